Context: an optimization exercise on an open-source flow, tuned for a short achievable clock period and few clock cycles. The choices shown serve that exercise and are no tape-out recipe.
Function was checked by simulation only, so behaviour that the tests miss may differ from the original.
Runs are listed by start time; runs that overlapped did not see each other's results, and the first one shown may already differ from the original design.
The series may have gaps, and a smaller design here may also do less where the tests do not look.
Power and IR drop assume default switching activity.

File: config.mk
export PLATFORM = sky130hd
export DESIGN_NAME = axi_write_responder
export DESIGN_NICKNAME = axi_write_responder
export VERILOG_FILES = /design/flow/design.v
export SDC_FILE = /design/flow/constraint.sdc
export NUM_CORES = 4
export LEC_CHECK = 0
export CAP_MARGIN = 20
export CORE_MARGIN = 2
export CORE_UTILIZATION = 45
export PLACE_DENSITY = 0.6
export SLEW_MARGIN = 20
File: run.sh
#!/bin/bash
# synth_recipe.tcl (not shown) runs the flow's synth.tcl, then flattens the netlist and writes it again
# the make line also repeats each setting of config.mk as NAME=value (left out here)
make -C /OpenROAD-flow-scripts/flow DESIGN_CONFIG=/design/flow/config.mk WORK_HOME=/design/flow/orfs CLKGATE_MAP_FILE= SYNTH_SCRIPT=/design/flow/synth_recipe.tcl finish
File: design.v
module axi_write_responder #(
    parameter int DATA_WIDTH = 32,
    parameter int MEM_DEPTH  = 64
) (
    input  logic                         ACLK,
    input  logic                         RESETn,
    input  logic [3:0]                   AWID,
    input  logic [31:0]                  AWADDR,
    input  logic [3:0]                   AWLEN,
    input  logic [2:0]                   AWSIZE,
    input  logic [1:0]                   AWBURST,
    input  logic                         AWVALID,
    output logic                         AWREADY,
    input  logic [3:0]                   WID,
    input  logic [DATA_WIDTH-1:0]        WDATA,
    input  logic [DATA_WIDTH/8-1:0]      WSTRB,
    input  logic                         WLAST,
    input  logic                         WVALID,
    output logic                         WREADY,
    output logic [3:0]                   BID,
    output logic [1:0]                   BRESP,
    output logic                         BVALID,
    input  logic                         BREADY,
    input  logic [$clog2(MEM_DEPTH)-1:0] dbg_addr,
    output logic [DATA_WIDTH-1:0]        dbg_rdata
);
    localparam int IDX_W = $clog2(MEM_DEPTH);
    localparam int NB    = DATA_WIDTH / 8;
    localparam logic [1:0] BURST_FIXED = 2'b00;
    localparam logic [1:0] BURST_INCR  = 2'b01;
    localparam logic [1:0] BURST_WRAP  = 2'b10;
    localparam logic [1:0] BURST_RSVD  = 2'b11;
    localparam logic [1:0] RESP_OKAY   = 2'b00;
    localparam logic [1:0] RESP_SLVERR = 2'b10;
    logic       aw_bad;
    logic [7:0] aw_step;
    logic [7:0] aw_mask;
    always_comb begin
        aw_bad = (AWSIZE > 3'd2) || (AWBURST == BURST_RSVD)
              || ((AWBURST == BURST_WRAP) && !((AWLEN == 4'd1) || (AWLEN == 4'd3) || (AWLEN == 4'd7) || (AWLEN == 4'd15)));
        aw_step = (AWBURST == BURST_FIXED) ? 8'd0 : (8'd1 << AWSIZE[1:0]);
        aw_mask = (AWBURST == BURST_WRAP) ? 8'((({4'd0, AWLEN} + 8'd1) << AWSIZE[1:0]) - 8'd1) : 8'hFF;
    end
    logic       cur_v;
    logic [3:0] cur_id;
    logic [7:0] cur_addr;
    logic [7:0] cur_step;
    logic [7:0] cur_mask;
    logic       cur_bad;
    logic [3:0] cur_rem;      
    logic       cur_over;     
    logic       cur_err;
    logic       nxt_v;
    logic [3:0] nxt_id;
    logic [7:0] nxt_addr;
    logic [7:0] nxt_step;
    logic [7:0] nxt_mask;
    logic       nxt_bad;
    logic [3:0] nxt_len;
    logic       b0_v, b1_v;
    logic [3:0] b0_id, b1_id;
    logic [1:0] b0_resp, b1_resp;
    logic       awready_q;
    logic       wready_q;
    logic [DATA_WIDTH-1:0] mem [MEM_DEPTH];
    logic       aw_fire, w_fire, wl_fire, b_fire;
    logic       beat_err, last_err;
    logic [1:0] resp;
    logic [7:0] addr_adv;
    logic       cur_free;
    assign aw_fire = AWVALID && awready_q;
    assign w_fire  = WVALID && wready_q;
    assign wl_fire = w_fire && WLAST;
    assign b_fire  = b0_v && BREADY;
    always_comb begin
        beat_err = (WID != cur_id) || cur_bad || cur_over;
        last_err = beat_err || (cur_rem != 4'd0);
        resp     = (cur_err || last_err) ? RESP_SLVERR : RESP_OKAY;
        addr_adv = (cur_addr & ~cur_mask) | ((cur_addr + cur_step) & cur_mask);
        cur_free = !cur_v || wl_fire;
    end
    always_ff @(posedge ACLK) begin
        if (w_fire && !beat_err) begin
            for (int b = 0; b < NB; b++) begin
                if (WSTRB[b]) mem[cur_addr[IDX_W+1:2]][8*b +: 8] <= WDATA[8*b +: 8];
            end
        end
    end
    always_ff @(posedge ACLK) begin
        if (cur_free) begin
            if (nxt_v) begin
                cur_id   <= nxt_id;
                cur_addr <= nxt_addr;
                cur_step <= nxt_step;
                cur_mask <= nxt_mask;
                cur_bad  <= nxt_bad;
                cur_rem  <= nxt_len;
            end else begin
                cur_id   <= AWID;
                cur_addr <= AWADDR[7:0];
                cur_step <= aw_step;
                cur_mask <= aw_mask;
                cur_bad  <= aw_bad;
                cur_rem  <= AWLEN;
            end
        end else if (w_fire) begin
            cur_addr <= addr_adv;
            if (cur_rem != 4'd0) cur_rem <= cur_rem - 4'd1;
        end
        if (aw_fire) begin
            nxt_id   <= AWID;
            nxt_addr <= AWADDR[7:0];
            nxt_step <= aw_step;
            nxt_mask <= aw_mask;
            nxt_bad  <= aw_bad;
            nxt_len  <= AWLEN;
        end
    end
    logic cur_v_d, nxt_v_d, b0_v_d, b1_v_d;
    always_comb begin
        if (cur_free) begin
            cur_v_d = nxt_v || aw_fire;
            nxt_v_d = 1'b0;
        end else begin
            cur_v_d = 1'b1;
            nxt_v_d = nxt_v || aw_fire;
        end
        if (!b0_v || b_fire) begin
            b0_v_d = b1_v || wl_fire;
            b1_v_d = 1'b0;
        end else begin
            b0_v_d = 1'b1;
            b1_v_d = b1_v || wl_fire;
        end
    end
    always_ff @(posedge ACLK or negedge RESETn) begin
        if (!RESETn) begin
            cur_v     <= 1'b0;
            nxt_v     <= 1'b0;
            b0_v      <= 1'b0;
            b1_v      <= 1'b0;
            cur_over  <= 1'b0;
            cur_err   <= 1'b0;
            awready_q <= 1'b0;
            wready_q  <= 1'b0;
        end else begin
            cur_v     <= cur_v_d;
            nxt_v     <= nxt_v_d;
            b0_v      <= b0_v_d;
            b1_v      <= b1_v_d;
            awready_q <= !nxt_v_d;
            wready_q  <= cur_v_d && !b1_v_d;
            if (cur_free) begin
                cur_over <= 1'b0;
                cur_err  <= 1'b0;
            end else if (w_fire) begin
                cur_over <= cur_over || (cur_rem == 4'd0);
                cur_err  <= cur_err || beat_err;
            end
        end
    end
    always_ff @(posedge ACLK) begin
        if (!b0_v || b_fire) begin
            if (b1_v) begin
                b0_id   <= b1_id;
                b0_resp <= b1_resp;
            end else begin
                b0_id   <= cur_id;
                b0_resp <= resp;
            end
        end
        if (wl_fire) begin
            b1_id   <= cur_id;
            b1_resp <= resp;
        end
    end
    assign AWREADY   = awready_q;
    assign WREADY    = wready_q;
    assign BVALID    = b0_v;
    assign BID       = b0_id;
    assign BRESP     = b0_resp;
    assign dbg_rdata = mem[dbg_addr];
endmodule
File: constraint.sdc
create_clock -name core_clock -period 6.0 [get_ports {ACLK}]
set_input_delay 1.2000 -clock core_clock [delete_from_list [all_inputs] [get_ports {ACLK}]]
set_output_delay 1.2000 -clock core_clock [all_outputs]
set_load 0.01 [all_outputs]
==> flow_metrics.env, run 1 <==
export IMPL_core_um2=183000
export IMPL_numCtsBuffers=214
export IMPL_fin_area_um2=94500
export IMPL_synthTopCellsByArea="edfxtp_1 (77%), mux4_2 (15%), nor2_1 (1.4%)"
export IMPL_cts_root_buffer="clkbuf_16"
export IMPL_rsz0062_at_grt="false"
export IMPL_final_setup_viol_count=0
export IMPL_ys_warn_count=1
export IMPL_grt_pass1_vias=40800
export IMPL_synth_ff_type="edfxtp_1"
export IMPL_synth_mux_area_frac=0.156
export IMPL_slew_headroom=0.212
export IMPL_grt_max_degree=65
export IMPL_via_per_inst=5.96
export IMPL_fin_nets=4345
export IMPL_cts_buffer_depth=3
export IMPL_syn_inst=3951
export IMPL_async_flop_share=0.00377
export IMPL_cp_top_family="buffers and inverters"
export IMPL_status="timing/DRC/antenna clean"
export IMPL_critPathLaunchType="primary input"
export IMPL_die_area_um2=188000
export IMPL_syn2layout_area_growth_pct=14.0
export IMPL_leakagePower_nw=29.2
export IMPL_syn_num_nets=4057
export IMPL_drtIter0Drc=5094
export IMPL_drcViolationCount=0
export IMPL_synth_xor_area_frac=0.00169
export IMPL_use_met3=0.0549
export IMPL_fin_crit_sh=0.979
export IMPL_fp_row_count=157
export IMPL_crit_fanout=58
export IMPL_peakVddDrop_v=0.000331
export IMPL_critPathMaxStageDelay_ns=0.62
export IMPL_vias=41100
export IMPL_post_cts_repair_setup_buffers=0
export IMPL_worstMarginPinSlew_ns=1.18
export IMPL_wire_per_inst_um=32.1
export IMPL_syn_avg_cell_area_um2=21.0
export IMPL_io_buffers=112
export IMPL_synth_edf_count=2116
export IMPL_yosys_area_top_type="edfxtp_1"
export IMPL_clock_latency_ns=0.85
export IMPL_gp_congestion=0.840
export IMPL_critPathKind="in2out"
export IMPL_synth_seq_cells=2124
export IMPL_synth_comb_area_leader="multiplexers"
export IMPL_drv_cap=0
export IMPL_yosys_area_share_simple=0.0313
export IMPL_cts_htree_levels=4
export IMPL_crit_path_end_kind="output pin"
export IMPL_report_final_hold_viol_count=0
export IMPL_synth_compound_area_frac=0.0263
export IMPL_whs_ns=0.495
export IMPL_crit_buf_inv=5
export IMPL_antenna_found_initial=17
export IMPL_worstPathArrival_ns=4.67
export IMPL_drive_above_1_share=0.251
export IMPL_postCtsResizedCells=0
export IMPL_grt_use_met2=0.382
export IMPL_synth_fa_ha_area_frac=0.00145
export IMPL_globalRouteOverflowTotal=0
export IMPL_slowest_stage="o22ai_1"
export IMPL_hp_class="reg2reg"
export IMPL_cts_reportedPaths_clkPinSlew_ns=0.06
export IMPL_dp_cells=6487
export IMPL_die_x_um=433
export IMPL_hpwl_um=140000
export IMPL_start_util=0.453
export IMPL_cts_sinks=2124
export IMPL_worst_ep_required_time_ns=4.80
export IMPL_die_height_um=433
export IMPL_drt_antenna_violating_nets=0
export IMPL_fin_crit_ns=5.87
export IMPL_busiest_layer="met2"
export IMPL_syn_area_um2=82900
export IMPL_fin_setup_tns_ns=0
export IMPL_drv_slew=0
export IMPL_powerDensity_nw_per_um2=339
export IMPL_total_power_mw=32.0
export IMPL_wl_um=221000
export IMPL_cts_hold_fix_buffers=0
export IMPL_worst_path_most_repeated_cell="buf_4"
export IMPL_grt_pass1_wl_um=310000
export IMPL_pin_count=138
export IMPL_stdcell_count=6901
export IMPL_fin_skew_ns=0.0269
export IMPL_max_freq_mhz=170
export IMPL_grt_util_met1=0.319
export IMPL_synth_top_area_frac=0.766
export IMPL_yosysSeqAreaShare=0.769
export IMPL_yosysUniqueCellTypes=56
export IMPL_cts_tree="done"
export IMPL_worstPathCellList="buf_8, buf_12, nor2b_4, buf_4, a22oi_1, nand2_1, o21ai_0, o22ai_1, buf_4, clkdlybuf4s50_1"
export IMPL_track_usage=0.237
export IMPL_dr_pass1_iters=12
export IMPL_placed_cell_area_um2=87800
[cells in the final DEF (no fill, tap or decap), drive strengths merged, types with 4 or more instances in the layout]
| cell | instances |
|---|---|
| a22oi | 82 |
| dfrtp | 8 |
| mux2i | 41 |
| edfxtp | 2116 |
| o22ai | 60 |
| bufinv | 12 |
| o21ai | 62 |
| xnor2 | 8 |
| a31oi | 5 |
| nand3 | 20 |
| a21oi | 38 |
| nor2 | 304 |
| and2 | 5 |
| clkinvlp | 6 |
| and3 | 4 |
| inv | 24 |
| buf | 232 |
| o31ai | 5 |
| diode | 21 |
| nor3b | 8 |
| a22o | 4 |
| clkbuf | 262 |
| clkdlybuf4s50 | 74 |
| o21a | 9 |
| xor2 | 8 |
| a211oi | 42 |
| ha | 8 |
| mux4 | 540 |
| a221o | 5 |
| clkinv | 106 |
| nand4 | 4 |
| nor3 | 37 |
| nand2 | 148 |
| nor2b | 48 |
| nand2b | 7 |
| mux2 | 36 |
| or2 | 5 |
[through the flow]
| stage | util | setup slack, ns |
|---|---|---|
| 6_report | 0.516 | 0.128 |
| 5_1_grt | 0.516 | 0.0913 |
| 3_3_place_gp | 0.479 | 0.0893 |
| 4_1_cts | 0.516 | 0.0451 |
| 2_1_floorplan | - | 1.71 |
| 3_5_place_dp | 0.480 | 0.0643 |
[state kept, by name, indices dropped and copies added, names as in the netlist, 4 cells and up, named ones only]
signal,cells
nxt_id,4
nxt_mask,8
nxt_step,4
cur_id,4
cur_step,4
b1_id,4
cur_mask,8
b0_id,4
cur_rem,4
mem,2048
nxt_addr,8
nxt_len,4
[cells in the mapped netlist, types with 7 or more instances]
| library cell | number |
|---|---|
| edfxtp_1 | 2116 |
| mux4_2 | 540 |
| nor2_1 | 304 |
| nand2_1 | 148 |
| clkbuf_1 | 130 |
| a22oi_1 | 82 |
| o21ai_0 | 62 |
| o22ai_1 | 60 |
| nor2b_1 | 48 |
| buf_2 | 45 |
| a211oi_1 | 42 |
| mux2i_1 | 41 |
| a21oi_1 | 38 |
| buf_4 | 38 |
| nor3_1 | 37 |
| mux2_2 | 36 |
| nand3_1 | 20 |
| inv_1 | 17 |
| buf_1 | 15 |
| o21a_1 | 9 |
| dfrtp_1 | 8 |
| ha_1 | 8 |
| nor3b_1 | 8 |
| xnor2_1 | 8 |
| xor2_1 | 8 |
| nand2b_1 | 7 |
[layout make-up]
class                   instances  area [um^2]
clock buffers                 262         5600
multi-input cells            1576        18100
repair buffers                306         2870
clock inverters               131         1040
flip-flops and latches       2124        63700
inverters                      17         63.8
fillers                     14600        88600
diodes                         21         52.6
well taps                    2464         3080
[final timing paths]
kind / from / endpoint / slack, ns / depth (start not counted)
max: dbg_addr[2] / dbg_rdata[13] / 0.13 / 10
min: cur_err$_DFFE_PN0P_ / cur_err$_DFFE_PN0P_ / 0.50 / 2
max reg2reg: flip-flop / mem[1][28]$_DFFE_PP_ / 1.82 / 3
min reg2reg: cur_err$_DFFE_PN0P_ / cur_err$_DFFE_PN0P_ / 0.50 / 2
max in group asynchronous: RESETn / b1_v$_DFF_PN0_ / 5.04 / 1
min in group asynchronous: RESETn / awready_q$_DFF_PN0_ / 0.66 / 1
[worst reg2reg max path, stage by stage, from the launching register on]
cell	delay, ns
edfxtp_1	0.69
nor3b_1	1.02
nand2_1	1.02
nor2_1	1.05
[layer usage]
| metal | up-vias | part of all wire | routed length (um) |
|---|---|---|---|
| met5 | - | 0.0011 | 243 |
| met1 | 21900 | 0.39 | 86900 |
| met2 | 1805 | 0.49 | 108000 |
| li1 | 17000 | - | - |
| met3 | 385 | 0.085 | 18800 |
| met4 | 12 | 0.034 | 7580 |
[logic make-up after synthesis]
family,Yosys count
buffers and inverters,251
AO/OA/AOI/OAI,330
flip-flops,2124
AND/OR/NAND/NOR,603
multiplexers,617
adder cells (fa/ha/maj),9
other,1
XOR/XNOR,16
[report_power, final]
part	internal [mW]	switching [mW]	leakage, nW
clock network	7.13	5.63	3.23
logic	0.899	1.64	6.87
registers	16.5	0.162	19.1
Testbench counts, summed over its fixed seeds: cycles 8,915.
==> run 2, diff against run 1 <==
--- a/design.v
+++ b/design.v
@@ -179,5 +179,20 @@
     assign BVALID    = b0_v;
     assign BID       = b0_id;
     assign BRESP     = b0_resp;
-    assign dbg_rdata = mem[dbg_addr];
+    logic [7:0]            dlo, dhi;
+    logic [DATA_WIDTH-1:0] grp [8];
+    logic [DATA_WIDTH-1:0] rd;
+    always_comb begin
+        for (int i = 0; i < 8; i++) begin
+            dlo[i] = (dbg_addr[2:0] == 3'(i));
+            dhi[i] = (dbg_addr[5:3] == 3'(i));
+        end
+        rd = '0;
+        for (int j = 0; j < 8; j++) begin
+            grp[j] = '0;
+            for (int i = 0; i < 8; i++) grp[j] = grp[j] | (mem[8*j+i] & {DATA_WIDTH{dlo[i]}});
+            rd = rd | (grp[j] & {DATA_WIDTH{dhi[j]}});
+        end
+    end
+    assign dbg_rdata = rd;
 endmodule
--- a/config.mk
+++ b/config.mk
@@ -9,4 +9,5 @@
 export CORE_MARGIN = 2
 export CORE_UTILIZATION = 45
 export PLACE_DENSITY = 0.6
+export SETUP_SLACK_MARGIN = 2.5
 export SLEW_MARGIN = 20
==> run 2 against run 1 <==
Register-to-register slack better by 0.66 ns; die area rose by 1.1%; sequential power hardly changed; count of clock-buffer cells in the layout is 11 higher; non-clock buffer count grew 344; fmax increased by 24%; synthesized cell count increased by 22%; largest cell class unchanged; largest power group unchanged.
==> flow_metrics.env, run 2 <==
export IMPL_status="timing/DRC/antenna clean"
export IMPL_max_freq_mhz=212
export IMPL_cts_htree_levels=4
export IMPL_drt_antenna_violating_nets=0
export IMPL_cts_buffer_depth=3
export IMPL_grt_max_degree=65
export IMPL_die_area_um2=190000
export IMPL_drcViolationCount=0
export IMPL_final_common_cell="edfxtp_1"
export IMPL_multi_input_area_um2=21000
export IMPL_worstMarginPinSlew_ns=1.15
export IMPL_cts_tree="done"
export IMPL_stdcell_count=8014
export IMPL_yosysUniqueCellTypes=79
export IMPL_cts_root_buffer="clkbuf_16"
export IMPL_cts_sinks=2124
export IMPL_fill_cells=14400
export IMPL_numCtsBuffers=214
export IMPL_final_cell_mix="edfxtp_1 (2116), buf_4 (356), mux2i_1 (243)"
export IMPL_die_x_um=436
export IMPL_syn_num_nets=4926
export IMPL_globalRouteOverflowTotal=0
export IMPL_fp_row_count=158
export IMPL_grt_pass1_wl_um=388000
export IMPL_fin_setup_tns_ns=0
export IMPL_io_buffers=112
export IMPL_syn_inst=4820
export IMPL_fin_skew_ns=0.0216
export IMPL_start_util=0.453
export IMPL_largest_register_ffs=2048
export IMPL_fin_crit_sh=0.787
export IMPL_via_per_inst=6.37
export IMPL_fin_crit_ns=4.72
export IMPL_core_um2=185000
export IMPL_report_final_hold_viol_count=0
export IMPL_final_setup_viol_count=0
export IMPL_worstPathArrival_ns=3.52
export IMPL_vias=51100
export IMPL_drtIter0Drc=7562
export IMPL_use_met3=0.0772
export IMPL_grt_util_met1=0.386
export IMPL_total_power_mw=32.7
export IMPL_die_height_um=436
export IMPL_syn_avg_cell_area_um2=17.4
export IMPL_critPathLaunchType="primary input"
export IMPL_rr_worst_depth=3
export IMPL_dp_cells=7379
export IMPL_synth_most_common_cell="edfxtp_1"
export IMPL_wl_um=284000
export IMPL_yosysSeqAreaShare=0.760
export IMPL_synthTopCellsByArea="edfxtp_1 (76%), mux4_2 (3.7%), mux2i_1 (3.2%)"
export IMPL_syn2layout_area_growth_pct=21.5
export IMPL_placed_cell_area_um2=89600
export IMPL_slew_headroom=0.236
export IMPL_dr_pass1_iters=10
export IMPL_seqCellArea_um2=63700
export IMPL_cts_hold_fix_buffers=0
export IMPL_synth_ff_type="edfxtp_1"
export IMPL_gp_congestion=0.863
export IMPL_hp_class="reg2reg"
export IMPL_pin_count=138
export IMPL_leakagePower_nw=33.1
export IMPL_synth_top_area_frac=0.757
export IMPL_synth_edf_count=2116
export IMPL_drv_cap=0
export IMPL_busiest_layer="met2"
export IMPL_antenna_found_initial=4
export IMPL_fin_nets=5461
export IMPL_ys_top_cells_by_count="edfxtp_1 (2116), nor2_1 (389), mux2i_1 (268)"
export IMPL_ys_warn_count=2
export IMPL_syn_area_um2=83900
export IMPL_worst_ep_required_time_ns=4.80
export IMPL_clock_latency_ns=0.87
export IMPL_critPathKind="in2out"
export IMPL_whs_path_depth=2
export IMPL_drv_slew=0
export IMPL_rsz0062_at_grt="true"
export IMPL_track_usage=0.292
export IMPL_synth_seq_cells=2124
export IMPL_crit_fanout=7
export IMPL_yosys_area_top_type="edfxtp_1"
export IMPL_drive_above_1_share=0.312
export IMPL_wire_per_inst_um=35.4
export IMPL_async_flop_share=0.00377
export IMPL_grt_pass1_vias=48700
export IMPL_crit_path_end_kind="output pin"
export IMPL_peakVddDrop_v=0.000254
export IMPL_fin_area_um2=102000
export IMPL_hpwl_um=164000
export IMPL_powerDensity_nw_per_um2=320
export IMPL_cts_reportedPaths_clkPinSlew_ns=0.06
export IMPL_grt_use_met2=0.444
run 2: changes by cell type in the layout (fill, tap and decap cells not counted), sizes merged, moves of 53 or more:
cell,change
mux2,+148
buf,+346
nor2,+85
nand2,+58
mux4,-401
a221oi,+208
mux2i,+227
o21ai,+97
a21oi,+128
a22oi,+53
run 2: what timing repair did:
item,CTS,global route
resized for setup,545,322
endpoints found under the setup margin,638,1435
setup buffers,142,54
cloned,36,8
pin swaps,113,107
run 2: kinds of logic after synthesis:
kind of cell	synth area share
AO/OA/AOI/OAI	0.0839
XOR/XNOR	0.00177
flip-flops	0.760
adder cells (fa/ha/maj)	0.00143
multiplexers	0.0941
other	0.0000447
buffers and inverters	0.0214
AND/OR/NAND/NOR	0.0376
run 2: critical path: stages:
cell and delay, ns:
buf_16 0.16, buf_16 0.18, buf_12 0.13, buf_12 0.13
mux4_2 0.54, a221oi_2 0.27, nor2_2 0.09, a211oi_2 0.26
nand4_1 0.28, buf_2 0.23
run 2: power by group:
part	switching, mW	leakage (nW)	total, mW	internal, mW
Sequential	0.158	19.1	16.7	16.5
Combinational	2.16	10.8	3.37	1.21
Clock	5.61	3.14	12.6	7.00
Total	7.93	33.1	32.7	24.7
run 2: layout make-up:
type	instances	area share
Timing Repair Buffer	650	0.0744
Sequential cell	2124	0.625
Inverter	18	0.000945
Clock buffer	273	0.0555
Multi-Input combinational cell	2346	0.206
Timing Repair inverter	1	0.0000859
Tap cell	2480	0.0304
Clock inverter	118	0.00774
Antenna cell	4	0.0000982
run 2: worst paths after layout:
| path | startpoint | to | slack (ns) |
|---|---|---|---|
| max | dbg_addr[1] | dbg_rdata[12] | 1.28 |
| min | cur_err$_DFFE_PN0P_ | cur_err$_DFFE_PN0P_ | 0.49 |
| max reg2reg | flip-flop | mem[34][14]$_DFFE_PP_ | 2.48 |
| min reg2reg | cur_err$_DFFE_PN0P_ | cur_err$_DFFE_PN0P_ | 0.49 |
| max in group asynchronous | RESETn | cur_err$_DFFE_PN0P_ | 5.08 |
| min in group asynchronous | RESETn | wready_q$_DFF_PN0_ | 0.64 |
run 2: layer usage:
metal / wire (um) / up-vias
met5: 208 / -
met4: 17600 / 6
met3: 32400 / 681
met2: 128000 / 3250
met1: 105000 / 26500
li1: - / 20700
run 2: stage by stage:
step	setup slack (ns)	hold WS, ns	util
after floorplan	1.92	0.455	-
after global placement	0.281	0.475	0.483
after detailed placement	0.283	0.484	0.483
after CTS	1.26	0.495	0.540
after global routing	1.27	0.523	0.550
final	1.28	0.492	0.550
Testbench counts for the RTL of run 2, summed over its fixed seeds: cycles 8,915.
==> run 3, diff against run 2 <==
--- a/design.v
+++ b/design.v
@@ -64,30 +64,52 @@
     logic       wready_q;
     logic [DATA_WIDTH-1:0] mem [MEM_DEPTH];
     logic       aw_fire, w_fire, wl_fire, b_fire;
+    logic       byp_q;        
     logic       beat_err, last_err;
     logic [1:0] resp;
     logic [7:0] addr_adv;
-    logic       cur_free;
+    logic [3:0] e_id;
+    logic [7:0] e_addr, e_step, e_mask;
+    logic       e_bad, e_over, e_err;
+    logic [3:0] e_rem;
     assign aw_fire = AWVALID && awready_q;
-    assign w_fire  = WVALID && wready_q;
+    assign w_fire  = WVALID && (wready_q || (byp_q && AWVALID));
     assign wl_fire = w_fire && WLAST;
     assign b_fire  = b0_v && BREADY;
     always_comb begin
-        beat_err = (WID != cur_id) || cur_bad || cur_over;
-        last_err = beat_err || (cur_rem != 4'd0);
-        resp     = (cur_err || last_err) ? RESP_SLVERR : RESP_OKAY;
-        addr_adv = (cur_addr & ~cur_mask) | ((cur_addr + cur_step) & cur_mask);
-        cur_free = !cur_v || wl_fire;
+        if (cur_v) begin
+            e_id   = cur_id;
+            e_addr = cur_addr;
+            e_step = cur_step;
+            e_mask = cur_mask;
+            e_bad  = cur_bad;
+            e_rem  = cur_rem;
+            e_over = cur_over;
+            e_err  = cur_err;
+        end else begin
+            e_id   = AWID;
+            e_addr = AWADDR[7:0];
+            e_step = aw_step;
+            e_mask = aw_mask;
+            e_bad  = aw_bad;
+            e_rem  = AWLEN;
+            e_over = 1'b0;
+            e_err  = 1'b0;
+        end
+        beat_err = (WID != e_id) || e_bad || e_over;
+        last_err = beat_err || (e_rem != 4'd0);
+        resp     = (e_err || last_err) ? RESP_SLVERR : RESP_OKAY;
+        addr_adv = (e_addr & ~e_mask) | ((e_addr + e_step) & e_mask);
     end
     always_ff @(posedge ACLK) begin
         if (w_fire && !beat_err) begin
             for (int b = 0; b < NB; b++) begin
-                if (WSTRB[b]) mem[cur_addr[IDX_W+1:2]][8*b +: 8] <= WDATA[8*b +: 8];
+                if (WSTRB[b]) mem[e_addr[IDX_W+1:2]][8*b +: 8] <= WDATA[8*b +: 8];
             end
         end
     end
     always_ff @(posedge ACLK) begin
-        if (cur_free) begin
+        if (cur_v && wl_fire) begin
             if (nxt_v) begin
                 cur_id   <= nxt_id;
                 cur_addr <= nxt_addr;
@@ -103,9 +125,18 @@
                 cur_bad  <= aw_bad;
                 cur_rem  <= AWLEN;
             end
-        end else if (w_fire) begin
-            cur_addr <= addr_adv;
-            if (cur_rem != 4'd0) cur_rem <= cur_rem - 4'd1;
+        end else begin
+            cur_id   <= e_id;
+            cur_step <= e_step;
+            cur_mask <= e_mask;
+            cur_bad  <= e_bad;
+            if (w_fire) begin
+                cur_addr <= addr_adv;
+                cur_rem  <= (e_rem != 4'd0) ? e_rem - 4'd1 : e_rem;
+            end else begin
+                cur_addr <= e_addr;
+                cur_rem  <= e_rem;
+            end
         end
         if (aw_fire) begin
             nxt_id   <= AWID;
@@ -118,7 +149,10 @@
     end
     logic cur_v_d, nxt_v_d, b0_v_d, b1_v_d;
     always_comb begin
-        if (cur_free) begin
+        if (!cur_v) begin
+            cur_v_d = aw_fire && !wl_fire;
+            nxt_v_d = 1'b0;
+        end else if (wl_fire) begin
             cur_v_d = nxt_v || aw_fire;
             nxt_v_d = 1'b0;
         end else begin
@@ -143,6 +177,7 @@
             cur_err   <= 1'b0;
             awready_q <= 1'b0;
             wready_q  <= 1'b0;
+            byp_q     <= 1'b0;
         end else begin
             cur_v     <= cur_v_d;
             nxt_v     <= nxt_v_d;
@@ -150,12 +185,16 @@
             b1_v      <= b1_v_d;
             awready_q <= !nxt_v_d;
             wready_q  <= cur_v_d && !b1_v_d;
-            if (cur_free) begin
+            byp_q     <= !cur_v_d && !b1_v_d;
+            if (cur_v && wl_fire) begin
                 cur_over <= 1'b0;
                 cur_err  <= 1'b0;
             end else if (w_fire) begin
-                cur_over <= cur_over || (cur_rem == 4'd0);
-                cur_err  <= cur_err || beat_err;
+                cur_over <= e_over || (e_rem == 4'd0);
+                cur_err  <= e_err || beat_err;
+            end else begin
+                cur_over <= e_over;
+                cur_err  <= e_err;
             end
         end
     end
@@ -165,34 +204,61 @@
                 b0_id   <= b1_id;
                 b0_resp <= b1_resp;
             end else begin
-                b0_id   <= cur_id;
+                b0_id   <= e_id;
                 b0_resp <= resp;
             end
         end
         if (wl_fire) begin
-            b1_id   <= cur_id;
+            b1_id   <= e_id;
             b1_resp <= resp;
         end
     end
     assign AWREADY   = awready_q;
-    assign WREADY    = wready_q;
+    assign WREADY    = wready_q || (byp_q && AWVALID);
     assign BVALID    = b0_v;
     assign BID       = b0_id;
     assign BRESP     = b0_resp;
-    logic [7:0]            dlo, dhi;
-    logic [DATA_WIDTH-1:0] grp [8];
-    logic [DATA_WIDTH-1:0] rd;
-    always_comb begin
-        for (int i = 0; i < 8; i++) begin
-            dlo[i] = (dbg_addr[2:0] == 3'(i));
-            dhi[i] = (dbg_addr[5:3] == 3'(i));
-        end
-        rd = '0;
-        for (int j = 0; j < 8; j++) begin
-            grp[j] = '0;
-            for (int i = 0; i < 8; i++) grp[j] = grp[j] | (mem[8*j+i] & {DATA_WIDTH{dlo[i]}});
-            rd = rd | (grp[j] & {DATA_WIDTH{dhi[j]}});
-        end
-    end
-    assign dbg_rdata = rd;
-endmodule
+    for (genvar l = 0; l < NB; l++) begin : g_lane
+        logic [7:0] lo, hi;
+        axi_wr_dec3 u_lo (.a(dbg_addr[2:0]), .y(lo));
+        axi_wr_dec3 u_hi (.a(dbg_addr[5:3]), .y(hi));
+        for (genvar b = 8*l; b < 8*l + 8; b++) begin : g_bit
+            logic [7:0] grp;
+            logic [3:0] t2;
+            for (genvar j = 0; j < 8; j++) begin : g_grp
+                logic [3:0] t1;
+                for (genvar k = 0; k < 4; k++) begin : g_pair
+                    axi_wr_aoi22 u_a (.a0(mem[8*j+2*k][b]), .s0(lo[2*k]), .a1(mem[8*j+2*k+1][b]), .s1(lo[2*k+1]), .y(t1[k]));
+                end
+                axi_wr_nand4 u_n (.a(t1), .y(grp[j]));
+            end
+            for (genvar k = 0; k < 4; k++) begin : g_pair2
+                axi_wr_aoi22 u_a (.a0(grp[2*k]), .s0(hi[2*k]), .a1(grp[2*k+1]), .s1(hi[2*k+1]), .y(t2[k]));
+            end
+            axi_wr_nand4 u_n (.a(t2), .y(dbg_rdata[b]));
+        end
+    end
+endmodule
+module axi_wr_dec3 (
+    input  logic [2:0] a,
+    output logic [7:0] y
+);
+    always_comb begin
+        for (int i = 0; i < 8; i++) y[i] = (a == 3'(i));
+    end
+endmodule
+module axi_wr_aoi22 (
+    input  logic a0,
+    input  logic s0,
+    input  logic a1,
+    input  logic s1,
+    output logic y
+);
+    assign y = !((a0 && s0) || (a1 && s1));
+endmodule
+module axi_wr_nand4 (
+    input  logic [3:0] a,
+    output logic       y
+);
+    assign y = !(&a);
+endmodule
--- a/config.mk
+++ b/config.mk
@@ -11,3 +11,4 @@
 export PLACE_DENSITY = 0.6
 export SETUP_SLACK_MARGIN = 2.5
 export SLEW_MARGIN = 20
+export SYNTH_HIERARCHICAL = 1
==> run 3 against run 2 <==
Largest power group unchanged; register-to-register slack better by 0.15 ns; die area up 0.51%; fmax up 4.3%; non-clock buffer count unchanged; critical path type unchanged; sequential share of layout area down 0.18 points; sequential power about the same; synthesized cell count down 9.2%; routed wire length down 15%; sequential cell count up 5; combinational power up 6%; critical path depth unchanged.
==> flow_metrics.env, run 3 <==
export IMPL_cts_sinks=2129
export IMPL_grt_pass1_vias=46500
export IMPL_gp_congestion=0.835
export IMPL_grt_max_degree=65
export IMPL_powerDensity_nw_per_um2=325
export IMPL_p_sw_frac=0.245
export IMPL_largest_register_ffs=2048
export IMPL_drive_above_1_share=0.424
export IMPL_wire_per_inst_um=30.7
export IMPL_yosys_area_top_type="edfxtp_1"
export IMPL_io_buffers=112
export IMPL_dr_pass1_iters=5
export IMPL_p_sw_mw=8.10
export IMPL_grt_pass1_wl_um=342000
export IMPL_via_per_inst=6.01
export IMPL_synth_most_common_cell="edfxtp_1"
export IMPL_wl_um=242000
export IMPL_ys_top_cells_by_count="edfxtp_1 (2087), a22oi_2 (1152), nor2_1 (304)"
export IMPL_drt_antenna_violating_nets=0
export IMPL_leakagePower_nw=30.8
export IMPL_start_util=0.454
export IMPL_syn_area_um2=84300
export IMPL_die_area_um2=191000
export IMPL_cts_hold_fix_buffers=0
export IMPL_synth_ff_type="edfxtp_1"
export IMPL_fin_crit_ns=4.53
export IMPL_status="timing/DRC/antenna clean"
export IMPL_drcViolationCount=0
export IMPL_final_cell_mix="edfxtp_1 (2087), a22oi_2 (1152), buf_4 (370)"
export IMPL_synthTopCellsByArea="edfxtp_1 (74%), a22oi_2 (17%), nand4_1 (2.2%)"
export IMPL_routed_top_layer="met5"
export IMPL_hp_class="reg2reg"
export IMPL_slew_headroom=0.385
export IMPL_report_final_hold_viol_count=0
export IMPL_antenna_found_initial=9
export IMPL_syn_inst=4377
export IMPL_fin_nets=5318
export IMPL_clock_latency_ns=0.86
export IMPL_drv_cap=0
export IMPL_worst_ep_required_time_ns=4.80
export IMPL_r2r_end="mem[30][7]$_DFFE_PP_"
export IMPL_synth_top_area_frac=0.743
export IMPL_yosysUniqueCellTypes=68
export IMPL_wl_met2_um=114000
export IMPL_hold_start="cur_step[7]$_SDFF_PP0_"
export IMPL_numCtsBuffers=213
export IMPL_vias=47300
export IMPL_max_freq_mhz=221
export IMPL_p_int_mw=25.0
export IMPL_cts_tree="done"
export IMPL_synth_edf_count=2087
export IMPL_async_flop_share=0.00423
export IMPL_drv_slew=0
export IMPL_final_common_cell="edfxtp_1"
export IMPL_p_clk_frac=0.391
export IMPL_cts_htree_levels=4
export IMPL_met1_length_um=98600
export IMPL_cts_buffer_depth=3
export IMPL_drtIter0Drc=5360
export IMPL_final_setup_viol_count=0
export IMPL_hpwl_um=135000
export IMPL_critPathKind="in2out"
export IMPL_cts_root_buffer="clkbuf_16"
export IMPL_pin_count=138
export IMPL_die_height_um=437
export IMPL_crit_path_end_kind="output pin"
export IMPL_fin_skew_ns=0.0254
export IMPL_fin_setup_tns_ns=0
export IMPL_rr_worst_depth=6
export IMPL_whs_path_depth=1
export IMPL_peakVddDrop_v=0.000303
export IMPL_synth_seq_cells=2129
export IMPL_globalRouteOverflowTotal=0
export IMPL_ff2ff_setup_slack_ns=2.63
export IMPL_fp_row_count=158
export IMPL_cts_reportedPaths_clkPinSlew_ns=0.06
export IMPL_yosysSeqAreaShare=0.754
export IMPL_core_um2=186000
export IMPL_syn_avg_cell_area_um2=19.3
export IMPL_rsz0062_at_grt="true"
export IMPL_track_usage=0.250
export IMPL_worstPathArrival_ns=3.33
export IMPL_seq_power_share=0.502
export IMPL_r2r_start="cur_v$_DFF_PN0_"
export IMPL_comb_power_share=0.107
export IMPL_ys_warn_count=8
export IMPL_stdcell_count=7880
export IMPL_syn_num_nets=4486
export IMPL_worstMarginPinSlew_ns=0.920
export IMPL_crit_fanout=7
export IMPL_hold_end="cur_step[7]$_SDFF_PP0_"
export IMPL_dp_cells=7263
export IMPL_die_x_um=437
export IMPL_routed_wl_met3_um=19600
export IMPL_critPathLaunchType="primary input"
export IMPL_fin_crit_sh=0.755
export IMPL_syn2layout_area_growth_pct=20.9
[run 3: changes by cell type in the layout (fill, tap and decap cells not counted), moves of 55 or more]
cell      delta
mux2i_1    -223
mux4_2     -137
mux2_2     -154
o21ai_0     -96
a22oi_1    -110
a22oi_2   +1135
o22ai_1     -65
nor2_2     -189
a21oi_1    -113
nand4_1    +280
nand2_1    -123
a221oi_2    -91
a221oi_1   -104
nor2_1      +55
[run 3: metrics by stage]
stage / worst slack (ns) / utilization / cell area [um^2] / power (mW) / hold WS, ns
after floorplan: 0.808 / - / 84500 / 18.6 / 0.450
after global placement: 0.394 / 0.491 / 91300 / 20.0 / 0.476
after detailed placement: 0.481 / 0.491 / 91300 / 20.1 / 0.479
after CTS: 1.55 / 0.546 / 101000 / 33.2 / 0.494
after global routing: 1.51 / 0.549 / 102000 / 34.1 / 0.506
final: 1.47 / 0.549 / 102000 / 33.1 / 0.495
[run 3: how the worst max path moves through the flow]
stage                     slack (ns)   startpoint  cells after the start             to
after detailed placement        0.48  dbg_addr[1]                      8  dbg_rdata[27]
final                           1.47  dbg_addr[2]                     10   dbg_rdata[0]
after CTS                       1.55  dbg_addr[2]                     11   dbg_rdata[7]
after global routing            1.51  dbg_addr[1]                     11   dbg_rdata[9]
after floorplan                 0.81  dbg_addr[2]                      5  dbg_rdata[10]
after global placement          0.39  dbg_addr[0]                      9  dbg_rdata[16]
[run 3: what timing repair did]
action / 4_1_cts / 5_1_grt
gates cloned: 49 / 8
pin swaps: 216 / 66
endpoints found under the hold margin: 0 / 0
setup buffers: 127 / 27
resized for setup: 432 / 59
setup endpoints to repair: 2086 / 1215
[run 3: cells by family (layout without fill, tap and decap cells)]
kind of cell | Yosys count | after routing | share of synthesized area
muxes | 36 | 36 | 0.00461
adders and majority gates | 12 | 12 | 0.00187
and+or+nand+nor | 832 | 848 | 0.0515
AOI/OAI and AO/OA | 1279 | 1279 | 0.181
buffers and inverters | 71 | 1070 | 0.00564
xor gates and xnor gates | 17 | 17 | 0.00177
DFF | 2129 | 2129 | 0.754
other | 1 | 9 | 0.0000445
[run 3: critical path, stage by stage]
cell,delay (ns)
buf_16,0.13
buf_12,0.14
buf_8,0.13
and3b_4,0.29
buf_12,0.16
a22oi_2,0.12
nand4_1,0.22
a22oi_2,0.34
nand4_1,0.32
buf_2,0.25
[run 3: power by group through the flow]
| stage | combinational [mW] | clock [mW] | sequential (mW) |
|---|---|---|---|
| 2_1_floorplan | 1.71 | 0 | 16.9 |
| 3_3_place_gp | 3.05 | 0 | 16.9 |
| 3_5_place_dp | 3.10 | 0 | 17.0 |
| 4_1_cts | 3.42 | 13.1 | 16.6 |
| 5_1_grt | 3.74 | 13.7 | 16.6 |
| 6_report | 3.56 | 12.9 | 16.6 |
[run 3: layout make-up]
type / count / area [um^2]
clock inverter: 136 / 1100
sequential: 2129 / 63600
inverter: 22 / 82.6
antenna: 8 / 20.0
timing repair buffer: 650 / 7060
tap: 2480 / 3100
clock buffer: 262 / 5660
fill: 14400 / 83900
multi-input combinational: 2193 / 21400
[run 3: metal layers]
metal  vias up  GRT usage
met5         -          0
met4        12     0.0993
met3       400     0.0564
met2      1943      0.392
met1     24500      0.339
li1      20500          -
[run 3: per-module statistics from Yosys, one instance, submodules excluded]
module               cells inside  flip-flops and latches  cell area (um^2)
axi_write_responder          2873                    2129             67600
axi_wr_nand4                    1                       0              6.26
axi_wr_dec3                     8                       0              65.1
axi_wr_aoi22                    1                       0              12.5
Testbench counts for the RTL of run 3, summed over its fixed seeds: cycles 8,907.
==> run 4, diff against run 3 <==
--- a/design.v
+++ b/design.v
@@ -63,6 +63,7 @@
     logic       awready_q;
     logic       wready_q;
     logic [DATA_WIDTH-1:0] mem [MEM_DEPTH];
+    logic [7:0]            grpn [DATA_WIDTH];    
     logic       aw_fire, w_fire, wl_fire, b_fire;
     logic       byp_q;        
     logic       beat_err, last_err;
@@ -219,23 +220,52 @@
     assign BID       = b0_id;
     assign BRESP     = b0_resp;
     for (genvar l = 0; l < NB; l++) begin : g_lane
-        logic [7:0] lo, hi;
-        axi_wr_dec3 u_lo (.a(dbg_addr[2:0]), .y(lo));
-        axi_wr_dec3 u_hi (.a(dbg_addr[5:3]), .y(hi));
-        for (genvar b = 8*l; b < 8*l + 8; b++) begin : g_bit
-            logic [7:0] grp;
-            logic [3:0] t2;
-            for (genvar j = 0; j < 8; j++) begin : g_grp
+        logic [2:0] an;
+        logic [7:0] lo;           
+        logic [7:0] hin;          
+        for (genvar k = 0; k < 3; k++) begin : g_ain
+            axi_wr_inv u_i (.a(dbg_addr[k]), .y(an[k]));
+        end
+        for (genvar i = 0; i < 8; i++) begin : g_dec
+            axi_wr_nor3 u_lo (
+                .a(i[0] ? an[0] : dbg_addr[0]),
+                .b(i[1] ? an[1] : dbg_addr[1]),
+                .c(i[2] ? an[2] : dbg_addr[2]),
+                .y(lo[i])
+            );
+            axi_wr_nand3 u_hi (
+                .a(i[0] ? dbg_addr[3] : !dbg_addr[3]),
+                .b(i[1] ? dbg_addr[4] : !dbg_addr[4]),
+                .c(i[2] ? dbg_addr[5] : !dbg_addr[5]),
+                .y(hin[i])
+            );
+        end
+        for (genvar j = 0; j < 8; j++) begin : g_grp
+            logic [7:0] lon, los;
+            for (genvar i = 0; i < 8; i++) begin : g_fan
+                axi_wr_inv u_a (.a(lo[i]), .y(lon[i]));
+                axi_wr_inv u_b (.a(lon[i]), .y(los[i]));
+            end
+            for (genvar b = 8*l; b < 8*l + 8; b++) begin : g_bit
                 logic [3:0] t1;
+                logic [1:0] t2;
                 for (genvar k = 0; k < 4; k++) begin : g_pair
-                    axi_wr_aoi22 u_a (.a0(mem[8*j+2*k][b]), .s0(lo[2*k]), .a1(mem[8*j+2*k+1][b]), .s1(lo[2*k+1]), .y(t1[k]));
+                    axi_wr_aoi22 u_a (.a0(mem[8*j+2*k][b]), .s0(los[2*k]), .a1(mem[8*j+2*k+1][b]), .s1(los[2*k+1]), .y(t1[k]));
                 end
-                axi_wr_nand4 u_n (.a(t1), .y(grp[j]));
+                axi_wr_nand2 u_n0 (.a(t1[0]), .b(t1[1]), .y(t2[0]));
+                axi_wr_nand2 u_n1 (.a(t1[2]), .b(t1[3]), .y(t2[1]));
+                axi_wr_nor2  u_r  (.a(t2[0]), .b(t2[1]), .y(grpn[b][j]));
             end
+        end
+        for (genvar b = 8*l; b < 8*l + 8; b++) begin : g_bit
+            logic [3:0] p;
+            logic [1:0] q;
             for (genvar k = 0; k < 4; k++) begin : g_pair2
-                axi_wr_aoi22 u_a (.a0(grp[2*k]), .s0(hi[2*k]), .a1(grp[2*k+1]), .s1(hi[2*k+1]), .y(t2[k]));
+                axi_wr_oai22 u_o (.a0(grpn[b][2*k]), .s0(hin[2*k]), .a1(grpn[b][2*k+1]), .s1(hin[2*k+1]), .y(p[k]));
             end
-            axi_wr_nand4 u_n (.a(t2), .y(dbg_rdata[b]));
+            axi_wr_nor2  u_r0 (.a(p[0]), .b(p[1]), .y(q[0]));
+            axi_wr_nor2  u_r1 (.a(p[2]), .b(p[3]), .y(q[1]));
+            axi_wr_nand2 u_n  (.a(q[0]), .b(q[1]), .y(dbg_rdata[b]));
         end
     end
 endmodule
@@ -243,9 +273,42 @@
     input  logic [2:0] a,
     output logic [7:0] y
 );
-    always_comb begin
-        for (int i = 0; i < 8; i++) y[i] = (a == 3'(i));
+    logic [2:0] an;
+    logic [7:0] yn;
+    for (genvar k = 0; k < 3; k++) begin : g_in
+        axi_wr_inv u_i (.a(a[k]), .y(an[k]));
     end
+    for (genvar i = 0; i < 8; i++) begin : g_out
+        axi_wr_nand3 u_n (
+            .a(i[0] ? a[0] : an[0]),
+            .b(i[1] ? a[1] : an[1]),
+            .c(i[2] ? a[2] : an[2]),
+            .y(yn[i])
+        );
+        axi_wr_inv u_i (.a(yn[i]), .y(y[i]));
+    end
+endmodule
+module axi_wr_inv (
+    input  logic a,
+    output logic y
+);
+    assign y = !a;
+endmodule
+module axi_wr_nor3 (
+    input  logic a,
+    input  logic b,
+    input  logic c,
+    output logic y
+);
+    assign y = !(a || b || c);
+endmodule
+module axi_wr_nand3 (
+    input  logic a,
+    input  logic b,
+    input  logic c,
+    output logic y
+);
+    assign y = !(a && b && c);
 endmodule
 module axi_wr_aoi22 (
     input  logic a0,
@@ -256,9 +319,26 @@
 );
     assign y = !((a0 && s0) || (a1 && s1));
 endmodule
-module axi_wr_nand4 (
-    input  logic [3:0] a,
-    output logic       y
+module axi_wr_oai22 (
+    input  logic a0,
+    input  logic s0,
+    input  logic a1,
+    input  logic s1,
+    output logic y
+);
+    assign y = !((a0 || s0) && (a1 || s1));
+endmodule
+module axi_wr_nand2 (
+    input  logic a,
+    input  logic b,
+    output logic y
+);
+    assign y = !(a && b);
+endmodule
+module axi_wr_nor2 (
+    input  logic a,
+    input  logic b,
+    output logic y
 );
-    assign y = !(&a);
+    assign y = !(a || b);
 endmodule
--- a/config.mk
+++ b/config.mk
@@ -9,6 +9,6 @@
 export CORE_MARGIN = 2
 export CORE_UTILIZATION = 45
 export PLACE_DENSITY = 0.6
-export SETUP_SLACK_MARGIN = 2.5
+export SETUP_SLACK_MARGIN = 3.5
 export SLEW_MARGIN = 20
 export SYNTH_HIERARCHICAL = 1
==> run 4 against run 3 <==
Synthesized cell count increased by 25%; power increased by 5.2%; sequential share of layout area decreased by 5.3 points; routed wire length increased by 1.3%; clock power about the same; first-iteration DRC count decreased by 12%; setup slack improved by 0.17 ns; combinational power increased by 44%.
==> flow_metrics.env, run 4 <==
export IMPL_hpwl_um=144000
export IMPL_max_freq_mhz=229
export IMPL_wire_per_inst_um=26.9
export IMPL_r2r_start="cur_v$_DFF_PN0_"
export IMPL_crit_fanout=8
export IMPL_async_flop_share=0.00423
export IMPL_cp_top_family="buffers and inverters"
export IMPL_drtIter0Drc=4707
export IMPL_via_per_inst=5.62
export IMPL_grt_pass1_vias=50900
export IMPL_drt_antenna_violating_nets=0
export IMPL_dr_pass1_iters=5
export IMPL_globalRouteOverflowTotal=0
export IMPL_syn2layout_area_growth_pct=28.1
export IMPL_hold_start="cur_step[7]$_SDFF_PP0_"
export IMPL_drv_cap=0
export IMPL_fin_skew_ns=0.0525
export IMPL_ys_top_cells_by_count="edfxtp_1 (2087), a22oi_2 (1024), nand2_1 (654)"
export IMPL_synth_seq_cells=2129
export IMPL_final_common_cell="edfxtp_1"
export IMPL_cts_tree="done"
export IMPL_track_usage=0.245
export IMPL_yosysUniqueCellTypes=64
export IMPL_numCtsBuffers=216
export IMPL_ys_warn_count=8
export IMPL_syn_inst=5492
export IMPL_fin_ws_ns=1.64
export IMPL_fin_nets=6492
export IMPL_drive_above_1_share=0.487
export IMPL_p_int_mw=25.8
export IMPL_fill_cells=14500
export IMPL_cts_root_buffer="clkbuf_16"
export IMPL_wl_um=245000
export IMPL_syn_avg_cell_area_um2=15.8
export IMPL_ff2ff_setup_slack_ns=2.67
export IMPL_p_sw_mw=9.05
export IMPL_drv_slew=0
export IMPL_fin_crit_ns=4.36
export IMPL_cts_reportedPaths_clkPinSlew_ns=0.06
export IMPL_io_buffers=112
export IMPL_critPathMaxStageDelay_ns=0.24
export IMPL_synth_top_area_frac=0.720
export IMPL_crit_buf_inv=7
export IMPL_leakagePower_nw=36.8
export IMPL_fp_row_count=161
export IMPL_syn_num_nets=5601
export IMPL_critPathKind="in2out"
export IMPL_final_setup_viol_count=0
export IMPL_dp_slack_ns=0.431
export IMPL_vias=51200
export IMPL_core_um2=192000
export IMPL_fin_setup_tns_ns=0
export IMPL_rsz0062_at_grt="true"
export IMPL_comb_power_share=0.147
export IMPL_slowest_stage="nor2_2"
export IMPL_p_clk_frac=0.377
export IMPL_synth_edf_count=2087
export IMPL_peakVddDrop_v=0.000274
export IMPL_die_height_um=444
export IMPL_worstMarginPinSlew_ns=1.16
export IMPL_synthTopCellsByArea="edfxtp_1 (72%), a22oi_2 (15%), nand2_1 (2.8%)"
export IMPL_worstPathArrival_ns=3.16
export IMPL_fin_crit_sh=0.726
export IMPL_worst_path_most_repeated_cell="buf_6"
export IMPL_report_final_hold_viol_count=0
export IMPL_status="timing/DRC/antenna clean"
export IMPL_grt_max_degree=65
export IMPL_p_sw_frac=0.260
export IMPL_start_util=0.452
export IMPL_syn_area_um2=87000
export IMPL_largest_register_ffs=2048
export IMPL_hold_end="cur_step[7]$_SDFF_PP0_"
export IMPL_yosysSeqAreaShare=0.731
export IMPL_synth_ff_type="edfxtp_1"
export IMPL_whs_ns=0.479
export IMPL_seq_power_share=0.477
export IMPL_grt_pass1_wl_um=351000
export IMPL_die_x_um=444
export IMPL_synth_most_common_cell="edfxtp_1"
export IMPL_worstPathCellList="buf_16, buf_12, clkinvlp_4, nor3_4, buf_6, inv_1, inv_4, a22oi_2, nand2_1, nor2_2, o22ai_2, nor2_4, nand2_2, buf_6"
export IMPL_cts_buffer_depth=3
export IMPL_whs_path_depth=1
export IMPL_rr_worst_depth=17
export IMPL_hp_class="reg2reg"
export IMPL_drcViolationCount=0
export IMPL_crit_path_end_kind="output pin"
export IMPL_die_area_um2=197000
export IMPL_cts_sinks=2129
export IMPL_cts_htree_levels=4
export IMPL_pin_count=138
export IMPL_final_cell_mix="edfxtp_1 (2087), a22oi_2 (1025), nand2_1 (503)"
export IMPL_powerDensity_nw_per_um2=313
export IMPL_r2r_end="mem[10][24]$_DFFE_PP_"
export IMPL_clock_latency_ns=0.85
export IMPL_yosys_area_top_type="edfxtp_1"
export IMPL_stdcell_count=9102
export IMPL_worst_ep_required_time_ns=4.80
export IMPL_critPathLaunchType="primary input"
export IMPL_antenna_found_initial=3
export IMPL_slew_headroom=0.225
export IMPL_gp_congestion=0.887
export IMPL_dp_cells=8226
## run 4: cell types whose count changed after synthesis, moves of 9 or more
cell     delta
nand2_1   +542
inv_1     +531
nor2_1    +306
nand4_1   -289
o22ai_1   +129
a22oi_2   -128
nand3_1    +35
nor3_2     +33
and3b_2    -24
nor3b_1    -24
o21ai_0     +9
## run 4: kinds of logic (layout without fill, tap and decap cells)
family / count (synthesis) / in the layout / share of synthesized area
adders and majority gates: 12 / 12 / 0.00181
muxes: 37 / 37 / 0.00465
and+or+nand+nor: 1398 / 1412 / 0.0655
other: 1 / 3 / 0.0000431
xor gates and xnor gates: 19 / 19 / 0.00200
DFF: 2129 / 2129 / 0.731
buffers and inverters: 605 / 1673 / 0.0286
AOI/OAI and AO/OA: 1291 / 1291 / 0.167
## run 4: power by group through the flow
stage	clock, mW	sequential [mW]	combinational (mW)
finish	13.1	16.6	5.11
global route	13.9	16.6	5.34
CTS	13.3	16.6	4.71
detailed placement	0	16.9	3.38
global placement	0	16.9	3.34
floorplan	0	16.9	1.89
## run 4: timing repair
action / CTS / global route
setup endpoints to repair: 2131 / 2100
pin swaps: 404 / 264
setup buffers: 341 / 94
resized for setup: 1427 / 495
cloned: 29 / 0
hold buffers: 0 / 0
## run 4: how the worst max path moves through the flow
stage	from	end	slack (ns)	depth (start not counted)
2_1_floorplan	AWLEN[1]	mem[62][10]$_DFFE_PP_	2.44	11
3_3_place_gp	dbg_addr[2]	dbg_rdata[4]	0.50	12
3_5_place_dp	dbg_addr[2]	dbg_rdata[15]	0.43	12
4_1_cts	dbg_addr[0]	dbg_rdata[14]	1.62	16
5_1_grt	dbg_addr[1]	dbg_rdata[28]	1.61	15
6_report	dbg_addr[0]	dbg_rdata[8]	1.64	14
## run 4: per-layer routing
| layer | GRT usage | wire (um) |
|---|---|---|
| met1 | 0.340 | 103000 |
| met2 | 0.383 | 115000 |
| met3 | 0.0437 | 17500 |
| met4 | 0.103 | 10600 |
| met5 | 0 | 14 |
## run 4: layout make-up
class | instances | area (um^2) | area share
multi-input combinational | 2772 | 26300 | 0.236
tap | 2526 | 3160 | 0.0284
sequential | 2129 | 63600 | 0.570
antenna | 2 | 5.00 | 0.0000449
inverter | 547 | 3000 | 0.0269
clock buffer | 271 | 5730 | 0.0514
timing repair buffer | 717 | 8530 | 0.0766
clock inverter | 138 | 1170 | 0.0105
## run 4: modules after synthesis (local to each module, per instance)
module,cells,cell area [um^2]
axi_wr_aoi22,1,12.5
axi_wr_inv,1,3.75
axi_wr_nand2,1,3.75
axi_wr_nand3,1,5.00
axi_wr_nor2,1,3.75
axi_wr_nor3,1,10.0
axi_wr_oai22,1,6.26
axi_write_responder,2888,67700
## run 4: worst register-to-register path: stages (launching register included)
cell	delay [ns]
dfrtp_2	0.42
buf_6	0.13
buf_6	0.11
buf_6	0.11
buf_6	0.12
mux2i_4	0.19
xnor2_2	0.15
nor3_2	0.21
o211ai_2	0.19
nor2_8	0.13
buf_12	0.15
buf_6	0.12
buf_6	0.09
buf_12	0.14
buf_8	0.14
nand2_8	0.10
buf_12	0.25
nor2_4	0.25
## run 4: metrics by stage
step | instance area [um^2] | total power, mW | utilization
3_5_place_dp | 93300 | 20.3 | 0.485
5_1_grt | 111000 | 35.9 | 0.579
2_1_floorplan | 88600 | 18.8 | -
4_1_cts | 109000 | 34.6 | 0.566
3_3_place_gp | 93300 | 20.3 | 0.485
6_report | 111000 | 34.8 | 0.579
Testbench counts for the RTL of run 4, summed over its fixed seeds: cycles 8,907.
==> run 5, diff against run 4 <==
--- a/design.v
+++ b/design.v
@@ -63,7 +63,6 @@
     logic       awready_q;
     logic       wready_q;
     logic [DATA_WIDTH-1:0] mem [MEM_DEPTH];
-    logic [7:0]            grpn [DATA_WIDTH];    
     logic       aw_fire, w_fire, wl_fire, b_fire;
     logic       byp_q;        
     logic       beat_err, last_err;
@@ -219,20 +218,25 @@
     assign BVALID    = b0_v;
     assign BID       = b0_id;
     assign BRESP     = b0_resp;
-    for (genvar l = 0; l < NB; l++) begin : g_lane
+    for (genvar b = 0; b < DATA_WIDTH; b++) begin : g_bit
         logic [2:0] an;
+        logic [7:0] lon;          
         logic [7:0] lo;           
         logic [7:0] hin;          
+        logic [7:0] grpn;         
+        logic [3:0] p;
+        logic [1:0] q;
         for (genvar k = 0; k < 3; k++) begin : g_ain
             axi_wr_inv u_i (.a(dbg_addr[k]), .y(an[k]));
         end
         for (genvar i = 0; i < 8; i++) begin : g_dec
-            axi_wr_nor3 u_lo (
-                .a(i[0] ? an[0] : dbg_addr[0]),
-                .b(i[1] ? an[1] : dbg_addr[1]),
-                .c(i[2] ? an[2] : dbg_addr[2]),
-                .y(lo[i])
+            axi_wr_nand3 u_lo (
+                .a(i[0] ? dbg_addr[0] : an[0]),
+                .b(i[1] ? dbg_addr[1] : an[1]),
+                .c(i[2] ? dbg_addr[2] : an[2]),
+                .y(lon[i])
             );
+            axi_wr_inv u_l (.a(lon[i]), .y(lo[i]));
             axi_wr_nand3 u_hi (
                 .a(i[0] ? dbg_addr[3] : !dbg_addr[3]),
                 .b(i[1] ? dbg_addr[4] : !dbg_addr[4]),
@@ -241,32 +245,21 @@
             );
         end
         for (genvar j = 0; j < 8; j++) begin : g_grp
-            logic [7:0] lon, los;
-            for (genvar i = 0; i < 8; i++) begin : g_fan
-                axi_wr_inv u_a (.a(lo[i]), .y(lon[i]));
-                axi_wr_inv u_b (.a(lon[i]), .y(los[i]));
-            end
-            for (genvar b = 8*l; b < 8*l + 8; b++) begin : g_bit
-                logic [3:0] t1;
-                logic [1:0] t2;
-                for (genvar k = 0; k < 4; k++) begin : g_pair
-                    axi_wr_aoi22 u_a (.a0(mem[8*j+2*k][b]), .s0(los[2*k]), .a1(mem[8*j+2*k+1][b]), .s1(los[2*k+1]), .y(t1[k]));
-                end
-                axi_wr_nand2 u_n0 (.a(t1[0]), .b(t1[1]), .y(t2[0]));
-                axi_wr_nand2 u_n1 (.a(t1[2]), .b(t1[3]), .y(t2[1]));
-                axi_wr_nor2  u_r  (.a(t2[0]), .b(t2[1]), .y(grpn[b][j]));
-            end
-        end
-        for (genvar b = 8*l; b < 8*l + 8; b++) begin : g_bit
-            logic [3:0] p;
-            logic [1:0] q;
-            for (genvar k = 0; k < 4; k++) begin : g_pair2
-                axi_wr_oai22 u_o (.a0(grpn[b][2*k]), .s0(hin[2*k]), .a1(grpn[b][2*k+1]), .s1(hin[2*k+1]), .y(p[k]));
-            end
-            axi_wr_nor2  u_r0 (.a(p[0]), .b(p[1]), .y(q[0]));
-            axi_wr_nor2  u_r1 (.a(p[2]), .b(p[3]), .y(q[1]));
-            axi_wr_nand2 u_n  (.a(q[0]), .b(q[1]), .y(dbg_rdata[b]));
-        end
+            logic [3:0] t1;
+            logic [1:0] t2;
+            for (genvar k = 0; k < 4; k++) begin : g_pair
+                axi_wr_aoi22 u_a (.a0(mem[8*j+2*k][b]), .s0(lo[2*k]), .a1(mem[8*j+2*k+1][b]), .s1(lo[2*k+1]), .y(t1[k]));
+            end
+            axi_wr_nand2 u_n0 (.a(t1[0]), .b(t1[1]), .y(t2[0]));
+            axi_wr_nand2 u_n1 (.a(t1[2]), .b(t1[3]), .y(t2[1]));
+            axi_wr_nor2  u_r  (.a(t2[0]), .b(t2[1]), .y(grpn[j]));
+        end
+        for (genvar k = 0; k < 4; k++) begin : g_pair2
+            axi_wr_oai22 u_o (.a0(grpn[2*k]), .s0(hin[2*k]), .a1(grpn[2*k+1]), .s1(hin[2*k+1]), .y(p[k]));
+        end
+        axi_wr_nor2  u_r0 (.a(p[0]), .b(p[1]), .y(q[0]));
+        axi_wr_nor2  u_r1 (.a(p[2]), .b(p[3]), .y(q[1]));
+        axi_wr_nand2 u_n  (.a(q[0]), .b(q[1]), .y(dbg_rdata[b]));
     end
 endmodule
 module axi_wr_dec3 (
@@ -294,14 +287,6 @@
 );
     assign y = !a;
 endmodule
-module axi_wr_nor3 (
-    input  logic a,
-    input  logic b,
-    input  logic c,
-    output logic y
-);
-    assign y = !(a || b || c);
-endmodule
 module axi_wr_nand3 (
     input  logic a,
     input  logic b,
==> flow/run.sh (new file) <==
#!/bin/bash
# Own layout flow: the standard ORFS flow, unchanged, except that cells which only add
# delay (delay gates, low-power and delay clock buffers/inverters) are kept out of the logic,
# so that synthesis and timing repair cannot pick them for the debug-read path.
# Each tool's full output goes to a log file in this folder (ORFS also keeps its own per-step
# logs under orfs/logs/).
set -euo pipefail
export DONT_USE_CELLS="sky130_fd_sc_hd__dlygate* sky130_fd_sc_hd__clkdlybuf* sky130_fd_sc_hd__dlymetal* sky130_fd_sc_hd__clkinvlp*"
bash standard.sh finish > flow_make.log 2>&1
==> standard.sh (new file) <==
#!/bin/bash
# synth_recipe.tcl (not shown) runs the flow's synth.tcl, then flattens the netlist and writes it again
# the make line also repeats each setting of config.mk as NAME=value (left out here)
make -C /OpenROAD-flow-scripts/flow DESIGN_CONFIG=/design/flow/config.mk WORK_HOME=/design/flow/orfs CLKGATE_MAP_FILE= SYNTH_SCRIPT=/design/flow/synth_recipe.tcl "${@:-finish}"
removed: run.sh
==> run 5 against run 4 <==
Non-clock buffer count increased by 300; via count increased by 16%; still clean; largest cell class unchanged; count of clock-buffer cells in the layout decreased by 10; highest routed layer unchanged; clock power about the same; global-route usage increased by 4.3 points.
==> flow_metrics.env, run 5 <==
export IMPL_fin_crit_sh=0.770
export IMPL_hold_start="cur_step[7]$_SDFF_PP0_"
export IMPL_p_int_mw=26.0
export IMPL_synthTopCellsByArea="edfxtp_1 (71%), a22oi_2 (14%), nand3_1 (2.9%)"
export IMPL_cts_reportedPaths_clkPinSlew_ns=0.06
export IMPL_final_setup_viol_count=0
export IMPL_dp_cells=8490
export IMPL_hp_class="reg2reg"
export IMPL_gp_congestion=0.844
export IMPL_rsz0062_at_grt="true"
export IMPL_clock_latency_ns=0.89
export IMPL_critPathKind="in2out"
export IMPL_drtIter0Drc=8282
export IMPL_syn_num_nets=5877
export IMPL_cts_root_buffer="clkbuf_16"
export IMPL_syn_avg_cell_area_um2=15.3
export IMPL_final_cell_mix="edfxtp_1 (2087), a22oi_2 (1024), nand2_1 (416)"
export IMPL_cts_tree="done"
export IMPL_total_power_mw=34.9
export IMPL_p_clk_frac=0.378
export IMPL_synth_ff_type="edfxtp_1"
export IMPL_fin_skew_ns=0.0281
export IMPL_fin_nets=7053
export IMPL_pin_count=138
export IMPL_globalRouteOverflowTotal=0
export IMPL_crit_fanout=11
export IMPL_hpwl_um=168000
export IMPL_wl_um=299000
export IMPL_core_um2=195000
export IMPL_ys_top_cells_by_count="edfxtp_1 (2087), a22oi_2 (1024), nand2_1 (654)"
export IMPL_wire_per_inst_um=30.6
export IMPL_worstMarginPinSlew_ns=1.16
export IMPL_dr_pass1_iters=6
export IMPL_drcViolationCount=0
export IMPL_yosys_area_top_type="edfxtp_1"
export IMPL_async_flop_share=0.00423
export IMPL_report_final_hold_viol_count=0
export IMPL_vias=59100
export IMPL_synth_top_area_frac=0.709
export IMPL_synth_most_common_cell="edfxtp_1"
export IMPL_crit_path_end_kind="output pin"
export IMPL_worst_ep_required_time_ns=4.80
export IMPL_fp_row_count=162
export IMPL_grt_pass1_vias=55900
export IMPL_drv_slew=0
export IMPL_drt_antenna_violating_nets=0
export IMPL_p_sw_frac=0.257
export IMPL_cts_sinks=2129
export IMPL_track_usage=0.289
export IMPL_peakVddDrop_v=0.000373
export IMPL_start_util=0.453
export IMPL_fin_setup_tns_ns=0
export IMPL_slew_headroom=0.224
export IMPL_drive_above_1_share=0.465
export IMPL_die_area_um2=200000
export IMPL_max_freq_mhz=216
export IMPL_hold_end="cur_step[7]$_SDFF_PP0_"
export IMPL_syn_area_um2=88400
export IMPL_grt_util_met1=0.386
export IMPL_ff2ff_setup_slack_ns=2.77
export IMPL_fin_crit_ns=4.62
export IMPL_ys_warn_count=7
export IMPL_whs_path_depth=1
export IMPL_rr_worst_depth=14
export IMPL_fin_area_um2=118000
export IMPL_r2r_start="cur_v$_DFF_PN0_"
export IMPL_drv_cap=0
export IMPL_yosysSeqAreaShare=0.719
export IMPL_fill_cells=13900
export IMPL_comb_power_share=0.147
export IMPL_leakagePower_nw=38.8
export IMPL_use_met3=0.0658
export IMPL_final_common_cell="edfxtp_1"
export IMPL_cts_buffer_depth=3
export IMPL_largest_register_ffs=2048
export IMPL_via_per_inst=6.07
export IMPL_critPathLaunchType="primary input"
export IMPL_numCtsBuffers=211
export IMPL_busiest_layer="met2"
export IMPL_yosysUniqueCellTypes=64
export IMPL_io_buffers=112
export IMPL_syn_inst=5768
export IMPL_seq_power_share=0.475
export IMPL_synth_edf_count=2087
export IMPL_worstPathArrival_ns=3.42
export IMPL_grt_pass1_wl_um=409000
export IMPL_synth_seq_cells=2129
export IMPL_post_route_util=0.605
export IMPL_dp_slack_ns=0.730
export IMPL_grt_use_met2=0.457
export IMPL_whs_ns=0.494
export IMPL_cts_htree_levels=4
export IMPL_antenna_found_initial=10
export IMPL_r2r_end="mem[48][19]$_DFFE_PP_"
export IMPL_powerDensity_nw_per_um2=296
export IMPL_syn2layout_area_growth_pct=33.5
export IMPL_placed_cell_area_um2=94900
export IMPL_stdcell_count=9749
export IMPL_die_x_um=447
export IMPL_fin_ws_ns=1.38
export IMPL_grt_max_degree=129
export IMPL_status="timing/DRC/antenna clean"
export IMPL_p_sw_mw=8.97
export IMPL_die_height_um=447
## run 5: logic make-up (layout without fill, tap and decap cells)
family / count (synthesis) / after routing / synth area share
compound gates: 1291 / 1291 / 0.164
xor+xnor: 19 / 19 / 0.00197
fa+ha+maj: 12 / 12 / 0.00178
buf+inv: 433 / 1784 / 0.0208
flops: 2129 / 2129 / 0.719
mux: 37 / 37 / 0.00457
other cells: 1 / 3 / 0.0000424
simple gates: 1846 / 1850 / 0.0880
## run 5: layout make-up
type	instances	area (um^2)	area share
sequential	2129	63600	0.538
clock buffer	261	5590	0.0474
antenna	2	5.00	0.0000424
clock inverter	131	1200	0.0102
inverter	375	2180	0.0184
tap	2624	3280	0.0278
multi-input combinational	3210	27300	0.231
timing repair buffer	1017	14900	0.127
## run 5: how the worst max path moves through the flow
stage | start | to | depth (start not counted)
after floorplan | dbg_addr[3] | dbg_rdata[0] | 5
after global placement | AWADDR[5] | mem[54][19]$_DFFE_PP_ | 6
after detailed placement | AWADDR[5] | mem[39][19]$_DFFE_PP_ | 6
after CTS | dbg_addr[0] | dbg_rdata[3] | 13
after global routing | dbg_addr[2] | dbg_rdata[28] | 13
final | dbg_addr[2] | dbg_rdata[28] | 14
## run 5: power by group through the flow
stage,Combinational (mW),Sequential (mW),Clock (mW)
finish,5.14,16.6,13.2
global route,5.35,16.6,13.9
CTS,4.40,16.6,13.3
detailed placement,3.29,16.9,0
global placement,3.23,16.9,0
floorplan,1.99,16.9,0
## run 5: routing by layer
metal / up-vias / part of all wire
li1: 24800 / -
met1: 30200 / 0.39
met2: 3249 / 0.46
met3: 789 / 0.098
met4: 9 / 0.051
met5: - / 0.00063
## run 5: critical path, cell delays in order
cell and delay [ns]:
buf_16 0.15, buf_4 0.16, buf_16 0.15, inv_1 0.11, nand3_2 0.11, clkinvlp_4 0.13
buf_4 0.18, a22oi_2 0.20, nand2_1 0.16, nor2_1 0.16, o22ai_1 0.12, nor2_1 0.23
nand2_2 0.14, buf_2 0.16
## run 5: what timing repair did
action                      CTS  global route
pin swaps                   536           489
cloned                       63             4
setup endpoints to repair  2125          2105
hold buffers                  0             0
gates resized for setup     972           316
setup buffers               637           157
## run 5: modules after synthesis, one instance, submodules excluded
module	flip-flops and latches	cells inside	times used	area, um^2
axi_wr_aoi22	0	1	1024	12.5
axi_wr_oai22	0	1	128	6.26
axi_wr_nand3	0	1	512	5.00
axi_wr_nand2	0	1	544	3.75
axi_wr_inv	0	1	352	3.75
axi_write_responder	2129	2888	1	67700
axi_wr_nor2	0	1	320	3.75
Testbench counts for the RTL of run 5, summed over its fixed seeds: cycles 8,907.
==> run 6, diff against run 5 <==
--- a/design.v
+++ b/design.v
@@ -219,28 +219,29 @@
     assign BID       = b0_id;
     assign BRESP     = b0_resp;
     for (genvar b = 0; b < DATA_WIDTH; b++) begin : g_bit
-        logic [2:0] an;
+        logic [5:0] an, ap;       
         logic [7:0] lon;          
         logic [7:0] lo;           
         logic [7:0] hin;          
         logic [7:0] grpn;         
         logic [3:0] p;
         logic [1:0] q;
-        for (genvar k = 0; k < 3; k++) begin : g_ain
-            axi_wr_inv u_i (.a(dbg_addr[k]), .y(an[k]));
+        for (genvar k = 0; k < 6; k++) begin : g_ain
+            axi_wr_inv u_n (.a(dbg_addr[k]), .y(an[k]));
+            axi_wr_inv u_p (.a(an[k]), .y(ap[k]));
         end
         for (genvar i = 0; i < 8; i++) begin : g_dec
             axi_wr_nand3 u_lo (
-                .a(i[0] ? dbg_addr[0] : an[0]),
-                .b(i[1] ? dbg_addr[1] : an[1]),
-                .c(i[2] ? dbg_addr[2] : an[2]),
+                .a(i[0] ? ap[0] : an[0]),
+                .b(i[1] ? ap[1] : an[1]),
+                .c(i[2] ? ap[2] : an[2]),
                 .y(lon[i])
             );
             axi_wr_inv u_l (.a(lon[i]), .y(lo[i]));
             axi_wr_nand3 u_hi (
-                .a(i[0] ? dbg_addr[3] : !dbg_addr[3]),
-                .b(i[1] ? dbg_addr[4] : !dbg_addr[4]),
-                .c(i[2] ? dbg_addr[5] : !dbg_addr[5]),
+                .a(i[0] ? ap[3] : an[3]),
+                .b(i[1] ? ap[4] : an[4]),
+                .c(i[2] ? ap[5] : an[5]),
                 .y(hin[i])
             );
         end
==> run 6 against run 5 <==
Still clean; power up 1.9%; routed wire length increased by 2.1%; clock skew grew 0.0023 ns; critical path type unchanged; largest power group unchanged.
==> flow_metrics.env, run 6 <==
export IMPL_status="timing/DRC/antenna clean"
export IMPL_syn_area_um2=89400
export IMPL_hp_class="reg2reg"
export IMPL_cts_buffer_depth=3
export IMPL_drcViolationCount=0
export IMPL_die_x_um=450
export IMPL_dr_pass1_iters=6
export IMPL_crit_buf_inv=7
export IMPL_start_util=0.453
export IMPL_drtIter0Drc=6706
export IMPL_drive_above_1_share=0.487
export IMPL_drv_slew=0
export IMPL_syn_num_nets=6150
export IMPL_dp_cells=8993
export IMPL_comb_power_share=0.158
export IMPL_synth_edf_count=2087
export IMPL_post_route_util=0.605
export IMPL_fin_ws_ns=1.68
export IMPL_hold_start="cur_err$_DFF_PN0_"
export IMPL_crit_path_end_kind="output pin"
export IMPL_pin_count=138
export IMPL_whs_path_depth=1
export IMPL_cp_top_family="buffers and inverters"
export IMPL_fp_row_count=163
export IMPL_grt_pass1_wl_um=417000
export IMPL_die_area_um2=202000
export IMPL_fin_skew_ns=0.0304
export IMPL_p_sw_frac=0.265
export IMPL_p_sw_mw=9.44
export IMPL_fin_nets=7051
export IMPL_powerDensity_nw_per_um2=298
export IMPL_synthTopCellsByArea="edfxtp_1 (70%), a22oi_2 (14%), nand3_1 (2.9%)"
export IMPL_clock_latency_ns=0.88
export IMPL_stdcell_count=9758
export IMPL_synth_most_common_cell="edfxtp_1"
export IMPL_largest_register_ffs=2048
export IMPL_worstMarginPinSlew_ns=1.20
export IMPL_leakagePower_nw=39.6
export IMPL_cts_sinks=2129
export IMPL_seq_power_share=0.467
export IMPL_worstPathArrival_ns=3.12
export IMPL_dp_slack_ns=0.824
export IMPL_antenna_found_initial=7
export IMPL_hold_end="cur_err$_DFF_PN0_"
export IMPL_slew_headroom=0.202
export IMPL_worst_ep_required_time_ns=4.80
export IMPL_grt_max_degree=65
export IMPL_drv_cap=0
export IMPL_syn_inst=6041
export IMPL_numCtsBuffers=214
export IMPL_rr_worst_depth=13
export IMPL_final_common_cell="edfxtp_1"
export IMPL_synth_seq_cells=2129
export IMPL_peakVddDrop_v=0.000415
export IMPL_critPathMaxStageDelay_ns=0.20
export IMPL_syn_avg_cell_area_um2=14.8
export IMPL_r2r_end="mem[39][26]$_DFFE_PP_"
export IMPL_total_power_mw=35.6
export IMPL_hpwl_um=178000
export IMPL_synth_ff_type="edfxtp_1"
export IMPL_cts_htree_levels=4
export IMPL_r2r_start="cur_v$_DFF_PN0_"
export IMPL_p_clk_frac=0.375
export IMPL_vias=58900
export IMPL_gp_congestion=0.900
export IMPL_cts_reportedPaths_clkPinSlew_ns=0.06
export IMPL_track_usage=0.291
export IMPL_drt_antenna_violating_nets=0
export IMPL_critPathLaunchType="primary input"
export IMPL_ff2ff_setup_slack_ns=2.97
export IMPL_max_freq_mhz=232
export IMPL_synth_top_area_frac=0.701
export IMPL_slowest_stage="nand2_2"
export IMPL_grt_pass1_vias=56600
export IMPL_whs_ns=0.519
export IMPL_globalRouteOverflowTotal=0
export IMPL_cts_tree="done"
export IMPL_report_final_hold_viol_count=0
export IMPL_yosysSeqAreaShare=0.711
export IMPL_die_height_um=450
export IMPL_p_int_mw=26.2
export IMPL_async_flop_share=0.00423
export IMPL_via_per_inst=6.03
export IMPL_crit_fanout=8
export IMPL_wl_um=305000
export IMPL_syn2layout_area_growth_pct=33.5
export IMPL_placed_cell_area_um2=99600
export IMPL_fin_crit_sh=0.720
export IMPL_ys_top_cells_by_count="edfxtp_1 (2087), a22oi_2 (1024), inv_1 (656), nand2_1 (656), nor2_1 (624)"
export IMPL_ys_warn_count=7
export IMPL_cts_root_buffer="clkbuf_16"
export IMPL_wire_per_inst_um=31.3
export IMPL_io_buffers=112
export IMPL_worstPathCellList="clkbuf_16, buf_12, buf_12, inv_12, inv_8, nand3_2, inv_6, a22oi_2, nand2_2, nor2_4, o22ai_2, nor2_1, nand2_2, buf_6"
export IMPL_yosys_area_top_type="edfxtp_1"
export IMPL_core_um2=197000
export IMPL_fin_crit_ns=4.32
export IMPL_final_cell_mix="edfxtp_1 (2087), a22oi_2 (1024), nand2_1 (392)"
export IMPL_critPathKind="in2out"
export IMPL_rsz0062_at_grt="true"
export IMPL_yosysUniqueCellTypes=65
export IMPL_fin_setup_tns_ns=0
export IMPL_final_setup_viol_count=0
export IMPL_fin_area_um2=119000
==> run 6: worst max-delay path by stage <==
stage	start	to	slack, ns	cells past startpoint
final	dbg_addr[0]	dbg_rdata[27]	1.68	14
after global routing	dbg_addr[0]	dbg_rdata[27]	1.69	14
after CTS	dbg_addr[2]	dbg_rdata[18]	1.84	14
after detailed placement	dbg_addr[2]	dbg_rdata[18]	0.82	13
after global placement	dbg_addr[2]	dbg_rdata[18]	0.83	13
after floorplan	AWLEN[1]	mem[16][0]$_DFFE_PP_	2.57	10
==> run 6: modules after synthesis, one instance, submodules excluded <==
module               cells inside  cell area (um^2)
axi_wr_aoi22                    1              12.5
axi_write_responder          2873             67600
axi_wr_nand3                    1              5.00
axi_wr_nand2                    1              3.75
axi_wr_inv                      1              3.75
axi_wr_oai22                    1              6.26
axi_wr_nor2                     1              3.75
==> run 6: routing by layer <==
metal  part of all wire  GRT usage  up-vias
met2               0.46      0.451     3185
met3              0.094     0.0590      842
met5            0.00031    0.00118        -
met4              0.058      0.141        6
li1                   -          -    24900
met1               0.39      0.392    30000
==> run 6: area by class of cell <==
| cell class | instances | area (um^2) |
|---|---|---|
| fillers | 14400 | 78000 |
| clock inverters | 119 | 1190 |
| clock buffers | 270 | 5700 |
| diodes | 3 | 7.51 |
| flip-flops and latches | 2129 | 63600 |
| multi-input cells | 3227 | 29700 |
| inverters | 662 | 5260 |
| well taps | 2640 | 3300 |
| repair buffers | 708 | 10700 |
==> run 6: timing repair <==
item	CTS	global route
hold buffers	0	0
resized for setup	1922	428
cloned	31	0
pin swaps	489	343
setup endpoints to repair	2139	2104
setup buffers	255	81
==> run 6: cells by family (layout without fill, tap and decap cells) <==
logic type	Yosys count	in the layout	synth area share
AO/OA/AOI/OAI	1279	1279	0.162
XOR/XNOR	17	17	0.00167
adder cells (fa/ha/maj)	12	12	0.00176
buffers and inverters	711	1759	0.0322
flip-flops	2129	2129	0.711
multiplexers	36	36	0.00435
other	1	4	0.0000419
AND/OR/NAND/NOR	1856	1882	0.0876
==> run 6: power groups by stage <==
stage	sequential [mW]	combinational, mW	clock (mW)
4_1_cts	16.6	4.60	13.4
2_1_floorplan	16.9	2.18	0
6_report	16.6	5.61	13.4
3_5_place_dp	17.0	3.50	0
3_3_place_gp	16.9	3.42	0
5_1_grt	16.6	5.85	14.1
Testbench counts for the RTL of run 6, summed over its fixed seeds: cycles 8,907.
==> run 7, diff against run 6 <==
==> flow/run.sh (replaced) <==
#!/bin/bash
# Own layout flow: the standard ORFS flow (standard.sh), with two changes that only affect
# how the combinational logic is sized:
#  1. cells that only add delay (delay gates, low-power and delay clock buffers/inverters) are
#     kept out of the logic, so synthesis and timing repair cannot pick them;
#  2. after floorplan, the small gates of the debug-read tree get drive-4 cells (upsize.tcl),
#     before placement, so placement and repair start from stronger gates.
# Registers, power grid, tap cells and every other step are the standard flow's.
# Each tool's full output goes to its own log file in this folder (ORFS also keeps its own
# per-step logs under orfs/logs/).
set -euo pipefail
here=$(pwd)
export DONT_USE_CELLS="sky130_fd_sc_hd__dlygate* sky130_fd_sc_hd__clkdlybuf* sky130_fd_sc_hd__dlymetal* sky130_fd_sc_hd__clkinvlp*"
res="$here/orfs/results/$FLOW_PLATFORM/axi_write_responder/base"
bash standard.sh floorplan > "$here/log_1_floorplan.log" 2>&1
printf 'read_db %s\nsource %s\nwrite_db %s\n' "$res/2_floorplan.odb" "$here/flow/upsize.tcl" "$res/2_floorplan.odb" > "$here/upsize_run.tcl"
openroad -no_init -exit "$here/upsize_run.tcl" > "$here/log_2_upsize.log" 2>&1
bash standard.sh finish > "$here/log_3_finish.log" 2>&1
==> flow/upsize.tcl (new file) <==
# Give the small gates of the debug-read tree more drive before placement: every nand2, nor2,
# nand3, a22oi, o22ai and inverter of drive 0, 1 or 2 becomes the drive-4 cell of the same
# function (same pins). Registers and all other cells are left as synthesis made them.
set db [ord::get_db]
set block [ord::get_db_block]
set n 0
foreach inst [$block getInsts] {
  set m [[$inst getMaster] getName]
  if {[regexp {^(sky130_fd_sc_hd__(?:nand2|nor2|nand3|a22oi|o22ai|inv))_[012]$} $m -> base]} {
    set new [$db findMaster ${base}_4]
    if {$new ne "NULL" && $new ne ""} {
      $inst swapMaster $new
      incr n
    }
  }
}
puts "upsized $n instances"
==> run 7 against run 6 <==
Clock power rose by 4%; still clean on timing, DRC and antenna; setup slack better by 0.054 ns; largest power group unchanged; fmax is 1.3% higher; via count up 2.0%; clock skew is 0.018 ns higher; global-route usage rose by 4.0 points; non-clock buffer count grew 184.
==> flow_metrics.env, run 7 <==
export IMPL_final_setup_viol_count=0
export IMPL_via_per_inst=6.05
export IMPL_powerDensity_nw_per_um2=260
export IMPL_cts_root_buffer="clkbuf_16"
export IMPL_core_um2=197000
export IMPL_drcViolationCount=0
export IMPL_hp_class="reg2reg"
export IMPL_synth_compound_area_frac=0.162
export IMPL_vias=60100
export IMPL_hpwl_um=192000
export IMPL_synth_most_common_cell="edfxtp_1"
export IMPL_synth_xor_area_frac=0.00167
export IMPL_use_met3=0.0543
export IMPL_critPathLaunchType="primary input"
export IMPL_clock_latency_ns=0.92
export IMPL_seqCellArea_um2=63600
export IMPL_syn_avg_cell_area_um2=14.8
export IMPL_io_buffers=112
export IMPL_cts_reportedPaths_clkPinSlew_ns=0.06
export IMPL_synth_fa_ha_area_frac=0.00176
export IMPL_drt_antenna_violating_nets=0
export IMPL_numCtsBuffers=222
export IMPL_peakVddDrop_v=0.000357
export IMPL_yosysUniqueCellTypes=65
export IMPL_synth_ff_type="edfxtp_1"
export IMPL_hold_start="cur_step[7]$_SDFF_PP0_"
export IMPL_fp_row_count=163
export IMPL_fin_nets=7219
export IMPL_critPathKind="in2out"
export IMPL_die_x_um=450
export IMPL_synth_top_area_frac=0.701
export IMPL_rsz0062_at_grt="true"
export IMPL_drive_above_1_share=0.665
export IMPL_dp_cells=8818
export IMPL_leakagePower_nw=59.9
export IMPL_placed_cell_area_um2=124000
export IMPL_wire_per_inst_um=34.2
export IMPL_die_height_um=450
export IMPL_syn_inst=6041
export IMPL_worstMarginPinSlew_ns=1.22
export IMPL_ys_warn_count=7
export IMPL_syn2layout_area_growth_pct=61.4
export IMPL_post_route_util=0.731
export IMPL_pin_count=138
export IMPL_grt_util_met1=0.456
export IMPL_fin_crit_ns=4.26
export IMPL_drtIter0Drc=6639
export IMPL_max_freq_mhz=234
export IMPL_start_util=0.453
export IMPL_worstPathArrival_ns=3.06
export IMPL_async_flop_share=0.00423
export IMPL_crit_path_end_kind="output pin"
export IMPL_fin_crit_sh=0.711
export IMPL_syn_num_nets=6150
export IMPL_cts_sinks=2129
export IMPL_track_usage=0.331
export IMPL_grt_pass1_vias=60800
export IMPL_ys_top_cells_by_count="edfxtp_1 (2087), a22oi_2 (1024), inv_1 (656), nand2_1 (656), nor2_1 (624)"
export IMPL_whs_ns=0.497
export IMPL_worst_ep_required_time_ns=4.80
export IMPL_yosys_area_share_simple=0.0876
export IMPL_grt_max_degree=65
export IMPL_fin_area_um2=144000
export IMPL_globalRouteOverflowTotal=0
export IMPL_crit_fanout=8
export IMPL_syn_area_um2=89400
export IMPL_synth_seq_cells=2129
export IMPL_largest_register_ffs=2048
export IMPL_cts_hold_fix_buffers=0
export IMPL_cts_buffer_depth=3
export IMPL_critPathLaunch="dbg_addr[0]"
export IMPL_status="timing/DRC/antenna clean"
export IMPL_drv_cap=0
export IMPL_synth_mux_area_frac=0.00435
export IMPL_cts_tree="done"
export IMPL_cts_htree_levels=4
export IMPL_fin_setup_tns_ns=0
export IMPL_drv_slew=0
export IMPL_wl_um=339000
export IMPL_r2r_start="cur_v$_DFF_PN0_"
export IMPL_stdcell_count=9933
export IMPL_yosysSeqAreaShare=0.711
export IMPL_dr_pass1_iters=5
export IMPL_antenna_found_initial=8
export IMPL_synth_edf_count=2087
export IMPL_report_final_hold_viol_count=0
export IMPL_fill_cells=11600
export IMPL_gp_congestion=0.819
export IMPL_final_common_cell="edfxtp_1"
export IMPL_multi_input_area_um2=50400
export IMPL_die_area_um2=202000
export IMPL_grt_use_met2=0.516
export IMPL_slew_headroom=0.186
export IMPL_synthTopCellsByArea="edfxtp_1 (70%), a22oi_2 (14%), nand3_1 (2.9%)"
export IMPL_fin_skew_ns=0.0483
export IMPL_synth_comb_area_leader="compound AO/OA/AOI/OAI gates"
export IMPL_busiest_layer="met2"
export IMPL_yosys_area_top_type="edfxtp_1"
export IMPL_final_cell_mix="edfxtp_1 (2087), a22oi_4 (1032), nand2_4 (655)"
export IMPL_grt_pass1_wl_um=470000
-- run 7: path summary, 6_finish.rpt --
check | end | slack, ns | depth (start not counted)
min in group asynchronous | cur_over$_DFF_PN0_ | 0.62 | 1
min | cur_step[7]$_SDFF_PP0_ | 0.50 | 1
max | dbg_rdata[22] | 1.74 | 15
max in group asynchronous | cur_v$_DFF_PN0_ | 5.05 | 1
min reg2reg | cur_step[7]$_SDFF_PP0_ | 0.50 | 1
max reg2reg | mem[37][2]$_DFFE_PP_ | 2.76 | 16
-- run 7: critical path: stages --
cell,delay (ns)
clkbuf_16,0.19
buf_16,0.18
buf_16,0.15
buf_12,0.15
inv_12,0.08
inv_6,0.05
nand3_4,0.10
inv_8,0.08
a22oi_4,0.17
nand2_4,0.08
nor2_4,0.16
o22ai_4,0.09
nor2_4,0.10
nand2_4,0.09
buf_6,0.13
-- run 7: power breakdown --
group	total, mW	internal [mW]	switching [mW]
clock network	13.9	7.89	5.99
logic	6.99	2.67	4.31
registers	16.7	16.5	0.156
total	37.6	27.1	10.5
-- run 7: cells by family (layout without fill, tap and decap cells) --
| kind of cell | after synthesis | in the layout |
|---|---|---|
| mux | 36 | 36 |
| compound gates | 1279 | 1279 |
| flops | 2129 | 2129 |
| other cells | 1 | 2 |
| buf+inv | 711 | 1960 |
| simple gates | 1856 | 1858 |
| fa+ha+maj | 12 | 12 |
| xor+xnor | 17 | 17 |
-- run 7: per-layer routing --
layer,share of wire,vias to the layer above
met5,0.00011,-
met4,0.053,6
met3,0.073,757
met2,0.47,2550
met1,0.40,31400
li1,-,25400
-- run 7: per-stage QoR --
stage	worst slack, ns	total power [mW]
global route	1.71	38.5
detailed placement	0.794	22.8
global placement	0.818	22.7
finish	1.74	37.6
floorplan	2.57	19.1
CTS	1.74	37.3
-- run 7: repair_timing --
action / in CTS / in global routing
resized for setup: 980 / 146
setup endpoints to repair: 2120 / 2106
cloned: 28 / 0
setup buffers: 610 / 69
pin swaps: 545 / 193
-- run 7: final cells by class --
cell class              instances  area share
flip-flops and latches       2129       0.441
inverters                     662      0.0438
clock buffers                 280      0.0407
diodes                          1   0.0000173
clock inverters               126     0.00898
repair buffers                892      0.0936
multi-input cells            3203       0.350
well taps                    2640      0.0229
-- run 7: per-module statistics from Yosys, one instance, submodules excluded --
module / copies in the design / cells inside
axi_wr_nand3: 512 / 1
axi_wr_aoi22: 1024 / 1
axi_write_responder: 1 / 2873
axi_wr_oai22: 128 / 1
axi_wr_nor2: 320 / 1
axi_wr_nand2: 544 / 1
axi_wr_inv: 640 / 1
==> run 8, diff against run 7 <==
--- a/design.v
+++ b/design.v
@@ -220,24 +220,28 @@
     assign BRESP     = b0_resp;
     for (genvar b = 0; b < DATA_WIDTH; b++) begin : g_bit
         logic [5:0] an, ap;       
-        logic [7:0] lon;          
-        logic [7:0] lo;           
+        logic [3:0] mdn;          
         logic [7:0] hin;          
-        logic [7:0] grpn;         
+        logic [31:0] pn;          
+        logic [7:0] gn;           
         logic [3:0] p;
         logic [1:0] q;
+        logic [3:0] s0;           
         for (genvar k = 0; k < 6; k++) begin : g_ain
             axi_wr_inv u_n (.a(dbg_addr[k]), .y(an[k]));
             axi_wr_inv u_p (.a(an[k]), .y(ap[k]));
         end
-        for (genvar i = 0; i < 8; i++) begin : g_dec
-            axi_wr_nand3 u_lo (
-                .a(i[0] ? ap[0] : an[0]),
-                .b(i[1] ? ap[1] : an[1]),
-                .c(i[2] ? ap[2] : an[2]),
-                .y(lon[i])
+        for (genvar c = 0; c < 4; c++) begin : g_s0
+            axi_wr_inv u_s (.a(an[0]), .y(s0[c]));
+        end
+        for (genvar i = 0; i < 4; i++) begin : g_mdec
+            axi_wr_nand2 u_m (
+                .a(i[0] ? ap[1] : an[1]),
+                .b(i[1] ? ap[2] : an[2]),
+                .y(mdn[i])
             );
-            axi_wr_inv u_l (.a(lon[i]), .y(lo[i]));
+        end
+        for (genvar i = 0; i < 8; i++) begin : g_hdec
             axi_wr_nand3 u_hi (
                 .a(i[0] ? ap[3] : an[3]),
                 .b(i[1] ? ap[4] : an[4]),
@@ -245,43 +249,23 @@
                 .y(hin[i])
             );
         end
+        for (genvar k = 0; k < 32; k++) begin : g_pair
+            axi_wr_mux2i u_m (.a0(mem[2*k][b]), .a1(mem[2*k+1][b]), .s(s0[k/8]), .y(pn[k]));
+        end
         for (genvar j = 0; j < 8; j++) begin : g_grp
-            logic [3:0] t1;
-            logic [1:0] t2;
-            for (genvar k = 0; k < 4; k++) begin : g_pair
-                axi_wr_aoi22 u_a (.a0(mem[8*j+2*k][b]), .s0(lo[2*k]), .a1(mem[8*j+2*k+1][b]), .s1(lo[2*k+1]), .y(t1[k]));
-            end
-            axi_wr_nand2 u_n0 (.a(t1[0]), .b(t1[1]), .y(t2[0]));
-            axi_wr_nand2 u_n1 (.a(t1[2]), .b(t1[3]), .y(t2[1]));
-            axi_wr_nor2  u_r  (.a(t2[0]), .b(t2[1]), .y(grpn[j]));
+            logic [1:0] t;
+            axi_wr_oai22 u_o0 (.a0(pn[4*j+0]), .s0(mdn[0]), .a1(pn[4*j+1]), .s1(mdn[1]), .y(t[0]));
+            axi_wr_oai22 u_o1 (.a0(pn[4*j+2]), .s0(mdn[2]), .a1(pn[4*j+3]), .s1(mdn[3]), .y(t[1]));
+            axi_wr_nor2  u_r  (.a(t[0]), .b(t[1]), .y(gn[j]));
         end
         for (genvar k = 0; k < 4; k++) begin : g_pair2
-            axi_wr_oai22 u_o (.a0(grpn[2*k]), .s0(hin[2*k]), .a1(grpn[2*k+1]), .s1(hin[2*k+1]), .y(p[k]));
+            axi_wr_oai22 u_o (.a0(gn[2*k]), .s0(hin[2*k]), .a1(gn[2*k+1]), .s1(hin[2*k+1]), .y(p[k]));
         end
         axi_wr_nor2  u_r0 (.a(p[0]), .b(p[1]), .y(q[0]));
         axi_wr_nor2  u_r1 (.a(p[2]), .b(p[3]), .y(q[1]));
         axi_wr_nand2 u_n  (.a(q[0]), .b(q[1]), .y(dbg_rdata[b]));
     end
 endmodule
-module axi_wr_dec3 (
-    input  logic [2:0] a,
-    output logic [7:0] y
-);
-    logic [2:0] an;
-    logic [7:0] yn;
-    for (genvar k = 0; k < 3; k++) begin : g_in
-        axi_wr_inv u_i (.a(a[k]), .y(an[k]));
-    end
-    for (genvar i = 0; i < 8; i++) begin : g_out
-        axi_wr_nand3 u_n (
-            .a(i[0] ? a[0] : an[0]),
-            .b(i[1] ? a[1] : an[1]),
-            .c(i[2] ? a[2] : an[2]),
-            .y(yn[i])
-        );
-        axi_wr_inv u_i (.a(yn[i]), .y(y[i]));
-    end
-endmodule
 module axi_wr_inv (
     input  logic a,
     output logic y
@@ -296,14 +280,13 @@
 );
     assign y = !(a && b && c);
 endmodule
-module axi_wr_aoi22 (
+module axi_wr_mux2i (
     input  logic a0,
-    input  logic s0,
     input  logic a1,
-    input  logic s1,
+    input  logic s,
     output logic y
 );
-    assign y = !((a0 && s0) || (a1 && s1));
+    assign y = !(s ? a1 : a0);
 endmodule
 module axi_wr_oai22 (
     input  logic a0,
--- a/flow/run.sh
+++ b/flow/run.sh
@@ -3,7 +3,7 @@
 # how the combinational logic is sized:
 #  1. cells that only add delay (delay gates, low-power and delay clock buffers/inverters) are
 #     kept out of the logic, so synthesis and timing repair cannot pick them;
-#  2. after floorplan, the small gates of the debug-read tree get drive-4 cells (upsize.tcl),
+#  2. after floorplan, the small gates of the debug-read tree get stronger cells (upsize.tcl),
 #     before placement, so placement and repair start from stronger gates.
 # Registers, power grid, tap cells and every other step are the standard flow's.
 # Each tool's full output goes to its own log file in this folder (ORFS also keeps its own
==> flow/upsize.tcl (replaced) <==
# Give the small gates of the debug-read tree more drive before placement: every nand2, nor2,
# nand3, nand4, a22oi, o22ai and inverter of drive 0, 1 or 2 becomes the drive-4 cell of the
# same function, and every mux2i of drive 0 or 1 the drive-2 cell (same pins). Registers and
# all other cells are left as synthesis made them.
set db [ord::get_db]
set block [ord::get_db_block]
set n 0
foreach inst [$block getInsts] {
  set m [[$inst getMaster] getName]
  if {[regexp {^(sky130_fd_sc_hd__(?:nand2|nor2|nand3|nand4|a22oi|o22ai|inv))_[012]$} $m -> base]} {
    set new [$db findMaster ${base}_4]
    if {$new ne "NULL" && $new ne ""} { $inst swapMaster $new; incr n }
  } elseif {[regexp {^(sky130_fd_sc_hd__mux2i)_[01]$} $m -> base]} {
    set new [$db findMaster ${base}_2]
    if {$new ne "NULL" && $new ne ""} { $inst swapMaster $new; incr n }
  }
}
puts "upsized $n instances"
==> run 8 against run 7 <==
Hold slack about the same; die area shrank 3.0%; register-to-register slack gained 0.13 ns; global-route usage down 1.9 points; non-clock buffer count fell by 100; fmax is 0.99% higher; combinational power is 13% higher; largest power group unchanged.
==> flow_metrics.env, run 8 <==
export IMPL_status="timing/DRC/antenna clean"
export IMPL_clock_latency_ns=0.87
export IMPL_critPathLaunchType="primary input"
export IMPL_worstPathArrival_ns=3.02
export IMPL_yosysUniqueCellTypes=64
export IMPL_leakagePower_nw=42.7
export IMPL_worst_ep_required_time_ns=4.80
export IMPL_vias=56000
export IMPL_fin_skew_ns=0.0200
export IMPL_wire_per_inst_um=32.1
export IMPL_via_per_inst=5.93
export IMPL_die_area_um2=196000
export IMPL_yosys_area_top_type="edfxtp_1"
export IMPL_grt_pass1_wl_um=432000
export IMPL_cts_tree="done"
export IMPL_p_int_mw=27.2
export IMPL_hp_class="reg2reg"
export IMPL_drcViolationCount=0
export IMPL_p_sw_frac=0.282
export IMPL_drive_above_1_share=0.650
export IMPL_drv_slew=0
export IMPL_antenna_found_initial=6
export IMPL_syn_inst=5753
export IMPL_fin_setup_tns_ns=0
export IMPL_grt_max_degree=65
export IMPL_largest_register_ffs=2048
export IMPL_final_common_cell="edfxtp_1"
export IMPL_drt_antenna_violating_nets=0
export IMPL_seq_power_share=0.440
export IMPL_p_clk_frac=0.351
export IMPL_peakVddDrop_v=0.000307
export IMPL_dr_pass1_iters=7
export IMPL_synth_seq_cells=2129
export IMPL_cts_sinks=2129
export IMPL_fp_row_count=161
export IMPL_comb_power_share=0.209
export IMPL_pin_count=138
export IMPL_start_util=0.452
export IMPL_track_usage=0.312
export IMPL_syn_avg_cell_area_um2=15.1
export IMPL_worstMarginPinSlew_ns=1.16
export IMPL_syn2layout_area_growth_pct=63.0
export IMPL_io_buffers=112
export IMPL_cts_root_buffer="clkbuf_16"
export IMPL_synthTopCellsByArea="edfxtp_1 (72%), mux2i_1 (12%), o22ai_1 (4.6%)"
export IMPL_post_route_util=0.736
export IMPL_max_freq_mhz=237
export IMPL_globalRouteOverflowTotal=0
export IMPL_rsz0062_at_grt="true"
export IMPL_cts_hold_fix_buffers=0
export IMPL_synth_ff_type="edfxtp_1"
export IMPL_core_um2=192000
export IMPL_drtIter0Drc=4524
export IMPL_synth_most_common_cell="edfxtp_1"
export IMPL_final_setup_viol_count=0
export IMPL_ys_warn_count=7
export IMPL_async_flop_share=0.00423
export IMPL_die_x_um=443
export IMPL_cts_htree_levels=4
export IMPL_p_sw_mw=10.7
export IMPL_fin_nets=6839
export IMPL_wl_um=303000
export IMPL_gp_congestion=0.810
export IMPL_ys_top_cells_by_count="edfxtp_1 (2087), mux2i_1 (1048), o22ai_1 (644)"
export IMPL_yosysSeqAreaShare=0.733
export IMPL_synth_edf_count=2087
export IMPL_numCtsBuffers=223
export IMPL_grt_pass1_vias=57400
export IMPL_drv_cap=0
export IMPL_fin_crit_ns=4.22
export IMPL_report_final_hold_viol_count=0
export IMPL_crit_fanout=8
export IMPL_synth_top_area_frac=0.723
export IMPL_cts_buffer_depth=3
export IMPL_critPathKind="in2out"
export IMPL_syn_area_um2=86700
export IMPL_powerDensity_nw_per_um2=268
export IMPL_crit_path_end_kind="output pin"
export IMPL_hpwl_um=189000
export IMPL_fin_crit_sh=0.704
export IMPL_cts_reportedPaths_clkPinSlew_ns=0.06
export IMPL_syn_num_nets=5862
export IMPL_die_height_um=443
export IMPL_slew_headroom=0.221
export IMPL_final_cell_mix="edfxtp_1 (2087), o22ai_4 (644), nor2_4 (624)"
run 8: power groups by stage:
| stage | Sequential (mW) | Combinational (mW) | Clock, mW |
|---|---|---|---|
| finish | 16.7 | 7.89 | 13.3 |
| global route | 16.7 | 8.21 | 14.0 |
| CTS | 16.7 | 7.44 | 13.5 |
| detailed placement | 17.0 | 6.04 | 0 |
| global placement | 17.0 | 5.96 | 0 |
| floorplan | 16.9 | 1.92 | 0 |
run 8: layer usage:
layer | vias to the layer above | global-route usage | routed length [um]
li1 | 24600 | - | -
met1 | 29300 | 0.429 | 124000
met2 | 1605 | 0.503 | 148000
met3 | 446 | 0.0577 | 18800
met4 | 2 | 0.106 | 11400
met5 | - | 0 | 12
run 8: layout make-up:
class	count	area [um^2]
Tap cell	2526	3160
Multi-Input combinational cell	3082	50400
Sequential cell	2129	63600
Antenna cell	2	5.00
Inverter	502	5010
Clock inverter	131	1050
Timing Repair Buffer	792	12300
Fill cell	11100	50600
Clock buffer	282	5870
run 8: logic make-up (layout without fill, tap and decap cells):
logic type	count (synthesis)	in the layout	synth area share
buffers and inverters	551	1707	0.0263
XOR/XNOR	17	17	0.00172
other	1	3	0.0000432
AND/OR/NAND/NOR	1216	1225	0.0589
AO/OA/AOI/OAI	767	767	0.0558
adder cells (fa/ha/maj)	12	12	0.00182
multiplexers	1060	1060	0.123
flip-flops	2129	2129	0.733
run 8: per-module statistics from Yosys (local to each module, per instance):
module | copies in the design | area (um^2) | cells
axi_wr_inv | 480 | 3.75 | 1
axi_wr_nand3 | 256 | 5.00 | 1
axi_wr_nor2 | 320 | 3.75 | 1
axi_wr_oai22 | 640 | 6.26 | 1
axi_write_responder | 1 | 67600 | 2873
axi_wr_mux2i | 1024 | 10.0 | 1
axi_wr_nand2 | 160 | 3.75 | 1
run 8: critical path, cell delays in order:
cell and delay, ns:
buf_16 0.15, buf_16 0.18, buf_16 0.16, inv_8 0.10, inv_4 0.06, nand2_8 0.20, o22ai_4 0.12, nor2_4 0.20
o22ai_4 0.10, nor2_4 0.13, nand2_4 0.07, dlygate4sd2_1 0.28
run 8: timing repair:
| item | 4_1_cts | 5_1_grt |
|---|---|---|
| gates cloned | 38 | 0 |
| setup buffers | 526 | 76 |
| pin swaps | 491 | 195 |
| setup endpoints to repair | 2122 | 2104 |
| gates resized for setup | 1417 | 401 |
run 8: per-stage QoR:
step / total power, mW / setup slack [ns] / cell area (um^2) / hold WS [ns] / std cells
final: 37.8 / 1.78 / 141000 / 0.497 / 9446
after global routing: 38.9 / 1.74 / 141000 / 0.510 / 9446
after CTS: 37.6 / 1.75 / 138000 / 0.501 / 9368
after detailed placement: 23.0 / 0.725 / 115000 / 0.491 / 8391
after global placement: 22.9 / 0.751 / 115000 / 0.490 / 8391
after floorplan: 18.8 / 2.57 / 87300 / 0.450 / 5753
run 8: final timing paths:
path / start / end / slack (ns) / cells after the start
setup / recovery: dbg_addr[2] / dbg_rdata[26] / 1.78 / 12
max in group asynchronous: RESETn / cur_v$_DFF_PN0_ / 5.06 / 1
hold / removal: cur_step[7]$_SDFF_PP0_ / cur_step[7]$_SDFF_PP0_ / 0.50 / 1
min in group asynchronous: RESETn / wready_q$_DFF_PN0_ / 0.62 / 1
hold reg to reg: cur_step[7]$_SDFF_PP0_ / cur_step[7]$_SDFF_PP0_ / 0.50 / 1
setup reg to reg: cur_v$_DFF_PN0_ / mem[23][4]$_DFFE_PP_ / 2.89 / 14
Testbench counts for the RTL of run 8, summed over its fixed seeds: cycles 8,907.
==> run 9, diff against run 8 <==
--- a/design.v
+++ b/design.v
@@ -226,13 +226,13 @@
         logic [7:0] gn;           
         logic [3:0] p;
         logic [1:0] q;
-        logic [3:0] s0;           
         for (genvar k = 0; k < 6; k++) begin : g_ain
             axi_wr_inv u_n (.a(dbg_addr[k]), .y(an[k]));
-            axi_wr_inv u_p (.a(an[k]), .y(ap[k]));
-        end
-        for (genvar c = 0; c < 4; c++) begin : g_s0
-            axi_wr_inv u_s (.a(an[0]), .y(s0[c]));
+            if (k > 0) begin : g_p
+                axi_wr_inv u_p (.a(an[k]), .y(ap[k]));
+            end else begin : g_np
+                assign ap[k] = dbg_addr[k];
+            end
         end
         for (genvar i = 0; i < 4; i++) begin : g_mdec
             axi_wr_nand2 u_m (
@@ -250,7 +250,7 @@
             );
         end
         for (genvar k = 0; k < 32; k++) begin : g_pair
-            axi_wr_mux2i u_m (.a0(mem[2*k][b]), .a1(mem[2*k+1][b]), .s(s0[k/8]), .y(pn[k]));
+            axi_wr_mux2i u_m (.a0(mem[2*k+1][b]), .a1(mem[2*k][b]), .s(an[0]), .y(pn[k]));
         end
         for (genvar j = 0; j < 8; j++) begin : g_grp
             logic [1:0] t;
==> run 9 against run 8 <==
Synthesized cell count shrank 2.2%; hold slack gained 0.023 ns; register-to-register slack lost 0.12 ns; final area shrank 0.34%; critical endpoint unchanged.
==> flow_metrics.env, run 9 <==
export IMPL_slew_headroom=0.256
export IMPL_cts_reportedPaths_clkPinSlew_ns=0.06
export IMPL_critPathMaxStageDelay_ns=0.36
export IMPL_peakVddDrop_v=0.000447
export IMPL_worst_ep_required_time_ns=4.80
export IMPL_dp_cells=8286
export IMPL_max_freq_mhz=223
export IMPL_fin_nets=6923
export IMPL_grt_max_degree=65
export IMPL_rsz0062_at_grt="true"
export IMPL_largest_register_ffs=2048
export IMPL_fin_skew_ns=0.0347
export IMPL_worstPathCellList="buf_16, buf_12, buf_16, buf_4, clkinvlp_4, buf_6, mux2i_2, o22ai_4, nor2_4, o22ai_4, nor2_4, nand2_4, buf_6"
export IMPL_clock_latency_ns=0.89
export IMPL_drt_antenna_violating_nets=0
export IMPL_ys_warn_count=7
export IMPL_cp_top_family="buffers and inverters"
export IMPL_syn2layout_area_growth_pct=63.3
export IMPL_worstPathArrival_ns=3.29
export IMPL_cts_tree="done"
export IMPL_slowest_stage="mux2i_2"
export IMPL_cts_sinks=2129
export IMPL_via_per_inst=6.08
export IMPL_status="timing/DRC/antenna clean"
export IMPL_drcViolationCount=0
export IMPL_drv_slew=0
export IMPL_final_setup_viol_count=0
export IMPL_wire_per_inst_um=33.6
export IMPL_crit_buf_inv=7
export IMPL_drive_above_1_share=0.658
export IMPL_dp_slack_ns=0.589
export IMPL_critPathKind="in2out"
export IMPL_die_area_um2=195000
export IMPL_start_util=0.453
export IMPL_powerDensity_nw_per_um2=270
export IMPL_cts_buffer_depth=3
export IMPL_fp_row_count=160
export IMPL_report_final_hold_viol_count=0
export IMPL_core_um2=190000
export IMPL_hpwl_um=174000
export IMPL_synth_most_common_cell="edfxtp_1"
export IMPL_worstMarginPinSlew_ns=1.12
export IMPL_cts_hold_fix_buffers=0
export IMPL_fin_crit_ns=4.49
export IMPL_crit_fanout=5
export IMPL_synthTopCellsByArea="edfxtp_1 (73%), mux2i_1 (12%), o22ai_1 (4.7%)"
export IMPL_whs_ns=0.519
export IMPL_antenna_found_initial=6
export IMPL_drv_cap=0
export IMPL_crit_path_end_kind="output pin"
export IMPL_cts_htree_levels=4
export IMPL_globalRouteOverflowTotal=0
export IMPL_grt_pass1_vias=57500
export IMPL_synth_top_area_frac=0.727
export IMPL_die_height_um=442
export IMPL_track_usage=0.318
export IMPL_final_cell_mix="edfxtp_1 (2087), o22ai_4 (644), nor2_4 (624)"
export IMPL_pin_count=138
export IMPL_fin_ws_ns=1.51
export IMPL_fin_setup_tns_ns=0
export IMPL_gp_congestion=0.832
export IMPL_syn_inst=5625
export IMPL_async_flop_share=0.00423
export IMPL_wl_um=320000
export IMPL_stdcell_count=9520
export IMPL_hp_class="reg2reg"
export IMPL_ff2ff_setup_slack_ns=2.77
export IMPL_syn_avg_cell_area_um2=15.3
export IMPL_fin_crit_sh=0.748
export IMPL_fill_cells=10700
export IMPL_dr_pass1_iters=8
export IMPL_synth_ff_type="edfxtp_1"
export IMPL_yosys_area_top_type="edfxtp_1"
export IMPL_synth_edf_count=2087
export IMPL_critPathLaunchType="primary input"
export IMPL_yosysSeqAreaShare=0.737
export IMPL_ys_top_cells_by_count="edfxtp_1 (2087), mux2i_1 (1048), o22ai_1 (644)"
export IMPL_drtIter0Drc=5892
export IMPL_io_buffers=112
export IMPL_syn_num_nets=5734
export IMPL_numCtsBuffers=220
export IMPL_cts_root_buffer="clkbuf_16"
export IMPL_die_x_um=442
export IMPL_syn_area_um2=86200
export IMPL_yosysUniqueCellTypes=64
export IMPL_final_common_cell="edfxtp_1"
export IMPL_total_power_mw=38.0
export IMPL_grt_pass1_wl_um=435000
export IMPL_synth_seq_cells=2129
export IMPL_vias=57900
export IMPL_leakagePower_nw=44.0
==> run 9: final cells by class <==
cell class | count | area, um^2 | share of cell area
Sequential cell | 2129 | 63600 | 0.451
Multi-Input combinational cell | 3080 | 48300 | 0.343
Timing Repair Buffer | 1007 | 16000 | 0.114
Clock buffer | 278 | 5870 | 0.0417
Tap cell | 2511 | 3140 | 0.0223
Inverter | 374 | 2400 | 0.0170
Clock inverter | 137 | 1510 | 0.0107
Timing Repair inverter | 2 | 15.0 | 0.000107
Antenna cell | 2 | 5.00 | 0.0000355
==> run 9: metal layers <==
| layer | routed length, um | share of wire | vias up | global-route usage |
|---|---|---|---|---|
| met5 | 7 | 0.000022 | - | 0 |
| met4 | 18300 | 0.057 | 2 | 0.153 |
| met3 | 25600 | 0.080 | 772 | 0.0616 |
| met2 | 150000 | 0.47 | 2556 | 0.489 |
| met1 | 127000 | 0.40 | 30000 | 0.437 |
| li1 | - | - | 24600 | - |
==> run 9: tightest hold or removal path, cell delays in order, from the launching register on <==
cell and delay [ns]:
edfxtp_1 0.32, a211oi_1 0.07, a21oi_1 0.10
==> run 9: cells by family after synthesis <==
logic type               Yosys count  synth area share
other                              1         0.0000435
buffers and inverters            423            0.0208
AO/OA/AOI/OAI                    767            0.0561
AND/OR/NAND/NOR                 1216            0.0592
XOR/XNOR                          17           0.00173
multiplexers                    1060             0.123
adder cells (fa/ha/maj)           12           0.00183
flip-flops                      2129             0.737
==> run 9: final timing paths <==
kind,startpoint,cells past startpoint,end
setup / recovery,dbg_addr[0],13,dbg_rdata[26]
hold / removal,nxt_addr[6]$_DFFE_PP_,2,cur_addr[6]$_DFF_P_
setup reg to reg,cur_v$_DFF_PN0_,15,mem[49][22]$_DFFE_PP_
hold reg to reg,nxt_addr[6]$_DFFE_PP_,2,cur_addr[6]$_DFF_P_
max in group asynchronous,RESETn,1,cur_v$_DFF_PN0_
min in group asynchronous,RESETn,1,cur_v$_DFF_PN0_
==> run 9: modules after synthesis, one instance, submodules excluded <==
module,cells,times used
axi_wr_nand2,1,160
axi_wr_oai22,1,640
axi_write_responder,2873,1
axi_wr_mux2i,1,1024
axi_wr_nor2,1,320
axi_wr_inv,1,352
axi_wr_nand3,1,256
==> run 9: timing repair <==
action / in CTS / in global routing
pin swaps: 336 / 340
setup endpoints to repair: 2132 / 2101
cloned: 67 / 44
resized for setup: 728 / 466
setup buffers: 626 / 78
==> run 9: where the power goes <==
part	total [mW]	switching, mW	internal (mW)
clock network	14.1	5.93	8.17
logic	7.27	4.25	3.03
registers	16.7	0.145	16.5
total	38.0	10.3	27.7
==> run 9: per-stage QoR <==
| stage | area [um^2] | utilization |
|---|---|---|
| after floorplan | 88700 | - |
| after global routing | 141000 | 0.740 |
| after global placement | 115000 | 0.605 |
| after detailed placement | 115000 | 0.605 |
| after CTS | 136000 | 0.716 |
| final | 141000 | 0.740 |
Testbench counts for the RTL of run 9, summed over its fixed seeds: cycles 8,907.
==> run 10, diff against run 9 <==
--- a/design.v
+++ b/design.v
@@ -226,13 +226,13 @@
         logic [7:0] gn;           
         logic [3:0] p;
         logic [1:0] q;
+        logic [3:0] s0;           
         for (genvar k = 0; k < 6; k++) begin : g_ain
             axi_wr_inv u_n (.a(dbg_addr[k]), .y(an[k]));
-            if (k > 0) begin : g_p
-                axi_wr_inv u_p (.a(an[k]), .y(ap[k]));
-            end else begin : g_np
-                assign ap[k] = dbg_addr[k];
-            end
+            axi_wr_inv u_p (.a(an[k]), .y(ap[k]));
+        end
+        for (genvar c = 0; c < 4; c++) begin : g_s0
+            axi_wr_inv u_s (.a(an[0]), .y(s0[c]));
         end
         for (genvar i = 0; i < 4; i++) begin : g_mdec
             axi_wr_nand2 u_m (
@@ -250,7 +250,7 @@
             );
         end
         for (genvar k = 0; k < 32; k++) begin : g_pair
-            axi_wr_mux2i u_m (.a0(mem[2*k+1][b]), .a1(mem[2*k][b]), .s(an[0]), .y(pn[k]));
+            axi_wr_mux2i u_m (.a0(mem[2*k][b]), .a1(mem[2*k+1][b]), .s(s0[k/8]), .y(pn[k]));
         end
         for (genvar j = 0; j < 8; j++) begin : g_grp
             logic [1:0] t;
--- a/config.mk
+++ b/config.mk
@@ -8,7 +8,7 @@
 export CAP_MARGIN = 20
 export CORE_MARGIN = 2
 export CORE_UTILIZATION = 45
-export PLACE_DENSITY = 0.6
+export PLACE_DENSITY = 0.7
 export SETUP_SLACK_MARGIN = 3.5
 export SLEW_MARGIN = 20
 export SYNTH_HIERARCHICAL = 1
==> run 10 against run 9 <==
Non-clock buffer count fell by 236; critical path type unchanged; via count down 0.45%; sequential power hardly changed.
==> flow_metrics.env, run 10 <==
export IMPL_final_cell_mix="edfxtp_1 (2087), o22ai_4 (644), nor2_4 (625)"
export IMPL_p_int_mw=26.9
export IMPL_crit_fanout=8
export IMPL_synth_most_common_cell="edfxtp_1"
export IMPL_total_power_mw=37.5
export IMPL_r2r_start="cur_v$_DFF_PN0_"
export IMPL_globalRouteOverflowTotal=0
export IMPL_syn2layout_area_growth_pct=62.0
export IMPL_largest_register_ffs=2048
export IMPL_ff2ff_setup_slack_ns=2.82
export IMPL_report_final_hold_viol_count=0
export IMPL_ys_warn_count=7
export IMPL_synthTopCellsByArea="edfxtp_1 (72%), mux2i_1 (12%), o22ai_1 (4.6%)"
export IMPL_dp_slack_ns=0.851
export IMPL_die_area_um2=196000
export IMPL_numCtsBuffers=217
export IMPL_start_util=0.452
export IMPL_wire_per_inst_um=33.9
export IMPL_pin_count=138
export IMPL_whs_ns=0.510
export IMPL_hold_start="cur_step[7]$_SDFF_PP0_"
export IMPL_status="timing/DRC/antenna clean"
export IMPL_seq_power_share=0.445
export IMPL_gp_congestion=0.820
export IMPL_rr_worst_depth=16
export IMPL_cts_reportedPaths_clkPinSlew_ns=0.06
export IMPL_drt_antenna_violating_nets=0
export IMPL_worstMarginPinSlew_ns=1.11
export IMPL_grt_pass1_wl_um=444000
export IMPL_antenna_found_initial=4
export IMPL_dr_pass1_iters=6
export IMPL_whs_path_depth=1
export IMPL_yosysUniqueCellTypes=64
export IMPL_worstPathArrival_ns=3.05
export IMPL_die_x_um=443
export IMPL_drv_slew=0
export IMPL_fp_row_count=161
export IMPL_placed_cell_area_um2=115000
export IMPL_p_clk_frac=0.357
export IMPL_io_buffers=112
export IMPL_p_sw_mw=10.6
export IMPL_hpwl_um=185000
export IMPL_fin_setup_tns_ns=0
export IMPL_syn_avg_cell_area_um2=15.1
export IMPL_synth_ff_type="edfxtp_1"
export IMPL_die_height_um=443
export IMPL_slew_headroom=0.260
export IMPL_critPathLaunchType="primary input"
export IMPL_fin_crit_ns=4.25
export IMPL_synth_top_area_frac=0.723
export IMPL_stdcell_count=9412
export IMPL_synth_compound_area_frac=0.0558
export IMPL_post_route_util=0.732
export IMPL_final_setup_viol_count=0
export IMPL_ys_top_cells_by_count="edfxtp_1 (2087), mux2i_1 (1048), o22ai_1 (644)"
export IMPL_critPathKind="in2out"
export IMPL_synth_fa_ha_area_frac=0.00182
export IMPL_fin_area_um2=140000
export IMPL_synth_comb_area_leader="multiplexers"
export IMPL_drtIter0Drc=5558
export IMPL_dp_cells=8389
export IMPL_syn_area_um2=86700
export IMPL_cts_sinks=2129
export IMPL_fin_crit_sh=0.709
export IMPL_cts_root_buffer="clkbuf_16"
export IMPL_yosys_area_share_simple=0.0589
export IMPL_clock_latency_ns=0.91
export IMPL_hp_class="reg2reg"
export IMPL_async_flop_share=0.00423
export IMPL_track_usage=0.323
export IMPL_max_freq_mhz=235
export IMPL_vias=57600
export IMPL_fin_nets=6810
export IMPL_synth_mux_area_frac=0.123
export IMPL_fin_ws_ns=1.75
export IMPL_synth_seq_cells=2129
export IMPL_hold_end="cur_step[7]$_SDFF_PP0_"
export IMPL_wl_um=319000
export IMPL_yosys_area_top_type="edfxtp_1"
export IMPL_drcViolationCount=0
export IMPL_synth_xor_area_frac=0.00172
export IMPL_synth_edf_count=2087
export IMPL_cts_htree_levels=4
export IMPL_cts_buffer_depth=3
export IMPL_via_per_inst=6.12
export IMPL_syn_inst=5753
export IMPL_grt_pass1_vias=58400
export IMPL_syn_num_nets=5862
export IMPL_grt_max_degree=65
export IMPL_yosysSeqAreaShare=0.733
export IMPL_comb_power_share=0.198
export IMPL_leakagePower_nw=42.8
export IMPL_powerDensity_nw_per_um2=267
export IMPL_cts_tree="done"
export IMPL_p_sw_frac=0.282
export IMPL_worst_ep_required_time_ns=4.80
export IMPL_fill_cells=10700
export IMPL_drv_cap=0
export IMPL_r2r_end="mem[38][29]$_DFFE_PP_"
export IMPL_peakVddDrop_v=0.000349
export IMPL_fin_skew_ns=0.0399
export IMPL_rsz0062_at_grt="true"
export IMPL_drive_above_1_share=0.652
export IMPL_core_um2=192000
export IMPL_crit_path_end_kind="output pin"
export IMPL_final_common_cell="edfxtp_1"
run 10: how the worst max path moves through the flow:
stage / startpoint / end / slack (ns) / cells after the start
final: dbg_addr[0] / dbg_rdata[16] / 1.75 / 12
after global routing: dbg_addr[0] / dbg_rdata[4] / 1.75 / 12
after CTS: dbg_addr[0] / dbg_rdata[15] / 1.80 / 12
after detailed placement: AWLEN[0] / mem[38][31]$_DFFE_PP_ / 0.85 / 10
after global placement: AWLEN[0] / mem[39][31]$_DFFE_PP_ / 0.93 / 10
after floorplan: AWLEN[1] / mem[16][0]$_DFFE_PP_ / 2.57 / 10
run 10: layer usage:
| metal | vias up | wire [um] | track usage |
|---|---|---|---|
| li1 | 24400 | - | - |
| met1 | 30000 | 123000 | 0.426 |
| met2 | 2487 | 152000 | 0.506 |
| met3 | 714 | 23600 | 0.0612 |
| met4 | 13 | 20200 | 0.179 |
| met5 | - | 317 | 0.00220 |
run 10: area by class of cell:
cell class	instances	area [um^2]	area share
inverter	502	4940	0.0352
timing repair buffer	771	11700	0.0833
clock inverter	140	1340	0.00957
multi-input combinational	3080	50100	0.357
tap	2526	3160	0.0225
antenna	3	7.51	0.0000534
sequential	2129	63600	0.453
clock buffer	261	5630	0.0400
run 10: Yosys stat by module (local to each module, per instance):
module	cell area (um^2)	flops+latches
axi_wr_inv	3.75	0
axi_wr_mux2i	10.0	0
axi_wr_nand2	3.75	0
axi_wr_nand3	5.00	0
axi_wr_nor2	3.75	0
axi_wr_oai22	6.26	0
axi_write_responder	67600	2129
run 10: power by group through the flow:
| stage | Combinational, mW | Sequential (mW) | Clock (mW) |
|---|---|---|---|
| final | 7.41 | 16.7 | 13.4 |
| after global routing | 7.67 | 16.7 | 14.1 |
| after CTS | 7.06 | 16.7 | 13.5 |
| after detailed placement | 5.91 | 17.0 | 0 |
| after global placement | 5.83 | 17.0 | 0 |
| after floorplan | 1.92 | 16.9 | 0 |
run 10: timing repair:
action                      CTS  global route
cloned                       36             1
gates resized for setup    1411           324
hold buffers                  0             0
pin swaps                   479           153
setup buffers               525            54
setup endpoints to repair  2126          2111
run 10: critical path, stage by stage:
cell and delay, ns:
buf_16 0.16, buf_16 0.18, buf_16 0.18, inv_16 0.08, inv_16 0.11, mux2i_4 0.31
o22ai_4 0.14, nor2_4 0.23, o22ai_4 0.12, nor2_4 0.12, nand2_4 0.05, buf_6 0.11
run 10: cells by family after synthesis:
logic type / Yosys count
compound gates: 767
flops: 2129
simple gates: 1216
other cells: 1
buf+inv: 551
fa+ha+maj: 12
mux: 1060
xor+xnor: 17
Testbench counts for the RTL of run 10, summed over its fixed seeds: cycles 8,907.
==> run 11, diff against run 10 <==
==> flow/run.sh (replaced) <==
#!/bin/bash
# Own layout flow: the standard ORFS flow (standard.sh), with changes that only affect
# which cells make up the combinational logic and port buffers:
#  1. cells that only add delay (delay gates, low-power and delay clock buffers/inverters) are
#     kept out of the logic, so synthesis and timing repair cannot pick them;
#  2. the port buffers that global placement inserts (every input and output still gets one)
#     are plain buffers (buf_4) rather than the delay buffer buffer_ports picks by default;
#  3. after floorplan, the small gates of the debug-read tree get stronger cells (upsize.tcl),
#     before placement, so placement and repair start from stronger gates.
# Registers, power grid, tap cells and every other step are the standard flow's.
# Each tool's full output goes to its own log file in this folder (ORFS also keeps its own
# per-step logs under orfs/logs/).
set -euo pipefail
here=$(pwd)
export DONT_USE_CELLS="sky130_fd_sc_hd__dlygate* sky130_fd_sc_hd__clkdlybuf* sky130_fd_sc_hd__dlymetal* sky130_fd_sc_hd__clkinvlp*"
export BUFFER_PORTS_ARGS="-buffer_cell sky130_fd_sc_hd__buf_4"
res="$here/orfs/results/$FLOW_PLATFORM/axi_write_responder/base"
bash standard.sh floorplan > "$here/log_1_floorplan.log" 2>&1
printf 'read_db %s\nsource %s\nwrite_db %s\n' "$res/2_floorplan.odb" "$here/flow/upsize.tcl" "$res/2_floorplan.odb" > "$here/upsize_run.tcl"
openroad -no_init -exit "$here/upsize_run.tcl" > "$here/log_2_upsize.log" 2>&1
bash standard.sh finish > "$here/log_3_finish.log" 2>&1
--- a/config.mk
+++ b/config.mk
@@ -8,7 +8,7 @@
 export CAP_MARGIN = 20
 export CORE_MARGIN = 2
 export CORE_UTILIZATION = 45
-export PLACE_DENSITY = 0.7
+export PLACE_DENSITY = 0.6
 export SETUP_SLACK_MARGIN = 3.5
 export SLEW_MARGIN = 20
 export SYNTH_HIERARCHICAL = 1
==> run 11 against run 10 <==
Combinational power decreased by 2%; clock skew decreased by 0.015 ns; first-iteration DRC count decreased by 4.8%; highest routed layer unchanged; sequential share of layout area up 0.21 points; sequential cell count is the same; routed wire length rose by 1.1%; global-route usage rose by 0.083 points; core utilization decreased by 0.33 points; largest power group unchanged; via count down 0.60%; power grew 1.1%; still clean.
==> flow_metrics.env, run 11 <==
export IMPL_via_per_inst=6.09
export IMPL_syn_avg_cell_area_um2=15.1
export IMPL_drv_cap=0
export IMPL_syn2layout_area_growth_pct=61.2
export IMPL_cts_sinks=2129
export IMPL_cts_reportedPaths_clkPinSlew_ns=0.06
export IMPL_report_final_hold_viol_count=0
export IMPL_fin_crit_sh=0.700
export IMPL_fin_crit_ns=4.20
export IMPL_status="timing/DRC/antenna clean"
export IMPL_fill_cells=11200
export IMPL_dr_pass1_iters=5
export IMPL_drive_above_1_share=0.654
export IMPL_synth_mux_area_frac=0.123
export IMPL_largest_register_ffs=2048
export IMPL_synth_seq_cells=2129
export IMPL_p_int_mw=27.4
export IMPL_yosys_area_top_type="edfxtp_1"
export IMPL_crit_path_end_kind="output pin"
export IMPL_vias=57300
export IMPL_clock_latency_ns=0.89
export IMPL_comb_power_share=0.191
export IMPL_core_um2=192000
export IMPL_drcViolationCount=0
export IMPL_io_buffers=112
export IMPL_synth_most_common_cell="edfxtp_1"
export IMPL_stdcell_count=9398
export IMPL_cts_root_buffer="clkbuf_16"
export IMPL_drtIter0Drc=5291
export IMPL_die_area_um2=196000
export IMPL_ys_top_cells_by_count="edfxtp_1 (2087), mux2i_1 (1048), o22ai_1 (644)"
export IMPL_synth_edf_count=2087
export IMPL_syn_num_nets=5862
export IMPL_seq_power_share=0.440
export IMPL_slew_headroom=0.414
export IMPL_synth_top_area_frac=0.723
export IMPL_die_x_um=443
export IMPL_critPathLaunchType="primary input"
export IMPL_p_sw_mw=10.4
export IMPL_p_sw_frac=0.276
export IMPL_worstPathArrival_ns=3.00
export IMPL_gp_congestion=0.848
export IMPL_numCtsBuffers=225
export IMPL_rsz0062_at_grt="true"
export IMPL_drv_slew=0
export IMPL_worstMarginPinSlew_ns=0.880
export IMPL_cts_buffer_depth=3
export IMPL_hpwl_um=182000
export IMPL_worst_ep_required_time_ns=4.80
export IMPL_synth_xor_area_frac=0.00172
export IMPL_max_freq_mhz=238
export IMPL_peakVddDrop_v=0.000340
export IMPL_async_flop_share=0.00423
export IMPL_grt_pass1_vias=57800
export IMPL_dp_slack_ns=1.01
export IMPL_slowest_stage="mux2i_2"
export IMPL_fin_ws_ns=1.80
export IMPL_final_cell_mix="edfxtp_1 (2087), o22ai_4 (644), nor2_4 (624)"
export IMPL_grt_pass1_wl_um=443000
export IMPL_drt_antenna_violating_nets=0
export IMPL_fin_nets=6783
export IMPL_cts_tree="done"
export IMPL_synth_compound_area_frac=0.0558
export IMPL_total_power_mw=37.9
export IMPL_cts_hold_fix_buffers=0
export IMPL_synthTopCellsByArea="edfxtp_1 (72%), mux2i_1 (12%), o22ai_1 (4.6%)"
export IMPL_track_usage=0.324
export IMPL_critPathKind="in2out"
export IMPL_crit_fanout=8
export IMPL_die_height_um=443
export IMPL_hp_class="in2async"
export IMPL_synth_fa_ha_area_frac=0.00182
export IMPL_yosysUniqueCellTypes=64
export IMPL_fin_skew_ns=0.0245
export IMPL_antenna_found_initial=6
export IMPL_yosysSeqAreaShare=0.733
export IMPL_powerDensity_nw_per_um2=271
export IMPL_p_clk_frac=0.368
export IMPL_fp_row_count=161
export IMPL_diodes=0
export IMPL_globalRouteOverflowTotal=0
export IMPL_grt_max_degree=65
export IMPL_critPathMaxStageDelay_ns=0.36
export IMPL_dp_cells=8376
export IMPL_wire_per_inst_um=34.3
export IMPL_wl_um=322000
export IMPL_syn_area_um2=86700
export IMPL_synth_comb_area_leader="multiplexers"
export IMPL_pin_count=138
export IMPL_syn_inst=5753
export IMPL_synth_ff_type="edfxtp_1"
export IMPL_final_setup_viol_count=0
export IMPL_final_common_cell="edfxtp_1"
export IMPL_worstPathCellList="buf_16, buf_16, buf_12, inv_12, inv_12, mux2i_2, o22ai_4, nor2_4, o22ai_4, nor2_4, nand2_4, buf_4"
export IMPL_leakagePower_nw=42.8
export IMPL_yosys_area_share_simple=0.0589
export IMPL_fin_setup_tns_ns=0
export IMPL_cts_htree_levels=4
export IMPL_ys_warn_count=7
export IMPL_start_util=0.452
-- run 11: layer usage --
metal / vias up / part of all wire / global-route usage
met5: - / 0.00012 / 0
met4: 6 / 0.057 / 0.160
met3: 738 / 0.074 / 0.0602
met2: 2189 / 0.47 / 0.503
met1: 30000 / 0.40 / 0.440
li1: 24400 / - / -
-- run 11: timing repair --
item | in CTS | in global routing
pin swaps | 327 | 141
setup buffers | 497 | 65
endpoints found under the setup margin | 2103 | 2094
cloned | 35 | 0
gates resized for setup | 793 | 623
-- run 11: cell type report --
type / count / area, um^2 / share of cell area
clock inverter: 140 / 1310 / 0.00939
multi-input combinational: 3085 / 49700 / 0.355
timing repair buffer: 731 / 11500 / 0.0826
tap: 2526 / 3160 / 0.0226
sequential: 2129 / 63600 / 0.455
clock buffer: 285 / 5990 / 0.0429
inverter: 502 / 4560 / 0.0326
-- run 11: power by group through the flow --
stage,Sequential [mW],Clock [mW],Combinational [mW]
2_1_floorplan,16.9,0,1.92
3_3_place_gp,17.0,0,5.71
3_5_place_dp,17.0,0,5.78
4_1_cts,16.7,14.1,6.89
5_1_grt,16.7,14.7,7.55
6_report,16.7,13.9,7.25
-- run 11: Yosys stat by module (local to each module, per instance) --
module / cells inside / flip-flops and latches
axi_write_responder: 2873 / 2129
axi_wr_inv: 1 / 0
axi_wr_oai22: 1 / 0
axi_wr_nor2: 1 / 0
axi_wr_mux2i: 1 / 0
axi_wr_nand2: 1 / 0
axi_wr_nand3: 1 / 0
-- run 11: final timing paths --
kind	end	from	slack [ns]	depth (start not counted)
min in group core_clock	cur_step[7]$_SDFF_PP0_	cur_step[7]$_SDFF_PP0_	0.49	1
worst min-delay path	cur_err$_DFF_PN0_	RESETn	0.14	1
worst min register to register	cur_step[7]$_SDFF_PP0_	cur_step[7]$_SDFF_PP0_	0.49	1
max in group asynchronous	cur_v$_DFF_PN0_	RESETn	5.69	1
worst max-delay path	dbg_rdata[21]	dbg_addr[0]	1.80	12
worst max register to register	mem[53][0]$_DFFE_PP_	cur_v$_DFF_PN0_	2.72	15
-- run 11: critical path, delay by kind of cell --
family | cells | cell delay [ns]
buffers and inverters | 6 | 0.85
multiplexers | 1 | 0.36
AO/OA/AOI/OAI | 2 | 0.23
AND/OR/NAND/NOR | 3 | 0.31
-- run 11: stage by stage --
stage	util	area, um^2	hold slack [ns]
after CTS	0.705	135000	0.0792
after floorplan	-	87300	0.450
after global placement	0.599	115000	0.479
after global routing	0.728	140000	0.115
after detailed placement	0.600	115000	0.474
final	0.728	140000	0.141
-- run 11: logic make-up after synthesis --
kind of cell	count (synthesis)
DFF	2129
and+or+nand+nor	1216
muxes	1060
AOI/OAI and AO/OA	767
buffers and inverters	551
xor gates and xnor gates	17
adders and majority gates	12
other	1
==> run 12, diff against run 11 <==
==> design.v: back to that of run 6 <==
==> run 12 against run 11 <==
Final area up 2.3%; count of clock-buffer cells in the layout up 3; combinational power shrank 0.8%; highest routed layer is now met4; sequential cell count is the same; hold slack improved by 0.012 ns; power increased by 0.25%; first-iteration DRC count is 11% higher; clock power about the same; via count rose by 4.1%; still clean on timing, DRC and antenna; critical path type unchanged; global-route usage up 0.34 points; non-clock buffer count up 42; area after synthesis is 3.1% higher.
==> flow_metrics.env, run 12 <==
export IMPL_status="timing/DRC/antenna clean"
export IMPL_routed_top_layer="met4"
export IMPL_synth_seq_cells=2129
export IMPL_fill_cells=11600
export IMPL_vias=59600
export IMPL_comb_power_share=0.189
export IMPL_dr_pass1_iters=5
export IMPL_cts_tree="done"
export IMPL_antenna_found_initial=4
export IMPL_syn_inst=6041
export IMPL_cts_buffer_depth=3
export IMPL_yosys_area_top_type="edfxtp_1"
export IMPL_core_um2=197000
export IMPL_via_per_inst=6.06
export IMPL_syn2layout_area_growth_pct=59.9
export IMPL_hp_class="in2async"
export IMPL_wire_per_inst_um=34.5
export IMPL_die_x_um=450
export IMPL_final_common_cell="edfxtp_1"
export IMPL_leakagePower_nw=59.0
export IMPL_cts_htree_levels=4
export IMPL_powerDensity_nw_per_um2=265
export IMPL_critPathLaunchType="primary input"
export IMPL_die_area_um2=202000
export IMPL_hpwl_um=191000
export IMPL_cts_sinks=2129
export IMPL_wl_met2_um=157000
export IMPL_drv_cap=0
export IMPL_synth_top_area_frac=0.701
export IMPL_p_sw_frac=0.278
export IMPL_seq_power_share=0.439
export IMPL_largest_register_ffs=2048
export IMPL_final_setup_viol_count=0
export IMPL_worst_ep_required_time_ns=4.80
export IMPL_fin_skew_ns=0.0368
export IMPL_r2r_end="mem[58][29]$_DFFE_PP_"
export IMPL_synth_edf_count=2087
export IMPL_gp_congestion=0.830
export IMPL_p_clk_frac=0.371
export IMPL_yosysUniqueCellTypes=65
export IMPL_peakVddDrop_v=0.000376
export IMPL_p_int_mw=27.4
export IMPL_drv_slew=0
export IMPL_multi_input_area_um2=50900
export IMPL_rsz0062_at_grt="true"
export IMPL_worstPathArrival_ns=3.14
export IMPL_routed_wl_met3_um=23000
export IMPL_grt_pass1_vias=60100
export IMPL_io_buffers=112
export IMPL_synth_ff_type="edfxtp_1"
export IMPL_slew_headroom=0.382
export IMPL_rr_worst_depth=19
export IMPL_r2r_start="cur_v$_DFF_PN0_"
export IMPL_seqCellArea_um2=63600
export IMPL_synth_most_common_cell="edfxtp_1"
export IMPL_synthTopCellsByArea="edfxtp_1 (70%), a22oi_2 (14%), nand3_1 (2.9%)"
export IMPL_pin_count=138
export IMPL_clock_latency_ns=0.88
export IMPL_ys_top_cells_by_count="edfxtp_1 (2087), a22oi_2 (1024), inv_1 (656), nand2_1 (656), nor2_1 (624)"
export IMPL_cts_reportedPaths_clkPinSlew_ns=0.06
export IMPL_syn_num_nets=6150
export IMPL_fin_setup_tns_ns=0
export IMPL_async_flop_share=0.00423
export IMPL_drcViolationCount=0
export IMPL_syn_avg_cell_area_um2=14.8
export IMPL_fin_nets=7119
export IMPL_grt_max_degree=65
export IMPL_die_height_um=450
export IMPL_final_cell_mix="edfxtp_1 (2087), a22oi_4 (1032), nand2_4 (653)"
export IMPL_critPathKind="in2out"
export IMPL_fin_crit_sh=0.723
export IMPL_report_final_hold_viol_count=0
export IMPL_grt_pass1_wl_um=463000
export IMPL_crit_path_end_kind="output pin"
export IMPL_fp_row_count=163
export IMPL_crit_path_end="dbg_rdata[7]"
export IMPL_start_util=0.453
export IMPL_fin_crit_ns=4.34
export IMPL_worstMarginPinSlew_ns=0.928
export IMPL_crit_fanout=8
export IMPL_drt_antenna_violating_nets=0
export IMPL_drtIter0Drc=5855
export IMPL_critPathLaunch="dbg_addr[2]"
export IMPL_ff2ff_setup_slack_ns=2.43
export IMPL_max_freq_mhz=231
export IMPL_ys_warn_count=7
export IMPL_whs_ns=0.153
export IMPL_p_sw_mw=10.6
export IMPL_cts_root_buffer="clkbuf_16"
export IMPL_track_usage=0.327
export IMPL_drive_above_1_share=0.671
export IMPL_met1_length_um=136000
export IMPL_syn_area_um2=89400
export IMPL_globalRouteOverflowTotal=0
export IMPL_numCtsBuffers=224
export IMPL_yosysSeqAreaShare=0.711
export IMPL_wl_um=340000
==> run 12: changes by cell type in the layout (fill, tap and decap cells not counted), sizes merged, moves of 176 or more <==
cell   delta
o22ai   -512
mux2i  -1024
nand3   +256
nand2   +390
inv     +176
a22oi  +1024
==> run 12: metal layers <==
metal,track usage,vias to the layer above
li1,-,25300
met1,0.446,31100
met2,0.498,2428
met3,0.0534,801
met4,0.187,0
met5,0,-
==> run 12: layout make-up <==
cell class              instances  share of cell area
repair buffers                773              0.0831
flip-flops and latches       2129               0.445
multi-input cells            3220               0.356
clock inverters               125             0.00891
well taps                    2640              0.0231
inverters                     662              0.0421
clock buffers                 288              0.0421
diodes                          1           0.0000175
==> run 12: power by group through the flow <==
stage	clock, mW	sequential (mW)	combinational, mW
detailed placement	0	17.0	5.91
CTS	14.2	16.7	6.81
global placement	0	17.0	5.83
floorplan	0	16.9	2.18
global route	14.8	16.7	7.48
finish	14.1	16.7	7.19
==> run 12: metrics by stage <==
step                std cells  setup slack, ns  total power, mW   util  cell area (um^2)
floorplan                6041             2.57             19.1      -             93800
global placement         8781            0.954             22.8  0.626            124000
detailed placement       8781            0.944             22.9  0.626            124000
CTS                      9733             1.86             37.6  0.715            141000
global route             9838             1.70             38.9  0.724            143000
finish                   9838             1.66             38.0  0.724            143000
==> run 12: repair_timing <==
item                        CTS  global route
hold buffers                  0             0
cloned                       35             2
resized for setup           452           250
pin swaps                   434           210
setup endpoints to repair  2109          2102
setup buffers               504           102
==> run 12: critical path, stage by stage <==
cell,delay [ns]
clkbuf_16,0.20
buf_16,0.23
buf_12,0.15
inv_12,0.05
nand3_4,0.15
inv_6,0.12
a22oi_4,0.26
nand2_4,0.10
nor2_4,0.15
o22ai_4,0.10
nor2_4,0.14
nand2_4,0.08
buf_6,0.12
==> run 12: cells by family after synthesis <==
logic type / count (synthesis) / synth area share
DFF: 2129 / 0.711
and+or+nand+nor: 1856 / 0.0876
AOI/OAI and AO/OA: 1279 / 0.162
buffers and inverters: 711 / 0.0322
muxes: 36 / 0.00435
xor gates and xnor gates: 17 / 0.00167
adders and majority gates: 12 / 0.00176
other: 1 / 0.0000419
==> run 12: worst min-delay path by stage <==
stage	start	slack [ns]	endpoint
detailed placement	cur_err$_DFF_PN0_	0.49	cur_err$_DFF_PN0_
global placement	cur_err$_DFF_PN0_	0.49	cur_err$_DFF_PN0_
floorplan	cur_step[7]$_SDFF_PP0_	0.45	cur_step[7]$_SDFF_PP0_
finish	RESETn	0.15	cur_v$_DFF_PN0_
global route	RESETn	0.13	cur_v$_DFF_PN0_
CTS	RESETn	0.09	cur_v$_DFF_PN0_
==> run 12: per-module statistics from Yosys, one instance, submodules excluded <==
module | flops+latches | times used | cells inside | area [um^2]
axi_wr_oai22 | 0 | 128 | 1 | 6.26
axi_wr_nand3 | 0 | 512 | 1 | 5.00
axi_wr_inv | 0 | 640 | 1 | 3.75
axi_write_responder | 2129 | 1 | 2873 | 67600
axi_wr_nor2 | 0 | 320 | 1 | 3.75
axi_wr_nand2 | 0 | 544 | 1 | 3.75
axi_wr_aoi22 | 0 | 1024 | 1 | 12.5
Testbench counts for the RTL of run 12, summed over its fixed seeds: cycles 8,907.
==> run 13, diff against run 12 <==
==> design.v: back to that of run 8 <==
--- a/config.mk
+++ b/config.mk
@@ -9,6 +9,6 @@
 export CORE_MARGIN = 2
 export CORE_UTILIZATION = 45
 export PLACE_DENSITY = 0.6
-export SETUP_SLACK_MARGIN = 3.5
+export SETUP_SLACK_MARGIN = 5
 export SLEW_MARGIN = 20
 export SYNTH_HIERARCHICAL = 1
==> run 13 against run 12 <==
Sequential power about the same; highest routed layer is now met5; still clean on timing, DRC and antenna; non-clock buffer count increased by 11; critical path type unchanged; synthesized cell count decreased by 4.8%.
==> flow_metrics.env, run 13 <==
export IMPL_status="timing/DRC/antenna clean"
export IMPL_final_common_cell="edfxtp_1"
export IMPL_final_setup_viol_count=0
export IMPL_critPathMaxStageDelay_ns=0.33
export IMPL_vias=57200
export IMPL_critPathKind="in2out"
export IMPL_drv_cap=0
export IMPL_yosysUniqueCellTypes=64
export IMPL_wire_per_inst_um=32.9
export IMPL_syn_num_nets=5862
export IMPL_hp_class="in2async"
export IMPL_synth_ff_type="edfxtp_1"
export IMPL_r2r_end="mem[58][23]$_DFFE_PP_"
export IMPL_antenna_found_initial=3
export IMPL_synth_most_common_cell="edfxtp_1"
export IMPL_dr_pass1_iters=7
export IMPL_wl_um=311000
export IMPL_clock_latency_ns=0.88
export IMPL_synth_xor_area_frac=0.00172
export IMPL_placed_cell_area_um2=115000
export IMPL_hpwl_um=180000
export IMPL_grt_max_degree=65
export IMPL_crit_fanout=8
export IMPL_synth_edf_count=2087
export IMPL_largest_register_ffs=2048
export IMPL_fin_crit_ns=4.19
export IMPL_worstMarginPinSlew_ns=0.688
export IMPL_drive_above_1_share=0.664
export IMPL_fin_skew_ns=0.0272
export IMPL_report_final_hold_viol_count=0
export IMPL_syn2layout_area_growth_pct=61.2
export IMPL_powerDensity_nw_per_um2=269
export IMPL_synth_seq_cells=2129
export IMPL_slew_headroom=0.537
export IMPL_ff2ff_setup_slack_ns=2.70
export IMPL_fin_area_um2=140000
export IMPL_ys_warn_count=7
export IMPL_final_cell_mix="edfxtp_1 (2087), o22ai_4 (644), nor2_4 (625)"
export IMPL_cts_root_buffer="clkbuf_16"
export IMPL_rsz0062_at_grt="true"
export IMPL_core_um2=192000
export IMPL_synth_compound_area_frac=0.0558
export IMPL_pin_count=138
export IMPL_drtIter0Drc=5786
export IMPL_worst_ep_required_time_ns=4.80
export IMPL_fill_cells=11200
export IMPL_crit_path_end_kind="output pin"
export IMPL_gp_congestion=0.816
export IMPL_yosysSeqAreaShare=0.733
export IMPL_peakVddDrop_v=0.000339
export IMPL_synth_top_area_frac=0.723
export IMPL_grt_pass1_wl_um=436000
export IMPL_yosys_area_top_type="edfxtp_1"
export IMPL_synth_comb_area_leader="multiplexers"
export IMPL_yosys_area_share_simple=0.0589
export IMPL_r2r_start="cur_v$_DFF_PN0_"
export IMPL_synthTopCellsByArea="edfxtp_1 (72%), mux2i_1 (12%), o22ai_1 (4.6%)"
export IMPL_die_area_um2=196000
export IMPL_cts_reportedPaths_clkPinSlew_ns=0.06
export IMPL_worstPathArrival_ns=2.99
export IMPL_start_util=0.452
export IMPL_cts_tree="done"
export IMPL_critPathLaunchType="primary input"
export IMPL_drcViolationCount=0
export IMPL_rr_worst_depth=17
export IMPL_drv_slew=0
export IMPL_cts_sinks=2129
export IMPL_synth_mux_area_frac=0.123
export IMPL_worstPathCellList="buf_16, buf_16, buf_12, inv_8, inv_12, mux2i_4, o22ai_4, nor2_4, o22ai_4, nor2_4, nand2_4, buf_4"
export IMPL_async_flop_share=0.00423
export IMPL_cts_buffer_depth=3
export IMPL_slowest_stage="mux2i_4"
export IMPL_synth_fa_ha_area_frac=0.00182
export IMPL_multi_input_area_um2=49700
export IMPL_fin_setup_tns_ns=0
export IMPL_seqCellArea_um2=63600
export IMPL_track_usage=0.316
export IMPL_cts_htree_levels=4
export IMPL_via_per_inst=6.06
export IMPL_dp_slack_ns=1.05
export IMPL_syn_area_um2=86700
export IMPL_die_x_um=443
export IMPL_fp_row_count=161
export IMPL_fin_nets=6839
export IMPL_leakagePower_nw=42.8
export IMPL_io_buffers=112
export IMPL_max_freq_mhz=239
export IMPL_numCtsBuffers=220
export IMPL_ys_top_cells_by_count="edfxtp_1 (2087), mux2i_1 (1048), o22ai_1 (644)"
export IMPL_fin_crit_sh=0.698
export IMPL_die_height_um=443
export IMPL_syn_avg_cell_area_um2=15.1
export IMPL_syn_inst=5753
export IMPL_globalRouteOverflowTotal=0
export IMPL_drt_antenna_violating_nets=0
export IMPL_fin_ws_ns=1.81
export IMPL_grt_pass1_vias=57800
run 13: power by group:
group	switching, mW	internal [mW]	total [mW]
clock	5.86	7.47	13.3
combinational	4.46	3.14	7.61
sequential	0.148	16.5	16.7
total	10.5	27.1	37.6
run 13: final cells by class:
type / count / area share
clock buffer: 272 / 0.0411
multi-input combinational: 3092 / 0.355
antenna: 3 / 0.0000537
inverter: 502 / 0.0321
clock inverter: 132 / 0.00846
timing repair buffer: 784 / 0.0857
sequential: 2129 / 0.455
tap: 2526 / 0.0226
timing repair inverter: 1 / 0.000116
run 13: timing repair:
action	CTS	global route
setup endpoints to repair	4211	2295
hold buffers	0	0
setup buffers	566	62
resized for setup	1096	364
cloned	40	0
pin swaps	399	153
run 13: cells by family (layout without fill, tap and decap cells):
group | count (synthesis) | after routing
fa+ha+maj | 12 | 12
simple gates | 1216 | 1235
compound gates | 767 | 767
buf+inv | 551 | 1691
mux | 1060 | 1060
xor+xnor | 17 | 17
other cells | 1 | 4
flops | 2129 | 2129
run 13: worst max-delay path: cells and delay by family:
family | cells | cell delay [ns]
buf+inv | 6 | 0.84
simple gates | 3 | 0.37
mux | 1 | 0.33
compound gates | 2 | 0.19
run 13: how the worst max path moves through the flow:
stage | start | end
3_5_place_dp | AWLEN[0] | mem[22][17]$_DFFE_PP_
5_1_grt | dbg_addr[0] | dbg_rdata[18]
4_1_cts | dbg_addr[0] | dbg_rdata[8]
2_1_floorplan | AWLEN[1] | mem[16][0]$_DFFE_PP_
3_3_place_gp | AWLEN[0] | mem[23][17]$_DFFE_PP_
6_report | dbg_addr[0] | dbg_rdata[18]
run 13: per-module statistics from Yosys (local to each module, per instance):
module | flip-flops and latches | area (um^2) | cells
axi_write_responder | 2129 | 67600 | 2873
axi_wr_inv | 0 | 3.75 | 1
axi_wr_nand2 | 0 | 3.75 | 1
axi_wr_mux2i | 0 | 10.0 | 1
axi_wr_oai22 | 0 | 6.26 | 1
axi_wr_nor2 | 0 | 3.75 | 1
axi_wr_nand3 | 0 | 5.00 | 1
run 13: per-layer routing:
layer,global-route usage,share of wire,vias up
met2,0.495,0.48,2137
met4,0.120,0.043,6
li1,-,-,24500
met5,0.00366,0.00059,-
met1,0.441,0.41,30000
met3,0.0561,0.068,589
run 13: stage by stage:
stage	instances	power (mW)	utilization	hold slack, ns
after floorplan	5753	18.9	-	0.455
after global placement	8366	22.7	0.599	0.491
after detailed placement	8366	22.7	0.599	0.500
after CTS	9376	37.3	0.714	0.0806
after global routing	9440	38.6	0.728	0.110
final	9441	37.6	0.728	0.144
Testbench counts for the RTL of run 13, summed over its fixed seeds: cycles 8,907.
==> run 14, diff against run 13 <==
--- a/config.mk
+++ b/config.mk
@@ -8,7 +8,7 @@
 export CAP_MARGIN = 20
 export CORE_MARGIN = 2
 export CORE_UTILIZATION = 45
-export PLACE_DENSITY = 0.6
+export PLACE_DENSITY = 0.7
 export SETUP_SLACK_MARGIN = 5
 export SLEW_MARGIN = 20
 export SYNTH_HIERARCHICAL = 1
==> run 14 against run 13 <==
Still clean on timing, DRC and antenna; count of clock-buffer cells in the layout is the same; critical path depth grew 1; die area is the same; hold slack lost 0.015 ns; final area is essentially flat; fmax shrank 0.11%; non-clock buffer count shrank 45; routed wire length shrank 2.0%; global-route usage shrank 1.2 points; power is essentially flat; clock power is essentially flat; clock skew grew 0.0066 ns.
==> flow_metrics.env, run 14 <==
export IMPL_final_cell_mix="edfxtp_1 (2087), o22ai_4 (644), nor2_4 (625)"
export IMPL_met1_length_um=121000
export IMPL_cts_root_buffer="clkbuf_16"
export IMPL_grt_max_degree=65
export IMPL_synthTopCellsByArea="edfxtp_1 (72%), mux2i_1 (12%), o22ai_1 (4.6%)"
export IMPL_yosys_area_top_type="edfxtp_1"
export IMPL_drv_slew=0
export IMPL_worstMarginPinSlew_ns=0.787
export IMPL_yosysSeqAreaShare=0.733
export IMPL_gp_congestion=0.821
export IMPL_critPathLaunchType="primary input"
export IMPL_track_usage=0.303
export IMPL_rsz0062_at_grt="true"
export IMPL_stdcell_count=9381
export IMPL_seqCellArea_um2=63600
export IMPL_die_area_um2=196000
export IMPL_syn_num_nets=5862
export IMPL_synth_edf_count=2087
export IMPL_die_x_um=443
export IMPL_vias=57100
export IMPL_drt_antenna_violating_nets=0
export IMPL_fin_setup_tns_ns=0
export IMPL_cts_sinks=2129
export IMPL_powerDensity_nw_per_um2=269
export IMPL_fill_cells=10700
export IMPL_worst_ep_required_time_ns=4.80
export IMPL_routed_top_layer="met5"
export IMPL_worstPathArrival_ns=3.00
export IMPL_via_per_inst=6.08
export IMPL_globalRouteOverflowTotal=0
export IMPL_placed_cell_area_um2=115000
export IMPL_slew_headroom=0.471
export IMPL_dp_slack_ns=1.13
export IMPL_max_freq_mhz=238
export IMPL_status="timing/DRC/antenna clean"
export IMPL_syn_inst=5753
export IMPL_hpwl_um=179000
export IMPL_syn_area_um2=86700
export IMPL_fp_row_count=161
export IMPL_fin_skew_ns=0.0338
export IMPL_grt_pass1_wl_um=425000
export IMPL_synth_ff_type="edfxtp_1"
export IMPL_routed_wl_met3_um=21600
export IMPL_hp_class="in2async"
export IMPL_fin_nets=6781
export IMPL_wl_um=304000
export IMPL_fin_ws_ns=1.80
export IMPL_wire_per_inst_um=32.4
export IMPL_synth_most_common_cell="edfxtp_1"
export IMPL_largest_register_ffs=2048
export IMPL_antenna_found_initial=3
export IMPL_clock_latency_ns=0.88
export IMPL_drcViolationCount=0
export IMPL_start_util=0.452
export IMPL_synth_seq_cells=2129
export IMPL_syn_avg_cell_area_um2=15.1
export IMPL_drive_above_1_share=0.656
export IMPL_core_um2=192000
export IMPL_dp_cells=8370
export IMPL_fin_crit_sh=0.699
export IMPL_grt_pass1_vias=57700
export IMPL_final_common_cell="edfxtp_1"
export IMPL_synth_top_area_frac=0.723
export IMPL_cts_htree_levels=4
export IMPL_yosysUniqueCellTypes=64
export IMPL_leakagePower_nw=42.6
export IMPL_peakVddDrop_v=0.000401
export IMPL_ff2ff_setup_slack_ns=2.78
export IMPL_drtIter0Drc=5854
export IMPL_ys_warn_count=7
export IMPL_multi_input_area_um2=49800
export IMPL_numCtsBuffers=218
export IMPL_critPathKind="in2out"
export IMPL_die_height_um=443
export IMPL_drv_cap=0
export IMPL_fin_crit_ns=4.20
export IMPL_async_flop_share=0.00423
export IMPL_dr_pass1_iters=6
export IMPL_io_buffers=112
export IMPL_pin_count=138
export IMPL_report_final_hold_viol_count=0
export IMPL_cts_buffer_depth=3
export IMPL_final_setup_viol_count=0
export IMPL_fin_area_um2=140000
export IMPL_cts_tree="done"
export IMPL_syn2layout_area_growth_pct=61.2
export IMPL_wl_met2_um=149000
export IMPL_crit_fanout=8
export IMPL_crit_path_end_kind="output pin"
export IMPL_cts_reportedPaths_clkPinSlew_ns=0.06
export IMPL_ys_top_cells_by_count="edfxtp_1 (2087), mux2i_1 (1048), o22ai_1 (644)"
==> run 14: path summary, 6_finish.rpt <==
kind	startpoint	endpoint	cells after the start
max	dbg_addr[0]	dbg_rdata[13]	13
min	RESETn	b0_v$_DFF_PN0_	1
max reg2reg	cur_v$_DFF_PN0_	mem[40][26]$_DFFE_PP_	15
min reg2reg	cur_step[7]$_SDFF_PP0_	cur_step[7]$_SDFF_PP0_	1
max in group asynchronous	RESETn	cur_v$_DFF_PN0_	1
min in group core_clock	AWADDR[0]	nxt_addr[0]$_DFFE_PP_	1
==> run 14: metal layers <==
layer	GRT usage	vias up
met4	0.0936	4
met1	0.413	29900
met3	0.0568	577
met2	0.496	2161
li1	-	24400
met5	0	-
==> run 14: area by class of cell <==
cell class                      count  share of cell area
Multi-Input combinational cell   3081               0.356
Tap cell                         2526              0.0226
Clock inverter                    130             0.00853
Timing Repair Buffer              739              0.0839
Sequential cell                  2129               0.455
Inverter                          502              0.0331
Antenna cell                        1           0.0000179
Timing Repair inverter              1            0.000116
Clock buffer                      272              0.0410
==> run 14: cell families (layout without fill, tap and decap cells) <==
group / count (synthesis) / in the layout / synth area share
flops: 2129 / 2129 / 0.733
fa+ha+maj: 12 / 12 / 0.00182
simple gates: 1216 / 1224 / 0.0589
mux: 1060 / 1060 / 0.123
xor+xnor: 17 / 17 / 0.00172
other cells: 1 / 2 / 0.0000432
compound gates: 767 / 767 / 0.0558
buf+inv: 551 / 1644 / 0.0263
==> run 14: worst max-delay path, cell delays in order <==
cell	delay, ns
buf_16	0.13
buf_12	0.15
buf_12	0.13
buf_4	0.15
inv_12	0.13
inv_12	0.08
mux2i_2	0.29
o22ai_4	0.13
nor2_4	0.16
o22ai_4	0.08
nor2_4	0.10
nand2_4	0.08
buf_4	0.15
==> run 14: where the power goes <==
part / internal, mW / switching [mW]
combinational: 3.02 / 4.51
clock: 7.53 / 5.85
sequential: 16.5 / 0.154
total: 27.1 / 10.5
==> run 14: what timing repair did <==
| item | in CTS | in global routing |
|---|---|---|
| resized for setup | 1014 | 445 |
| hold buffers | 0 | 0 |
| pin swaps | 414 | 154 |
| setup buffers | 481 | 85 |
| gates cloned | 41 | 1 |
| setup endpoints to repair | 4235 | 2538 |
==> run 14: stage by stage <==
| stage | hold WS, ns | utilization | power [mW] |
|---|---|---|---|
| after global placement | 0.483 | 0.599 | 22.7 |
| after detailed placement | 0.480 | 0.599 | 22.8 |
| after global routing | 0.110 | 0.728 | 38.5 |
| after floorplan | 0.455 | - | 18.9 |
| final | 0.130 | 0.728 | 37.6 |
| after CTS | 0.0808 | 0.710 | 37.2 |
==> run 14: per-module statistics from Yosys (local to each module, per instance) <==
| module | copies in the design | flops+latches |
|---|---|---|
| axi_write_responder | 1 | 2129 |
| axi_wr_oai22 | 640 | 0 |
| axi_wr_inv | 480 | 0 |
| axi_wr_mux2i | 1024 | 0 |
| axi_wr_nor2 | 320 | 0 |
| axi_wr_nand2 | 160 | 0 |
| axi_wr_nand3 | 256 | 0 |
==> run 15, diff against run 14 <==
--- a/config.mk
+++ b/config.mk
@@ -8,7 +8,8 @@
 export CAP_MARGIN = 20
 export CORE_MARGIN = 2
 export CORE_UTILIZATION = 45
-export PLACE_DENSITY = 0.7
+export PLACE_DENSITY = 0.6
 export SETUP_SLACK_MARGIN = 5
 export SLEW_MARGIN = 20
 export SYNTH_HIERARCHICAL = 1
+export TNS_END_PERCENT = 10
==> run 15 against run 14 <==
Clock power is essentially flat; sequential power hardly changed; register-to-register slack lost 0.19 ns; largest cell class unchanged; largest power group unchanged.
==> flow_metrics.env, run 15 <==
export IMPL_fin_crit_ns=4.15
export IMPL_syn_num_nets=5862
export IMPL_drt_antenna_violating_nets=0
export IMPL_cts_sinks=2129
export IMPL_crit_fanout=8
export IMPL_drv_cap=0
export IMPL_hp_class="in2async"
export IMPL_drtIter0Drc=4065
export IMPL_cts_root_buffer="clkbuf_16"
export IMPL_die_x_um=443
export IMPL_final_common_cell="edfxtp_1"
export IMPL_grt_pass1_vias=54500
export IMPL_peakVddDrop_v=0.000507
export IMPL_largest_register_ffs=2048
export IMPL_slew_headroom=0.473
export IMPL_seqCellArea_um2=63600
export IMPL_grt_max_degree=65
export IMPL_placed_cell_area_um2=115000
export IMPL_grt_pass1_wl_um=401000
export IMPL_synth_ff_type="edfxtp_1"
export IMPL_dr_pass1_iters=5
export IMPL_antenna_found_initial=3
export IMPL_final_setup_viol_count=0
export IMPL_drcViolationCount=0
export IMPL_status="timing/DRC/antenna clean"
export IMPL_cts_htree_levels=4
export IMPL_seq_power_share=0.450
export IMPL_fin_nets=6430
export IMPL_report_final_hold_viol_count=0
export IMPL_fin_area_um2=133000
export IMPL_cts_tree="done"
export IMPL_vias=53700
export IMPL_crit_path_end_kind="output pin"
export IMPL_multi_input_area_um2=49100
export IMPL_syn_avg_cell_area_um2=15.1
export IMPL_globalRouteOverflowTotal=0
export IMPL_via_per_inst=5.94
export IMPL_synth_edf_count=2087
export IMPL_critPathLaunchType="primary input"
export IMPL_p_sw_mw=10.2
export IMPL_synth_seq_cells=2129
export IMPL_fill_cells=12100
export IMPL_p_sw_frac=0.275
export IMPL_rsz0062_at_grt="true"
export IMPL_fin_setup_tns_ns=0
export IMPL_fin_crit_sh=0.692
export IMPL_final_cell_mix="edfxtp_1 (2087), o22ai_4 (644), nor2_4 (624)"
export IMPL_core_um2=192000
export IMPL_drv_slew=0
export IMPL_worstMarginPinSlew_ns=0.788
export IMPL_die_height_um=443
export IMPL_wl_um=283000
export IMPL_max_freq_mhz=241
export IMPL_ys_warn_count=7
export IMPL_pin_count=138
export IMPL_leakagePower_nw=40.0
export IMPL_start_util=0.452
export IMPL_fp_row_count=161
export IMPL_die_area_um2=196000
export IMPL_cts_buffer_depth=3
export IMPL_fin_skew_ns=0.0293
export IMPL_syn_inst=5753
export IMPL_comb_power_share=0.182
export IMPL_cts_hold_fix_buffers=0
export IMPL_r2r_start="cur_v$_DFF_PN0_"
export IMPL_drive_above_1_share=0.634
export IMPL_track_usage=0.287
export IMPL_worst_ep_required_time_ns=4.80
export IMPL_p_int_mw=26.8
export IMPL_synth_top_area_frac=0.723
export IMPL_yosys_area_top_type="edfxtp_1"
export IMPL_clock_latency_ns=0.87
export IMPL_yosysUniqueCellTypes=64
export IMPL_numCtsBuffers=224
export IMPL_synth_most_common_cell="edfxtp_1"
export IMPL_worstPathArrival_ns=2.95
export IMPL_syn_area_um2=86700
export IMPL_hpwl_um=184000
export IMPL_critPathKind="in2out"
export IMPL_cts_reportedPaths_clkPinSlew_ns=0.06
export IMPL_gp_congestion=0.812
export IMPL_syn2layout_area_growth_pct=53.5
export IMPL_async_flop_share=0.00423
export IMPL_wire_per_inst_um=31.3
export IMPL_ys_top_cells_by_count="edfxtp_1 (2087), mux2i_1 (1048), o22ai_1 (644)"
export IMPL_powerDensity_nw_per_um2=278
export IMPL_synthTopCellsByArea="edfxtp_1 (72%), mux2i_1 (12%), o22ai_1 (4.6%)"
export IMPL_critPathLaunch="dbg_addr[0]"
export IMPL_yosysSeqAreaShare=0.733
export IMPL_io_buffers=112
export IMPL_p_clk_frac=0.368
[run 15: cell counts after synthesis]
Identical to the previous run, type by type.
[run 15: power groups by stage]
stage | sequential (mW) | combinational (mW) | clock [mW]
after floorplan | 16.9 | 1.87 | 0
after global placement | 17.0 | 5.70 | 0
after detailed placement | 17.0 | 5.77 | 0
after CTS | 16.6 | 6.22 | 13.8
after global routing | 16.7 | 7.03 | 14.4
final | 16.7 | 6.74 | 13.6
[run 15: critical path: stages]
cell and delay (ns):
buf_16 0.14, buf_16 0.17, buf_12 0.17, inv_16 0.12, clkinv_16 0.11, mux2i_4 0.21, o22ai_4 0.09, nor2_4 0.18
o22ai_4 0.09, nor2_4 0.13, nand2_4 0.10, buf_4 0.16
[run 15: cell families (layout without fill, tap and decap cells)]
| kind of cell | count (synthesis) | in the layout | synth area share |
|---|---|---|---|
| buffers and inverters | 551 | 1310 | 0.0263 |
| AOI/OAI and AO/OA | 767 | 767 | 0.0558 |
| muxes | 1060 | 1060 | 0.123 |
| xor gates and xnor gates | 17 | 17 | 0.00172 |
| adders and majority gates | 12 | 12 | 0.00182 |
| other | 1 | 2 | 0.0000432 |
| DFF | 2129 | 2129 | 0.733 |
| and+or+nand+nor | 1216 | 1221 | 0.0589 |
[run 15: per-layer routing]
layer	GRT usage	part of all wire	up-vias
li1	-	-	23800
met1	0.405	0.43	28100
met2	0.458	0.48	1427
met3	0.0565	0.057	390
met4	0.0778	0.028	7
met5	0.00147	0.0012	-
[run 15: stage by stage]
stage / util / setup WS (ns) / hold WS, ns / cells / power [mW]
2_1_floorplan: - / 2.57 / 0.450 / 5753 / 18.8
3_3_place_gp: 0.599 / 1.21 / 0.485 / 8374 / 22.7
3_5_place_dp: 0.599 / 1.24 / 0.496 / 8374 / 22.7
4_1_cts: 0.669 / 1.86 / 0.0889 / 8923 / 36.7
5_1_grt: 0.693 / 1.83 / 0.124 / 9044 / 38.1
6_report: 0.693 / 1.85 / 0.152 / 9044 / 37.0
[run 15: per-module statistics from Yosys, one instance, submodules excluded]
module,times used,cell area (um^2),cells,flops+latches
axi_write_responder,1,67600,2873,2129
axi_wr_mux2i,1024,10.0,1,0
axi_wr_oai22,640,6.26,1,0
axi_wr_nand3,256,5.00,1,0
axi_wr_inv,480,3.75,1,0
axi_wr_nand2,160,3.75,1,0
axi_wr_nor2,320,3.75,1,0
[run 15: area by class of cell]
class,instances,area share
tap,2526,0.0237
inverter,502,0.0348
sequential,2129,0.477
clock buffer,281,0.0443
clock inverter,141,0.00935
multi-input combinational,3078,0.369
timing repair buffer,386,0.0418
antenna,1,0.0000188
[run 15: what timing repair did]
item                        CTS  global route
pin swaps                   104           105
gates resized for setup     723           438
setup buffers               117           106
setup endpoints to repair  4240          4240
gates cloned                 10            13
[run 15: worst paths after layout]
path                                           to  slack (ns)  cells past startpoint
setup / recovery                    dbg_rdata[15]        1.85                     12
hold / removal                awready_q$_DFF_PN0_        0.15                      1
setup reg to reg             mem[45][3]$_DFFE_PP_        2.59                     10
hold reg to reg            cur_step[7]$_SDFF_PP0_        0.51                      1
max in group asynchronous         cur_v$_DFF_PN0_        5.69                      1
min in group core_clock    cur_step[7]$_SDFF_PP0_        0.51                      1

port drivers added, routing unchanged:
No port has a modelled driver above. Below, the same layouts with a new extraction and two added sets of constraints. Step 1 sets driving cells, clkbuf_16 on the clock port and buf_2 on the other inputs (assumed; they add their load-dependent delay and slew). Step 2 adds t to the input delays and takes it off the output delays; t is the mean of the earliest and latest rising clock arrival at the registers after step 1. Input paths then give back, and output paths get back, about the clock's delay inside the block. Slacks: ideal ports / drivers / drivers and shift; pairs: ideal ports / drivers.
run | t (ns) | slack for setup (ns) | worst setup path at the end | clock arrival spread, ns | cell pins on the clock port's net
run 1 | 0.926 | 0.128 / 0.061 / 0.061 | input to output | 0.038 / 0.038 | 1
run 2 | 0.939 | 1.277 / 0.807 / 0.807 | input to output | 0.038 / 0.038 | 1
run 3 | 0.931 | 1.470 / 1.194 / 1.194 | input to output | 0.028 / 0.028 | 1
run 4 | 0.910 | 1.642 / 1.498 / 1.498 | input to output | 0.067 / 0.067 | 1
run 5 | 0.955 | 1.380 / 0.906 / 0.906 | input to output | 0.040 / 0.040 | 1
run 6 | 0.966 | 1.681 / 1.413 / 1.413 | input to output | 0.036 / 0.037 | 1
run 7 | 0.987 | 1.735 / 1.529 / 1.529 | input to output | 0.063 / 0.063 | 1
run 8 | 0.956 | 1.777 / 1.487 / 1.487 | input to output | 0.029 / 0.029 | 1
run 9 | 0.974 | 1.512 / 1.440 / 1.440 | input to output | 0.044 / 0.045 | 1
run 10 | 0.974 | 1.748 / 1.584 / 1.584 | input to output | 0.050 / 0.049 | 1
run 11 | 0.968 | 1.799 / 1.710 / 1.710 | input to output | 0.039 / 0.039 | 1
run 12 | 0.954 | 1.664 / 1.478 / 1.478 | input to output | 0.043 / 0.043 | 1
run 13 | 0.954 | 1.809 / 1.723 / 1.723 | input to output | 0.043 / 0.042 | 1
run 14 | 0.962 | 1.805 / 1.709 / 1.709 | input to output | 0.045 / 0.045 | 1
run 15 | 0.945 | 1.848 / 1.764 / 1.724 | input to register | 0.030 / 0.030 | 1
After both steps setup and hold are still met in every run listed. The setup slack of run 5, which loses most, moves by -0.474 ns with the drivers and by -0.474 ns with both steps.
